Context: an optimization exercise on an open-source flow, tuned for small area, a short achievable clock period and few clock cycles. The choices shown serve that exercise and are no tape-out recipe.
Where RTL was checked, it was by simulation tests only, not by an equivalence proof against the original.
Order is by start time. A run may have started before the one above it ended, and the first run may already hold edits.
Some runs may be left out. An edit can pass the tests and still lose a function that they never use.
Only the layout flow was run in runs 2 and 3; the RTL was not checked for function there.
Power figures rest on the tool's default switching activity, not on a simulated workload.

==> flow/run.sh <==
#!/bin/bash
# synth_recipe.tcl (not shown) runs the flow's synth.tcl, then flattens the netlist and writes it again
# the make line also repeats each setting of config.mk as NAME=value (left out here)
make -C /OpenROAD-flow-scripts/flow DESIGN_CONFIG=/design/flow/config.mk WORK_HOME=/design/flow/orfs CLKGATE_MAP_FILE= SYNTH_SCRIPT=/design/flow/synth_recipe.tcl finish
==> flow/config.mk <==
export PLATFORM = sky130hd
export DESIGN_NAME = p256_mod_add
export DESIGN_NICKNAME = p256_mod_add
export VERILOG_FILES = /design/flow/design.v
export SDC_FILE = /design/flow/constraint.sdc
export NUM_CORES = 4
export LEC_CHECK = 0
export CAP_MARGIN = 20
export CORE_MARGIN = 2
export CORE_UTILIZATION = 40
export SLEW_MARGIN = 20
==> flow/design.v <==
package p256_pkg;
    localparam logic [255:0] P_256 =
        256'hffffffff00000001000000000000000000000000ffffffffffffffffffffffff;
    localparam logic [255:0] K_256 =
        256'h00000000fffffffeffffffffffffffffffffffff000000000000000000000001;
endpackage
module WordAdd3 (
    input  logic [31:0] x,
    input  logic [31:0] y,
    input  logic [31:0] z,
    input  logic        cx,
    input  logic        cy,
    output logic [31:0] sum,
    output logic        ox,
    output logic        oy
);
    logic [31:0] s, c;
    assign s = x ^ y ^ z;
    assign c = (x & y) | (x & z) | (y & z);
    assign {oy, sum} = {1'b0, s} + {1'b0, c[30:0], cx} + {32'd0, cy};
    assign ox = c[31];
endmodule
module p256_mod_add #(
    parameter int RD_LAT = 3
) (
    input  logic        clk,
    input  logic        rst_n,
    input  logic        ena,
    input  logic [31:0] a_din,
    input  logic [31:0] b_din,
    output logic        rdy,
    output logic [2:0]  a_addr,
    output logic [2:0]  b_addr,
    output logic [2:0]  d_addr,
    output logic        d_wren,
    output logic [31:0] d_dout
);
    logic [3:0]  k_q;
    logic        r_q, f_q, cx_q, cy_q;
    logic        first, word0, kmid, kmid0, last;
    logic        cx_in, cy_in, ox, oy, co;
    logic [31:0] kw, sum;
    assign first = k_q == 4'd2;
    assign word0 = k_q == 4'd3;
    assign last  = k_q == 4'd10;
    assign kmid  = k_q >= 4'd6 && k_q <= 4'd9;
    assign kmid0 = k_q >= 4'd6 && k_q <= 4'd8;
    assign kw    = {{31{r_q & kmid}}, r_q & kmid0};
    assign cx_in = first | (word0 ? r_q : cx_q);
    assign cy_in = first | (cy_q & ~word0);
    WordAdd3 u_add (
        .x(a_din), .y(b_din), .z(kw), .cx(cx_in), .cy(cy_in),
        .sum(sum), .ox(ox), .oy(oy)
    );
    assign co = ox | oy;
    assign a_addr = k_q[2:0];
    assign b_addr = k_q[2:0];
    assign d_addr = {~k_q[2], k_q[1:0]};
    assign d_wren = k_q >= 4'd4 && k_q <= 4'd11;
    assign rdy    = k_q == 4'd12;
    always_ff @(posedge clk or negedge rst_n) begin
        if (!rst_n) begin
            k_q  <= 4'd15;
            r_q  <= 1'b0;
            f_q  <= 1'b0;
            cx_q <= 1'b0;
            cy_q <= 1'b0;
        end else if (ena) begin
            cx_q <= ox;
            cy_q <= oy;
            if (first) r_q <= co & ~f_q;
            if (last && r_q && !co) begin
                k_q <= 4'd15;
                f_q <= 1'b1;
            end else if (k_q != 4'd12) begin
                k_q <= k_q + 4'd1;
            end
        end
    end
    always_ff @(posedge clk) begin
        if (ena) d_dout <= sum;
    end
endmodule
==> flow/constraint.sdc <==
create_clock -name core_clock -period 6.0 [get_ports {clk}]
set_input_delay 1.2000 -clock core_clock [delete_from_list [all_inputs] [get_ports {clk}]]
set_output_delay 1.2000 -clock core_clock [all_outputs]
set_load 0.01 [all_outputs]
==> flow_summary_export.csv, run 1 <==
group,metric,value,unit
power_and_ir_drop,portion_of_total_power_attributed_to_sequential_cells,0.231,
power_and_ir_drop,standby_leakage_power,2.74,nW
timing,timing_worst_slew_pin_value,0.835,ns
clock_network,cts.reportedPaths.clkPinSlew,0.09,ns
power_and_ir_drop,power_report.internal_total,1.47,mW
power_and_ir_drop,power.clock.fraction,0.070,
clock_network,clk_latency,0.30,ns
routing,drt_iter0_markers,130,
floorplan,die_area,11900,um^2
routing,ant_nets,0,
timing,report.final.setup_viol,0,
timing,final.setup.tns,0,ns
grt,grt_pass1_wl,16.0,mm
clock_network,cell_at_the_root_of_the_clock_tree,"sky130_fd_sc_hd__clkbuf_8",
worst_setup_path,worst-endpoint-required,6.17,ns
yosys,synth-edff-count,32,
clock_network,cts-htree-levels,2,
power_and_ir_drop,worst_ir_drop_vdd,0.151,mV
routing,dr.max_layer_used,"met4",
worst_setup_path,critical_path_cell_sequence,"inv_1, ha_1, o21ai_0, a21boi_0, and2_1, inv_1, buf_4, fa_1, inv_1, ha_1, a21oi_1, nor2b_1, o31a_1, a311oi_2, a21boi_1, or4_1, nand3_1",
worst_setup_path,setup.reg_to_reg.worst_slack,0.77,ns
yosys,syn_nets,630,
power_and_ir_drop,power.density_cell_area,450,nW/um^2
clock_network,tritoncts_clock_tree,"done",
floorplan,die_width,109,um
grt,grtUsageTotal,0.167,
timing,final_period_minus_worst_setup_slack,5.23,ns
timing,final_hold_fails,0,
worst_setup_path,worstSetupEndpointType,"register",
floorplan,dieHeight,109,um
cells_and_area,syn_to_final_growth,28.7,%
routing,wl,9.74,mm
power_and_ir_drop,power.switching,1.10,mW
yosys,commonest_register_cell_after_synthesis,"sky130_fd_sc_hd__edfxtp_1",
worst_setup_path,worst_path_most_repeated_cell,"sky130_fd_sc_hd__inv_1",
clock_network,clkSinkCount,40,
power_and_ir_drop,pwr-share-comb,0.699,
yosys,synth_sequential_area_ratio,0.263,
worst_setup_path,worst_ep_arrival_time,5.40,ns
timing,timing.fmax,191,MHz
routing,route.vias.total,3668,
routing,met2_length,4.72,mm
worst_setup_path,cp_slowest_stage_delay,0.65,ns
cells_and_area,post_route_cells_drive_above_1_share,0.0472,
power_and_ir_drop,power.switching_fraction,0.428,
floorplan,core,10800,um^2
flow_run,maxCapViolCount,0,
clock_network,cts-buffers-inserted,5,
clock_network,postCtsSetupRepairBufs,0,
cells_and_area,layout.cells.most_common_list,"sky130_fd_sc_hd__inv_1 (122), sky130_fd_sc_hd__clkdlybuf4s50_1 (108), sky130_fd_sc_hd__ha_1 (40), sky130_fd_sc_hd__fa_1 (34)",
yosys,avgSynthCellArea,9.07,um^2
cells_and_area,final_core_density,0.527,
cells_and_area,antenna_diodes,0,
clock_network,cts-hold-fix-buffers,0,
cells_and_area,nets,733,
cells_and_area,instances_no_fill,733,
yosys,synth.lib_cells_used.distinct,61,
routing,drcViolationCount,0,
cells_and_area,final_common_cell,"sky130_fd_sc_hd__inv_1",
place,final_weighted_congestion_of_routability_driven_global_placement,0.834,
place,dpl.cell_count,725,
yosys,post_synth_instance_area,4440,um^2
cells_and_area,fillCellCount,1041,
status,run_status,"timing/DRC/antenna clean",
timing,worst_clock_skew,0.0115,ns
routing,detail_route.vias_per_cell,5.00,
place,place_hpwl,8.01,mm
floorplan,floorplan.rows,38,
worst_setup_path,critical_path.max_fanout,15,
routing,drt_pre_antenna_iters,5,
routing,detailroute.wirelength.met3,477,um
worst_setup_path,cp-start-kind,"register",
grt,grt_pass1_vias,3620,
routing,routedLengthMet1,4.45,mm
grt,grt_overflow,0,
yosys,post_synthesis_async_set_or_reset_flop_share,0.200,
floorplan,initial_core_util,0.409,
timing,rsz0062_at_grt,"no",
timing,relSlewSlack,0.443,
grt,grt_start_max_net_pins,38,
worst_hold_path,timing.hold.worst.class,"register to register",
grt,number_of_antenna_violations_at_the_first_check_in_global_routing,0,
clock_network,post_cts_resized,0,
yosys,synthesis.instances,489,
timing,timing.final.crit_share,0.871,
yosys,total_number_of_yosys_warnings,1,
place,buffer_ports.inserted,109,
timing,slew_viol_final,0,
yosys,synthesis_stage_register_bit_count,40,
worst_setup_path,cp_slowest_cell,"sky130_fd_sc_hd__inv_1",
floorplan,ioPinCount,110,
worst_setup_path,worst-setup-path-type,"register to register",
routing,avgRoutedWirePerCell,13.3,um
clock_network,clockBufferDepth,2,
==> registers in the layout, summed over array words and instances, names as in the netlist <==
register / count
r_q: 1
f_q: 1
cy_q: 1
cx_q: 1
d_dout: 32
k_q: 4
==> worst paths after layout <==
check / start / end / depth (start not counted)
hold reg to reg: f_q$_DFFE_PN0P_ / f_q$_DFFE_PN0P_ / 1
setup reg to reg: k_q[0]$_DFFE_PN1P_ / d_dout[25]$_DFFE_PP_ / 17
min in group asynchronous: rst_n / f_q$_DFFE_PN0P_ / 1
max in group asynchronous: rst_n / k_q[1]$_DFFE_PN1P_ / 1
hold / removal: f_q$_DFFE_PN0P_ / f_q$_DFFE_PN0P_ / 1
setup / recovery: k_q[0]$_DFFE_PN1P_ / d_dout[25]$_DFFE_PP_ / 17
==> cell families (layout without fill, tap and decap cells) <==
group                    Yosys count  count (layout)  synth area share
adder cells (fa/ha/maj)           74              74             0.266
XOR/XNOR                          26              26            0.0513
multiplexers                       2               2           0.00592
buffers and inverters            137             241             0.123
AO/OA/AOI/OAI                    120             120             0.191
flip-flops                        40              40             0.263
AND/OR/NAND/NOR                   90              90            0.0999
==> cells in the mapped netlist, types with 5 or more instances <==
| master | n | area share |
|---|---|---|
| sky130_fd_sc_hd__nor3_1 | 8 | 0.0090 |
| sky130_fd_sc_hd__o21ai_0 | 24 | 0.027 |
| sky130_fd_sc_hd__edfxtp_1 | 32 | 0.22 |
| sky130_fd_sc_hd__nand3_1 | 8 | 0.0090 |
| sky130_fd_sc_hd__o211ai_1 | 5 | 0.0085 |
| sky130_fd_sc_hd__nor2_1 | 21 | 0.018 |
| sky130_fd_sc_hd__nor2b_1 | 7 | 0.0099 |
| sky130_fd_sc_hd__fa_1 | 34 | 0.15 |
| sky130_fd_sc_hd__ha_1 | 40 | 0.11 |
| sky130_fd_sc_hd__clkbuf_1 | 6 | 0.0051 |
| sky130_fd_sc_hd__a21oi_1 | 32 | 0.036 |
| sky130_fd_sc_hd__xnor2_1 | 18 | 0.036 |
| sky130_fd_sc_hd__a21o_1 | 13 | 0.022 |
| sky130_fd_sc_hd__buf_4 | 8 | 0.014 |
| sky130_fd_sc_hd__inv_1 | 122 | 0.10 |
| sky130_fd_sc_hd__xor2_1 | 8 | 0.016 |
| sky130_fd_sc_hd__nand2_1 | 23 | 0.019 |
==> power by group through the flow <==
stage               clock network, mW  registers (mW)  logic [mW]
floorplan                           0           0.650        1.15
global placement                    0           0.596        1.77
detailed placement                  0           0.602        1.80
CTS                             0.186           0.596        1.81
global route                    0.192           0.611        2.00
finish                          0.179           0.594        1.80
==> per-stage QoR <==
step | hold WS (ns) | total power [mW] | setup slack, ns | cell area [um^2]
4_1_cts | 0.500 | 2.59 | 0.772 | 5710
2_1_floorplan | 0.444 | 1.81 | 1.15 | 4440
3_5_place_dp | 0.480 | 2.40 | 0.774 | 5630
5_1_grt | 0.525 | 2.81 | 0.400 | 5710
3_3_place_gp | 0.467 | 2.37 | 0.877 | 5630
6_report | 0.491 | 2.57 | 0.772 | 5710
==> area by class of cell <==
cell class | instances | area [um^2] | area share
Multi-Input combinational cell | 312 | 2730 | 0.477
Sequential cell | 40 | 1170 | 0.204
Clock buffer | 6 | 72.6 | 0.0127
Timing Repair Buffer | 111 | 1100 | 0.193
Clock inverter | 2 | 11.3 | 0.00197
Tap cell | 140 | 175 | 0.0307
Inverter | 122 | 458 | 0.0802
==> critical path: cells and delay by family (launching register included) <==
kind / cells / cell delay, ns
fa+ha+maj: 3 / 1.00
buf+inv: 4 / 1.20
flops: 1 / 0.62
compound gates: 6 / 1.33
simple gates: 4 / 0.93
==> routing by layer <==
metal / up-vias / GRT usage
met3: 7 / 0.0196
met2: 88 / 0.300
li1: 1822 / -
met4: 0 / 0.0407
met1: 1751 / 0.215
met5: - / 0
Testbench counts, summed over its fixed seeds: cycles 4,480.
==> run 2, diff against run 1 <==
--- a/flow/design.v
+++ b/flow/design.v
@@ -35,19 +35,14 @@
     output logic        d_wren,
     output logic [31:0] d_dout
 );
-    logic [3:0]  k_q;
-    logic        r_q, f_q, cx_q, cy_q;
-    logic        first, word0, kmid, kmid0, last;
+    logic [3:0]  k_q, k_d;
+    logic        r_q, f_q, cx_q, cy_q, r_d, f_d;
+    logic        first_q, word0_q, last_q, m_q, m0_q;
     logic        cx_in, cy_in, ox, oy, co;
     logic [31:0] kw, sum;
-    assign first = k_q == 4'd2;
-    assign word0 = k_q == 4'd3;
-    assign last  = k_q == 4'd10;
-    assign kmid  = k_q >= 4'd6 && k_q <= 4'd9;
-    assign kmid0 = k_q >= 4'd6 && k_q <= 4'd8;
-    assign kw    = {{31{r_q & kmid}}, r_q & kmid0};
-    assign cx_in = first | (word0 ? r_q : cx_q);
-    assign cy_in = first | (cy_q & ~word0);
+    assign kw = {{31{m_q}}, m0_q};
+    assign cx_in = first_q | (word0_q ? r_q : cx_q);
+    assign cy_in = first_q | (cy_q & ~word0_q);
     WordAdd3 u_add (
         .x(a_din), .y(b_din), .z(kw), .cx(cx_in), .cy(cy_in),
         .sum(sum), .ox(ox), .oy(oy)
@@ -58,23 +53,41 @@
     assign d_addr = {~k_q[2], k_q[1:0]};
     assign d_wren = k_q >= 4'd4 && k_q <= 4'd11;
     assign rdy    = k_q == 4'd12;
+    always_comb begin
+        k_d = k_q;
+        r_d = r_q;
+        f_d = f_q;
+        if (first_q) r_d = co & ~f_q;
+        if (last_q && r_q && !co) begin
+            k_d = 4'd15;
+            f_d = 1'b1;
+        end else if (k_q != 4'd12) begin
+            k_d = k_q + 4'd1;
+        end
+    end
     always_ff @(posedge clk or negedge rst_n) begin
         if (!rst_n) begin
-            k_q  <= 4'd15;
-            r_q  <= 1'b0;
-            f_q  <= 1'b0;
-            cx_q <= 1'b0;
-            cy_q <= 1'b0;
+            k_q     <= 4'd15;
+            r_q     <= 1'b0;
+            f_q     <= 1'b0;
+            cx_q    <= 1'b0;
+            cy_q    <= 1'b0;
+            first_q <= 1'b0;
+            word0_q <= 1'b0;
+            last_q  <= 1'b0;
+            m_q     <= 1'b0;
+            m0_q    <= 1'b0;
         end else if (ena) begin
-            cx_q <= ox;
-            cy_q <= oy;
-            if (first) r_q <= co & ~f_q;
-            if (last && r_q && !co) begin
-                k_q <= 4'd15;
-                f_q <= 1'b1;
-            end else if (k_q != 4'd12) begin
-                k_q <= k_q + 4'd1;
-            end
+            k_q     <= k_d;
+            r_q     <= r_d;
+            f_q     <= f_d;
+            cx_q    <= ox;
+            cy_q    <= oy;
+            first_q <= k_d == 4'd2;
+            word0_q <= k_d == 4'd3;
+            last_q  <= k_d == 4'd10;
+            m_q     <= r_d && k_d >= 4'd6 && k_d <= 4'd9;
+            m0_q    <= r_d && k_d >= 4'd6 && k_d <= 4'd8;
         end
     end
     always_ff @(posedge clk) begin
--- a/flow/config.mk
+++ b/flow/config.mk
@@ -8,4 +8,5 @@
 export CAP_MARGIN = 20
 export CORE_MARGIN = 2
 export CORE_UTILIZATION = 40
+export SETUP_SLACK_MARGIN = 3.0
 export SLEW_MARGIN = 20
==> flow_summary_export.csv, run 2 <==
group,metric,value,unit
timing,timing.fmax,238,MHz
cells_and_area,register_area,1290,um^2
worst_setup_path,cell_family_contributing_the_most_delay_on_the_critical_path,"compound AO/OA/AOI/OAI gates",
grt,grt_overflow,0,
floorplan,floorplan.rows,36,
place,place_hpwl,6.90,mm
cells_and_area,layout.cells.most_common_list,"sky130_fd_sc_hd__clkdlybuf4s50_1 (62), sky130_fd_sc_hd__buf_4 (44), sky130_fd_sc_hd__edfxtp_1 (32), sky130_fd_sc_hd__dlygate4sd2_1 (30), sky130_fd_sc_hd__fa_1 (26)",
worst_setup_path,worst-setup-path-type,"input pin to register",
cells_and_area,instances_no_fill,667,
floorplan,ioPinCount,110,
routing,wl,10.4,mm
grt,grtUsageTotal,0.195,
clock_network,cell_at_the_root_of_the_clock_tree,"sky130_fd_sc_hd__clkbuf_8",
timing,timing_worst_slew_pin_value,0.592,ns
yosys,post_synth_instance_area,3950,um^2
routing,drt_pre_antenna_iters,4,
routing,ant_nets,0,
floorplan,initial_core_util,0.408,
worst_setup_path,critical_path.n_buffers_inverters,2,
worst_hold_path,min_from,"cx_q$_DFFE_PN0P_",
yosys,synth-edff-count,32,
routing,drt_iter0_markers,137,
worst_setup_path,critical_path_cell_sequence,"buf_6, fa_1, fa_2, fa_2, a21o_1, a221oi_2, o21a_2, buf_6, o21ai_4, o41a_1, a21oi_1, nor2b_1, a21oi_1, xnor2_1",
timing,final_period_minus_worst_setup_slack,4.20,ns
cells_and_area,max_ffs_per_register,32,
status,run_status,"timing/DRC/antenna clean",
timing,relSlewSlack,0.604,
clock_network,tritoncts_clock_tree,"done",
cells_and_area,syn_to_final_growth,60.6,%
timing,timing.final.crit_share,0.700,
yosys,post_synthesis_async_set_or_reset_flop_share,0.289,
yosys,avgSynthCellArea,10.9,um^2
yosys,synth.lib_cells_used.distinct,53,
clock_network,clockBufferDepth,2,
cells_and_area,final_common_cell,"sky130_fd_sc_hd__clkdlybuf4s50_1",
place,buffer_ports.inserted,109,
cells_and_area,largest_register,"d_dout",
timing,postLayoutSetupSlackWorst,1.80,ns
power_and_ir_drop,power.density_cell_area,419,nW/um^2
clock_network,clk_latency,0.31,ns
worst_setup_path,timing.critical_path.from,"a_din[0]",
routing,drcViolationCount,0,
floorplan,dieHeight,103,um
worst_setup_path,worst_ep_arrival_time,4.27,ns
grt,grt_start_max_net_pins,45,
cells_and_area,nets,668,
place,dpl_cell_area,5220,um^2
worst_hold_path,timing.hold.worst.class,"register to register",
yosys,synthesis.instances,364,
grt,use_met2,0.340,
timing,final_hold_fails,0,
yosys,syn_nets,499,
yosys,yosys.area.top_type_share,0.243,
clock_network,clkSinkCount,45,
yosys,synthesis_stage_register_bit_count,45,
floorplan,die_area,10700,um^2
worst_setup_path,worstSetupEndpointType,"register",
floorplan,die_width,103,um
clock_network,cts-buffers-inserted,5,
routing,route.vias.total,3463,
cells_and_area,fillCellCount,753,
place,place_worst_setup_slack,0.960,ns
clock_network,cts.reportedPaths.clkPinSlew,0.10,ns
worst_setup_path,cp_slowest_stage_delay,0.49,ns
cells_and_area,reg.largest.list,"d_dout: 32 flops, k_q: 4 flops",
timing,slew_viol_final,0,
power_and_ir_drop,worst_ir_drop_vdd,0.199,mV
grt,busiest_layer,"met2",
cells_and_area,post-route-cell-area,6340,um^2
grt,grt_pass1_wl,16.5,mm
yosys,total_number_of_yosys_warnings,1,
cells_and_area,post_route_cells_drive_above_1_share,0.307,
grt,met1_usage,0.250,
grt,number_of_antenna_violations_at_the_first_check_in_global_routing,0,
yosys,commonest_register_cell_after_synthesis,"sky130_fd_sc_hd__edfxtp_1",
routing,avgRoutedWirePerCell,15.6,um
grt,use_met3,0.0343,
worst_setup_path,cp_slowest_cell,"sky130_fd_sc_hd__fa_1",
routing,detail_route.vias_per_cell,5.19,
yosys,synthTopCellsByArea,"sky130_fd_sc_hd__edfxtp_1 (24%), sky130_fd_sc_hd__fa_1 (17%), sky130_fd_sc_hd__ha_1 (11%)",
place,dpl.cell_count,596,
power_and_ir_drop,standby_leakage_power,2.73,nW
worst_setup_path,cp-start-kind,"input pin",
flow_run,maxCapViolCount,0,
grt,grt_pass1_vias,3554,
place,final_weighted_congestion_of_routability_driven_global_placement,0.796,
worst_setup_path,critical_path.max_fanout,3,
yosys,yosysTopAreaCell,"sky130_fd_sc_hd__edfxtp_1",
timing,report.final.setup_viol,0,
yosys,synth_sequential_area_ratio,0.327,
yosys,synth_top_cells_by_count,"sky130_fd_sc_hd__fa_1 (34), sky130_fd_sc_hd__ha_1 (34), sky130_fd_sc_hd__edfxtp_1 (32), sky130_fd_sc_hd__a21oi_1 (30), sky130_fd_sc_hd__nand2_1 (27)",
clock_network,cts-htree-levels,2,
worst_setup_path,r2r-start,"m_q$_DFFE_PN0P_",
timing,worst_clock_skew,0.0106,ns
cells_and_area,multi_input_area,3040,um^2
floorplan,core,9680,um^2
timing,final.setup.tns,0,ns
cells_and_area,antenna_diodes,0,
worst_setup_path,worst-endpoint-required,6.07,ns
timing,rsz0062_at_grt,"yes",
run 2: area by class of cell:
class | count | share of cell area
well taps | 133 | 0.0262
clock inverters | 3 | 0.00375
multi-input cells | 281 | 0.479
flip-flops and latches | 45 | 0.204
repair buffers | 173 | 0.260
inverters | 27 | 0.0160
clock buffers | 5 | 0.0108
run 2: cell families (layout without fill, tap and decap cells):
group / after synthesis / after routing / share of synthesized area
buffers and inverters: 38 / 208 / 0.0437
AO/OA/AOI/OAI: 103 / 103 / 0.180
AND/OR/NAND/NOR: 79 / 79 / 0.101
adder cells (fa/ha/maj): 68 / 68 / 0.280
flip-flops: 45 / 45 / 0.327
XOR/XNOR: 31 / 31 / 0.0687
run 2: tightest hold or removal path, cell delays in order, from the launching register on:
cell	delay [ns]
sky130_fd_sc_hd__dfrtp_1	0.35
sky130_fd_sc_hd__nand2_1	0.05
sky130_fd_sc_hd__o21ai_0	0.06
run 2: final timing paths:
kind / endpoint / cells past startpoint / slack (ns)
setup / recovery: d_dout[20]$_DFFE_PP_ / 14 / 1.80
hold / removal: cx_q$_DFFE_PN0P_ / 2 / 0.49
setup reg to reg: d_dout[20]$_DFFE_PP_ / 14 / 2.27
hold reg to reg: cx_q$_DFFE_PN0P_ / 2 / 0.49
max in group asynchronous: m_q$_DFFE_PN0P_ / 1 / 4.31
min in group asynchronous: first_q$_DFFE_PN0P_ / 1 / 1.25
run 2: power by group:
group / leakage [nW] / switching [mW] / internal (mW)
sequential: 0.473 / 0.0806 / 0.549
clock: 0.0491 / 0.122 / 0.0848
combinational: 2.21 / 0.813 / 1.01
total: 2.73 / 1.02 / 1.64
run 2: metal layers:
layer | wire, um | vias up
met1 | 4520 | 1703
met3 | 471 | 10
met5 | 0 | -
met2 | 5330 | 112
met4 | 108 | 0
li1 | - | 1638
run 2: metrics by stage:
stage	power [mW]	hold WS [ns]	utilization
3_5_place_dp	1.96	0.471	0.539
6_report	2.66	0.489	0.655
2_1_floorplan	1.47	0.442	-
3_3_place_gp	1.96	0.460	0.539
5_1_grt	2.85	0.532	0.655
4_1_cts	2.54	0.494	0.629
run 2: what timing repair did:
action	4_1_cts	5_1_grt
resized for setup	136	27
setup endpoints to repair	42	40
pin swaps	65	40
hold buffers	0	0
setup buffers	49	14
==> run 3, diff against run 2 <==
--- a/flow/config.mk
+++ b/flow/config.mk
@@ -5,8 +5,9 @@
 export SDC_FILE = /design/flow/constraint.sdc
 export NUM_CORES = 4
 export LEC_CHECK = 0
+export ABC_CLOCK_PERIOD_IN_PS = 2500
 export CAP_MARGIN = 20
 export CORE_MARGIN = 2
 export CORE_UTILIZATION = 40
-export SETUP_SLACK_MARGIN = 3.0
+export SETUP_SLACK_MARGIN = 3.5
 export SLEW_MARGIN = 20
==> flow_summary_export.csv, run 3 <==
group,metric,value,unit
status,run_status,"timing/DRC/antenna clean",
clock_network,tritoncts_clock_tree,"done",
cells_and_area,final_common_cell,"sky130_fd_sc_hd__clkdlybuf4s50_1",
power_and_ir_drop,power.total,2.74,mW
clock_network,clk_latency,0.30,ns
routing,route.vias.total,3428,
cells_and_area,instances_no_fill,673,
timing,timing.final.crit_share,0.710,
timing,final.setup.tns,0,ns
worst_setup_path,timing.critical_path.to,"d_dout[20]$_DFFE_PP_",
timing,timing_worst_slew_pin_value,0.615,ns
clock_network,cell_at_the_root_of_the_clock_tree,"sky130_fd_sc_hd__clkbuf_8",
worst_setup_path,critical_path.max_fanout,3,
floorplan,initial_core_util,0.408,
power_and_ir_drop,power.switching,1.06,mW
place,final_weighted_congestion_of_routability_driven_global_placement,0.780,
power_and_ir_drop,pwr-share-comb,0.695,
worst_setup_path,cp-start-kind,"input pin",
routing,avgRoutedWirePerCell,15.9,um
yosys,avgSynthCellArea,10.9,um^2
worst_setup_path,worst_ep_arrival_time,4.32,ns
yosys,yosys.area.top_type_share,0.243,
yosys,parity_gate_share_of_the_synthesized_area_counting_xor_and_xnor_cells,0.0687,
worst_setup_path,worst-endpoint-required,6.06,ns
worst_setup_path,r2r.worst_path.cells,13,
cells_and_area,reg.largest.list,"d_dout: 32 flops, k_q: 4 flops",
yosys,synth_top_cells_by_count,"sky130_fd_sc_hd__fa_1 (34), sky130_fd_sc_hd__ha_1 (34), sky130_fd_sc_hd__edfxtp_1 (32), sky130_fd_sc_hd__a21oi_1 (30), sky130_fd_sc_hd__nand2_1 (27)",
cells_and_area,post-route-cell-area,6360,um^2
yosys,synthesis_stage_register_bit_count,45,
clock_network,cts-buffers-inserted,5,
worst_setup_path,timing.critical_path.from,"a_din[0]",
floorplan,ioPinCount,110,
clock_network,clockBufferDepth,2,
grt,grt_pass1_wl,17.1,mm
timing,final_period_minus_worst_setup_slack,4.26,ns
timing,slew_viol_final,0,
worst_setup_path,worst-setup-path-type,"input pin to register",
routing,detail_route.vias_per_cell,5.09,
timing,postLayoutSetupSlackWorst,1.74,ns
yosys,dominant_combinational_cell_family_by_area_after_synthesis,"adder cells",
floorplan,dieHeight,103,um
cells_and_area,largest_register,"d_dout",
cells_and_area,fillCellCount,774,
clock_network,cts-hold-fix-buffers,0,
worst_setup_path,setup.reg_to_reg.worst_slack,2.14,ns
power_and_ir_drop,power.density_cell_area,431,nW/um^2
yosys,synth_sequential_area_ratio,0.327,
timing,fin_worst_hold_slack,0.501,ns
timing,timing.fmax,235,MHz
place,dpl_cell_area,5230,um^2
clock_network,clkSinkCount,45,
floorplan,floorplan.rows,36,
yosys,synth.lib_cells_used.distinct,53,
yosys,post_synth_and_or_nand_nor_area_fraction,0.101,
yosys,post_synthesis_async_set_or_reset_flop_share,0.289,
floorplan,core,9680,um^2
place,buffer_ports.inserted,109,
timing,final_hold_fails,0,
cells_and_area,antenna_diodes,0,
worst_setup_path,critical_path_cell_sequence,"buf_6, fa_1, fa_2, fa_2, a21o_1, a221oi_2, o21a_2, buf_6, o21ai_4, o41a_1, a21oi_1, nor2b_1, a21oi_1, xnor2_1",
routing,wl,10.7,mm
timing,rsz0062_at_grt,"yes",
routing,drt_iter0_markers,119,
yosys,synthesized_area_fraction_occupied_by_ao_oa_aoi_and_oai_cells,0.180,
yosys,commonest_register_cell_after_synthesis,"sky130_fd_sc_hd__edfxtp_1",
worst_setup_path,r2r-start,"m_q$_DFFE_PN0P_",
worst_setup_path,cp_slowest_cell,"sky130_fd_sc_hd__fa_1",
power_and_ir_drop,power_report.internal_total,1.69,mW
power_and_ir_drop,portion_of_total_power_attributed_to_sequential_cells,0.231,
power_and_ir_drop,standby_leakage_power,2.70,nW
worst_setup_path,worst_r2r_endpoint,"d_dout[20]$_DFFE_PP_",
yosys,yosysTopAreaCell,"sky130_fd_sc_hd__edfxtp_1",
place,dpl.cell_count,597,
cells_and_area,syn_to_final_growth,61.1,%
floorplan,die_area,10700,um^2
routing,drcViolationCount,0,
floorplan,die_width,103,um
routing,drt_pre_antenna_iters,6,
cells_and_area,final_core_density,0.657,
yosys,post_synth_instance_area,3950,um^2
cells_and_area,layout.cells.most_common_list,"sky130_fd_sc_hd__clkdlybuf4s50_1 (66), sky130_fd_sc_hd__buf_4 (42), sky130_fd_sc_hd__edfxtp_1 (32), sky130_fd_sc_hd__buf_6 (32), sky130_fd_sc_hd__fa_1 (29)",
clock_network,cts-htree-levels,2,
yosys,synthesis.instances,364,
yosys,yosys.area_share.adder,0.280,
worst_setup_path,worstSetupEndpointType,"register",
timing,relSlewSlack,0.589,
grt,grt_overflow,0,
flow_run,maxCapViolCount,0,
worst_setup_path,cp_slowest_stage_delay,0.49,ns
power_and_ir_drop,power.clock.fraction,0.074,
grt,grtUsageTotal,0.204,
yosys,syn_nets,499,
power_and_ir_drop,worst_ir_drop_vdd,0.150,mV
grt,grt_start_max_net_pins,45,
place,place_worst_setup_slack,0.959,ns
power_and_ir_drop,power.switching_fraction,0.384,
grt,number_of_antenna_violations_at_the_first_check_in_global_routing,0,
cells_and_area,post_route_cells_drive_above_1_share,0.335,
worst_hold_path,timing.hold.worst.class,"register to register",
routing,ant_nets,0,
place,place_hpwl,7.07,mm
timing,worst_clock_skew,0.00526,ns
yosys,yosys-mux-area-fraction,0,
clock_network,cts.reportedPaths.clkPinSlew,0.09,ns
cells_and_area,max_ffs_per_register,32,
timing,report.final.setup_viol,0,
yosys,synth-edff-count,32,
cells_and_area,nets,674,
yosys,synthTopCellsByArea,"sky130_fd_sc_hd__edfxtp_1 (24%), sky130_fd_sc_hd__fa_1 (17%), sky130_fd_sc_hd__ha_1 (11%)",
yosys,total_number_of_yosys_warnings,1,
grt,grt_pass1_vias,3617,
-- run 3: cell counts after synthesis --
No cell type changed its count.
-- run 3: critical path, delay by kind of cell --
| kind | cells | cell delay [ns] |
|---|---|---|
| AO/OA/AOI/OAI | 7 | 1.45 |
| adder cells (fa/ha/maj) | 3 | 1.27 |
| buffers and inverters | 2 | 0.22 |
| XOR/XNOR | 1 | 0.09 |
| AND/OR/NAND/NOR | 1 | 0.07 |
-- run 3: final cells by class --
class	instances	area [um^2]	share of cell area
clock inverters	2	12.5	0.00197
well taps	133	166	0.0262
clock buffers	6	76.3	0.0120
repair buffers	179	1650	0.260
inverters	27	104	0.0163
multi-input cells	281	3050	0.480
flip-flops and latches	45	1290	0.204
-- run 3: kinds of logic after synthesis --
logic type / count (synthesis)
AND/OR/NAND/NOR: 79
flip-flops: 45
AO/OA/AOI/OAI: 103
XOR/XNOR: 31
buffers and inverters: 38
adder cells (fa/ha/maj): 68
-- run 3: what timing repair did --
action | in CTS | in global routing
resized for setup | 170 | 30
endpoints found under the setup margin | 55 | 51
pin swaps | 68 | 29
setup buffers | 59 | 9
-- run 3: layer usage --
metal / vias up / track usage / routed length (um)
li1: 1653 / - / -
met1: 1667 / 0.266 / 4740
met2: 95 / 0.362 / 5470
met3: 13 / 0.0249 / 373
met4: 0 / 0.0526 / 130
met5: - / 0 / 0
-- run 3: how the worst min path moves through the flow --
stage	startpoint	end	slack, ns	cells past startpoint
2_1_floorplan	cx_q$_DFFE_PN0P_	cx_q$_DFFE_PN0P_	0.44	2
3_3_place_gp	cx_q$_DFFE_PN0P_	cx_q$_DFFE_PN0P_	0.46	2
3_5_place_dp	cx_q$_DFFE_PN0P_	cx_q$_DFFE_PN0P_	0.48	2
4_1_cts	cx_q$_DFFE_PN0P_	cx_q$_DFFE_PN0P_	0.50	2
5_1_grt	cx_q$_DFFE_PN0P_	cx_q$_DFFE_PN0P_	0.53	2
6_report	cx_q$_DFFE_PN0P_	cx_q$_DFFE_PN0P_	0.50	2
-- run 3: power by group through the flow --
stage	combinational (mW)	clock (mW)	sequential (mW)
6_report	1.91	0.203	0.633
4_1_cts	1.77	0.208	0.631
5_1_grt	2.06	0.221	0.652
2_1_floorplan	0.779	0	0.687
3_3_place_gp	1.32	0	0.642
3_5_place_dp	1.33	0	0.639
==> run 4, diff against run 3 <==
==> flow/design.v (replaced) <==
package p256_pkg;
    localparam logic [255:0] P_256 =
        256'hffffffff00000001000000000000000000000000ffffffffffffffffffffffff;
    localparam logic [255:0] K_256 =
        256'h00000000fffffffeffffffffffffffffffffffff000000000000000000000001;
endpackage
module WordAdd3 (
    input  logic [31:0] x,
    input  logic [31:0] y,
    input  logic [31:0] z,
    output logic [31:0] sum,
    output logic        ox,
    output logic        oy
);
    logic [31:0] s, c;
    assign s = x ^ y ^ z;
    assign c = (x & y) | (x & z) | (y & z);
    PrefixAdd #(.W(32)) u_pa (
        .x(s), .y({c[30:0], 1'b0}), .sum(sum), .cout(oy)
    );
    assign ox = c[31];
endmodule
module PrefixAdd #(parameter int W = 32) (
    input  logic [W-1:0] x,
    input  logic [W-1:0] y,
    output logic [W-1:0] sum,
    output logic         cout
);
    localparam int L = $clog2(W);
    logic [W-1:0] g [L+1];
    logic [W-1:0] p [L+1];
    assign g[0] = x & y;
    assign p[0] = x ^ y;
    for (genvar l = 0; l < L; l++) begin : g_lvl
        for (genvar i = 0; i < W; i++) begin : g_bit
            if (i >= (1 << l)) begin : g_comb
                assign g[l+1][i] = g[l][i] | (p[l][i] & g[l][i - (1 << l)]);
                assign p[l+1][i] = p[l][i] & p[l][i - (1 << l)];
            end else begin : g_pass
                assign g[l+1][i] = g[l][i];
                assign p[l+1][i] = p[l][i];
            end
        end
    end
    assign sum  = p[0] ^ {g[L][W-2:0], 1'b0};
    assign cout = g[L][W-1];
endmodule
module p256_mod_add #(
    parameter int RD_LAT = 3
) (
    input  logic        clk,
    input  logic        rst_n,
    input  logic        ena,
    input  logic [31:0] a_din,
    input  logic [31:0] b_din,
    output logic        rdy,
    output logic [2:0]  a_addr,
    output logic [2:0]  b_addr,
    output logic [2:0]  d_addr,
    output logic        d_wren,
    output logic [31:0] d_dout
);
    logic [3:0]  k_q, k_d;
    logic        r_q, f_q, bad_q, r_d;
    logic        first_q, last_q;
    logic        first_d, word0_d, m_d, m0_d;
    logic        zh_q, z1_q, z0_q, zc_q;
    logic [3:0]  zn0, zn1;
    logic        ox, oy, co;
    logic [31:0] z, sum;
    function automatic logic [3:0] zctl(input logic [1:0] n, input logic rr, input logic fst,
                                        input logic w0, input logic m, input logic m0);
        logic [1:0] ci, v;
        ci = fst ? 2'd2 : w0 ? {1'b0, rr} : n;
        v  = ci + {1'b0, m0};
        zctl = {m & ~v[1], m ^ v[1], v[0], m & v[1]};
    endfunction
    assign z = {{30{zh_q}}, z1_q, z0_q};
    WordAdd3 u_add (
        .x(a_din), .y(b_din), .z(z),
        .sum(sum), .ox(ox), .oy(oy)
    );
    assign co = ox | oy | zc_q;
    assign a_addr = k_q[2:0];
    assign b_addr = k_q[2:0];
    assign d_addr = {~k_q[2], k_q[1:0]};
    assign d_wren = k_q >= 4'd4 && k_q <= 4'd11;
    assign rdy    = k_q == 4'd12;
    always_comb begin
        k_d = k_q;
        r_d = r_q;
        if (first_q) r_d = co & ~f_q;
        if (bad_q) begin
            k_d = 4'd15;
        end else if (k_q != 4'd12) begin
            k_d = k_q + 4'd1;
        end
        first_d = k_d == 4'd2;
        word0_d = k_d == 4'd3;
        m_d     = r_q && k_d >= 4'd6 && k_d <= 4'd9;
        m0_d    = r_q && k_d >= 4'd6 && k_d <= 4'd8;
        zn0 = zctl(2'({1'b0, ox} + {1'b0, zc_q}), (ox | zc_q) & ~f_q,
                   first_d, word0_d, m_d, m0_d);
        zn1 = zctl(2'({1'b0, ox} + {1'b0, zc_q} + 2'd1), ~f_q,
                   first_d, word0_d, m_d, m0_d);
    end
    always_ff @(posedge clk or negedge rst_n) begin
        if (!rst_n) begin
            k_q     <= 4'd15;
            r_q     <= 1'b0;
            f_q     <= 1'b0;
            bad_q   <= 1'b0;
            first_q <= 1'b0;
            last_q  <= 1'b0;
            {zh_q, z1_q, z0_q, zc_q} <= 4'd0;
        end else if (ena) begin
            k_q     <= k_d;
            r_q     <= r_d;
            if (bad_q) f_q <= 1'b1;
            bad_q   <= last_q & r_q & ~co;
            first_q <= first_d;
            last_q  <= k_d == 4'd10;
            {zh_q, z1_q, z0_q, zc_q} <= oy ? zn1 : zn0;
        end
    end
    always_ff @(posedge clk) begin
        if (ena) d_dout <= sum;
    end
endmodule
--- a/flow/config.mk
+++ b/flow/config.mk
@@ -5,9 +5,8 @@
 export SDC_FILE = /design/flow/constraint.sdc
 export NUM_CORES = 4
 export LEC_CHECK = 0
-export ABC_CLOCK_PERIOD_IN_PS = 2500
 export CAP_MARGIN = 20
 export CORE_MARGIN = 2
 export CORE_UTILIZATION = 40
-export SETUP_SLACK_MARGIN = 3.5
+export SETUP_SLACK_MARGIN = 3.0
 export SLEW_MARGIN = 20
==> flow_summary_export.csv, run 4 <==
group,metric,value,unit
status,run_status,"timing/DRC/antenna clean",
routing,drt_iter0_markers,140,
timing,slew_viol_final,0,
routing,avgRoutedWirePerCell,15.8,um
yosys,synth.lib_cells_used.distinct,57,
floorplan,ioPinCount,110,
timing,worst_clock_skew,0.0111,ns
routing,drcViolationCount,0,
yosys,post-synth-top-count-cell,"sky130_fd_sc_hd__ha_1",
timing,final_period_minus_worst_setup_slack,4.07,ns
worst_setup_path,worst-endpoint-required,6.15,ns
clock_network,cts-buffers-inserted,5,
worst_setup_path,worst-setup-path-type,"input pin to register",
yosys,synthTopCellsByArea,"sky130_fd_sc_hd__edfxtp_1 (23%), sky130_fd_sc_hd__fa_1 (16%), sky130_fd_sc_hd__ha_1 (12%)",
timing,rsz0062_at_grt,"yes",
timing,relSlewSlack,0.549,
power_and_ir_drop,power.density_cell_area,535,nW/um^2
worst_setup_path,critical_path.max_fanout,3,
clock_network,cts-htree-levels,2,
cells_and_area,syn_to_final_growth,60.1,%
yosys,post_synth_instance_area,4150,um^2
cells_and_area,max_ffs_per_register,32,
worst_setup_path,cp-start-kind,"input pin",
power_and_ir_drop,standby_leakage_power,2.70,nW
timing,report.final.setup_viol,0,
worst_setup_path,worstSetupEndpointType,"register",
place,buffer_ports.inserted,109,
place,dpl_cell_area,5560,um^2
timing,timing_worst_slew_pin_value,0.676,ns
clock_network,cell_at_the_root_of_the_clock_tree,"sky130_fd_sc_hd__clkbuf_8",
worst_setup_path,worst_ep_arrival_time,4.22,ns
cells_and_area,largest_register,"d_dout",
yosys,post_synthesis_async_set_or_reset_flop_share,0.289,
yosys,commonest_register_cell_after_synthesis,"sky130_fd_sc_hd__edfxtp_1",
timing,final.setup.tns,0,ns
yosys,total_number_of_yosys_warnings,4,
worst_setup_path,r2r-start,"zh_q$_DFFE_PN0P_",
cells_and_area,final_common_cell,"sky130_fd_sc_hd__clkdlybuf4s50_1",
timing,timing.final.crit_share,0.678,
clock_network,clk_latency,0.32,ns
routing,wl,11.0,mm
worst_setup_path,critical_path_cell_sequence,"buf_6, fa_1, ha_4, inv_2, fa_2, and2b_1, o211ai_1, a2111oi_4, or3b_1, nand3_2, o21a_1, o31a_1, a221oi_2",
cells_and_area,reg.largest.list,"d_dout: 32 flops, k_q: 4 flops",
routing,drt_pre_antenna_iters,4,
floorplan,core,10200,um^2
yosys,synth_top_cells_by_count,"sky130_fd_sc_hd__ha_1 (39), sky130_fd_sc_hd__fa_1 (33), sky130_fd_sc_hd__a21oi_1 (32), sky130_fd_sc_hd__edfxtp_1 (32), sky130_fd_sc_hd__nor2_1 (28)",
cells_and_area,nets,701,
yosys,yosys.area.top_type_share,0.232,
cells_and_area,post-route-cell-area,6640,um^2
grt,grt_overflow,0,
timing,timing.fmax,246,MHz
floorplan,dieHeight,106,um
place,final_weighted_congestion_of_routability_driven_global_placement,0.852,
routing,route.vias.total,3725,
clock_network,clkSinkCount,45,
cells_and_area,layout.cells.most_common_list,"sky130_fd_sc_hd__clkdlybuf4s50_1 (59), sky130_fd_sc_hd__buf_4 (56), sky130_fd_sc_hd__dlygate4sd2_1 (36), sky130_fd_sc_hd__edfxtp_1 (32), sky130_fd_sc_hd__fa_1 (27)",
yosys,synth-edff-count,32,
floorplan,floorplan.rows,37,
floorplan,die_width,106,um
worst_hold_path,timing.hold.worst.class,"register to register",
floorplan,die_area,11200,um^2
clock_network,cts.reportedPaths.clkPinSlew,0.10,ns
grt,number_of_antenna_violations_at_the_first_check_in_global_routing,0,
clock_network,clockBufferDepth,2,
floorplan,initial_core_util,0.407,
grt,grt_pass1_vias,3896,
flow_run,maxCapViolCount,0,
grt,grtUsageTotal,0.203,
place,place_hpwl,7.43,mm
power_and_ir_drop,worst_ir_drop_vdd,0.250,mV
yosys,yosysTopAreaCell,"sky130_fd_sc_hd__edfxtp_1",
cells_and_area,antenna_diodes,0,
grt,grt_pass1_wl,18.4,mm
yosys,synthesis.instances,398,
timing,final_hold_fails,0,
clock_network,tritoncts_clock_tree,"done",
worst_setup_path,cp_slowest_stage_delay,0.58,ns
cells_and_area,fillCellCount,839,
cells_and_area,post_route_cells_drive_above_1_share,0.341,
worst_hold_path,min_from,"f_q$_DFFE_PN0P_",
yosys,synthesis_stage_register_bit_count,45,
worst_setup_path,cp_slowest_cell,"sky130_fd_sc_hd__fa_1",
worst_setup_path,timing.critical_path.from,"b_din[1]",
grt,grt_start_max_net_pins,55,
routing,ant_nets,0,
yosys,avgSynthCellArea,10.4,um^2
yosys,syn_nets,537,
yosys,synth_sequential_area_ratio,0.311,
routing,detail_route.vias_per_cell,5.33,
[run 4: changes by cell type in the layout (fill, tap and decap cells not counted), moves of 4 or more]
cell                              previous run  this run
sky130_fd_sc_hd__dlygate4sd2_1              25        36
sky130_fd_sc_hd__buf_6                      32         9
sky130_fd_sc_hd__clkdlybuf4s50_1            66        59
sky130_fd_sc_hd__xnor2_1                    17        22
sky130_fd_sc_hd__inv_2                      10         5
sky130_fd_sc_hd__nand3_1                     2        12
sky130_fd_sc_hd__a21oi_1                    20        15
sky130_fd_sc_hd__nand2_1                    25        18
sky130_fd_sc_hd__xor2_1                     11         7
sky130_fd_sc_hd__a21oi_4                     4         8
sky130_fd_sc_hd__nand4_1                     5         1
sky130_fd_sc_hd__nor2_4                      1         6
sky130_fd_sc_hd__nor2_1                     16        21
sky130_fd_sc_hd__buf_4                      42        56
[run 4: kinds of logic (layout without fill, tap and decap cells)]
group                    count (synthesis)  count (layout)  synth area share
XOR/XNOR                                29              29            0.0613
buffers and inverters                   36             201            0.0401
AO/OA/AOI/OAI                          110             110             0.177
AND/OR/NAND/NOR                        102             102             0.123
multiplexers                             4               4            0.0106
adder cells (fa/ha/maj)                 72              72             0.277
flip-flops                              45              45             0.311
[run 4: cell type report]
| type | count | area (um^2) | share of cell area |
|---|---|---|---|
| Sequential cell | 45 | 1290 | 0.195 |
| Tap cell | 136 | 170 | 0.0256 |
| Clock buffer | 6 | 72.6 | 0.0109 |
| Multi-Input combinational cell | 317 | 3490 | 0.526 |
| Timing Repair Buffer | 172 | 1520 | 0.229 |
| Inverter | 21 | 78.8 | 0.0119 |
| Clock inverter | 2 | 12.5 | 0.00189 |
[run 4: what timing repair did]
item                                    CTS  global route
pin swaps                                93            23
hold buffers                              0             0
gates resized for setup                 175            25
endpoints found under the setup margin   33            32
gates cloned                              0             0
setup buffers                            53             9
[run 4: stage by stage]
stage | cells | hold WS, ns | worst slack (ns) | utilization | total power [mW]
4_1_cts | 690 | 0.517 | 2.00 | 0.635 | 3.40
5_1_grt | 699 | 0.555 | 1.78 | 0.652 | 3.82
2_1_floorplan | 398 | 0.469 | 1.89 | - | 2.04
3_3_place_gp | 629 | 0.494 | 1.22 | 0.546 | 2.61
6_report | 699 | 0.518 | 1.93 | 0.652 | 3.55
3_5_place_dp | 629 | 0.496 | 1.18 | 0.546 | 2.63
[run 4: path summary, 6_finish.rpt]
| path | to | slack (ns) | depth (start not counted) |
|---|---|---|---|
| worst min register to register | r_q$_DFFE_PN0P_ | 0.52 | 1 |
| max in group asynchronous | zh_q$_DFFE_PN0P_ | 4.30 | 1 |
| worst max-delay path | d_dout[29]$_DFFE_PP_ | 1.93 | 13 |
| worst min-delay path | r_q$_DFFE_PN0P_ | 0.52 | 1 |
| min in group asynchronous | bad_q$_DFFE_PN0P_ | 1.25 | 1 |
| worst max register to register | d_dout[29]$_DFFE_PP_ | 2.24 | 11 |
[run 4: power breakdown]
group / switching (mW) / total (mW) / leakage [nW] / internal (mW)
sequential: 0.0935 / 0.662 / 0.476 / 0.569
combinational: 1.28 / 2.69 / 2.18 / 1.40
clock: 0.118 / 0.201 / 0.0461 / 0.0831
total: 1.50 / 3.55 / 2.70 / 2.06
[run 4: critical path: cells and delay by family]
family	cells	cell delay, ns
AO/OA/AOI/OAI	5	1.30
adder cells (fa/ha/maj)	3	1.08
buffers and inverters	2	0.13
AND/OR/NAND/NOR	3	0.50
[run 4: per-layer routing]
layer  global-route usage  up-vias  routed length [um]
met4               0.0602        0                 233
met1                0.254     1829                4570
met3               0.0334       18                 524
met5                    0        -                   0
met2                0.361      105                5710
li1                     -     1773                   -
Testbench counts for the RTL of run 4, summed over its fixed seeds: cycles 4,480.
==> run 5, diff against run 4 <==
--- a/flow/config.mk
+++ b/flow/config.mk
@@ -5,8 +5,9 @@
 export SDC_FILE = /design/flow/constraint.sdc
 export NUM_CORES = 4
 export LEC_CHECK = 0
+export ABC_CLOCK_PERIOD_IN_PS = 2000
 export CAP_MARGIN = 20
 export CORE_MARGIN = 2
 export CORE_UTILIZATION = 40
-export SETUP_SLACK_MARGIN = 3.0
+export SETUP_SLACK_MARGIN = 4.0
 export SLEW_MARGIN = 20
==> flow_summary_export.csv, run 5 <==
group,metric,value,unit
worst_setup_path,worstSetupEndpointType,"register",
timing,postLayoutSetupSlackWorst,1.96,ns
worst_setup_path,worst-setup-path-type,"input pin to register",
yosys,synthesis.instances,398,
routing,ant_nets,0,
floorplan,initial_core_util,0.407,
yosys,synth_sequential_area_ratio,0.311,
timing,final.setup.tns,0,ns
worst_setup_path,cp_slowest_stage_delay,0.60,ns
routing,avgRoutedWirePerCell,15.9,um
power_and_ir_drop,power.density_cell_area,543,nW/um^2
cells_and_area,largest_register,"d_dout",
place,place_hpwl,7.41,mm
grt,use_met2,0.355,
power_and_ir_drop,standby_leakage_power,2.80,nW
timing,timing.fmax,247,MHz
clock_network,clkSinkCount,45,
floorplan,floorplan.rows,37,
routing,wl,11.4,mm
worst_hold_path,timing.hold.worst.class,"register to register",
place,dpl.cell_count,629,
place,place_worst_setup_slack,1.10,ns
worst_setup_path,critical_path.max_fanout,2,
timing,final_hold_fails,0,
clock_network,clk_latency,0.30,ns
grt,number_of_antenna_violations_at_the_first_check_in_global_routing,0,
cells_and_area,instances_no_fill,715,
clock_network,cts-buffers-inserted,5,
yosys,synthTopCellsByArea,"sky130_fd_sc_hd__edfxtp_1 (23%), sky130_fd_sc_hd__fa_1 (16%), sky130_fd_sc_hd__ha_1 (12%)",
cells_and_area,antenna_diodes,0,
place,final_weighted_congestion_of_routability_driven_global_placement,0.813,
worst_setup_path,cell_family_contributing_the_most_delay_on_the_critical_path,"compound AO/OA/AOI/OAI gates",
routing,drt_iter0_markers,134,
worst_setup_path,worst_ep_arrival_time,4.18,ns
worst_setup_path,critical_path.n_buffers_inverters,2,
clock_network,cts-htree-levels,2,
cells_and_area,register_area,1290,um^2
yosys,commonest_register_cell_after_synthesis,"sky130_fd_sc_hd__edfxtp_1",
timing,timing_worst_slew_pin_value,0.647,ns
yosys,post_synth_instance_area,4150,um^2
timing,slew_viol_final,0,
cells_and_area,multi_input_area,3530,um^2
yosys,yosys.area.top_type_share,0.232,
floorplan,die_area,11200,um^2
worst_setup_path,critical_path_cell_sequence,"buf_6, fa_2, ha_4, inv_2, fa_2, and2b_1, o211ai_1, a2111oi_4, or3b_1, nand3_2, o21a_1, o31a_1, a221oi_2",
flow_run,maxCapViolCount,0,
grt,grt_pass1_wl,17.9,mm
grt,grtUsageTotal,0.198,
routing,route.vias.total,3726,
yosys,synth_top_cells_by_count,"sky130_fd_sc_hd__ha_1 (39), sky130_fd_sc_hd__fa_1 (33), sky130_fd_sc_hd__a21oi_1 (32), sky130_fd_sc_hd__edfxtp_1 (32), sky130_fd_sc_hd__nor2_1 (28)",
grt,busiest_layer,"met2",
grt,grt_pass1_vias,3832,
worst_setup_path,cp-start-kind,"input pin",
floorplan,ioPinCount,110,
routing,drt_pre_antenna_iters,4,
yosys,synth.lib_cells_used.distinct,57,
cells_and_area,nets,717,
power_and_ir_drop,worst_ir_drop_vdd,0.239,mV
timing,rsz0062_at_grt,"yes",
yosys,synthesis_stage_register_bit_count,45,
yosys,yosysTopAreaCell,"sky130_fd_sc_hd__edfxtp_1",
floorplan,dieHeight,106,um
clock_network,tritoncts_clock_tree,"done",
place,buffer_ports.inserted,109,
floorplan,die_width,106,um
clock_network,cts-hold-fix-buffers,0,
status,run_status,"timing/DRC/antenna clean",
routing,detail_route.vias_per_cell,5.21,
routing,drcViolationCount,0,
timing,final_period_minus_worst_setup_slack,4.04,ns
cells_and_area,fillCellCount,830,
floorplan,core,10200,um^2
timing,report.final.setup_viol,0,
grt,grt_start_max_net_pins,55,
cells_and_area,max_ffs_per_register,32,
yosys,post_synthesis_async_set_or_reset_flop_share,0.289,
cells_and_area,layout.cells.most_common_list,"sky130_fd_sc_hd__buf_4 (65), sky130_fd_sc_hd__buf_2 (40), sky130_fd_sc_hd__edfxtp_1 (32), sky130_fd_sc_hd__ha_4 (28), sky130_fd_sc_hd__buf_6 (28)",
grt,grt_overflow,0,
timing,worst_clock_skew,0.00299,ns
yosys,avgSynthCellArea,10.4,um^2
yosys,post-synth-top-count-cell,"sky130_fd_sc_hd__ha_1",
clock_network,cts.reportedPaths.clkPinSlew,0.09,ns
yosys,total_number_of_yosys_warnings,4,
power_and_ir_drop,power.total,3.63,mW
yosys,synth-edff-count,32,
worst_setup_path,worst_path_most_repeated_cell,"sky130_fd_sc_hd__fa_2",
cells_and_area,post_route_cells_drive_above_1_share,0.482,
cells_and_area,reg.largest.list,"d_dout: 32 flops, k_q: 4 flops",
timing,relSlewSlack,0.567,
clock_network,cell_at_the_root_of_the_clock_tree,"sky130_fd_sc_hd__clkbuf_8",
clock_network,clockBufferDepth,2,
worst_setup_path,worst-endpoint-required,6.14,ns
timing,timing.final.crit_share,0.674,
cells_and_area,syn_to_final_growth,61.3,%
grt,met1_usage,0.256,
worst_setup_path,cp_slowest_cell,"sky130_fd_sc_hd__fa_2",
grt,use_met3,0.0223,
yosys,syn_nets,537,
cells_and_area,final_common_cell,"sky130_fd_sc_hd__buf_4",
-- run 5: logic make-up (layout without fill, tap and decap cells) --
| logic type | count (synthesis) | in the layout | synth area share |
|---|---|---|---|
| buffers and inverters | 36 | 217 | 0.0401 |
| AO/OA/AOI/OAI | 110 | 110 | 0.177 |
| flip-flops | 45 | 45 | 0.311 |
| AND/OR/NAND/NOR | 102 | 102 | 0.123 |
| multiplexers | 4 | 4 | 0.0106 |
| XOR/XNOR | 29 | 29 | 0.0613 |
| adder cells (fa/ha/maj) | 72 | 72 | 0.277 |
-- run 5: through the flow --
stage	hold slack, ns	cell area (um^2)	utilization
2_1_floorplan	0.469	4430	-
3_3_place_gp	0.491	5590	0.549
3_5_place_dp	0.496	5590	0.549
4_1_cts	0.519	6340	0.623
5_1_grt	0.551	6690	0.657
6_report	0.519	6690	0.657
-- run 5: worst paths after layout --
check | slack (ns) | start | end | cells past startpoint
worst min register to register | 0.52 | first_q$_DFFE_PN0P_ | first_q$_DFFE_PN0P_ | 1
max in group asynchronous | 4.23 | rst_n | zh_q$_DFFE_PN0P_ | 1
worst max-delay path | 1.96 | a_din[1] | d_dout[29]$_DFFE_PP_ | 13
worst max register to register | 2.27 | zh_q$_DFFE_PN0P_ | d_dout[29]$_DFFE_PP_ | 11
worst min-delay path | 0.52 | first_q$_DFFE_PN0P_ | first_q$_DFFE_PN0P_ | 1
min in group asynchronous | 1.29 | rst_n | z0_q$_DFFE_PN0P_ | 1
-- run 5: cell type report --
type                            count  share of cell area
Clock inverter                      1             0.00131
Sequential cell                    45               0.194
Timing Repair Buffer              188               0.224
Multi-Input combinational cell    317               0.528
Tap cell                          136              0.0254
Inverter                           21              0.0129
Clock buffer                        7              0.0146
-- run 5: per-layer routing --
metal,vias to the layer above,part of all wire
met5,-,0
met1,1809,0.43
met4,0,0.0066
li1,1802,-
met3,6,0.042
met2,109,0.52
-- run 5: report_power, final --
group	switching, mW	total [mW]	internal [mW]
sequential	0.103	0.672	0.569
combinational	1.32	2.73	1.42
clock	0.115	0.223	0.109
total	1.54	3.63	2.09
-- run 5: timing repair --
action	in CTS	in global routing
endpoints found under the setup margin	83	81
resized for setup	367	66
hold endpoints to repair	0	0
setup buffers	59	19
pin swaps	83	36
gates cloned	0	0
==> run 6, diff against run 5 <==
==> flow/design.v (replaced) <==
package p256_pkg;
    localparam logic [255:0] P_256 =
        256'hffffffff00000001000000000000000000000000ffffffffffffffffffffffff;
    localparam logic [255:0] K_256 =
        256'h00000000fffffffeffffffffffffffffffffffff000000000000000000000001;
endpackage
module WordSplitAdd (
    input  logic [31:0] x,
    input  logic [31:0] y,
    input  logic [31:0] z,
    input  logic        y0,       
    output logic [31:0] s0,       
    output logic        gl,       
    output logic        gh,       
    output logic        c31       
);
    logic [31:0] s, c, w;
    assign s = x ^ y ^ z;
    assign c = (x & y) | (x & z) | (y & z);
    assign w = {c[30:0], y0};
    assign {gl, s0[15:0]}  = {1'b0, s[15:0]} + {1'b0, w[15:0]};
    assign {gh, s0[31:16]} = {1'b0, s[31:16]} + {1'b0, w[31:16]};
    assign c31 = c[31];
endmodule
module WordFinish (
    input  logic [31:0] s0,
    input  logic        gl,
    input  logic        gh,
    input  logic        cin,
    output logic [31:0] sum,
    output logic        cout
);
    logic ch;
    assign ch = gl | (cin & (&s0[15:0]));
    assign sum[15:0]  = s0[15:0] + {15'd0, cin};
    assign sum[31:16] = s0[31:16] + {15'd0, ch};
    assign cout = gh | (ch & (&s0[31:16]));
endmodule
module p256_mod_add #(
    parameter int RD_LAT = 3
) (
    input  logic        clk,
    input  logic        rst_n,
    input  logic        ena,
    input  logic [31:0] a_din,
    input  logic [31:0] b_din,
    output logic        rdy,
    output logic [2:0]  a_addr,
    output logic [2:0]  b_addr,
    output logic [2:0]  d_addr,
    output logic        d_wren,
    output logic [31:0] d_dout
);
    logic [3:0]  k_q, k_d;
    logic        r_q, f_q, cin_q;
    logic        bad;
    logic        first_q, word0_q, m_q, m0_q;
    logic [31:0] s0_q, s0;
    logic        gl_q, gh_q, c31_q, gl, gh, c31;
    logic        co;
    logic [31:0] z;
    assign z = {{30{m_q}}, m_q | first_q, m0_q};
    WordSplitAdd u_split (
        .x(a_din), .y(b_din), .z(z), .y0(c31_q & ~first_q & ~word0_q),
        .s0(s0), .gl(gl), .gh(gh), .c31(c31)
    );
    WordFinish u_fin (
        .s0(s0_q), .gl(gl_q), .gh(gh_q), .cin(cin_q),
        .sum(d_dout), .cout(co)
    );
    assign a_addr = k_q[2:0];
    assign b_addr = k_q[2:0];
    assign d_addr = {~k_q[2], k_q[1:0]};
    assign d_wren = k_q >= 4'd4 && k_q <= 4'd11;
    assign rdy    = k_q == 4'd12;
    assign bad = k_q == 4'd11 && r_q && !(co || c31_q);
    always_comb begin
        k_d = k_q;
        if (bad) begin
            k_d = 4'd15;
        end else if (k_q != 4'd12) begin
            k_d = k_q + 4'd1;
        end
    end
    always_ff @(posedge clk or negedge rst_n) begin
        if (!rst_n) begin
            k_q     <= 4'd15;
            r_q     <= 1'b0;
            f_q     <= 1'b0;
            cin_q   <= 1'b0;
            first_q <= 1'b0;
            word0_q <= 1'b0;
            m_q     <= 1'b0;
            m0_q    <= 1'b0;
        end else if (ena) begin
            k_q <= k_d;
            if (bad) f_q <= 1'b1;
            if (k_q == 4'd3) begin
                r_q   <= (co | c31_q) & ~f_q;
                cin_q <= (co | c31_q) & ~f_q;
            end else begin
                cin_q <= co & (k_q != 4'd2);
            end
            first_q <= k_d == 4'd2;
            word0_q <= k_d == 4'd3;
            m_q     <= r_q && k_d >= 4'd6 && k_d <= 4'd9;
            m0_q    <= r_q && k_d >= 4'd6 && k_d <= 4'd8;
        end
    end
    always_ff @(posedge clk) begin
        if (ena) begin
            s0_q  <= s0;
            gl_q  <= gl;
            gh_q  <= gh;
            c31_q <= c31;
        end
    end
endmodule
--- a/flow/config.mk
+++ b/flow/config.mk
@@ -5,9 +5,8 @@
 export SDC_FILE = /design/flow/constraint.sdc
 export NUM_CORES = 4
 export LEC_CHECK = 0
-export ABC_CLOCK_PERIOD_IN_PS = 2000
 export CAP_MARGIN = 20
 export CORE_MARGIN = 2
 export CORE_UTILIZATION = 40
-export SETUP_SLACK_MARGIN = 4.0
+export SETUP_SLACK_MARGIN = 3.5
 export SLEW_MARGIN = 20
==> flow_summary_export.csv, run 6 <==
group,metric,value,unit
worst_setup_path,critical_path_depth,10,
power_and_ir_drop,worst_ir_drop_vdd,0.293,mV
worst_setup_path,cp-start-kind,"register",
worst_setup_path,worst_ep_arrival_time,2.38,ns
power_and_ir_drop,power_report.internal_total,2.58,mW
timing,timing.final.crit_share,0.597,
yosys,synthesis.instances,450,
grt,grtUsageTotal,0.200,
worst_setup_path,cp_slowest_cell,"sky130_fd_sc_hd__edfxtp_1",
routing,drt_pre_antenna_iters,4,
cells_and_area,final_common_cell,"sky130_fd_sc_hd__buf_4",
cells_and_area,post_route_cells_drive_above_1_share,0.568,
floorplan,dieHeight,111,um
timing,postLayoutSetupSlackWorst,2.42,ns
clock_network,clk_latency,0.28,ns
worst_hold_path,hold-path-cell-count,2,
grt,use_met3,0.0268,
worst_setup_path,critical_path.max_fanout,3,
floorplan,ioPinCount,110,
yosys,avgSynthCellArea,10.2,um^2
timing,timing.fmax,279,MHz
timing,slew_viol_final,0,
yosys,post_synthesis_async_set_or_reset_flop_share,0.239,
worst_setup_path,worst-setup-path-type,"register to primary output",
cells_and_area,largest_register,"s0_q",
yosys,commonest_register_cell_after_synthesis,"sky130_fd_sc_hd__edfxtp_1",
cells_and_area,register_area,1330,um^2
place,buffer_ports.inserted,109,
yosys,synth-edff-count,35,
power_and_ir_drop,power.clock.fraction,0.067,
grt,grt_overflow,0,
grt,grt_start_max_net_pins,50,
power_and_ir_drop,power.total,4.39,mW
place,place_hpwl,8.39,mm
yosys,synth_top_cells_by_count,"sky130_fd_sc_hd__ha_1 (42), sky130_fd_sc_hd__xnor2_1 (37), sky130_fd_sc_hd__edfxtp_1 (35), sky130_fd_sc_hd__fa_1 (34), sky130_fd_sc_hd__nor2_1 (34)",
cells_and_area,fillCellCount,814,
yosys,synthesis_stage_register_bit_count,46,
worst_setup_path,cp_slowest_stage_delay,0.39,ns
timing,timing_worst_slew_pin_value,0.605,ns
timing,fin_worst_hold_slack,0.513,ns
yosys,synth_sequential_area_ratio,0.291,
place,place_worst_setup_slack,1.66,ns
clock_network,cts-hold-fix-buffers,0,
timing,final.setup.tns,0,ns
grt,busiest_layer,"met2",
place,final_weighted_congestion_of_routability_driven_global_placement,0.859,
floorplan,floorplan.rows,39,
grt,met1_usage,0.231,
grt,use_met2,0.398,
cells_and_area,max_ffs_per_register,32,
cells_and_area,reg.largest.list,"s0_q: 32 flops, k_q: 4 flops",
clock_network,cell_at_the_root_of_the_clock_tree,"sky130_fd_sc_hd__clkbuf_16",
clock_network,cts.reportedPaths.clkPinSlew,0.06,ns
worst_setup_path,cell_family_contributing_the_most_delay_on_the_critical_path,"simple AND/OR/NAND/NOR gates",
cells_and_area,final_core_density,0.699,
routing,drt_iter0_markers,177,
cells_and_area,antenna_diodes,0,
yosys,post_synth_instance_area,4570,um^2
power_and_ir_drop,power.density_cell_area,557,nW/um^2
yosys,post-synth-top-count-cell,"sky130_fd_sc_hd__ha_1",
floorplan,initial_core_util,0.405,
grt,grt_pass1_wl,20.3,mm
flow_run,maxCapViolCount,0,
yosys,yosys.area.top_type_share,0.230,
worst_hold_path,timing.hold.worst.class,"register to register",
power_and_ir_drop,standby_leakage_power,3.36,nW
routing,drcViolationCount,0,
clock_network,clkSinkCount,46,
timing,report.final.setup_viol,0,
timing,final_period_minus_worst_setup_slack,3.58,ns
floorplan,die_area,12300,um^2
grt,number_of_antenna_violations_at_the_first_check_in_global_routing,0,
cells_and_area,syn_to_final_growth,72.5,%
routing,ant_nets,0,
timing,final_hold_fails,0,
worst_setup_path,r2r.worst_path.cells,13,
cells_and_area,layout.cells.most_common_list,"sky130_fd_sc_hd__buf_4 (79), sky130_fd_sc_hd__buf_6 (50), sky130_fd_sc_hd__buf_2 (37), sky130_fd_sc_hd__ha_4 (36), sky130_fd_sc_hd__edfxtp_1 (35)",
power_and_ir_drop,power.switching_fraction,0.411,
timing,rsz0062_at_grt,"yes",
clock_network,cts-htree-levels,2,
routing,route.vias.total,4263,
clock_network,tritoncts_clock_tree,"done",
worst_setup_path,critical_path_cell_sequence,"nand3_2, nor4_4, a21oi_4, inv_2, ha_4, nand2_4, or3_4, nor2_4, xor2_2, buf_2",
grt,grt_pass1_vias,4304,
clock_network,cts-buffers-inserted,5,
floorplan,die_width,111,um
power_and_ir_drop,pwr-share-comb,0.762,
yosys,synth.lib_cells_used.distinct,64,
routing,detail_route.vias_per_cell,5.28,
routing,avgRoutedWirePerCell,16.4,um
timing,worst_clock_skew,0.00408,ns
worst_setup_path,worst-endpoint-required,4.80,ns
worst_setup_path,setup.reg_to_reg.worst_slack,2.78,ns
yosys,total_number_of_yosys_warnings,1,
yosys,syn_nets,593,
cells_and_area,nets,807,
timing,relSlewSlack,0.597,
status,run_status,"timing/DRC/antenna clean",
yosys,yosysTopAreaCell,"sky130_fd_sc_hd__edfxtp_1",
power_and_ir_drop,portion_of_total_power_attributed_to_sequential_cells,0.171,
worst_setup_path,worstSetupEndpointType,"primary output",
routing,wl,13.3,mm
worst_setup_path,critical_path.n_buffers_inverters,2,
floorplan,core,11300,um^2
power_and_ir_drop,power.switching,1.80,mW
cells_and_area,multi_input_area,4270,um^2
yosys,synthTopCellsByArea,"sky130_fd_sc_hd__edfxtp_1 (23%), sky130_fd_sc_hd__fa_1 (15%), sky130_fd_sc_hd__ha_1 (12%)",
clock_network,clockBufferDepth,2,
-- run 6: final timing paths --
path | from | to
max in group asynchronous | rst_n | cin_q$_DFFE_PN0P_
min in group asynchronous | rst_n | m0_q$_DFFE_PN0P_
worst max-delay path | s0_q[5]$_DFFE_PP_ | d_dout[29]
worst min-delay path | r_q$_DFFE_PN0P_ | r_q$_DFFE_PN0P_
worst max register to register | m_q$_DFFE_PN0P_ | s0_q[9]$_DFFE_PP_
worst min register to register | r_q$_DFFE_PN0P_ | r_q$_DFFE_PN0P_
-- run 6: repair_timing --
action	CTS	global route
setup endpoints to repair	75	67
gates resized for setup	372	130
setup buffers	77	32
pin swaps	116	90
-- run 6: power groups by stage --
stage | clock network, mW | registers [mW] | logic, mW
4_1_cts | 0.302 | 0.743 | 2.92
5_1_grt | 0.317 | 0.770 | 3.59
2_1_floorplan | 0 | 0.768 | 1.47
6_report | 0.295 | 0.749 | 3.34
3_5_place_dp | 0 | 0.786 | 2.12
3_3_place_gp | 0 | 0.779 | 2.09
-- run 6: layout make-up --
class,count,share of cell area
Inverter,31,0.0170
Clock buffer,6,0.0191
Timing Repair Buffer,220,0.229
Sequential cell,46,0.169
Multi-Input combinational cell,360,0.541
Tap cell,143,0.0227
Clock inverter,2,0.00127
-- run 6: cells by family (layout without fill, tap and decap cells) --
family / after synthesis / in the layout / share of synthesized area
xor+xnor: 56 / 56 / 0.107
mux: 2 / 2 / 0.00438
fa+ha+maj: 76 / 76 / 0.264
simple gates: 139 / 139 / 0.156
flops: 46 / 46 / 0.291
buf+inv: 44 / 259 / 0.0449
compound gates: 87 / 87 / 0.133
-- run 6: through the flow --
step	area [um^2]	instances
3_3_place_gp	6150	691
5_1_grt	7880	808
4_1_cts	7380	776
3_5_place_dp	6150	691
2_1_floorplan	4970	450
6_report	7880	808
-- run 6: metal layers --
layer	wire (um)	part of all wire	vias up
met5	0	0	-
met4	115	0.0087	0
met3	540	0.041	14
met2	7560	0.57	130
met1	5060	0.38	2089
li1	-	-	2030
-- run 6: worst min-delay path: stages, from the launching register on --
cell                      delay (ns)
sky130_fd_sc_hd__dfrtp_1        0.36
sky130_fd_sc_hd__nand2_1        0.06
sky130_fd_sc_hd__o31ai_1        0.06
Testbench counts for the RTL of run 6, summed over its fixed seeds: cycles 4,480.
==> run 7, diff against run 6 <==
==> flow/flow/run.sh (new file) <==
#!/bin/bash
# The standard layout, with the port buffers inserted as the smallest buffer
# (sky130_fd_sc_hd__buf_1) instead of the resizer's default pick; timing repair
# resizes them from there. Each step's full output stays in orfs/logs; make's own
# output goes to standard.log.
set -euo pipefail
export BUFFER_PORTS_ARGS="-buffer_cell sky130_fd_sc_hd__buf_1"
bash standard.sh > standard.log 2>&1
==> flow/standard.sh (new file) <==
#!/bin/bash
# synth_recipe.tcl (not shown) runs the flow's synth.tcl, then flattens the netlist and writes it again
# the make line also repeats each setting of config.mk as NAME=value (left out here)
make -C /OpenROAD-flow-scripts/flow DESIGN_CONFIG=/design/flow/config.mk WORK_HOME=/design/flow/orfs CLKGATE_MAP_FILE= SYNTH_SCRIPT=/design/flow/synth_recipe.tcl "${@:-finish}"
removed: flow/run.sh
==> flow_summary_export.csv, run 7 <==
group,metric,value,unit
yosys,avgSynthCellArea,10.2,um^2
routing,drcViolationCount,0,
floorplan,floorplan.rows,39,
worst_setup_path,r2r.worst_path.cells,10,
yosys,commonest_register_cell_after_synthesis,"sky130_fd_sc_hd__edfxtp_1",
floorplan,die_area,12300,um^2
clock_network,cts-hold-fix-buffers,0,
clock_network,cts-buffers-inserted,5,
worst_setup_path,cp_slowest_stage_delay,0.41,ns
cells_and_area,syn_to_final_growth,48.6,%
grt,number_of_antenna_violations_at_the_first_check_in_global_routing,0,
worst_setup_path,worst_r2r_endpoint,"s0_q[15]$_DFFE_PP_",
place,dpl_cell_area,5470,um^2
power_and_ir_drop,power.density_cell_area,542,nW/um^2
cells_and_area,post_route_cells_drive_above_1_share,0.404,
power_and_ir_drop,standby_leakage_power,2.78,nW
routing,wl,11.5,mm
cells_and_area,fillCellCount,923,
worst_hold_path,hold-path-cell-count,2,
worst_setup_path,critical_path.max_fanout,3,
floorplan,core,11300,um^2
clock_network,clockBufferDepth,2,
floorplan,ioPinCount,110,
yosys,synthesis.instances,450,
timing,report.final.setup_viol,0,
yosys,synthTopCellsByArea,"sky130_fd_sc_hd__edfxtp_1 (23%), sky130_fd_sc_hd__fa_1 (15%), sky130_fd_sc_hd__ha_1 (12%)",
place,buffer_ports.inserted,109,
worst_hold_path,min_from,"r_q$_DFFE_PN0P_",
worst_setup_path,cell_family_contributing_the_most_delay_on_the_critical_path,"simple AND/OR/NAND/NOR gates",
routing,avgRoutedWirePerCell,15.0,um
clock_network,tritoncts_clock_tree,"done",
flow_run,maxCapViolCount,0,
floorplan,dieHeight,111,um
routing,drt_pre_antenna_iters,4,
yosys,post_synth_instance_area,4570,um^2
cells_and_area,antenna_diodes,0,
cells_and_area,layout.cells.most_common_list,"sky130_fd_sc_hd__buf_1 (76), sky130_fd_sc_hd__buf_4 (47), sky130_fd_sc_hd__edfxtp_1 (35), sky130_fd_sc_hd__fa_1 (31)",
worst_setup_path,worst_ep_arrival_time,2.40,ns
yosys,post_synthesis_async_set_or_reset_flop_share,0.239,
timing,fin_worst_hold_slack,0.503,ns
clock_network,cell_at_the_root_of_the_clock_tree,"sky130_fd_sc_hd__clkbuf_16",
timing,timing.fmax,278,MHz
worst_setup_path,worst-setup-path-type,"register to primary output",
place,place_hpwl,8.05,mm
timing,timing.final.crit_share,0.600,
place,final_weighted_congestion_of_routability_driven_global_placement,0.858,
worst_hold_path,min_delay_worst_endpoint,"r_q$_DFFE_PN0P_",
worst_setup_path,worstSetupEndpointType,"primary output",
yosys,total_number_of_yosys_warnings,1,
yosys,synth-edff-count,35,
power_and_ir_drop,power_report.internal_total,2.11,mW
yosys,synth_sequential_area_ratio,0.291,
timing,final.setup.tns,0,ns
worst_setup_path,worst-endpoint-required,4.80,ns
power_and_ir_drop,power.switching,1.56,mW
timing,rsz0062_at_grt,"yes",
power_and_ir_drop,power.switching_fraction,0.425,
yosys,yosys.area.top_type_share,0.230,
worst_setup_path,cp_slowest_cell,"sky130_fd_sc_hd__or3_4",
worst_setup_path,r2r-start,"m_q$_DFFE_PN0P_",
cells_and_area,post-route-cell-area,6790,um^2
power_and_ir_drop,portion_of_total_power_attributed_to_sequential_cells,0.213,
floorplan,initial_core_util,0.405,
cells_and_area,nets,763,
power_and_ir_drop,worst_ir_drop_vdd,0.259,mV
power_and_ir_drop,pwr-share-comb,0.714,
clock_network,clkSinkCount,46,
timing,final_hold_fails,0,
timing,relSlewSlack,0.607,
routing,drt_iter0_markers,180,
yosys,synthesis_stage_register_bit_count,46,
routing,route.vias.total,3953,
timing,final_period_minus_worst_setup_slack,3.60,ns
status,run_status,"timing/DRC/antenna clean",
yosys,yosysTopAreaCell,"sky130_fd_sc_hd__edfxtp_1",
timing,slew_viol_final,0,
grt,grt_pass1_wl,17.6,mm
grt,grt_pass1_vias,3897,
worst_setup_path,cp-start-kind,"register",
grt,grtUsageTotal,0.173,
cells_and_area,max_ffs_per_register,32,
yosys,synth_top_cells_by_count,"sky130_fd_sc_hd__ha_1 (42), sky130_fd_sc_hd__xnor2_1 (37), sky130_fd_sc_hd__edfxtp_1 (35), sky130_fd_sc_hd__fa_1 (34), sky130_fd_sc_hd__nor2_1 (34)",
clock_network,cts-htree-levels,2,
routing,detail_route.vias_per_cell,5.17,
grt,grt_overflow,0,
floorplan,die_width,111,um
worst_setup_path,setup.reg_to_reg.worst_slack,2.55,ns
worst_hold_path,timing.hold.worst.class,"register to register",
timing,worst_clock_skew,0.00488,ns
yosys,syn_nets,593,
worst_setup_path,critical_path_cell_sequence,"nand3_2, nor4_4, a21oi_4, inv_2, ha_4, nand2_4, or3_4, nor2_4, xor2_2, buf_2",
power_and_ir_drop,power.clock.fraction,0.073,
cells_and_area,largest_register,"s0_q",
place,dpl.cell_count,690,
cells_and_area,instances_no_fill,764,
cells_and_area,reg.largest.list,"s0_q: 32 flops, k_q: 4 flops",
routing,ant_nets,0,
worst_setup_path,critical_path.n_buffers_inverters,2,
clock_network,clk_latency,0.28,ns
grt,grt_start_max_net_pins,50,
yosys,post-synth-top-count-cell,"sky130_fd_sc_hd__ha_1",
yosys,synth.lib_cells_used.distinct,64,
cells_and_area,final_common_cell,"sky130_fd_sc_hd__buf_1",
timing,timing_worst_slew_pin_value,0.589,ns
clock_network,cts.reportedPaths.clkPinSlew,0.06,ns
[run 7: changes by cell type in the layout (fill, tap and decap cells not counted), sizes merged]
cell,previous run,this run
dlygate4sd2,25,0
clkinv,2,1
dlymetal6s2s,5,0
clkdlybuf4s15,6,0
clkdlybuf4s50,4,0
buf,167,175
clkbuf,19,8
[run 7: cell families after synthesis]
group	after synthesis	share of synthesized area
simple gates	139	0.156
compound gates	87	0.133
fa+ha+maj	76	0.264
xor+xnor	56	0.107
flops	46	0.291
buf+inv	44	0.0449
mux	2	0.00438
[run 7: worst max path at each step]
stage,from,to,slack (ns),cells past startpoint
5_1_grt,cin_q$_DFFE_PN0P_,d_dout[29],2.28,10
4_1_cts,s0_q[14]$_DFFE_PP_,d_dout[29],2.33,10
6_report,cin_q$_DFFE_PN0P_,d_dout[29],2.40,10
2_1_floorplan,b_din[1],s0_q[15]$_DFFE_PP_,2.42,10
3_5_place_dp,b_din[1],s0_q[15]$_DFFE_PP_,2.03,11
3_3_place_gp,b_din[1],s0_q[15]$_DFFE_PP_,2.07,11
[run 7: worst min-delay path: cells and delay by family, from the launching register on]
family | cells | cell delay (ns)
AO/OA/AOI/OAI | 1 | 0.06
flip-flops | 1 | 0.36
AND/OR/NAND/NOR | 1 | 0.05
[run 7: power groups by stage]
stage	Clock (mW)	Sequential, mW	Combinational (mW)
after floorplan	0	0.768	1.47
after global placement	0	0.810	1.80
after detailed placement	0	0.818	1.83
after CTS	0.280	0.783	2.27
after global routing	0.288	0.807	2.85
final	0.270	0.782	2.63
[run 7: repair_timing]
action | in CTS | in global routing
setup buffers | 33 | 33
gates resized for setup | 96 | 59
pin swaps | 41 | 49
setup endpoints to repair | 65 | 65
[run 7: layout make-up]
type | instances | area, um^2 | area share
Timing Repair Buffer | 176 | 1090 | 0.161
Inverter | 31 | 124 | 0.0182
Clock inverter | 1 | 5.00 | 0.000737
Clock buffer | 7 | 143 | 0.0210
Multi-Input combinational cell | 360 | 3910 | 0.576
Sequential cell | 46 | 1340 | 0.197
Tap cell | 143 | 179 | 0.0263
[run 7: per-stage QoR]
stage	total power [mW]	util	setup slack, ns
final	3.68	0.602	2.40
after global routing	3.94	0.602	2.28
after CTS	3.34	0.557	2.33
after detailed placement	2.65	0.485	2.03
after global placement	2.61	0.485	2.07
after floorplan	2.24	-	2.42
[run 7: routing by layer]
metal / up-vias / routed length, um / track usage
met2: 93 / 6270 / 0.330
li1: 1943 / - / -
met1: 1901 / 4650 / 0.206
met4: 0 / 150 / 0.0450
met5: - / 0 / 0
met3: 16 / 394 / 0.0191
==> run 8, diff against run 7 <==
--- a/flow/design.v
+++ b/flow/design.v
@@ -4,37 +4,47 @@
     localparam logic [255:0] K_256 =
         256'h00000000fffffffeffffffffffffffffffffffff000000000000000000000001;
 endpackage
-module WordSplitAdd (
-    input  logic [31:0] x,
-    input  logic [31:0] y,
-    input  logic [31:0] z,
-    input  logic        y0,       
-    output logic [31:0] s0,       
-    output logic        gl,       
-    output logic        gh,       
-    output logic        c31       
+module WordSplitAdd #(
+    parameter int NB = 2
+) (
+    input  logic [31:0]   x,
+    input  logic [31:0]   y,
+    input  logic [31:0]   z,
+    input  logic          y0,     
+    output logic [31:0]   s0,     
+    output logic [NB-1:0] g,      
+    output logic [NB-1:0] p,      
+    output logic          c31     
 );
+    localparam int BW = 32 / NB;
     logic [31:0] s, c, w;
     assign s = x ^ y ^ z;
     assign c = (x & y) | (x & z) | (y & z);
     assign w = {c[30:0], y0};
-    assign {gl, s0[15:0]}  = {1'b0, s[15:0]} + {1'b0, w[15:0]};
-    assign {gh, s0[31:16]} = {1'b0, s[31:16]} + {1'b0, w[31:16]};
+    for (genvar b = 0; b < NB; b++) begin : g_blk
+        assign {g[b], s0[b*BW +: BW]} = {1'b0, s[b*BW +: BW]} + {1'b0, w[b*BW +: BW]};
+        assign p[b] = &(s[b*BW +: BW] ^ w[b*BW +: BW]);
+    end
     assign c31 = c[31];
 endmodule
-module WordFinish (
-    input  logic [31:0] s0,
-    input  logic        gl,
-    input  logic        gh,
-    input  logic        cin,
-    output logic [31:0] sum,
-    output logic        cout
+module WordFinish #(
+    parameter int NB = 2
+) (
+    input  logic [31:0]   s0,
+    input  logic [NB-1:0] g,
+    input  logic [NB-1:0] p,
+    input  logic          cin,
+    output logic [31:0]   sum,
+    output logic          cout
 );
-    logic ch;
-    assign ch = gl | (cin & (&s0[15:0]));
-    assign sum[15:0]  = s0[15:0] + {15'd0, cin};
-    assign sum[31:16] = s0[31:16] + {15'd0, ch};
-    assign cout = gh | (ch & (&s0[31:16]));
+    localparam int BW = 32 / NB;
+    logic [NB:0] cb;
+    assign cb[0] = cin;
+    for (genvar b = 0; b < NB; b++) begin : g_blk
+        assign cb[b+1] = g[b] | (p[b] & cb[b]);
+        assign sum[b*BW +: BW] = cb[b] ? s0[b*BW +: BW] + 1'b1 : s0[b*BW +: BW];
+    end
+    assign cout = cb[NB];
 endmodule
 module p256_mod_add #(
     parameter int RD_LAT = 3
@@ -51,21 +61,23 @@
     output logic        d_wren,
     output logic [31:0] d_dout
 );
+    localparam int NB = 4;
     logic [3:0]  k_q, k_d;
     logic        r_q, f_q, cin_q;
     logic        bad;
     logic        first_q, word0_q, m_q, m0_q;
     logic [31:0] s0_q, s0;
-    logic        gl_q, gh_q, c31_q, gl, gh, c31;
+    logic [NB-1:0] g_q, p_q, g, p;
+    logic        c31_q, c31;
     logic        co;
     logic [31:0] z;
     assign z = {{30{m_q}}, m_q | first_q, m0_q};
-    WordSplitAdd u_split (
+    WordSplitAdd #(.NB(NB)) u_split (
         .x(a_din), .y(b_din), .z(z), .y0(c31_q & ~first_q & ~word0_q),
-        .s0(s0), .gl(gl), .gh(gh), .c31(c31)
+        .s0(s0), .g(g), .p(p), .c31(c31)
     );
-    WordFinish u_fin (
-        .s0(s0_q), .gl(gl_q), .gh(gh_q), .cin(cin_q),
+    WordFinish #(.NB(NB)) u_fin (
+        .s0(s0_q), .g(g_q), .p(p_q), .cin(cin_q),
         .sum(d_dout), .cout(co)
     );
     assign a_addr = k_q[2:0];
@@ -110,8 +122,8 @@
     always_ff @(posedge clk) begin
         if (ena) begin
             s0_q  <= s0;
-            gl_q  <= gl;
-            gh_q  <= gh;
+            g_q   <= g;
+            p_q   <= p;
             c31_q <= c31;
         end
     end
==> flow_summary_export.csv, run 8 <==
group,metric,value,unit
timing,slew_viol_final,0,
yosys,synth_sequential_area_ratio,0.327,
grt,grt_start_max_net_pins,32,
yosys,synthesized_area_fraction_occupied_by_ao_oa_aoi_and_oai_cells,0.107,
timing,relSlewSlack,0.539,
routing,drt_iter0_markers,147,
yosys,synthesis.instances,422,
worst_setup_path,worst-setup-path-type,"input pin to register",
yosys,syn_nets,567,
grt,grtUsageTotal,0.163,
yosys,post_synth_instance_area,4630,um^2
place,final_weighted_congestion_of_routability_driven_global_placement,0.808,
yosys,avgSynthCellArea,11.0,um^2
timing,rsz0062_at_grt,"yes",
timing,final_hold_fails,0,
cells_and_area,multi_input_area,3350,um^2
place,buffer_ports.inserted,109,
floorplan,initial_core_util,0.407,
yosys,synth.lib_cells_used.distinct,49,
grt,grt_pass1_wl,16.8,mm
cells_and_area,post_route_cells_drive_above_1_share,0.354,
grt,number_of_antenna_violations_at_the_first_check_in_global_routing,0,
power_and_ir_drop,power_report.internal_total,2.20,mW
clock_network,cell_at_the_root_of_the_clock_tree,"sky130_fd_sc_hd__clkbuf_16",
yosys,post-synth-top-count-cell,"sky130_fd_sc_hd__xnor2_1",
yosys,synth_top_cells_by_count,"sky130_fd_sc_hd__xnor2_1 (44), sky130_fd_sc_hd__ha_1 (42), sky130_fd_sc_hd__edfxtp_1 (41), sky130_fd_sc_hd__inv_1 (41), sky130_fd_sc_hd__fa_1 (36)",
routing,drt_pre_antenna_iters,4,
cells_and_area,syn_to_final_growth,34.8,%
routing,avgRoutedWirePerCell,14.6,um
floorplan,die_width,112,um
timing,report.final.setup_viol,0,
yosys,synth-edff-count,41,
worst_hold_path,min_from,"k_q[0]$_DFFE_PN1P_",
cells_and_area,antenna_diodes,0,
timing,timing.fmax,328,MHz
yosys,parity_gate_share_of_the_synthesized_area_counting_xor_and_xnor_cells,0.0965,
cells_and_area,final_core_density,0.548,
clock_network,cts-htree-levels,2,
timing,timing_worst_slew_pin_value,0.691,ns
yosys,dominant_combinational_cell_family_by_area_after_synthesis,"adder cells",
routing,wl,10.3,mm
timing,final_period_minus_worst_setup_slack,3.05,ns
cells_and_area,register_area,1520,um^2
status,run_status,"timing/DRC/antenna clean",
clock_network,tritoncts_clock_tree,"done",
routing,drcViolationCount,0,
routing,ant_nets,0,
yosys,post_synthesis_async_set_or_reset_flop_share,0.212,
power_and_ir_drop,standby_leakage_power,2.60,nW
clock_network,cts.reportedPaths.clkPinSlew,0.06,ns
yosys,yosysTopAreaCell,"sky130_fd_sc_hd__edfxtp_1",
floorplan,die_area,12400,um^2
clock_network,cts-hold-fix-buffers,0,
cells_and_area,nets,709,
power_and_ir_drop,power.density_cell_area,608,nW/um^2
worst_setup_path,worst-endpoint-required,6.03,ns
cells_and_area,largest_register,"s0_q",
yosys,yosys.area.top_type_share,0.266,
clock_network,clockBufferDepth,2,
worst_setup_path,critical_path.max_fanout,2,
flow_run,maxCapViolCount,0,
worst_hold_path,timing.hold.worst.class,"register to register",
yosys,post_synth_and_or_nand_nor_area_fraction,0.126,
place,place_hpwl,7.63,mm
worst_setup_path,worst_ep_arrival_time,3.08,ns
clock_network,clk_latency,0.29,ns
grt,grt_overflow,0,
yosys,synthesis_stage_register_bit_count,52,
floorplan,floorplan.rows,39,
floorplan,ioPinCount,110,
cells_and_area,fillCellCount,1000,
worst_setup_path,cp-start-kind,"input pin",
power_and_ir_drop,power.switching_fraction,0.419,
worst_setup_path,r2r-start,"m_q$_DFFE_PN0P_",
routing,route.vias.total,3591,
routing,detail_route.vias_per_cell,5.07,
power_and_ir_drop,power.clock.fraction,0.072,
timing,final.setup.tns,0,ns
clock_network,clkSinkCount,52,
grt,grt_pass1_vias,3632,
worst_setup_path,worstSetupEndpointType,"register",
yosys,synthTopCellsByArea,"sky130_fd_sc_hd__edfxtp_1 (27%), sky130_fd_sc_hd__fa_1 (16%), sky130_fd_sc_hd__ha_1 (11%)",
power_and_ir_drop,portion_of_total_power_attributed_to_sequential_cells,0.236,
timing,timing.final.crit_share,0.508,
power_and_ir_drop,pwr-share-comb,0.692,
worst_setup_path,timing.critical_path.from,"b_din[25]",
power_and_ir_drop,power.switching,1.59,mW
cells_and_area,max_ffs_per_register,32,
floorplan,core,11400,um^2
cells_and_area,layout.cells.most_common_list,"sky130_fd_sc_hd__buf_1 (67), sky130_fd_sc_hd__edfxtp_1 (41), sky130_fd_sc_hd__xnor2_1 (31), sky130_fd_sc_hd__fa_1 (31)",
power_and_ir_drop,worst_ir_drop_vdd,0.291,mV
yosys,commonest_register_cell_after_synthesis,"sky130_fd_sc_hd__edfxtp_1",
clock_network,cts-buffers-inserted,5,
yosys,total_number_of_yosys_warnings,1,
yosys,yosys.area_share.adder,0.269,
cells_and_area,final_common_cell,"sky130_fd_sc_hd__buf_1",
floorplan,dieHeight,112,um
timing,worst_clock_skew,0.00393,ns
yosys,yosys-mux-area-fraction,0.0173,
-- run 8: logic make-up after synthesis --
kind of cell             after synthesis
buffers and inverters                 55
XOR/XNOR                              51
multiplexers                           7
adder cells (fa/ha/maj)               78
AND/OR/NAND/NOR                      110
flip-flops                            52
AO/OA/AOI/OAI                         69
-- run 8: power groups by stage --
stage / logic [mW] / clock network [mW] / registers [mW]
floorplan: 1.62 / 0 / 0.835
global placement: 1.98 / 0 / 0.885
detailed placement: 2.03 / 0 / 0.898
CTS: 2.35 / 0.284 / 0.878
global route: 2.89 / 0.297 / 0.918
finish: 2.62 / 0.273 / 0.894
-- run 8: final timing paths --
| kind | slack (ns) | endpoint | cells past startpoint |
|---|---|---|---|
| worst max-delay path | 2.95 | s0_q[31]$_DFFE_PP_ | 8 |
| worst min-delay path | 0.51 | k_q[0]$_DFFE_PN1P_ | 2 |
| worst max register to register | 3.13 | s0_q[31]$_DFFE_PP_ | 8 |
| worst min register to register | 0.51 | k_q[0]$_DFFE_PN1P_ | 2 |
| max in group asynchronous | 4.62 | m_q$_DFFE_PN0P_ | 1 |
| min in group asynchronous | 0.91 | word0_q$_DFFE_PN0P_ | 1 |
-- run 8: what timing repair did --
item / 4_1_cts / 5_1_grt
gates resized for setup: 78 / 71
pin swaps: 38 / 41
endpoints found under the setup margin: 63 / 65
setup buffers: 25 / 14
gates cloned: 0 / 0
-- run 8: routing by layer --
metal / vias up / routed length [um] / track usage
met2: 91 / 5570 / 0.293
met5: - / 0 / 0
li1: 1771 / - / -
met3: 7 / 452 / 0.0305
met1: 1722 / 4240 / 0.203
met4: 0 / 76 / 0.0379
-- run 8: critical path, stage by stage --
cell and delay [ns]:
sky130_fd_sc_hd__buf_1 0.09, sky130_fd_sc_hd__fa_1 0.61, sky130_fd_sc_hd__ha_4 0.23, sky130_fd_sc_hd__a21oi_1 0.13
sky130_fd_sc_hd__nor2b_1 0.08, sky130_fd_sc_hd__o31a_1 0.27, sky130_fd_sc_hd__o41ai_2 0.34, sky130_fd_sc_hd__xnor2_1 0.12
-- run 8: final cells by class --
cell class / instances / area share
inverters: 41 / 0.0267
flip-flops and latches: 52 / 0.243
clock buffers: 7 / 0.0213
multi-input cells: 315 / 0.537
clock inverters: 1 / 0.000602
well taps: 143 / 0.0287
repair buffers: 149 / 0.142
-- run 8: stage by stage --
step	hold slack (ns)	worst slack, ns	instances	area (um^2)	total power, mW
6_report	0.509	2.95	708	6240	3.79
4_1_cts	0.513	2.93	694	5840	3.51
3_5_place_dp	0.502	2.49	661	5310	2.93
5_1_grt	0.524	2.87	708	6240	4.10
3_3_place_gp	0.475	2.55	661	5310	2.87
2_1_floorplan	0.456	2.85	422	4830	2.46
Testbench counts for the RTL of run 8, summed over its fixed seeds: cycles 4,480.
==> run 9, diff against run 8 <==
--- a/flow/config.mk
+++ b/flow/config.mk
@@ -8,5 +8,5 @@
 export CAP_MARGIN = 20
 export CORE_MARGIN = 2
 export CORE_UTILIZATION = 40
-export SETUP_SLACK_MARGIN = 3.5
+export SETUP_SLACK_MARGIN = 2.8
 export SLEW_MARGIN = 20
==> flow_summary_export.csv, run 9 <==
group,metric,value,unit
status,run_status,"timing/DRC/antenna clean",
cells_and_area,layout.cells.most_common_list,"sky130_fd_sc_hd__buf_1 (107), sky130_fd_sc_hd__xnor2_1 (44), sky130_fd_sc_hd__ha_1 (42), sky130_fd_sc_hd__inv_1 (41), sky130_fd_sc_hd__edfxtp_1 (41)",
power_and_ir_drop,worst_ir_drop_vdd,0.237,mV
cells_and_area,syn_to_final_growth,15.3,%
yosys,synth_sequential_area_ratio,0.327,
routing,ant_nets,0,
timing,worst_clock_skew,0.00579,ns
worst_setup_path,worstSetupEndpointType,"primary output",
grt,grtUsageTotal,0.143,
yosys,commonest_register_cell_after_synthesis,"sky130_fd_sc_hd__edfxtp_1",
routing,met2_length,4.58,mm
yosys,post_synthesis_async_set_or_reset_flop_share,0.212,
floorplan,ioPinCount,110,
routing,detailroute.wirelength.met3,279,um
grt,grt_pass1_vias,3339,
worst_setup_path,r2r.worst_path.cells,9,
clock_network,cts.reportedPaths.clkPinSlew,0.06,ns
grt,grt_pass1_wl,14.7,mm
routing,drcViolationCount,0,
floorplan,dieHeight,112,um
worst_setup_path,worst-endpoint-required,4.80,ns
clock_network,cts-buffers-inserted,5,
yosys,synth.lib_cells_used.distinct,49,
cells_and_area,final_common_cell,"sky130_fd_sc_hd__buf_1",
routing,dr.max_layer_used,"met4",
cells_and_area,post-route-cell-area,5330,um^2
floorplan,core,11400,um^2
routing,wl,8.79,mm
clock_network,cell_at_the_root_of_the_clock_tree,"sky130_fd_sc_hd__clkbuf_16",
cells_and_area,max_ffs_per_register,32,
yosys,synth_top_cells_by_count,"sky130_fd_sc_hd__xnor2_1 (44), sky130_fd_sc_hd__ha_1 (42), sky130_fd_sc_hd__edfxtp_1 (41), sky130_fd_sc_hd__inv_1 (41), sky130_fd_sc_hd__fa_1 (36)",
worst_setup_path,critical_path.max_fanout,8,
timing,rsz0062_at_grt,"yes",
clock_network,cts-htree-levels,2,
worst_setup_path,cp-start-kind,"register",
place,place_hpwl,7.46,mm
yosys,avgSynthCellArea,11.0,um^2
routing,routedLengthMet1,3.82,mm
grt,grt_overflow,0,
yosys,post-synth-top-count-cell,"sky130_fd_sc_hd__xnor2_1",
timing,final_period_minus_worst_setup_slack,3.13,ns
grt,grt_start_max_net_pins,35,
routing,avgRoutedWirePerCell,13.1,um
yosys,syn_nets,567,
place,dpl.cell_count,661,
place,final_weighted_congestion_of_routability_driven_global_placement,0.832,
floorplan,die_area,12400,um^2
cells_and_area,largest_register,"s0_q",
timing,relSlewSlack,0.593,
place,place_worst_setup_slack,2.55,ns
timing,timing.final.crit_share,0.521,
worst_setup_path,worst-setup-path-type,"register to primary output",
timing,fin_worst_hold_slack,0.500,ns
flow_run,maxCapViolCount,0,
routing,drt_iter0_markers,104,
floorplan,initial_core_util,0.407,
timing,timing_worst_slew_pin_value,0.611,ns
clock_network,cts-hold-fix-buffers,0,
routing,detail_route.vias_per_cell,5.02,
floorplan,floorplan.rows,39,
yosys,synth-edff-count,41,
yosys,synthTopCellsByArea,"sky130_fd_sc_hd__edfxtp_1 (27%), sky130_fd_sc_hd__fa_1 (16%), sky130_fd_sc_hd__ha_1 (11%)",
clock_network,clk_latency,0.28,ns
worst_setup_path,worst_ep_arrival_time,1.93,ns
yosys,yosys.area.top_type_share,0.266,
cells_and_area,nets,674,
worst_hold_path,timing.hold.worst.class,"register to register",
routing,drt_pre_antenna_iters,4,
timing,timing.fmax,320,MHz
floorplan,die_width,112,um
timing,final_hold_fails,0,
yosys,synthesis_stage_register_bit_count,52,
yosys,post_synth_instance_area,4630,um^2
yosys,synthesis.instances,422,
clock_network,clockBufferDepth,2,
routing,route.vias.total,3376,
power_and_ir_drop,power.density_cell_area,578,nW/um^2
grt,number_of_antenna_violations_at_the_first_check_in_global_routing,0,
yosys,total_number_of_yosys_warnings,1,
power_and_ir_drop,standby_leakage_power,2.13,nW
cells_and_area,fillCellCount,1084,
cells_and_area,instances_no_fill,673,
yosys,yosysTopAreaCell,"sky130_fd_sc_hd__edfxtp_1",
clock_network,tritoncts_clock_tree,"done",
place,buffer_ports.inserted,109,
timing,slew_viol_final,0,
timing,postLayoutSetupSlackWorst,2.87,ns
cells_and_area,antenna_diodes,0,
timing,final.setup.tns,0,ns
clock_network,clkSinkCount,52,
timing,report.final.setup_viol,0,
cells_and_area,post_route_cells_drive_above_1_share,0.0660,
place,dpl_cell_area,5120,um^2
worst_hold_path,hold-path-cell-count,1,
==> run 9: cell count changes in the layout (fill, tap and decap cells not counted), sizes merged <==
cell,before,now
clkinv,1,0
clkbuf,12,9
buf,144,113
==> run 9: layout make-up <==
cell class | count | area, um^2 | share of cell area
Sequential cell | 52 | 1520 | 0.284
Timing Repair Buffer | 114 | 449 | 0.0842
Clock buffer | 8 | 146 | 0.0274
Inverter | 41 | 154 | 0.0289
Multi-Input combinational cell | 315 | 2890 | 0.542
Tap cell | 143 | 179 | 0.0335
==> run 9: logic make-up (layout without fill, tap and decap cells) <==
| kind of cell | Yosys count | after routing | synth area share |
|---|---|---|---|
| AOI/OAI and AO/OA | 69 | 69 | 0.107 |
| xor gates and xnor gates | 51 | 51 | 0.0965 |
| adders and majority gates | 78 | 78 | 0.269 |
| DFF | 52 | 52 | 0.327 |
| muxes | 7 | 7 | 0.0173 |
| and+or+nand+nor | 110 | 110 | 0.126 |
| buffers and inverters | 55 | 163 | 0.0576 |
==> run 9: per-stage QoR <==
step | util | power, mW
4_1_cts | 0.466 | 3.10
5_1_grt | 0.469 | 3.39
2_1_floorplan | - | 2.33
3_3_place_gp | 0.450 | 2.74
3_5_place_dp | 0.450 | 2.79
6_report | 0.469 | 3.08
==> run 9: worst max-delay path, stage by stage, from the launching register on <==
cell and delay [ns]:
sky130_fd_sc_hd__dfrtp_2 0.43, sky130_fd_sc_hd__a21o_4 0.23, sky130_fd_sc_hd__a21o_4 0.25, sky130_fd_sc_hd__a21o_4 0.25, sky130_fd_sc_hd__and4_4 0.19, sky130_fd_sc_hd__xor2_2 0.14, sky130_fd_sc_hd__buf_2 0.15
==> run 9: report_power, final <==
part / internal, mW / leakage (nW) / switching [mW]
clock: 0.166 / 0.0712 / 0.112
sequential: 0.682 / 0.536 / 0.188
combinational: 0.908 / 1.52 / 1.03
total: 1.76 / 2.13 / 1.33
==> run 9: worst paths after layout <==
check	startpoint	end	slack [ns]
min	f_q$_DFFE_PN0P_	f_q$_DFFE_PN0P_	0.50
min reg2reg	f_q$_DFFE_PN0P_	f_q$_DFFE_PN0P_	0.50
max in group asynchronous	rst_n	m_q$_DFFE_PN0P_	4.65
max reg2reg	m_q$_DFFE_PN0P_	s0_q[7]$_DFFE_PP_	3.09
max	cin_q$_DFFE_PN0P_	d_dout[31]	2.87
min in group asynchronous	rst_n	m0_q$_DFFE_PN0P_	0.90
==> run 9: metal layers <==
metal / up-vias / global-route usage
met5: - / 0
met4: 0 / 0.0354
met3: 6 / 0.0163
met2: 66 / 0.270
met1: 1600 / 0.174
li1: 1704 / -
==> run 9: what timing repair did <==
item | 4_1_cts | 5_1_grt
endpoints found under the setup margin | 11 | 12
pin swaps | 0 | 3
resized for setup | 6 | 6
setup buffers | 1 | 3
gates cloned | 0 | 0
==> run 10, diff against run 9 <==
--- a/flow/config.mk
+++ b/flow/config.mk
@@ -8,5 +8,5 @@
 export CAP_MARGIN = 20
 export CORE_MARGIN = 2
 export CORE_UTILIZATION = 40
-export SETUP_SLACK_MARGIN = 2.8
+export SETUP_SLACK_MARGIN = 2.3
 export SLEW_MARGIN = 20
==> flow_summary_export.csv, run 10 <==
group,metric,value,unit
clock_network,postCtsSetupRepairBufs,0,
worst_setup_path,r2r.worst_path.cells,9,
clock_network,cts-hold-fix-buffers,0,
yosys,post_synth_instance_area,4630,um^2
power_and_ir_drop,power.total,3.03,mW
grt,grtUsageTotal,0.143,
worst_setup_path,cp-start-kind,"register",
routing,detail_route.vias_per_cell,5.05,
timing,worst_clock_skew,0.00561,ns
worst_setup_path,worst-endpoint-required,4.80,ns
power_and_ir_drop,power.density_cell_area,577,nW/um^2
yosys,post_synth_and_or_nand_nor_area_fraction,0.126,
cells_and_area,register_area,1510,um^2
worst_setup_path,r2r-start,"m_q$_DFFE_PN0P_",
grt,grt_overflow,0,
yosys,dominant_combinational_cell_family_by_area_after_synthesis,"adder cells",
routing,avgRoutedWirePerCell,13.2,um
cells_and_area,multi_input_area,2850,um^2
worst_hold_path,timing.hold.worst.class,"register to register",
flow_run,maxCapViolCount,0,
yosys,synthTopCellsByArea,"sky130_fd_sc_hd__edfxtp_1 (27%), sky130_fd_sc_hd__fa_1 (16%), sky130_fd_sc_hd__ha_1 (11%)",
timing,final_hold_fails,0,
cells_and_area,final_common_cell,"sky130_fd_sc_hd__buf_1",
timing,timing.final.crit_share,0.589,
floorplan,die_width,112,um
floorplan,core,11400,um^2
worst_setup_path,critical_path.max_fanout,8,
timing,timing.fmax,283,MHz
worst_hold_path,hold-path-cell-count,1,
cells_and_area,nets,670,
power_and_ir_drop,worst_ir_drop_vdd,0.243,mV
yosys,synth.lib_cells_used.distinct,49,
grt,use_met2,0.267,
grt,use_met3,0.0201,
routing,drcViolationCount,0,
place,buffer_ports.inserted,109,
timing,relSlewSlack,0.401,
cells_and_area,fillCellCount,1102,
power_and_ir_drop,standby_leakage_power,2.10,nW
floorplan,initial_core_util,0.407,
yosys,synthesis_stage_register_bit_count,52,
clock_network,cts-htree-levels,2,
yosys,post_synthesis_async_set_or_reset_flop_share,0.212,
yosys,parity_gate_share_of_the_synthesized_area_counting_xor_and_xnor_cells,0.0965,
floorplan,floorplan.rows,39,
timing,final_period_minus_worst_setup_slack,3.53,ns
yosys,yosys.area.top_type_share,0.266,
yosys,yosys.area_share.adder,0.269,
clock_network,clockBufferDepth,2,
cells_and_area,syn_to_final_growth,13.5,%
place,place_hpwl,7.41,mm
timing,slew_viol_final,0,
yosys,synth_top_cells_by_count,"sky130_fd_sc_hd__xnor2_1 (44), sky130_fd_sc_hd__ha_1 (42), sky130_fd_sc_hd__edfxtp_1 (41), sky130_fd_sc_hd__inv_1 (41), sky130_fd_sc_hd__fa_1 (36)",
floorplan,ioPinCount,110,
timing,rsz0062_at_grt,"no",
worst_hold_path,min_from,"f_q$_DFFE_PN0P_",
grt,grt_pass1_wl,14.7,mm
yosys,total_number_of_yosys_warnings,1,
clock_network,cts-buffers-inserted,5,
routing,ant_nets,0,
worst_setup_path,setup.reg_to_reg.worst_slack,2.77,ns
clock_network,clk_latency,0.28,ns
yosys,post-synth-top-count-cell,"sky130_fd_sc_hd__xnor2_1",
yosys,synth-edff-count,41,
worst_setup_path,worst-setup-path-type,"register to primary output",
yosys,yosysTopAreaCell,"sky130_fd_sc_hd__edfxtp_1",
yosys,synth_sequential_area_ratio,0.327,
floorplan,die_area,12400,um^2
cells_and_area,antenna_diodes,0,
timing,timing_worst_slew_pin_value,0.898,ns
grt,number_of_antenna_violations_at_the_first_check_in_global_routing,0,
grt,grt_pass1_vias,3291,
routing,drt_iter0_markers,121,
status,run_status,"timing/DRC/antenna clean",
cells_and_area,max_ffs_per_register,32,
clock_network,tritoncts_clock_tree,"done",
cells_and_area,largest_register,"s0_q",
worst_setup_path,worst_ep_arrival_time,2.33,ns
floorplan,dieHeight,112,um
yosys,avgSynthCellArea,11.0,um^2
yosys,synthesis.instances,422,
place,final_weighted_congestion_of_routability_driven_global_placement,0.846,
routing,drt_pre_antenna_iters,4,
grt,grt_start_max_net_pins,32,
yosys,synthesized_area_fraction_occupied_by_ao_oa_aoi_and_oai_cells,0.107,
clock_network,cts.reportedPaths.clkPinSlew,0.07,ns
grt,busiest_layer,"met2",
clock_network,post_cts_resized,0,
worst_hold_path,min_delay_worst_endpoint,"f_q$_DFFE_PN0P_",
grt,met1_usage,0.171,
clock_network,cell_at_the_root_of_the_clock_tree,"sky130_fd_sc_hd__clkbuf_16",
yosys,commonest_register_cell_after_synthesis,"sky130_fd_sc_hd__edfxtp_1",
clock_network,clkSinkCount,52,
routing,wl,8.85,mm
routing,route.vias.total,3378,
worst_setup_path,worst_r2r_endpoint,"s0_q[7]$_DFFE_PP_",
yosys,syn_nets,567,
timing,report.final.setup_viol,0,
worst_setup_path,worstSetupEndpointType,"primary output",
cells_and_area,layout.cells.most_common_list,"sky130_fd_sc_hd__buf_1 (108), sky130_fd_sc_hd__xnor2_1 (44), sky130_fd_sc_hd__ha_1 (42), sky130_fd_sc_hd__inv_1 (41), sky130_fd_sc_hd__edfxtp_1 (41)",
yosys,yosys-mux-area-fraction,0.0173,
timing,final.setup.tns,0,ns
cells_and_area,post_route_cells_drive_above_1_share,0.0456,
==> run 10: cell counts after synthesis <==
Identical to the previous run, type by type.
==> run 10: metal layers <==
layer  vias up  part of all wire
met1      1601              0.43
met2        73              0.52
met5         -                 0
li1       1695                 -
met4         0             0.014
met3         9             0.037
==> run 10: cells by family (layout without fill, tap and decap cells) <==
group | after synthesis | in the layout
AOI/OAI and AO/OA | 69 | 69
and+or+nand+nor | 110 | 110
DFF | 52 | 52
adders and majority gates | 78 | 78
xor gates and xnor gates | 51 | 51
muxes | 7 | 7
buffers and inverters | 55 | 159
==> run 10: worst max path at each step <==
stage / slack [ns] / startpoint / end / cells after the start
4_1_cts: 2.43 / cin_q$_DFFE_PN0P_ / d_dout[31] / 6
5_1_grt: 2.37 / cin_q$_DFFE_PN0P_ / d_dout[31] / 6
2_1_floorplan: 2.76 / a_din[1] / s0_q[7]$_DFFE_PP_ / 9
3_3_place_gp: 2.61 / a_din[0] / s0_q[6]$_DFFE_PP_ / 10
3_5_place_dp: 2.53 / a_din[0] / s0_q[6]$_DFFE_PP_ / 10
6_report: 2.47 / cin_q$_DFFE_PN0P_ / d_dout[31] / 6
==> run 10: metrics by stage <==
| step | hold slack (ns) | worst slack (ns) | cell area [um^2] | cells | util |
|---|---|---|---|---|---|
| 2_1_floorplan | 0.456 | 2.76 | 4630 | 422 | - |
| 3_3_place_gp | 0.480 | 2.61 | 5110 | 661 | 0.450 |
| 3_5_place_dp | 0.487 | 2.53 | 5110 | 661 | 0.450 |
| 4_1_cts | 0.507 | 2.43 | 5250 | 669 | 0.462 |
| 5_1_grt | 0.548 | 2.37 | 5250 | 669 | 0.462 |
| 6_report | 0.508 | 2.47 | 5250 | 669 | 0.462 |
==> run 10: power breakdown <==
part	internal, mW	switching [mW]	leakage, nW
registers	0.678	0.190	0.538
logic	0.877	1.02	1.49
clock network	0.152	0.117	0.0710
total	1.71	1.32	2.10
==> run 10: cell type report <==
cell class / instances / share of cell area
repair buffers: 110 / 0.0796
multi-input cells: 315 / 0.543
clock buffers: 5 / 0.0238
inverters: 41 / 0.0293
flip-flops and latches: 52 / 0.288
well taps: 143 / 0.0341
clock inverters: 3 / 0.00262
==> run 10: worst max-delay path, cell delays in order, from the launching register on <==
cell                      delay (ns)
sky130_fd_sc_hd__dfrtp_1        0.53
sky130_fd_sc_hd__a21o_1         0.38
sky130_fd_sc_hd__a21o_4         0.21
sky130_fd_sc_hd__a21o_1         0.28
sky130_fd_sc_hd__and4_4         0.26
sky130_fd_sc_hd__xor2_1         0.20
sky130_fd_sc_hd__buf_1          0.18
==> run 11, diff against run 10 <==
--- a/flow/config.mk
+++ b/flow/config.mk
@@ -8,5 +8,4 @@
 export CAP_MARGIN = 20
 export CORE_MARGIN = 2
 export CORE_UTILIZATION = 40
-export SETUP_SLACK_MARGIN = 2.3
 export SLEW_MARGIN = 20
==> flow_summary_export.csv, run 11 <==
group,metric,value,unit
clock_network,cts-buffers-inserted,5,
worst_setup_path,critical_path.n_buffers_inverters,1,
cells_and_area,post_route_cells_drive_above_1_share,0.0456,
worst_setup_path,cp_slowest_stage_delay,0.53,ns
worst_setup_path,worst_path_most_repeated_cell,"sky130_fd_sc_hd__a21o_1",
cells_and_area,instances_no_fill,669,
yosys,synthesis.instances,422,
yosys,synth-edff-count,41,
timing,final_period_minus_worst_setup_slack,3.53,ns
yosys,post_synth_instance_area,4630,um^2
cells_and_area,antenna_diodes,0,
cells_and_area,post-route-cell-area,5250,um^2
cells_and_area,max_ffs_per_register,32,
worst_setup_path,worstSetupEndpointType,"primary output",
timing,final_hold_fails,0,
yosys,total_number_of_yosys_warnings,1,
yosys,synth_top_cells_by_count,"sky130_fd_sc_hd__xnor2_1 (44), sky130_fd_sc_hd__ha_1 (42), sky130_fd_sc_hd__edfxtp_1 (41), sky130_fd_sc_hd__inv_1 (41), sky130_fd_sc_hd__fa_1 (36)",
place,final_weighted_congestion_of_routability_driven_global_placement,0.846,
timing,report.final.setup_viol,0,
timing,relSlewSlack,0.401,
timing,timing.fmax,283,MHz
timing,rsz0062_at_grt,"no",
status,run_status,"timing/DRC/antenna clean",
power_and_ir_drop,power.total,3.03,mW
floorplan,dieHeight,112,um
clock_network,cts.reportedPaths.clkPinSlew,0.07,ns
cells_and_area,syn_to_final_growth,13.5,%
worst_setup_path,worst-endpoint-required,4.80,ns
worst_setup_path,worst_r2r_endpoint,"s0_q[7]$_DFFE_PP_",
yosys,post_synthesis_async_set_or_reset_flop_share,0.212,
worst_hold_path,min_from,"f_q$_DFFE_PN0P_",
power_and_ir_drop,worst_ir_drop_vdd,0.243,mV
timing,timing.final.crit_share,0.589,
clock_network,post_cts_resized,0,
worst_setup_path,cell_family_contributing_the_most_delay_on_the_critical_path,"compound AO/OA/AOI/OAI gates",
routing,drt_iter0_markers,121,
clock_network,clkSinkCount,52,
routing,route.vias.total,3378,
worst_setup_path,worst_ep_arrival_time,2.33,ns
yosys,post-synth-top-count-cell,"sky130_fd_sc_hd__xnor2_1",
floorplan,core,11400,um^2
worst_setup_path,critical_path_depth,6,
worst_setup_path,critical_path.max_fanout,8,
place,buffer_ports.inserted,109,
cells_and_area,fillCellCount,1102,
yosys,commonest_register_cell_after_synthesis,"sky130_fd_sc_hd__edfxtp_1",
cells_and_area,final_core_density,0.462,
cells_and_area,nets,670,
worst_setup_path,critical_path_cell_sequence,"a21o_1, a21o_4, a21o_1, and4_4, xor2_1, buf_1",
worst_setup_path,cp-start-kind,"register",
floorplan,die_width,112,um
yosys,synth_sequential_area_ratio,0.327,
grt,grt_pass1_vias,3291,
worst_setup_path,r2r-start,"m_q$_DFFE_PN0P_",
worst_setup_path,worst-setup-path-type,"register to primary output",
worst_setup_path,r2r.worst_path.cells,9,
routing,avgRoutedWirePerCell,13.2,um
cells_and_area,register_area,1510,um^2
yosys,synthesis_stage_register_bit_count,52,
floorplan,initial_core_util,0.407,
place,dpl_cell_area,5110,um^2
floorplan,floorplan.rows,39,
grt,number_of_antenna_violations_at_the_first_check_in_global_routing,0,
timing,slew_viol_final,0,
grt,grt_pass1_wl,14.7,mm
yosys,synthTopCellsByArea,"sky130_fd_sc_hd__edfxtp_1 (27%), sky130_fd_sc_hd__fa_1 (16%), sky130_fd_sc_hd__ha_1 (11%)",
yosys,avgSynthCellArea,11.0,um^2
worst_setup_path,timing.critical_path.from,"cin_q$_DFFE_PN0P_",
timing,worst_clock_skew,0.00561,ns
worst_setup_path,cp_slowest_cell,"sky130_fd_sc_hd__dfrtp_1",
routing,ant_nets,0,
routing,wl,8.85,mm
cells_and_area,largest_register,"s0_q",
cells_and_area,layout.cells.most_common_list,"sky130_fd_sc_hd__buf_1 (108), sky130_fd_sc_hd__xnor2_1 (44), sky130_fd_sc_hd__ha_1 (42), sky130_fd_sc_hd__inv_1 (41), sky130_fd_sc_hd__edfxtp_1 (41)",
yosys,syn_nets,567,
grt,grt_start_max_net_pins,32,
routing,drt_pre_antenna_iters,4,
clock_network,cts-hold-fix-buffers,0,
worst_setup_path,timing.critical_path.to,"d_dout[31]",
timing,timing_worst_slew_pin_value,0.898,ns
clock_network,clk_latency,0.28,ns
place,place_hpwl,7.41,mm
clock_network,clockBufferDepth,2,
grt,grtUsageTotal,0.143,
routing,drcViolationCount,0,
cells_and_area,multi_input_area,2850,um^2
clock_network,postCtsSetupRepairBufs,0,
clock_network,cts-htree-levels,2,
clock_network,tritoncts_clock_tree,"done",
power_and_ir_drop,power.density_cell_area,577,nW/um^2
routing,detail_route.vias_per_cell,5.05,
floorplan,ioPinCount,110,
floorplan,die_area,12400,um^2
power_and_ir_drop,standby_leakage_power,2.10,nW
flow_run,maxCapViolCount,0,
place,dpl.cell_count,661,
yosys,synth.lib_cells_used.distinct,49,
yosys,yosys.area.top_type_share,0.266,
yosys,yosysTopAreaCell,"sky130_fd_sc_hd__edfxtp_1",
timing,final.setup.tns,0,ns
worst_setup_path,setup.reg_to_reg.worst_slack,2.77,ns
clock_network,cell_at_the_root_of_the_clock_tree,"sky130_fd_sc_hd__clkbuf_16",
grt,grt_overflow,0,
worst_hold_path,timing.hold.worst.class,"register to register",
cells_and_area,final_common_cell,"sky130_fd_sc_hd__buf_1",
[run 11: logic make-up after synthesis]
family | synth area share
XOR/XNOR | 0.0965
multiplexers | 0.0173
adder cells (fa/ha/maj) | 0.269
AO/OA/AOI/OAI | 0.107
AND/OR/NAND/NOR | 0.126
buffers and inverters | 0.0576
flip-flops | 0.327
[run 11: where the power goes]
group / internal [mW] / total, mW / switching (mW) / leakage, nW
clock network: 0.152 / 0.269 / 0.117 / 0.0710
registers: 0.678 / 0.868 / 0.190 / 0.538
logic: 0.877 / 1.89 / 1.02 / 1.49
[run 11: area by class of cell]
cell class,count,area share
multi-input cells,315,0.543
flip-flops and latches,52,0.288
repair buffers,110,0.0796
well taps,143,0.0341
inverters,41,0.0293
clock buffers,5,0.0238
clock inverters,3,0.00262
[run 11: through the flow]
| stage | hold WS (ns) | worst slack [ns] |
|---|---|---|
| floorplan | 0.456 | 2.76 |
| global placement | 0.480 | 2.61 |
| detailed placement | 0.487 | 2.53 |
| CTS | 0.507 | 2.43 |
| global route | 0.548 | 2.37 |
| finish | 0.508 | 2.47 |
[run 11: how the worst min path moves through the flow]
stage / to / cells past startpoint
6_report: f_q$_DFFE_PN0P_ / 1
5_1_grt: f_q$_DFFE_PN0P_ / 1
4_1_cts: f_q$_DFFE_PN0P_ / 1
3_5_place_dp: f_q$_DFFE_PN0P_ / 1
3_3_place_gp: f_q$_DFFE_PN0P_ / 1
2_1_floorplan: f_q$_DFFE_PN0P_ / 1
[run 11: per-layer routing]
| metal | wire [um] | vias up | global-route usage |
|---|---|---|---|
| met1 | 3820 | 1601 | 0.171 |
| li1 | - | 1695 | - |
| met5 | 0 | - | 0 |
| met3 | 328 | 9 | 0.0201 |
| met2 | 4570 | 73 | 0.267 |
| met4 | 126 | 0 | 0.0387 |
[run 11: worst reg2reg max path, cell delays in order, from the launching register on]
cell	delay, ns
sky130_fd_sc_hd__dfrtp_2	0.96
sky130_fd_sc_hd__nor2_1	0.16
sky130_fd_sc_hd__fa_1	0.59
sky130_fd_sc_hd__inv_1	0.06
sky130_fd_sc_hd__ha_1	0.31
sky130_fd_sc_hd__a21oi_1	0.16
sky130_fd_sc_hd__nor2b_1	0.08
sky130_fd_sc_hd__o31a_1	0.26
sky130_fd_sc_hd__o41ai_1	0.31
sky130_fd_sc_hd__xnor2_1	0.10
==> run 12, diff against run 11 <==
--- a/flow/design.v
+++ b/flow/design.v
@@ -39,10 +39,27 @@
 );
     localparam int BW = 32 / NB;
     logic [NB:0] cb;
-    assign cb[0] = cin;
+    always_comb begin
+        for (int b = 0; b <= NB; b++) begin
+            logic t;
+            t = cin;
+            for (int k = 0; k < b; k++) t = t & p[k];
+            cb[b] = t;
+            for (int k = 0; k < b; k++) begin
+                t = g[k];
+                for (int j = k + 1; j < b; j++) t = t & p[j];
+                cb[b] = cb[b] | t;
+            end
+        end
+    end
     for (genvar b = 0; b < NB; b++) begin : g_blk
-        assign cb[b+1] = g[b] | (p[b] & cb[b]);
-        assign sum[b*BW +: BW] = cb[b] ? s0[b*BW +: BW] + 1'b1 : s0[b*BW +: BW];
+        for (genvar i = 0; i < BW; i++) begin : g_bit
+            if (i == 0) begin : g_lsb
+                assign sum[b*BW] = s0[b*BW] ^ cb[b];
+            end else begin : g_up
+                assign sum[b*BW + i] = s0[b*BW + i] ^ (cb[b] & (&s0[b*BW +: i]));
+            end
+        end
     end
     assign cout = cb[NB];
 endmodule
--- a/flow/config.mk
+++ b/flow/config.mk
@@ -8,4 +8,6 @@
 export CAP_MARGIN = 20
 export CORE_MARGIN = 2
 export CORE_UTILIZATION = 40
+export SETUP_SLACK_MARGIN = 2.8
 export SLEW_MARGIN = 20
+export SYNTH_HIERARCHICAL = 1
==> flow_summary_export.csv, run 12 <==
group,metric,value,unit
flow_run,maxCapViolCount,0,
worst_setup_path,critical_path.max_fanout,5,
yosys,yosys.area_share.adder,0.273,
worst_setup_path,r2r-start,"m_q$_DFFE_PN0P_",
yosys,synth_top_cells_by_count,"sky130_fd_sc_hd__inv_1 (51), sky130_fd_sc_hd__ha_1 (42), sky130_fd_sc_hd__edfxtp_1 (41), sky130_fd_sc_hd__fa_1 (36), sky130_fd_sc_hd__xnor2_1 (36)",
place,final_weighted_congestion_of_routability_driven_global_placement,0.859,
floorplan,floorplan.rows,38,
clock_network,cts-buffers-inserted,5,
power_and_ir_drop,standby_leakage_power,2.29,nW
cells_and_area,post_route_cells_drive_above_1_share,0.0847,
cells_and_area,largest_register,"s0_q",
place,dpl_cell_area,5100,um^2
cells_and_area,fillCellCount,1032,
floorplan,dieHeight,111,um
cells_and_area,nets,675,
routing,detail_route.vias_per_cell,4.87,
power_and_ir_drop,power.switching,1.38,mW
worst_setup_path,cp-start-kind,"register",
routing,route.vias.total,3271,
yosys,post-synth-top-count-cell,"sky130_fd_sc_hd__inv_1",
timing,rsz0062_at_grt,"yes",
grt,number_of_antenna_violations_at_the_first_check_in_global_routing,0,
clock_network,clkSinkCount,52,
grt,grt_pass1_wl,14.8,mm
floorplan,core,11000,um^2
timing,postLayoutSetupSlackWorst,2.86,ns
yosys,synthesis.instances,415,
place,place_worst_setup_slack,2.59,ns
yosys,total_number_of_yosys_warnings,8,
grt,grt_start_max_net_pins,59,
yosys,post_synth_instance_area,4560,um^2
power_and_ir_drop,power.switching_fraction,0.435,
clock_network,cts.reportedPaths.clkPinSlew,0.06,ns
clock_network,cts-hold-fix-buffers,0,
cells_and_area,syn_to_final_growth,17.8,%
grt,grt_pass1_vias,3213,
power_and_ir_drop,worst_ir_drop_vdd,0.201,mV
timing,fin_worst_hold_slack,0.471,ns
routing,drt_pre_antenna_iters,4,
timing,relSlewSlack,0.552,
timing,report.final.setup_viol,0,
worst_setup_path,worst-endpoint-required,4.80,ns
yosys,synth.lib_cells_used.distinct,48,
timing,final_period_minus_worst_setup_slack,3.14,ns
power_and_ir_drop,power.total,3.16,mW
place,dpl.cell_count,657,
floorplan,initial_core_util,0.415,
power_and_ir_drop,pwr-share-comb,0.628,
timing,timing.fmax,318,MHz
worst_hold_path,timing.hold.worst.class,"register to register",
yosys,synth_sequential_area_ratio,0.332,
place,place_hpwl,7.12,mm
power_and_ir_drop,power.clock.fraction,0.114,
routing,drcViolationCount,0,
routing,ant_nets,0,
power_and_ir_drop,power.density_cell_area,589,nW/um^2
yosys,post_synthesis_async_set_or_reset_flop_share,0.212,
status,run_status,"timing/DRC/antenna clean",
worst_setup_path,worst-setup-path-type,"register to primary output",
timing,slew_viol_final,0,
yosys,parity_gate_share_of_the_synthesized_area_counting_xor_and_xnor_cells,0.104,
yosys,dominant_combinational_cell_family_by_area_after_synthesis,"adder cells",
yosys,avgSynthCellArea,11.0,um^2
cells_and_area,instances_no_fill,671,
yosys,synthesized_area_fraction_occupied_by_ao_oa_aoi_and_oai_cells,0.148,
yosys,yosysTopAreaCell,"sky130_fd_sc_hd__edfxtp_1",
worst_hold_path,min_from,"f_q$_DFFE_PN0P_",
cells_and_area,layout.cells.most_common_list,"sky130_fd_sc_hd__buf_1 (106), sky130_fd_sc_hd__inv_1 (51), sky130_fd_sc_hd__ha_1 (42), sky130_fd_sc_hd__edfxtp_1 (41)",
floorplan,ioPinCount,110,
routing,drt_iter0_markers,74,
worst_setup_path,timing.critical_path.from,"cin_q$_DFFE_PN0P_",
floorplan,die_area,12300,um^2
timing,final_hold_fails,0,
yosys,syn_nets,560,
power_and_ir_drop,portion_of_total_power_attributed_to_sequential_cells,0.258,
clock_network,tritoncts_clock_tree,"done",
timing,worst_clock_skew,0.00664,ns
worst_setup_path,worstSetupEndpointType,"primary output",
timing,final.setup.tns,0,ns
yosys,synth-edff-count,41,
clock_network,cts-htree-levels,2,
yosys,commonest_register_cell_after_synthesis,"sky130_fd_sc_hd__edfxtp_1",
routing,wl,8.74,mm
power_and_ir_drop,power_report.internal_total,1.79,mW
timing,timing.final.crit_share,0.524,
yosys,synthesis_stage_register_bit_count,52,
place,buffer_ports.inserted,109,
grt,grtUsageTotal,0.145,
routing,avgRoutedWirePerCell,13.0,um
floorplan,die_width,111,um
yosys,synthTopCellsByArea,"sky130_fd_sc_hd__edfxtp_1 (27%), sky130_fd_sc_hd__fa_1 (16%), sky130_fd_sc_hd__ha_1 (12%)",
yosys,post_synth_and_or_nand_nor_area_fraction,0.0859,
cells_and_area,antenna_diodes,0,
worst_setup_path,worst_ep_arrival_time,1.94,ns
clock_network,cell_at_the_root_of_the_clock_tree,"sky130_fd_sc_hd__clkbuf_16",
yosys,yosys.area.top_type_share,0.270,
timing,timing_worst_slew_pin_value,0.672,ns
cells_and_area,max_ffs_per_register,32,
clock_network,clk_latency,0.29,ns
yosys,yosys-mux-area-fraction,0,
cells_and_area,final_common_cell,"sky130_fd_sc_hd__buf_1",
cells_and_area,post-route-cell-area,5370,um^2
clock_network,clockBufferDepth,2,
grt,grt_overflow,0,
cells_and_area,final_core_density,0.489,
-- run 12: logic make-up (layout without fill, tap and decap cells) --
group / after synthesis / count (layout)
and+or+nand+nor: 76 / 76
AOI/OAI and AO/OA: 94 / 94
adders and majority gates: 78 / 78
xor gates and xnor gates: 54 / 54
buffers and inverters: 61 / 177
DFF: 52 / 52
-- run 12: power by group through the flow --
| stage | clock network [mW] | registers (mW) | logic (mW) |
|---|---|---|---|
| after global routing | 0.387 | 0.840 | 2.25 |
| after floorplan | 0 | 0.827 | 1.48 |
| final | 0.362 | 0.816 | 1.98 |
| after global placement | 0 | 0.830 | 1.90 |
| after CTS | 0.372 | 0.830 | 1.96 |
| after detailed placement | 0 | 0.836 | 1.94 |
-- run 12: critical path: stages, from the launching register on --
cell                        delay (ns)
sky130_fd_sc_hd__dfrtp_2          0.41
sky130_fd_sc_hd__a21oi_4          0.07
sky130_fd_sc_hd__buf_4            0.15
sky130_fd_sc_hd__a2111oi_4        0.46
sky130_fd_sc_hd__nand3_1          0.19
sky130_fd_sc_hd__xnor2_2          0.20
sky130_fd_sc_hd__buf_1            0.17
-- run 12: final cells by class --
cell class / instances / area (um^2) / share of cell area
Clock inverter: 2 / 60.1 / 0.0112
Tap cell: 140 / 175 / 0.0326
Multi-Input combinational cell: 302 / 2820 / 0.524
Clock buffer: 6 / 129 / 0.0240
Timing Repair Buffer: 117 / 480 / 0.0895
Inverter: 52 / 195 / 0.0363
Sequential cell: 52 / 1510 / 0.282
-- run 12: final timing paths --
path	slack (ns)	cells past startpoint	endpoint
min in group asynchronous	0.89	1	m0_q$_DFFE_PN0P_
max in group asynchronous	4.68	1	cin_q$_DFFE_PN0P_
setup / recovery	2.86	6	d_dout[23]
hold reg to reg	0.47	1	f_q$_DFFE_PN0P_
hold / removal	0.47	1	f_q$_DFFE_PN0P_
setup reg to reg	3.21	10	s0_q[30]$_DFFE_PP_
-- run 12: what timing repair did --
action,4_1_cts,5_1_grt
endpoints found under the setup margin,6,7
setup buffers,2,4
pin swaps,2,1
resized for setup,3,7
-- run 12: metal layers --
metal  up-vias  GRT usage  part of all wire  wire length [um]
met3        10     0.0230             0.029               252
li1       1682          -                 -                 -
met2        60      0.257              0.51              4430
met5         -          0                 0                 0
met1      1519      0.187              0.45              3940
met4         0     0.0358             0.014               121
Testbench counts for the RTL of run 12, summed over its fixed seeds: cycles 4,480.
==> run 13, diff against run 12 <==
--- a/flow/config.mk
+++ b/flow/config.mk
@@ -8,6 +8,6 @@
 export CAP_MARGIN = 20
 export CORE_MARGIN = 2
 export CORE_UTILIZATION = 40
-export SETUP_SLACK_MARGIN = 2.8
+export SETUP_SLACK_MARGIN = 3.1
 export SLEW_MARGIN = 20
 export SYNTH_HIERARCHICAL = 1
==> flow_summary_export.csv, run 13 <==
group,metric,value,unit
cells_and_area,syn_to_final_growth,25.8,%
clock_network,cts.reportedPaths.clkPinSlew,0.06,ns
yosys,yosysTopAreaCell,"sky130_fd_sc_hd__edfxtp_1",
floorplan,floorplan.rows,38,
worst_setup_path,setup.reg_to_reg.worst_slack,3.21,ns
worst_hold_path,hold-path-cell-count,1,
grt,grt_pass1_vias,3348,
cells_and_area,instances_no_fill,685,
timing,relSlewSlack,0.562,
routing,drt_pre_antenna_iters,5,
yosys,total_number_of_yosys_warnings,8,
cells_and_area,largest_register,"s0_q",
yosys,synth_top_cells_by_count,"sky130_fd_sc_hd__inv_1 (51), sky130_fd_sc_hd__ha_1 (42), sky130_fd_sc_hd__edfxtp_1 (41), sky130_fd_sc_hd__fa_1 (36), sky130_fd_sc_hd__xnor2_1 (36)",
worst_setup_path,timing.critical_path.from,"p_q[0]$_DFFE_PP_",
yosys,synthTopCellsByArea,"sky130_fd_sc_hd__edfxtp_1 (27%), sky130_fd_sc_hd__fa_1 (16%), sky130_fd_sc_hd__ha_1 (12%)",
routing,avgRoutedWirePerCell,13.3,um
clock_network,clockBufferDepth,2,
power_and_ir_drop,worst_ir_drop_vdd,0.251,mV
place,final_weighted_congestion_of_routability_driven_global_placement,0.846,
power_and_ir_drop,power.density_cell_area,593,nW/um^2
flow_run,maxCapViolCount,0,
clock_network,cell_at_the_root_of_the_clock_tree,"sky130_fd_sc_hd__clkbuf_16",
clock_network,cts-htree-levels,2,
cells_and_area,final_common_cell,"sky130_fd_sc_hd__buf_1",
worst_hold_path,timing.hold.worst.class,"register to register",
yosys,synthesis_stage_register_bit_count,52,
yosys,post_synthesis_async_set_or_reset_flop_share,0.212,
cells_and_area,antenna_diodes,0,
grt,grtUsageTotal,0.148,
grt,grt_start_max_net_pins,58,
cells_and_area,nets,689,
yosys,synth.lib_cells_used.distinct,48,
cells_and_area,layout.cells.most_common_list,"sky130_fd_sc_hd__buf_1 (88), sky130_fd_sc_hd__inv_1 (50), sky130_fd_sc_hd__edfxtp_1 (41), sky130_fd_sc_hd__ha_1 (35), sky130_fd_sc_hd__fa_1 (31)",
yosys,post-synth-top-count-cell,"sky130_fd_sc_hd__inv_1",
floorplan,core,11000,um^2
grt,grt_overflow,0,
floorplan,ioPinCount,110,
routing,drt_iter0_markers,78,
routing,route.vias.total,3341,
timing,timing.final.crit_share,0.507,
timing,final.setup.tns,0,ns
worst_setup_path,worst-endpoint-required,4.80,ns
timing,slew_viol_final,0,
yosys,synthesis.instances,415,
power_and_ir_drop,standby_leakage_power,2.47,nW
grt,number_of_antenna_violations_at_the_first_check_in_global_routing,0,
timing,final_hold_fails,0,
routing,drcViolationCount,0,
routing,detail_route.vias_per_cell,4.88,
timing,rsz0062_at_grt,"yes",
timing,report.final.setup_viol,0,
worst_setup_path,cp-start-kind,"register",
status,run_status,"timing/DRC/antenna clean",
place,dpl.cell_count,657,
clock_network,tritoncts_clock_tree,"done",
yosys,synth_sequential_area_ratio,0.332,
yosys,syn_nets,560,
yosys,yosys.area.top_type_share,0.270,
floorplan,die_width,111,um
timing,timing_worst_slew_pin_value,0.657,ns
worst_setup_path,critical_path.max_fanout,5,
routing,wl,9.11,mm
worst_setup_path,worst-setup-path-type,"register to primary output",
clock_network,cts-buffers-inserted,5,
worst_setup_path,worst_ep_arrival_time,1.84,ns
timing,final_period_minus_worst_setup_slack,3.04,ns
cells_and_area,max_ffs_per_register,32,
timing,timing.fmax,328,MHz
yosys,avgSynthCellArea,11.0,um^2
clock_network,clk_latency,0.29,ns
place,buffer_ports.inserted,109,
grt,grt_pass1_wl,15.1,mm
worst_setup_path,r2r.worst_path.cells,10,
floorplan,initial_core_util,0.415,
yosys,synth-edff-count,41,
place,place_hpwl,7.25,mm
clock_network,clkSinkCount,52,
floorplan,die_area,12300,um^2
cells_and_area,post_route_cells_drive_above_1_share,0.206,
worst_setup_path,worstSetupEndpointType,"primary output",
yosys,post_synth_instance_area,4560,um^2
floorplan,dieHeight,111,um
timing,worst_clock_skew,0.00784,ns
worst_setup_path,worst_r2r_endpoint,"s0_q[30]$_DFFE_PP_",
routing,ant_nets,0,
worst_hold_path,min_from,"f_q$_DFFE_PN0P_",
worst_setup_path,r2r-start,"m_q$_DFFE_PN0P_",
yosys,commonest_register_cell_after_synthesis,"sky130_fd_sc_hd__edfxtp_1",
worst_hold_path,min_delay_worst_endpoint,"f_q$_DFFE_PN0P_",
==> run 13: kinds of logic after synthesis <==
group / synth area share
simple gates: 0.0859
flops: 0.332
buf+inv: 0.0571
compound gates: 0.148
fa+ha+maj: 0.273
xor+xnor: 0.104
==> run 13: critical path, stage by stage, from the launching register on <==
cell and delay, ns:
sky130_fd_sc_hd__edfxtp_1 0.38, sky130_fd_sc_hd__a21oi_4 0.08, sky130_fd_sc_hd__buf_6 0.13, sky130_fd_sc_hd__a2111oi_4 0.46, sky130_fd_sc_hd__buf_4 0.20, sky130_fd_sc_hd__nand2_4 0.05, sky130_fd_sc_hd__xnor2_2 0.13, sky130_fd_sc_hd__buf_2 0.14
==> run 13: power by group <==
part | total (mW) | switching [mW] | internal [mW]
sequential | 0.840 | 0.156 | 0.684
combinational | 2.20 | 1.18 | 1.02
clock | 0.360 | 0.121 | 0.239
==> run 13: timing repair <==
item / 4_1_cts / 5_1_grt
pin swaps: 12 / 25
setup buffers: 9 / 11
resized for setup: 29 / 39
endpoints found under the setup margin: 22 / 28
hold buffers: 0 / 0
==> run 13: per-layer routing <==
layer,routed length (um),vias to the layer above,global-route usage
met5,0,-,0
met3,298,5,0.0164
met2,4850,70,0.279
met4,81,0,0.0375
li1,-,1713,-
met1,3870,1553,0.179
==> run 13: how the worst max path moves through the flow <==
stage                              end  slack (ns)
finish                      d_dout[22]        2.96
global route                d_dout[21]        2.85
CTS                         d_dout[23]        2.93
detailed placement  s0_q[30]$_DFFE_PP_        2.57
global placement    s0_q[30]$_DFFE_PP_        2.61
floorplan           s0_q[30]$_DFFE_PP_        2.89
==> run 13: area by class of cell <==
class / instances / area [um^2]
inverters: 52 / 203
flip-flops and latches: 52 / 1520
multi-input cells: 302 / 3000
clock inverters: 2 / 60.1
well taps: 140 / 175
fillers: 978 / 5250
repair buffers: 131 / 652
clock buffers: 6 / 129
==> run 13: stage by stage <==
step                      area, um^2  total power, mW  worst slack, ns  utilization  hold WS, ns
after floorplan                 4620             2.35             2.89            -        0.429
after global placement          5160             2.77             2.61        0.470        0.448
after detailed placement        5160             2.81             2.57        0.470        0.455
after CTS                       5500             3.29             2.93        0.501        0.469
after global routing            5730             3.71             2.85        0.522        0.489
final                           5730             3.40             2.96        0.522        0.466
==> run 14, diff against run 13 <==
--- a/flow/design.v
+++ b/flow/design.v
@@ -39,27 +39,10 @@
 );
     localparam int BW = 32 / NB;
     logic [NB:0] cb;
-    always_comb begin
-        for (int b = 0; b <= NB; b++) begin
-            logic t;
-            t = cin;
-            for (int k = 0; k < b; k++) t = t & p[k];
-            cb[b] = t;
-            for (int k = 0; k < b; k++) begin
-                t = g[k];
-                for (int j = k + 1; j < b; j++) t = t & p[j];
-                cb[b] = cb[b] | t;
-            end
-        end
-    end
+    assign cb[0] = cin;
     for (genvar b = 0; b < NB; b++) begin : g_blk
-        for (genvar i = 0; i < BW; i++) begin : g_bit
-            if (i == 0) begin : g_lsb
-                assign sum[b*BW] = s0[b*BW] ^ cb[b];
-            end else begin : g_up
-                assign sum[b*BW + i] = s0[b*BW + i] ^ (cb[b] & (&s0[b*BW +: i]));
-            end
-        end
+        assign cb[b+1] = g[b] | (p[b] & cb[b]);
+        assign sum[b*BW +: BW] = cb[b] ? s0[b*BW +: BW] + 1'b1 : s0[b*BW +: BW];
     end
     assign cout = cb[NB];
 endmodule
--- a/flow/config.mk
+++ b/flow/config.mk
@@ -7,7 +7,6 @@
 export LEC_CHECK = 0
 export CAP_MARGIN = 20
 export CORE_MARGIN = 2
-export CORE_UTILIZATION = 40
-export SETUP_SLACK_MARGIN = 3.1
+export CORE_UTILIZATION = 65
+export SETUP_SLACK_MARGIN = 2.8
 export SLEW_MARGIN = 20
-export SYNTH_HIERARCHICAL = 1
==> flow_summary_export.csv, run 14 <==
group,metric,value,unit
worst_setup_path,worst-endpoint-required,6.06,ns
timing,slew_viol_final,0,
clock_network,cell_at_the_root_of_the_clock_tree,"sky130_fd_sc_hd__clkbuf_8",
flow_run,maxCapViolCount,0,
yosys,synthesis.instances,422,
routing,wl,8.66,mm
timing,timing.fmax,317,MHz
yosys,post_synth_instance_area,4630,um^2
routing,route.vias.total,3439,
routing,drcViolationCount,0,
routing,ant_nets,0,
floorplan,ioPinCount,110,
worst_setup_path,cp-start-kind,"input pin",
floorplan,core,6830,um^2
timing,timing_worst_slew_pin_value,0.669,ns
worst_setup_path,worst_r2r_endpoint,"s0_q[7]$_DFFE_PP_",
floorplan,die_area,7810,um^2
worst_setup_path,worstSetupEndpointType,"register",
routing,detail_route.vias_per_cell,5.48,
yosys,synth_sequential_area_ratio,0.327,
yosys,syn_nets,567,
clock_network,clockBufferDepth,2,
cells_and_area,final_common_cell,"sky130_fd_sc_hd__buf_1",
routing,drt_iter0_markers,133,
timing,final_period_minus_worst_setup_slack,3.16,ns
grt,grt_pass1_wl,14.1,mm
grt,busiest_layer,"met2",
floorplan,dieHeight,88.4,um
routing,drt_pre_antenna_iters,5,
grt,use_met2,0.429,
yosys,yosysTopAreaCell,"sky130_fd_sc_hd__edfxtp_1",
routing,avgRoutedWirePerCell,13.8,um
place,buffer_ports.inserted,109,
worst_setup_path,r2r.worst_path.cells,10,
worst_setup_path,r2r-start,"m_q$_DFFE_PN0P_",
yosys,synth-edff-count,41,
grt,grt_start_max_net_pins,32,
yosys,total_number_of_yosys_warnings,1,
clock_network,clkSinkCount,52,
worst_hold_path,min_delay_worst_endpoint,"f_q$_DFFE_PN0P_",
cells_and_area,antenna_diodes,0,
place,dpl.cell_count,615,
yosys,commonest_register_cell_after_synthesis,"sky130_fd_sc_hd__edfxtp_1",
timing,worst_clock_skew,0.0176,ns
cells_and_area,max_ffs_per_register,32,
grt,use_met3,0.0438,
yosys,avgSynthCellArea,11.0,um^2
place,final_weighted_congestion_of_routability_driven_global_placement,0.910,
power_and_ir_drop,power.density_cell_area,578,nW/um^2
place,place_hpwl,7.07,mm
floorplan,die_width,88.4,um
cells_and_area,nets,675,
clock_network,cts-htree-levels,2,
yosys,post-synth-top-count-cell,"sky130_fd_sc_hd__xnor2_1",
worst_setup_path,timing.critical_path.from,"a_din[0]",
grt,grt_overflow,0,
power_and_ir_drop,worst_ir_drop_vdd,0.285,mV
timing,timing.final.crit_share,0.526,
grt,met1_usage,0.268,
worst_hold_path,hold-path-cell-count,1,
timing,relSlewSlack,0.554,
cells_and_area,layout.cells.most_common_list,"sky130_fd_sc_hd__buf_1 (107), sky130_fd_sc_hd__xnor2_1 (44), sky130_fd_sc_hd__inv_1 (41), sky130_fd_sc_hd__ha_1 (41), sky130_fd_sc_hd__edfxtp_1 (41)",
yosys,synthTopCellsByArea,"sky130_fd_sc_hd__edfxtp_1 (27%), sky130_fd_sc_hd__fa_1 (16%), sky130_fd_sc_hd__ha_1 (11%)",
status,run_status,"timing/DRC/antenna clean",
worst_setup_path,setup.reg_to_reg.worst_slack,3.10,ns
yosys,synth_top_cells_by_count,"sky130_fd_sc_hd__xnor2_1 (44), sky130_fd_sc_hd__ha_1 (42), sky130_fd_sc_hd__edfxtp_1 (41), sky130_fd_sc_hd__inv_1 (41), sky130_fd_sc_hd__fa_1 (36)",
cells_and_area,syn_to_final_growth,12.7,%
clock_network,tritoncts_clock_tree,"done",
worst_setup_path,worst-setup-path-type,"input pin to register",
yosys,synthesis_stage_register_bit_count,52,
timing,final_hold_fails,0,
timing,rsz0062_at_grt,"yes",
cells_and_area,largest_register,"s0_q",
grt,grtUsageTotal,0.233,
yosys,yosys.area.top_type_share,0.266,
worst_hold_path,timing.hold.worst.class,"register to register",
clock_network,cts.reportedPaths.clkPinSlew,0.09,ns
yosys,post_synthesis_async_set_or_reset_flop_share,0.212,
cells_and_area,instances_no_fill,627,
yosys,synth.lib_cells_used.distinct,49,
power_and_ir_drop,power.total,3.01,mW
grt,grt_pass1_vias,3386,
floorplan,initial_core_util,0.677,
floorplan,floorplan.rows,30,
cells_and_area,post_route_cells_drive_above_1_share,0.0640,
timing,final.setup.tns,0,ns
worst_hold_path,min_from,"f_q$_DFFE_PN0P_",
power_and_ir_drop,standby_leakage_power,2.10,nW
timing,report.final.setup_viol,0,
worst_setup_path,worst_ep_arrival_time,3.21,ns
grt,number_of_antenna_violations_at_the_first_check_in_global_routing,0,
clock_network,cts-buffers-inserted,5,
worst_setup_path,critical_path.max_fanout,2,
clock_network,clk_latency,0.30,ns
run 14: cell types whose count changed in the layout (fill, tap and decap cells not counted), sizes merged, moves of 6 or more:
| cell | change |
|---|---|
| buf | -15 |
| a21oi | -13 |
| nor2 | +9 |
| a21o | -10 |
| nand4 | +9 |
| inv | -11 |
| xor2 | -11 |
| a31oi | -6 |
| a211oi | -10 |
| xnor2 | +8 |
run 14: layer usage:
layer / vias up / part of all wire
li1: 1706 / -
met2: 95 / 0.51
met3: 25 / 0.047
met1: 1613 / 0.41
met4: 0 / 0.030
met5: - / 0
run 14: critical path: stages:
cell,delay (ns)
sky130_fd_sc_hd__buf_1,0.09
sky130_fd_sc_hd__fa_1,0.59
sky130_fd_sc_hd__ha_1,0.21
sky130_fd_sc_hd__inv_1,0.07
sky130_fd_sc_hd__fa_1,0.40
sky130_fd_sc_hd__nor2b_1,0.15
sky130_fd_sc_hd__o21ai_0,0.12
sky130_fd_sc_hd__a21boi_1,0.18
sky130_fd_sc_hd__or4_1,0.13
sky130_fd_sc_hd__nand3_1,0.06
run 14: per-stage QoR:
| step | hold WS (ns) | worst slack (ns) | area (um^2) | utilization |
|---|---|---|---|---|
| after floorplan | 0.456 | 2.82 | 4630 | - |
| after global placement | 0.489 | 2.62 | 5070 | 0.742 |
| after detailed placement | 0.494 | 2.55 | 5070 | 0.742 |
| after CTS | 0.518 | 2.82 | 5170 | 0.757 |
| after global routing | 0.548 | 2.74 | 5210 | 0.763 |
| final | 0.520 | 2.84 | 5210 | 0.763 |
run 14: worst max path at each step:
stage                         end  slack [ns]  depth (start not counted)
2_1_floorplan  s0_q[30]$_DFFE_PP_        2.82                          9
3_3_place_gp   s0_q[14]$_DFFE_PP_        2.62                         10
3_5_place_dp    s0_q[6]$_DFFE_PP_        2.55                         10
4_1_cts         s0_q[6]$_DFFE_PP_        2.82                         10
5_1_grt        s0_q[30]$_DFFE_PP_        2.74                         10
6_report        s0_q[6]$_DFFE_PP_        2.84                         10
run 14: power breakdown:
group / leakage (nW) / internal, mW / switching, mW / total [mW]
logic: 1.52 / 0.924 / 1.09 / 2.01
clock network: 0.0422 / 0.0820 / 0.105 / 0.187
registers: 0.538 / 0.678 / 0.139 / 0.817
run 14: kinds of logic after synthesis:
family,Yosys count,synth area share
AO/OA/AOI/OAI,69,0.107
XOR/XNOR,51,0.0965
adder cells (fa/ha/maj),78,0.269
buffers and inverters,55,0.0576
flip-flops,52,0.327
multiplexers,7,0.0173
AND/OR/NAND/NOR,110,0.126
run 14: area by class of cell:
class / count / area (um^2)
Clock inverter: 1 / 5.00
Clock buffer: 7 / 76.3
Multi-Input combinational cell: 315 / 2890
Fill cell: 496 / 1620
Tap cell: 96 / 120
Inverter: 41 / 154
Sequential cell: 52 / 1510
Timing Repair Buffer: 115 / 457
run 14: repair_timing:
item,CTS,global route
resized for setup,6,6
setup buffers,1,3
endpoints found under the setup margin,10,7
hold buffers,0,0
pin swaps,0,4
Testbench counts for the RTL of run 14, summed over its fixed seeds: cycles 4,480.
==> run 15, diff against run 14 <==
--- a/flow/config.mk
+++ b/flow/config.mk
@@ -8,5 +8,6 @@
 export CAP_MARGIN = 20
 export CORE_MARGIN = 2
 export CORE_UTILIZATION = 65
+export PLACE_DENSITY = 0.8
 export SETUP_SLACK_MARGIN = 2.8
 export SLEW_MARGIN = 20
==> flow_summary_export.csv, run 15 <==
group,metric,value,unit
cells_and_area,layout.cells.most_common_list,"sky130_fd_sc_hd__buf_1 (107), sky130_fd_sc_hd__xnor2_1 (44), sky130_fd_sc_hd__ha_1 (42), sky130_fd_sc_hd__inv_1 (41), sky130_fd_sc_hd__edfxtp_1 (41)",
worst_hold_path,timing.hold.worst.class,"register to register",
clock_network,clockBufferDepth,2,
worst_setup_path,cell_family_contributing_the_most_delay_on_the_critical_path,"adder cells",
clock_network,cts-buffers-inserted,5,
clock_network,cell_at_the_root_of_the_clock_tree,"sky130_fd_sc_hd__clkbuf_8",
clock_network,clk_latency,0.29,ns
yosys,avgSynthCellArea,11.0,um^2
timing,relSlewSlack,0.540,
clock_network,cts-htree-levels,2,
yosys,synthTopCellsByArea,"sky130_fd_sc_hd__edfxtp_1 (27%), sky130_fd_sc_hd__fa_1 (16%), sky130_fd_sc_hd__ha_1 (11%)",
grt,grtUsageTotal,0.230,
timing,rsz0062_at_grt,"yes",
cells_and_area,max_ffs_per_register,32,
grt,grt_pass1_vias,3320,
grt,number_of_antenna_violations_at_the_first_check_in_global_routing,0,
clock_network,clkSinkCount,52,
place,final_weighted_congestion_of_routability_driven_global_placement,0.870,
routing,ant_nets,0,
routing,wl,8.78,mm
yosys,yosys.area.top_type_share,0.266,
worst_setup_path,cp_slowest_cell,"sky130_fd_sc_hd__fa_1",
clock_network,cts-hold-fix-buffers,0,
power_and_ir_drop,pwr-share-comb,0.648,
floorplan,dieHeight,88.4,um
yosys,post_synthesis_async_set_or_reset_flop_share,0.212,
power_and_ir_drop,portion_of_total_power_attributed_to_sequential_cells,0.288,
yosys,total_number_of_yosys_warnings,1,
floorplan,floorplan.rows,30,
yosys,synth_sequential_area_ratio,0.327,
clock_network,cts.reportedPaths.clkPinSlew,0.09,ns
routing,drt_pre_antenna_iters,6,
place,dpl_cell_area,5060,um^2
timing,final_period_minus_worst_setup_slack,3.14,ns
routing,drcViolationCount,0,
yosys,synth.lib_cells_used.distinct,49,
timing,timing.final.crit_share,0.523,
yosys,syn_nets,567,
yosys,synthesis.instances,422,
cells_and_area,syn_to_final_growth,12.1,%
routing,drt_iter0_markers,138,
routing,avgRoutedWirePerCell,14.1,um
yosys,synth_top_cells_by_count,"sky130_fd_sc_hd__xnor2_1 (44), sky130_fd_sc_hd__ha_1 (42), sky130_fd_sc_hd__edfxtp_1 (41), sky130_fd_sc_hd__inv_1 (41), sky130_fd_sc_hd__fa_1 (36)",
timing,timing.fmax,319,MHz
cells_and_area,nets,672,
floorplan,initial_core_util,0.677,
cells_and_area,post_route_cells_drive_above_1_share,0.0587,
place,place_hpwl,7.13,mm
cells_and_area,fillCellCount,520,
clock_network,tritoncts_clock_tree,"done",
yosys,post_synth_instance_area,4630,um^2
timing,report.final.setup_viol,0,
cells_and_area,final_common_cell,"sky130_fd_sc_hd__buf_1",
cells_and_area,post-route-cell-area,5180,um^2
grt,grt_start_max_net_pins,60,
place,buffer_ports.inserted,109,
yosys,synthesis_stage_register_bit_count,52,
yosys,yosysTopAreaCell,"sky130_fd_sc_hd__edfxtp_1",
yosys,synth-edff-count,41,
power_and_ir_drop,power.switching_fraction,0.446,
worst_setup_path,cp_slowest_stage_delay,0.53,ns
timing,slew_viol_final,0,
timing,worst_clock_skew,0.00443,ns
worst_setup_path,worst-endpoint-required,6.03,ns
floorplan,die_width,88.4,um
floorplan,ioPinCount,110,
worst_setup_path,critical_path_cell_sequence,"buf_1, fa_1, ha_1, inv_1, fa_1, nor2b_1, o21ai_0, a21boi_1, or3_1, o2111ai_1",
worst_setup_path,critical_path.max_fanout,2,
worst_setup_path,setup.reg_to_reg.worst_slack,3.09,ns
timing,final.setup.tns,0,ns
timing,final_hold_fails,0,
timing,timing_worst_slew_pin_value,0.690,ns
grt,grt_overflow,0,
worst_setup_path,critical_path.n_buffers_inverters,2,
grt,grt_pass1_wl,14.2,mm
worst_setup_path,worstSetupEndpointType,"register",
power_and_ir_drop,power.total,3.01,mW
timing,fin_worst_hold_slack,0.519,ns
cells_and_area,antenna_diodes,0,
cells_and_area,final_core_density,0.759,
routing,detail_route.vias_per_cell,5.64,
floorplan,die_area,7810,um^2
yosys,commonest_register_cell_after_synthesis,"sky130_fd_sc_hd__edfxtp_1",
power_and_ir_drop,power.density_cell_area,580,nW/um^2
worst_setup_path,worst_path_most_repeated_cell,"sky130_fd_sc_hd__fa_1",
status,run_status,"timing/DRC/antenna clean",
power_and_ir_drop,standby_leakage_power,2.09,nW
worst_setup_path,cp-start-kind,"input pin",
power_and_ir_drop,power.switching,1.34,mW
cells_and_area,largest_register,"s0_q",
worst_setup_path,worst-setup-path-type,"input pin to register",
routing,route.vias.total,3521,
worst_setup_path,worst_ep_arrival_time,3.16,ns
flow_run,maxCapViolCount,0,
yosys,post-synth-top-count-cell,"sky130_fd_sc_hd__xnor2_1",
power_and_ir_drop,worst_ir_drop_vdd,0.316,mV
power_and_ir_drop,power.clock.fraction,0.064,
floorplan,core,6830,um^2
power_and_ir_drop,power_report.internal_total,1.66,mW
==> run 15: cells by family after synthesis <==
family | count (synthesis) | synth area share
and+or+nand+nor | 110 | 0.126
AOI/OAI and AO/OA | 69 | 0.107
adders and majority gates | 78 | 0.269
muxes | 7 | 0.0173
buffers and inverters | 55 | 0.0576
xor gates and xnor gates | 51 | 0.0965
DFF | 52 | 0.327
==> run 15: power groups by stage <==
stage | Clock, mW | Sequential, mW | Combinational, mW
2_1_floorplan | 0 | 0.819 | 1.51
5_1_grt | 0.208 | 0.895 | 2.19
3_3_place_gp | 0 | 0.862 | 1.83
6_report | 0.192 | 0.865 | 1.95
4_1_cts | 0.194 | 0.864 | 1.95
3_5_place_dp | 0 | 0.874 | 1.91
==> run 15: routing by layer <==
metal,up-vias,track usage,part of all wire
met5,-,0,0
met1,1697,0.287,0.42
li1,1697,-,-
met4,0,0.0523,0.017
met2,110,0.420,0.51
met3,17,0.0364,0.048
==> run 15: layout make-up <==
| cell class | instances | area (um^2) | share of cell area |
|---|---|---|---|
| clock inverters | 1 | 5.00 | 0.000965 |
| well taps | 96 | 120 | 0.0232 |
| repair buffers | 112 | 434 | 0.0837 |
| inverters | 41 | 154 | 0.0297 |
| clock buffers | 7 | 76.3 | 0.0147 |
| flip-flops and latches | 52 | 1520 | 0.292 |
| multi-input cells | 315 | 2880 | 0.555 |
==> run 15: what timing repair did <==
action                                  in CTS  in global routing
cloned                                       0                  0
endpoints found under the setup margin      12                  8
resized for setup                            7                  4
setup buffers                                1                  1
pin swaps                                    1                  2
==> run 15: metrics by stage <==
step | instances | setup WS, ns
2_1_floorplan | 422 | 2.82
3_3_place_gp | 614 | 2.65
3_5_place_dp | 614 | 2.53
4_1_cts | 623 | 2.81
5_1_grt | 624 | 2.74
6_report | 624 | 2.86
==> run 15: worst paths after layout <==
path | start | end | depth (start not counted)
max | a_din[24] | s0_q[30]$_DFFE_PP_ | 10
min | f_q$_DFFE_PN0P_ | f_q$_DFFE_PN0P_ | 1
max in group asynchronous | rst_n | m_q$_DFFE_PN0P_ | 1
min reg2reg | f_q$_DFFE_PN0P_ | f_q$_DFFE_PN0P_ | 1
max reg2reg | m_q$_DFFE_PN0P_ | s0_q[7]$_DFFE_PP_ | 9
min in group asynchronous | rst_n | m0_q$_DFFE_PN0P_ | 1
==> run 16, diff against run 15 <==
--- a/flow/design.v
+++ b/flow/design.v
@@ -39,10 +39,27 @@
 );
     localparam int BW = 32 / NB;
     logic [NB:0] cb;
-    assign cb[0] = cin;
+    always_comb begin
+        for (int b = 0; b <= NB; b++) begin
+            logic t;
+            t = cin;
+            for (int k = 0; k < b; k++) t = t & p[k];
+            cb[b] = t;
+            for (int k = 0; k < b; k++) begin
+                t = g[k];
+                for (int j = k + 1; j < b; j++) t = t & p[j];
+                cb[b] = cb[b] | t;
+            end
+        end
+    end
     for (genvar b = 0; b < NB; b++) begin : g_blk
-        assign cb[b+1] = g[b] | (p[b] & cb[b]);
-        assign sum[b*BW +: BW] = cb[b] ? s0[b*BW +: BW] + 1'b1 : s0[b*BW +: BW];
+        for (genvar i = 0; i < BW; i++) begin : g_bit
+            if (i == 0) begin : g_lsb
+                assign sum[b*BW] = s0[b*BW] ^ cb[b];
+            end else begin : g_up
+                assign sum[b*BW + i] = s0[b*BW + i] ^ (cb[b] & (&s0[b*BW +: i]));
+            end
+        end
     end
     assign cout = cb[NB];
 endmodule
--- a/flow/config.mk
+++ b/flow/config.mk
@@ -5,9 +5,9 @@
 export SDC_FILE = /design/flow/constraint.sdc
 export NUM_CORES = 4
 export LEC_CHECK = 0
+export ABC_AREA = 1
 export CAP_MARGIN = 20
 export CORE_MARGIN = 2
-export CORE_UTILIZATION = 65
-export PLACE_DENSITY = 0.8
+export CORE_UTILIZATION = 40
 export SETUP_SLACK_MARGIN = 2.8
 export SLEW_MARGIN = 20
==> flow_summary_export.csv, run 16 <==
group,metric,value,unit
status,run_status,"timing/DRC/antenna clean",
worst_hold_path,timing.hold.worst.class,"register to register",
worst_setup_path,r2r-start,"m_q$_DFFE_PN0P_",
power_and_ir_drop,standby_leakage_power,2.35,nW
clock_network,cts-htree-levels,2,
worst_setup_path,worst-endpoint-required,6.03,ns
clock_network,cts.reportedPaths.clkPinSlew,0.06,ns
cells_and_area,nets,707,
place,place_worst_setup_slack,2.61,ns
grt,grt_overflow,0,
clock_network,cell_at_the_root_of_the_clock_tree,"sky130_fd_sc_hd__clkbuf_16",
grt,number_of_antenna_violations_at_the_first_check_in_global_routing,0,
place,final_weighted_congestion_of_routability_driven_global_placement,0.821,
floorplan,ioPinCount,110,
yosys,yosys.area.top_type_share,0.273,
clock_network,cts-buffers-inserted,5,
place,place_hpwl,7.23,mm
cells_and_area,largest_register,"s0_q",
cells_and_area,antenna_diodes,0,
timing,timing.fmax,326,MHz
worst_hold_path,min_delay_worst_endpoint,"f_q$_DFFE_PN0P_",
timing,worst_clock_skew,0.00438,ns
yosys,synth_sequential_area_ratio,0.335,
power_and_ir_drop,power.density_cell_area,456,nW/um^2
worst_setup_path,worstSetupEndpointType,"register",
yosys,total_number_of_yosys_warnings,2,
cells_and_area,syn_to_final_growth,15.0,%
flow_run,maxCapViolCount,0,
grt,grt_pass1_wl,14.2,mm
worst_setup_path,worst_ep_arrival_time,3.10,ns
worst_setup_path,worst-setup-path-type,"input pin to register",
yosys,synthesis.instances,454,
timing,final_hold_fails,0,
yosys,synth_top_cells_by_count,"sky130_fd_sc_hd__inv_1 (71), sky130_fd_sc_hd__nand2_1 (56), sky130_fd_sc_hd__ha_1 (42), sky130_fd_sc_hd__edfxtp_1 (41), sky130_fd_sc_hd__fa_1 (36)",
timing,rsz0062_at_grt,"no",
timing,final_period_minus_worst_setup_slack,3.07,ns
floorplan,core,10900,um^2
yosys,post_synthesis_async_set_or_reset_flop_share,0.212,
clock_network,clkSinkCount,52,
floorplan,dieHeight,110,um
clock_network,postCtsSetupRepairBufs,0,
power_and_ir_drop,worst_ir_drop_vdd,0.186,mV
place,buffer_ports.inserted,109,
clock_network,post_cts_resized,0,
timing,timing.final.crit_share,0.512,
routing,drt_iter0_markers,148,
yosys,synthTopCellsByArea,"sky130_fd_sc_hd__edfxtp_1 (27%), sky130_fd_sc_hd__fa_1 (16%), sky130_fd_sc_hd__ha_1 (12%)",
yosys,avgSynthCellArea,9.95,um^2
cells_and_area,layout.cells.most_common_list,"sky130_fd_sc_hd__buf_1 (108), sky130_fd_sc_hd__inv_1 (71), sky130_fd_sc_hd__nand2_1 (56), sky130_fd_sc_hd__ha_1 (42), sky130_fd_sc_hd__edfxtp_1 (41)",
yosys,synthesis_stage_register_bit_count,52,
floorplan,die_area,12200,um^2
worst_hold_path,min_from,"f_q$_DFFE_PN0P_",
routing,detail_route.vias_per_cell,4.77,
routing,ant_nets,0,
grt,grtUsageTotal,0.148,
routing,route.vias.total,3351,
routing,drcViolationCount,0,
clock_network,clockBufferDepth,2,
worst_setup_path,worst_r2r_endpoint,"s0_q[22]$_DFFE_PP_",
routing,wl,8.52,mm
clock_network,clk_latency,0.28,ns
timing,final.setup.tns,0,ns
yosys,post_synth_instance_area,4520,um^2
worst_setup_path,setup.reg_to_reg.worst_slack,3.08,ns
clock_network,cts-hold-fix-buffers,0,
yosys,syn_nets,599,
timing,postLayoutSetupSlackWorst,2.93,ns
cells_and_area,max_ffs_per_register,32,
yosys,commonest_register_cell_after_synthesis,"sky130_fd_sc_hd__edfxtp_1",
floorplan,initial_core_util,0.413,
yosys,synth-edff-count,41,
worst_setup_path,cp-start-kind,"input pin",
timing,report.final.setup_viol,0,
timing,timing_worst_slew_pin_value,0.904,ns
worst_setup_path,timing.critical_path.from,"a_din[16]",
worst_hold_path,hold-path-cell-count,2,
routing,drt_pre_antenna_iters,4,
worst_setup_path,r2r.worst_path.cells,7,
floorplan,die_width,110,um
cells_and_area,final_common_cell,"sky130_fd_sc_hd__buf_1",
timing,slew_viol_final,0,
yosys,yosysTopAreaCell,"sky130_fd_sc_hd__edfxtp_1",
floorplan,floorplan.rows,38,
grt,grt_pass1_vias,3389,
routing,avgRoutedWirePerCell,12.1,um
worst_setup_path,critical_path.max_fanout,3,
timing,relSlewSlack,0.398,
clock_network,tritoncts_clock_tree,"done",
cells_and_area,post_route_cells_drive_above_1_share,0.0622,
yosys,synth.lib_cells_used.distinct,33,
grt,grt_start_max_net_pins,32,
yosys,post-synth-top-count-cell,"sky130_fd_sc_hd__inv_1",
[run 16: cell families (layout without fill, tap and decap cells)]
logic type               after synthesis  in the layout  synth area share
AND/OR/NAND/NOR                      143            143             0.157
buffers and inverters                 82            191            0.0748
adder cells (fa/ha/maj)               78             78             0.276
AO/OA/AOI/OAI                         53             53            0.0667
flip-flops                            52             52             0.335
XOR/XNOR                              46             46            0.0908
[run 16: area by class of cell]
cell class	count	area, um^2
clock buffers	8	146
flip-flops and latches	52	1510
fillers	1066	5740
inverters	73	274
multi-input cells	320	2670
well taps	140	175
repair buffers	110	418
[run 16: worst max path at each step]
stage	end	slack, ns	depth (start not counted)
floorplan	s0_q[14]$_DFFE_PP_	2.87	7
global placement	s0_q[14]$_DFFE_PP_	2.67	8
detailed placement	s0_q[6]$_DFFE_PP_	2.61	9
CTS	d_dout[7]	2.84	8
global route	s0_q[22]$_DFFE_PP_	2.82	8
finish	s0_q[22]$_DFFE_PP_	2.93	8
[run 16: through the flow]
step,instances,total power [mW],hold slack (ns),instance area (um^2),util
2_1_floorplan,454,1.75,0.428,4520,-
6_report,703,2.37,0.476,5200,0.475
3_3_place_gp,695,2.07,0.445,5050,0.462
4_1_cts,703,2.40,0.461,5190,0.475
3_5_place_dp,695,2.11,0.448,5050,0.462
5_1_grt,703,2.63,0.502,5200,0.475
[run 16: routing by layer]
| metal | wire length [um] | up-vias | GRT usage |
|---|---|---|---|
| met2 | 4420 | 76 | 0.280 |
| met4 | 55 | 0 | 0.0393 |
| met3 | 339 | 2 | 0.0194 |
| li1 | - | 1711 | - |
| met5 | 0 | - | 0 |
| met1 | 3700 | 1562 | 0.174 |
[run 16: power by group]
part | internal, mW | switching [mW]
sequential | 0.626 | 0.142
combinational | 0.527 | 0.795
clock | 0.166 | 0.113
[run 16: critical path, cell delays in order]
cell	delay (ns)
sky130_fd_sc_hd__buf_1	0.09
sky130_fd_sc_hd__fa_1	0.54
sky130_fd_sc_hd__ha_1	0.17
sky130_fd_sc_hd__inv_1	0.06
sky130_fd_sc_hd__fa_1	0.41
sky130_fd_sc_hd__o21ai_0	0.36
sky130_fd_sc_hd__a21oi_1	0.14
sky130_fd_sc_hd__xnor2_1	0.14
Testbench counts for the RTL of run 16, summed over its fixed seeds: cycles 4,480.
==> run 17, diff against run 16 <==
--- a/flow/config.mk
+++ b/flow/config.mk
@@ -9,5 +9,5 @@
 export CAP_MARGIN = 20
 export CORE_MARGIN = 2
 export CORE_UTILIZATION = 40
-export SETUP_SLACK_MARGIN = 2.8
+export SETUP_SLACK_MARGIN = 3.0
 export SLEW_MARGIN = 20
==> flow_summary_export.csv, run 17 <==
group,metric,value,unit
status,run_status,"timing/DRC/antenna clean",
routing,ant_nets,0,
clock_network,tritoncts_clock_tree,"done",
routing,drt_pre_antenna_iters,5,
timing,timing.fmax,336,MHz
power_and_ir_drop,standby_leakage_power,2.42,nW
grt,grt_pass1_wl,14.0,mm
yosys,post-synth-top-count-cell,"sky130_fd_sc_hd__inv_1",
worst_setup_path,worst-endpoint-required,4.80,ns
floorplan,die_width,110,um
routing,drt_iter0_markers,130,
grt,number_of_antenna_violations_at_the_first_check_in_global_routing,0,
grt,grt_overflow,0,
yosys,synthTopCellsByArea,"sky130_fd_sc_hd__edfxtp_1 (27%), sky130_fd_sc_hd__fa_1 (16%), sky130_fd_sc_hd__ha_1 (12%)",
clock_network,cts-htree-levels,2,
grt,grtUsageTotal,0.144,
timing,final_hold_fails,0,
cells_and_area,post-route-cell-area,5290,um^2
yosys,synth-edff-count,41,
worst_setup_path,worst_path_most_repeated_cell,"sky130_fd_sc_hd__nand2_4",
worst_setup_path,worst_ep_arrival_time,1.78,ns
routing,detail_route.vias_per_cell,4.78,
cells_and_area,antenna_diodes,0,
floorplan,ioPinCount,110,
place,place_worst_setup_slack,2.78,ns
timing,relSlewSlack,0.597,
timing,fin_worst_hold_slack,0.480,ns
worst_setup_path,critical_path.n_buffers_inverters,3,
clock_network,clockBufferDepth,2,
yosys,commonest_register_cell_after_synthesis,"sky130_fd_sc_hd__edfxtp_1",
timing,final.setup.tns,0,ns
yosys,synthesis.instances,454,
power_and_ir_drop,power.total,2.41,mW
cells_and_area,syn_to_final_growth,17.0,%
cells_and_area,nets,712,
yosys,synthesis_stage_register_bit_count,52,
place,final_weighted_congestion_of_routability_driven_global_placement,0.819,
yosys,post_synth_instance_area,4520,um^2
clock_network,cts.reportedPaths.clkPinSlew,0.06,ns
floorplan,initial_core_util,0.413,
cells_and_area,final_core_density,0.483,
cells_and_area,post_route_cells_drive_above_1_share,0.0968,
floorplan,core,10900,um^2
timing,timing.final.crit_share,0.496,
floorplan,dieHeight,110,um
clock_network,cell_at_the_root_of_the_clock_tree,"sky130_fd_sc_hd__clkbuf_16",
cells_and_area,layout.cells.most_common_list,"sky130_fd_sc_hd__buf_1 (101), sky130_fd_sc_hd__inv_1 (71), sky130_fd_sc_hd__nand2_1 (56), sky130_fd_sc_hd__ha_1 (42), sky130_fd_sc_hd__edfxtp_1 (41)",
worst_setup_path,critical_path_cell_sequence,"a21o_4, nand2_4, nand2_4, nand2_2, inv_2, nand2_2, inv_2, nand2_4, nor2_8, nand2_4, xnor2_2, buf_2",
worst_hold_path,timing.hold.worst.class,"register to register",
yosys,yosysTopAreaCell,"sky130_fd_sc_hd__edfxtp_1",
grt,grt_start_max_net_pins,32,
timing,slew_viol_final,0,
floorplan,die_area,12200,um^2
place,place_hpwl,7.02,mm
routing,wl,8.44,mm
power_and_ir_drop,worst_ir_drop_vdd,0.198,mV
timing,worst_clock_skew,0.00482,ns
yosys,yosys.area.top_type_share,0.273,
routing,drcViolationCount,0,
cells_and_area,instances_no_fill,708,
place,buffer_ports.inserted,109,
routing,route.vias.total,3382,
flow_run,maxCapViolCount,0,
worst_setup_path,cp-start-kind,"register",
yosys,total_number_of_yosys_warnings,2,
worst_setup_path,critical_path.max_fanout,5,
timing,postLayoutSetupSlackWorst,3.02,ns
cells_and_area,final_common_cell,"sky130_fd_sc_hd__buf_1",
routing,avgRoutedWirePerCell,11.9,um
yosys,post_synthesis_async_set_or_reset_flop_share,0.212,
floorplan,floorplan.rows,38,
place,dpl.cell_count,695,
place,dpl_cell_area,5060,um^2
clock_network,cts-hold-fix-buffers,0,
worst_setup_path,cp_slowest_stage_delay,0.44,ns
cells_and_area,largest_register,"s0_q",
yosys,synth_top_cells_by_count,"sky130_fd_sc_hd__inv_1 (71), sky130_fd_sc_hd__nand2_1 (56), sky130_fd_sc_hd__ha_1 (42), sky130_fd_sc_hd__edfxtp_1 (41), sky130_fd_sc_hd__fa_1 (36)",
clock_network,clkSinkCount,52,
timing,final_period_minus_worst_setup_slack,2.98,ns
yosys,synth_sequential_area_ratio,0.335,
worst_setup_path,cell_family_contributing_the_most_delay_on_the_critical_path,"simple AND/OR/NAND/NOR gates",
grt,grt_pass1_vias,3269,
yosys,synth.lib_cells_used.distinct,33,
timing,report.final.setup_viol,0,
worst_setup_path,cp_slowest_cell,"sky130_fd_sc_hd__dfrtp_2",
power_and_ir_drop,power.density_cell_area,455,nW/um^2
timing,timing_worst_slew_pin_value,0.605,ns
yosys,avgSynthCellArea,9.95,um^2
yosys,syn_nets,599,
clock_network,clk_latency,0.28,ns
cells_and_area,max_ffs_per_register,32,
worst_setup_path,worst-setup-path-type,"register to primary output",
worst_setup_path,worstSetupEndpointType,"primary output",
timing,rsz0062_at_grt,"yes",
clock_network,cts-buffers-inserted,5,
-- run 17: cell counts after synthesis --
No cell type changed its count.
-- run 17: routing by layer --
layer  global-route usage  vias to the layer above  wire [um]
li1                     -                     1724          -
met2                0.259                       84       4190
met3               0.0176                        6        367
met4               0.0357                        0         87
met1                0.183                     1568       3790
met5                    0                        -          0
-- run 17: cells by family after synthesis --
family | count (synthesis) | synth area share
AOI/OAI and AO/OA | 53 | 0.0667
DFF | 52 | 0.335
xor gates and xnor gates | 46 | 0.0908
adders and majority gates | 78 | 0.276
buffers and inverters | 82 | 0.0748
and+or+nand+nor | 143 | 0.157
-- run 17: layout make-up --
cell class	count	area [um^2]
inverter	73	274
timing repair buffer	115	464
sequential	52	1520
clock inverter	2	10.0
multi-input combinational	320	2710
fill	1066	5650
clock buffer	6	139
tap	140	175
-- run 17: worst paths after layout --
kind | startpoint | end | slack (ns) | cells past startpoint
max | cin_q$_DFFE_PN0P_ | d_dout[22] | 3.02 | 12
min | f_q$_DFFE_PN0P_ | f_q$_DFFE_PN0P_ | 0.48 | 2
max reg2reg | m_q$_DFFE_PN0P_ | s0_q[14]$_DFFE_PP_ | 3.34 | 7
min reg2reg | f_q$_DFFE_PN0P_ | f_q$_DFFE_PN0P_ | 0.48 | 2
max in group asynchronous | rst_n | m_q$_DFFE_PN0P_ | 4.66 | 1
min in group asynchronous | rst_n | r_q$_DFFE_PN0P_ | 0.90 | 1
-- run 17: where the power goes --
group          switching [mW]  internal [mW]
logic                   0.800          0.551
clock network           0.122          0.165
registers               0.142          0.627
-- run 17: tightest hold or removal path: cells and delay by family (launching register included) --
kind            cells  cell delay [ns]
compound gates      1             0.06
buf+inv             1             0.05
flops               1             0.33
-- run 17: timing repair --
item / in CTS / in global routing
resized for setup: 3 / 12
setup buffers: 1 / 4
endpoints found under the setup margin: 11 / 14
pin swaps: 1 / 1
==> run 18, diff against run 17 <==
--- a/flow/design.v
+++ b/flow/design.v
@@ -78,7 +78,7 @@
     output logic        d_wren,
     output logic [31:0] d_dout
 );
-    localparam int NB = 4;
+    localparam int NB = 8;
     logic [3:0]  k_q, k_d;
     logic        r_q, f_q, cin_q;
     logic        bad;
--- a/flow/config.mk
+++ b/flow/config.mk
@@ -9,5 +9,5 @@
 export CAP_MARGIN = 20
 export CORE_MARGIN = 2
 export CORE_UTILIZATION = 40
-export SETUP_SLACK_MARGIN = 3.0
+export SETUP_SLACK_MARGIN = 3.2
 export SLEW_MARGIN = 20
==> flow_summary_export.csv, run 18 <==
group,metric,value,unit
routing,drcViolationCount,0,
yosys,synthesis.instances,416,
yosys,synthTopCellsByArea,"sky130_fd_sc_hd__edfxtp_1 (32%), sky130_fd_sc_hd__fa_1 (17%), sky130_fd_sc_hd__ha_1 (13%)",
flow_run,maxCapViolCount,0,
grt,grt_pass1_vias,3164,
timing,worst_clock_skew,0.00826,ns
cells_and_area,max_ffs_per_register,32,
cells_and_area,final_core_density,0.501,
worst_setup_path,cp_slowest_cell,"sky130_fd_sc_hd__edfxtp_1",
cells_and_area,syn_to_final_growth,23.6,%
power_and_ir_drop,power.total,2.86,mW
worst_setup_path,critical_path.max_fanout,4,
routing,drt_iter0_markers,81,
clock_network,tritoncts_clock_tree,"done",
worst_setup_path,cp-start-kind,"register",
routing,detailroute.wirelength.met3,206,um
worst_hold_path,timing.hold.worst.class,"register to register",
clock_network,clkSinkCount,60,
floorplan,initial_core_util,0.406,
worst_hold_path,min_from,"f_q$_DFFE_PN0P_",
timing,final_hold_fails,0,
clock_network,cts.reportedPaths.clkPinSlew,0.05,ns
grt,grtUsageTotal,0.140,
worst_hold_path,hold-path-cell-count,2,
timing,report.final.setup_viol,0,
floorplan,die_width,111,um
worst_setup_path,worstSetupEndpointType,"primary output",
timing,final.setup.tns,0,ns
routing,routedLengthMet1,3.52,mm
yosys,synth.lib_cells_used.distinct,28,
worst_setup_path,r2r-start,"m_q$_DFFE_PN0P_",
yosys,synth-edff-count,49,
routing,dr.max_layer_used,"met4",
worst_setup_path,worst_ep_arrival_time,1.79,ns
worst_setup_path,critical_path_cell_sequence,"nor2_2, nand2_2, nand3_2, nand2_4, nand2_4, nand2_4, nand2_4, nand2_4, ha_4, xor2_2, buf_2",
yosys,commonest_register_cell_after_synthesis,"sky130_fd_sc_hd__edfxtp_1",
clock_network,clockBufferDepth,2,
place,buffer_ports.inserted,109,
cells_and_area,layout.cells.most_common_list,"sky130_fd_sc_hd__buf_1 (84), sky130_fd_sc_hd__inv_1 (75), sky130_fd_sc_hd__edfxtp_1 (49), sky130_fd_sc_hd__ha_1 (41), sky130_fd_sc_hd__fa_1 (40)",
worst_setup_path,cp_slowest_stage_delay,0.40,ns
grt,number_of_antenna_violations_at_the_first_check_in_global_routing,0,
power_and_ir_drop,standby_leakage_power,2.53,nW
timing,timing.final.crit_share,0.498,
floorplan,floorplan.rows,39,
yosys,avgSynthCellArea,11.0,um^2
yosys,yosysTopAreaCell,"sky130_fd_sc_hd__edfxtp_1",
grt,grt_overflow,0,
cells_and_area,final_common_cell,"sky130_fd_sc_hd__buf_1",
yosys,synth_top_cells_by_count,"sky130_fd_sc_hd__inv_1 (76), sky130_fd_sc_hd__edfxtp_1 (49), sky130_fd_sc_hd__ha_1 (46), sky130_fd_sc_hd__fa_1 (40), sky130_fd_sc_hd__nand2_1 (40)",
routing,route.vias.total,3144,
yosys,synthesis_stage_register_bit_count,60,
worst_setup_path,worst-setup-path-type,"register to primary output",
power_and_ir_drop,worst_ir_drop_vdd,0.248,mV
worst_hold_path,min_delay_worst_endpoint,"f_q$_DFFE_PN0P_",
yosys,total_number_of_yosys_warnings,2,
routing,detail_route.vias_per_cell,4.59,
timing,timing.fmax,335,MHz
clock_network,clk_latency,0.32,ns
cells_and_area,nets,689,
routing,drt_pre_antenna_iters,4,
timing,rsz0062_at_grt,"yes",
cells_and_area,post_route_cells_drive_above_1_share,0.152,
timing,final_period_minus_worst_setup_slack,2.99,ns
floorplan,core,11300,um^2
grt,grt_pass1_wl,13.9,mm
yosys,synth_sequential_area_ratio,0.381,
place,final_weighted_congestion_of_routability_driven_global_placement,0.862,
yosys,post-synth-top-count-cell,"sky130_fd_sc_hd__inv_1",
status,run_status,"timing/DRC/antenna clean",
routing,avgRoutedWirePerCell,12.3,um
worst_setup_path,worst_path_most_repeated_cell,"sky130_fd_sc_hd__nand2_4",
timing,slew_viol_final,0,
worst_setup_path,worst_r2r_endpoint,"s0_q[3]$_DFFE_PP_",
floorplan,dieHeight,111,um
grt,grt_start_max_net_pins,61,
routing,ant_nets,0,
routing,met2_length,4.58,mm
worst_setup_path,setup.reg_to_reg.worst_slack,3.45,ns
timing,fin_worst_hold_slack,0.475,ns
yosys,post_synthesis_async_set_or_reset_flop_share,0.183,
routing,wl,8.44,mm
worst_setup_path,worst-endpoint-required,4.80,ns
yosys,post_synth_instance_area,4590,um^2
place,place_hpwl,6.76,mm
yosys,syn_nets,569,
yosys,yosys.area.top_type_share,0.320,
cells_and_area,largest_register,"s0_q",
timing,timing_worst_slew_pin_value,0.881,ns
timing,relSlewSlack,0.413,
cells_and_area,reg.largest.list,"s0_q: 32 flops, g_q: 8 flops, p_q: 8 flops",
floorplan,die_area,12400,um^2
clock_network,cell_at_the_root_of_the_clock_tree,"sky130_fd_sc_hd__clkbuf_16",
floorplan,ioPinCount,110,
clock_network,cts-htree-levels,3,
clock_network,cts-buffers-inserted,9,
worst_setup_path,r2r.worst_path.cells,7,
power_and_ir_drop,power.density_cell_area,503,nW/um^2
cells_and_area,fillCellCount,1049,
==> run 18: cell types whose count changed after synthesis, moves of 5 or more <==
| cell | change |
|---|---|
| sky130_fd_sc_hd__nand2_1 | -16 |
| sky130_fd_sc_hd__xor2_1 | -11 |
| sky130_fd_sc_hd__inv_1 | +5 |
| sky130_fd_sc_hd__a21oi_1 | -14 |
| sky130_fd_sc_hd__nor2_1 | -8 |
| sky130_fd_sc_hd__o31ai_1 | +5 |
| sky130_fd_sc_hd__xnor2_1 | +9 |
| sky130_fd_sc_hd__edfxtp_1 | +8 |
==> run 18: report_power, final <==
part	switching (mW)	total, mW	internal, mW
Sequential	0.165	0.874	0.709
Clock	0.166	0.493	0.326
Combinational	0.802	1.49	0.689
==> run 18: how the worst max path moves through the flow <==
stage	to	slack (ns)	start	cells after the start
global placement	d_dout[29]	3.10	cin_q$_DFFE_PN0P_	11
global route	d_dout[31]	2.91	cin_q$_DFFE_PN0P_	11
detailed placement	g_q[4]$_DFFE_PP_	3.08	a_din[16]	6
floorplan	g_q[1]$_DFFE_PP_	3.30	a_din[4]	5
CTS	d_dout[29]	2.95	g_q[0]$_DFFE_PP_	11
finish	d_dout[29]	3.01	g_q[0]$_DFFE_PP_	11
==> run 18: cells by family after synthesis <==
| group | Yosys count | synth area share |
|---|---|---|
| AND/OR/NAND/NOR | 105 | 0.114 |
| flip-flops | 60 | 0.381 |
| AO/OA/AOI/OAI | 37 | 0.0463 |
| adder cells (fa/ha/maj) | 86 | 0.300 |
| XOR/XNOR | 43 | 0.0820 |
| buffers and inverters | 85 | 0.0768 |
==> run 18: cell type report <==
class | instances | area, um^2 | area share
diodes | 1 | 2.50 | 0.000441
flip-flops and latches | 60 | 1750 | 0.309
inverters | 76 | 285 | 0.0503
well taps | 143 | 179 | 0.0315
clock buffers | 15 | 289 | 0.0509
clock inverters | 1 | 5.00 | 0.000882
repair buffers | 118 | 543 | 0.0957
multi-input cells | 271 | 2620 | 0.461
==> run 18: stage by stage <==
step           area [um^2]  setup slack [ns]  cells
2_1_floorplan         4590              3.30    416
3_3_place_gp          5120              3.10    660
3_5_place_dp          5120              3.08    660
4_1_cts               5580              2.95    681
5_1_grt               5670              2.91    684
6_report              5680              3.01    685
==> run 18: metal layers <==
metal	up-vias	global-route usage
met2	53	0.260
met5	-	0
met3	12	0.0197
li1	1605	-
met4	0	0.0609
met1	1474	0.160
==> run 18: what timing repair did <==
| action | 4_1_cts | 5_1_grt |
|---|---|---|
| endpoints found under the setup margin | 20 | 24 |
| hold buffers | 0 | 0 |
| pin swaps | 8 | 6 |
| setup buffers | 5 | 3 |
| gates resized for setup | 37 | 21 |
==> run 18: critical path: cells and delay by family, from the launching register on <==
kind	cells	cell delay (ns)
adders and majority gates	1	0.16
buffers and inverters	1	0.15
DFF	1	0.40
and+or+nand+nor	8	0.62
xor gates and xnor gates	1	0.14
Testbench counts for the RTL of run 18, summed over its fixed seeds: cycles 4,480.
==> run 19, diff against run 18 <==
--- a/flow/design.v
+++ b/flow/design.v
@@ -78,7 +78,7 @@
     output logic        d_wren,
     output logic [31:0] d_dout
 );
-    localparam int NB = 8;
+    localparam int NB = 4;
     logic [3:0]  k_q, k_d;
     logic        r_q, f_q, cin_q;
     logic        bad;
--- a/flow/config.mk
+++ b/flow/config.mk
@@ -9,5 +9,5 @@
 export CAP_MARGIN = 20
 export CORE_MARGIN = 2
 export CORE_UTILIZATION = 40
-export SETUP_SLACK_MARGIN = 3.2
+export SETUP_SLACK_MARGIN = 3.3
 export SLEW_MARGIN = 20
==> flow_summary_export.csv, run 19 <==
group,metric,value,unit
routing,drt_pre_antenna_iters,4,
cells_and_area,instances_no_fill,735,
clock_network,cts-htree-levels,2,
worst_hold_path,timing.hold.worst.class,"register to register",
timing,timing_worst_slew_pin_value,0.586,ns
timing,fin_worst_hold_slack,0.461,ns
routing,detail_route.vias_per_cell,4.86,
yosys,total_number_of_yosys_warnings,2,
floorplan,die_width,110,um
timing,worst_clock_skew,0.00708,ns
cells_and_area,post_route_cells_drive_above_1_share,0.292,
floorplan,dieHeight,110,um
timing,relSlewSlack,0.609,
timing,final.setup.tns,0,ns
floorplan,core,10900,um^2
flow_run,maxCapViolCount,0,
cells_and_area,antenna_diodes,0,
clock_network,cell_at_the_root_of_the_clock_tree,"sky130_fd_sc_hd__clkbuf_16",
routing,wl,9.40,mm
place,dpl_cell_area,5130,um^2
worst_hold_path,hold-path-cell-count,2,
timing,final_period_minus_worst_setup_slack,2.94,ns
routing,drt_iter0_markers,95,
grt,grtUsageTotal,0.150,
worst_setup_path,r2r.worst_path.cells,8,
yosys,post-synth-top-count-cell,"sky130_fd_sc_hd__inv_1",
cells_and_area,largest_register,"s0_q",
timing,rsz0062_at_grt,"yes",
routing,route.vias.total,3571,
routing,avgRoutedWirePerCell,12.8,um
routing,ant_nets,0,
power_and_ir_drop,worst_ir_drop_vdd,0.213,mV
yosys,yosysTopAreaCell,"sky130_fd_sc_hd__edfxtp_1",
clock_network,cts.reportedPaths.clkPinSlew,0.06,ns
power_and_ir_drop,standby_leakage_power,2.66,nW
yosys,yosys.area.top_type_share,0.273,
clock_network,clockBufferDepth,2,
yosys,synth.lib_cells_used.distinct,33,
timing,timing.fmax,340,MHz
place,final_weighted_congestion_of_routability_driven_global_placement,0.818,
place,buffer_ports.inserted,109,
clock_network,tritoncts_clock_tree,"done",
yosys,post_synthesis_async_set_or_reset_flop_share,0.212,
yosys,synth_sequential_area_ratio,0.335,
worst_setup_path,worst_r2r_endpoint,"s0_q[6]$_DFFE_PP_",
timing,final_hold_fails,0,
yosys,synth-edff-count,41,
floorplan,floorplan.rows,38,
routing,drcViolationCount,0,
worst_setup_path,worst-setup-path-type,"register to primary output",
grt,number_of_antenna_violations_at_the_first_check_in_global_routing,0,
worst_hold_path,min_delay_worst_endpoint,"f_q$_DFFE_PN0P_",
status,run_status,"timing/DRC/antenna clean",
yosys,synthTopCellsByArea,"sky130_fd_sc_hd__edfxtp_1 (27%), sky130_fd_sc_hd__fa_1 (16%), sky130_fd_sc_hd__ha_1 (12%)",
floorplan,die_area,12200,um^2
cells_and_area,layout.cells.most_common_list,"sky130_fd_sc_hd__buf_1 (76), sky130_fd_sc_hd__inv_1 (59), sky130_fd_sc_hd__nand2_1 (48), sky130_fd_sc_hd__edfxtp_1 (41)",
cells_and_area,final_core_density,0.545,
cells_and_area,max_ffs_per_register,32,
grt,grt_start_max_net_pins,32,
cells_and_area,nets,739,
cells_and_area,final_common_cell,"sky130_fd_sc_hd__buf_1",
grt,grt_pass1_wl,14.5,mm
worst_setup_path,r2r-start,"m_q$_DFFE_PN0P_",
clock_network,cts-hold-fix-buffers,0,
worst_setup_path,setup.reg_to_reg.worst_slack,3.38,ns
place,place_hpwl,7.13,mm
yosys,post_synth_instance_area,4520,um^2
clock_network,clkSinkCount,52,
clock_network,clk_latency,0.28,ns
place,dpl.cell_count,695,
worst_setup_path,worst_ep_arrival_time,1.74,ns
floorplan,ioPinCount,110,
yosys,synthesis.instances,454,
worst_setup_path,worst-endpoint-required,4.80,ns
timing,timing.final.crit_share,0.490,
yosys,synth_top_cells_by_count,"sky130_fd_sc_hd__inv_1 (71), sky130_fd_sc_hd__nand2_1 (56), sky130_fd_sc_hd__ha_1 (42), sky130_fd_sc_hd__edfxtp_1 (41), sky130_fd_sc_hd__fa_1 (36)",
worst_setup_path,critical_path.max_fanout,4,
yosys,syn_nets,599,
grt,grt_pass1_vias,3398,
power_and_ir_drop,power.density_cell_area,468,nW/um^2
yosys,commonest_register_cell_after_synthesis,"sky130_fd_sc_hd__edfxtp_1",
worst_hold_path,min_from,"f_q$_DFFE_PN0P_",
grt,grt_overflow,0,
cells_and_area,syn_to_final_growth,31.9,%
worst_setup_path,worstSetupEndpointType,"primary output",
worst_setup_path,cp-start-kind,"register",
yosys,avgSynthCellArea,9.95,um^2
clock_network,cts-buffers-inserted,5,
floorplan,initial_core_util,0.413,
cells_and_area,post-route-cell-area,5960,um^2
timing,report.final.setup_viol,0,
timing,slew_viol_final,0,
yosys,synthesis_stage_register_bit_count,52,
-- run 19: area by class of cell --
cell class	count	area, um^2
Clock buffer	8	136
Fill cell	999	4980
Inverter	73	287
Multi-Input combinational cell	320	3060
Sequential cell	52	1520
Tap cell	140	175
Timing Repair Buffer	142	788
-- run 19: worst max path at each step --
stage	from	to	slack, ns	depth (start not counted)
6_report	cin_q$_DFFE_PN0P_	d_dout[7]	3.06	9
5_1_grt	cin_q$_DFFE_PN0P_	d_dout[7]	2.94	9
4_1_cts	cin_q$_DFFE_PN0P_	d_dout[21]	3.06	11
3_5_place_dp	a_din[1]	s0_q[5]$_DFFE_PP_	2.79	11
3_3_place_gp	a_din[1]	s0_q[5]$_DFFE_PP_	2.84	11
2_1_floorplan	a_din[8]	s0_q[14]$_DFFE_PP_	3.09	7
-- run 19: metal layers --
| layer | track usage | wire (um) |
|---|---|---|
| met2 | 0.279 | 4960 |
| met4 | 0.0446 | 136 |
| met3 | 0.0141 | 351 |
| met5 | 0 | 0 |
| met1 | 0.185 | 3950 |
-- run 19: where the power goes --
part           internal [mW]  switching [mW]
Clock                  0.155           0.115
Sequential             0.628           0.160
Combinational          0.792           0.938
-- run 19: what timing repair did --
| action | 4_1_cts | 5_1_grt |
|---|---|---|
| hold endpoints to repair | 0 | 0 |
| setup buffers | 13 | 19 |
| setup endpoints to repair | 36 | 52 |
| pin swaps | 16 | 31 |
| gates resized for setup | 51 | 86 |
-- run 19: through the flow --
stage / setup slack (ns) / power, mW
after floorplan: 3.09 / 1.80
after global placement: 2.84 / 2.12
after detailed placement: 2.79 / 2.15
after CTS: 3.06 / 2.56
after global routing: 2.94 / 3.04
final: 3.06 / 2.79
-- run 19: worst max-delay path, stage by stage, from the launching register on --
cell and delay (ns):
sky130_fd_sc_hd__dfrtp_2 0.40, sky130_fd_sc_hd__buf_4 0.13, sky130_fd_sc_hd__nand4_1 0.13, sky130_fd_sc_hd__nor2_2 0.14, sky130_fd_sc_hd__inv_1 0.06, sky130_fd_sc_hd__nor2_2 0.10, sky130_fd_sc_hd__and2_4 0.17, sky130_fd_sc_hd__nand2_2 0.05
sky130_fd_sc_hd__xnor2_1 0.15, sky130_fd_sc_hd__buf_2 0.15
-- run 19: logic make-up after synthesis --
family | Yosys count | synth area share
compound gates | 53 | 0.0667
xor+xnor | 46 | 0.0908
fa+ha+maj | 78 | 0.276
buf+inv | 82 | 0.0748
flops | 52 | 0.335
simple gates | 143 | 0.157
Testbench counts for the RTL of run 19, summed over its fixed seeds: cycles 4,480.
==> run 20, diff against run 19 <==
--- a/flow/design.v
+++ b/flow/design.v
@@ -82,15 +82,18 @@
     logic [3:0]  k_q, k_d;
     logic        r_q, f_q, cin_q;
     logic        bad;
-    logic        first_q, word0_q, m_q, m0_q;
+    logic        first, word0;
+    logic        m_q, m0_q;
     logic [31:0] s0_q, s0;
     logic [NB-1:0] g_q, p_q, g, p;
     logic        c31_q, c31;
     logic        co;
     logic [31:0] z;
-    assign z = {{30{m_q}}, m_q | first_q, m0_q};
+    assign first = k_q == 4'd2;
+    assign word0 = k_q == 4'd3;
+    assign z = {{30{m_q}}, m_q | first, m0_q};
     WordSplitAdd #(.NB(NB)) u_split (
-        .x(a_din), .y(b_din), .z(z), .y0(c31_q & ~first_q & ~word0_q),
+        .x(a_din), .y(b_din), .z(z), .y0(c31_q & ~first & ~word0),
         .s0(s0), .g(g), .p(p), .c31(c31)
     );
     WordFinish #(.NB(NB)) u_fin (
@@ -117,8 +120,6 @@
             r_q     <= 1'b0;
             f_q     <= 1'b0;
             cin_q   <= 1'b0;
-            first_q <= 1'b0;
-            word0_q <= 1'b0;
             m_q     <= 1'b0;
             m0_q    <= 1'b0;
         end else if (ena) begin
@@ -130,8 +131,6 @@
             end else begin
                 cin_q <= co & (k_q != 4'd2);
             end
-            first_q <= k_d == 4'd2;
-            word0_q <= k_d == 4'd3;
             m_q     <= r_q && k_d >= 4'd6 && k_d <= 4'd9;
             m0_q    <= r_q && k_d >= 4'd6 && k_d <= 4'd8;
         end
--- a/flow/config.mk
+++ b/flow/config.mk
@@ -9,5 +9,5 @@
 export CAP_MARGIN = 20
 export CORE_MARGIN = 2
 export CORE_UTILIZATION = 40
-export SETUP_SLACK_MARGIN = 3.3
+export SETUP_SLACK_MARGIN = 3.0
 export SLEW_MARGIN = 20
==> flow_summary_export.csv, run 20 <==
group,metric,value,unit
worst_hold_path,timing.hold.worst.class,"register to register",
place,dpl.cell_count,683,
clock_network,tritoncts_clock_tree,"done",
worst_hold_path,hold-path-cell-count,2,
routing,drcViolationCount,0,
grt,grtUsageTotal,0.151,
clock_network,clockBufferDepth,2,
timing,final_hold_fails,0,
yosys,yosys.area.top_type_share,0.280,
timing,final_period_minus_worst_setup_slack,2.99,ns
place,place_hpwl,7.01,mm
worst_setup_path,critical_path.max_fanout,5,
timing,timing.final.crit_share,0.498,
yosys,yosysTopAreaCell,"sky130_fd_sc_hd__edfxtp_1",
clock_network,cts-htree-levels,2,
floorplan,floorplan.rows,38,
worst_setup_path,worst_ep_arrival_time,1.79,ns
worst_setup_path,worstSetupEndpointType,"primary output",
cells_and_area,instances_no_fill,708,
floorplan,core,10800,um^2
worst_hold_path,min_delay_worst_endpoint,"f_q$_DFFE_PN0P_",
yosys,synth-edff-count,41,
cells_and_area,antenna_diodes,0,
worst_setup_path,worst_r2r_endpoint,"s0_q[6]$_DFFE_PP_",
yosys,synthesis_stage_register_bit_count,50,
cells_and_area,fillCellCount,1027,
timing,final.setup.tns,0,ns
timing,relSlewSlack,0.543,
grt,grt_pass1_wl,14.3,mm
routing,ant_nets,0,
yosys,synth.lib_cells_used.distinct,33,
flow_run,maxCapViolCount,0,
floorplan,initial_core_util,0.407,
power_and_ir_drop,power.density_cell_area,540,nW/um^2
timing,timing.fmax,335,MHz
timing,worst_clock_skew,0.00388,ns
clock_network,clk_latency,0.29,ns
yosys,synth_top_cells_by_count,"sky130_fd_sc_hd__inv_1 (68), sky130_fd_sc_hd__nand2_1 (55), sky130_fd_sc_hd__ha_1 (42), sky130_fd_sc_hd__edfxtp_1 (41), sky130_fd_sc_hd__fa_1 (36)",
routing,avgRoutedWirePerCell,12.2,um
place,place_worst_setup_slack,2.81,ns
routing,wl,8.62,mm
yosys,avgSynthCellArea,9.96,um^2
clock_network,cts.reportedPaths.clkPinSlew,0.09,ns
yosys,commonest_register_cell_after_synthesis,"sky130_fd_sc_hd__edfxtp_1",
power_and_ir_drop,standby_leakage_power,2.42,nW
yosys,post-synth-top-count-cell,"sky130_fd_sc_hd__inv_1",
routing,drt_iter0_markers,117,
floorplan,dieHeight,109,um
timing,rsz0062_at_grt,"yes",
place,buffer_ports.inserted,109,
cells_and_area,syn_to_final_growth,19.4,%
clock_network,cts-hold-fix-buffers,0,
worst_hold_path,min_from,"f_q$_DFFE_PN0P_",
floorplan,die_area,11800,um^2
clock_network,cts-buffers-inserted,5,
worst_setup_path,setup.reg_to_reg.worst_slack,3.24,ns
routing,route.vias.total,3399,
yosys,post_synthesis_async_set_or_reset_flop_share,0.180,
worst_setup_path,worst-endpoint-required,4.80,ns
yosys,post_synth_instance_area,4390,um^2
worst_setup_path,worst-setup-path-type,"register to primary output",
yosys,synthesis.instances,441,
yosys,synth_sequential_area_ratio,0.333,
status,run_status,"timing/DRC/antenna clean",
worst_setup_path,r2r.worst_path.cells,9,
yosys,syn_nets,586,
cells_and_area,max_ffs_per_register,32,
yosys,synthTopCellsByArea,"sky130_fd_sc_hd__edfxtp_1 (28%), sky130_fd_sc_hd__fa_1 (16%), sky130_fd_sc_hd__ha_1 (12%)",
cells_and_area,largest_register,"s0_q",
power_and_ir_drop,worst_ir_drop_vdd,0.204,mV
grt,number_of_antenna_violations_at_the_first_check_in_global_routing,0,
grt,grt_overflow,0,
timing,postLayoutSetupSlackWorst,3.01,ns
place,final_weighted_congestion_of_routability_driven_global_placement,0.873,
clock_network,clkSinkCount,50,
timing,report.final.setup_viol,0,
timing,slew_viol_final,0,
worst_setup_path,r2r-start,"k_q[2]$_DFFE_PN1P_",
clock_network,cell_at_the_root_of_the_clock_tree,"sky130_fd_sc_hd__clkbuf_8",
floorplan,die_width,109,um
cells_and_area,nets,712,
grt,grt_pass1_vias,3287,
cells_and_area,layout.cells.most_common_list,"sky130_fd_sc_hd__buf_1 (93), sky130_fd_sc_hd__inv_1 (68), sky130_fd_sc_hd__nand2_1 (50), sky130_fd_sc_hd__ha_1 (41), sky130_fd_sc_hd__edfxtp_1 (41)",
timing,timing_worst_slew_pin_value,0.685,ns
yosys,total_number_of_yosys_warnings,2,
worst_setup_path,cp-start-kind,"register",
routing,drt_pre_antenna_iters,4,
grt,grt_start_max_net_pins,32,
cells_and_area,final_common_cell,"sky130_fd_sc_hd__buf_1",
timing,fin_worst_hold_slack,0.474,ns
cells_and_area,post_route_cells_drive_above_1_share,0.141,
routing,detail_route.vias_per_cell,4.80,
floorplan,ioPinCount,110,
[run 20: cell types whose count changed after synthesis, sizes merged, moves of 2 or more]
cell	previous run	this run
a21oi	33	35
inv	73	71
xor2	33	35
nand4	16	11
xnor2	13	11
nand2	64	61
dfrtp	7	5
nand3	20	18
[run 20: layout make-up]
class / instances / area, um^2 / share of cell area
inverters: 71 / 267 / 0.0508
multi-input cells: 312 / 2680 / 0.511
clock buffers: 8 / 80.1 / 0.0153
repair buffers: 127 / 577 / 0.110
well taps: 140 / 175 / 0.0334
flip-flops and latches: 50 / 1470 / 0.280
[run 20: cell families (layout without fill, tap and decap cells)]
kind of cell               Yosys count  after routing  share of synthesized area
and+or+nand+nor                    133            133                      0.145
buffers and inverters               79            206                     0.0744
adders and majority gates           78             78                      0.284
DFF                                 50             50                      0.333
xor gates and xnor gates            46             46                     0.0935
AOI/OAI and AO/OA                   55             55                     0.0707
[run 20: worst max-delay path, stage by stage, from the launching register on]
cell and delay [ns]:
sky130_fd_sc_hd__edfxtp_1 0.44, sky130_fd_sc_hd__a21oi_4 0.20, sky130_fd_sc_hd__inv_2 0.06, sky130_fd_sc_hd__nand2_2 0.05, sky130_fd_sc_hd__nand2_2 0.07, sky130_fd_sc_hd__nand2_2 0.06, sky130_fd_sc_hd__inv_2 0.04, sky130_fd_sc_hd__nand2_2 0.05
sky130_fd_sc_hd__inv_2 0.05, sky130_fd_sc_hd__nand2_4 0.08, sky130_fd_sc_hd__nor2_8 0.05, sky130_fd_sc_hd__nand2_2 0.07, sky130_fd_sc_hd__xnor2_2 0.12, sky130_fd_sc_hd__buf_2 0.15
[run 20: per-layer routing]
layer,global-route usage,up-vias,part of all wire
met5,0,-,0
li1,-,1706,-
met1,0.179,1612,0.42
met4,0.0302,0,0.0075
met2,0.288,77,0.53
met3,0.0215,4,0.042
[run 20: worst max path at each step]
stage / start / endpoint / cells after the start
detailed placement: a_din[24] / s0_q[30]$_DFFE_PP_ / 8
CTS: cin_q$_DFFE_PN0P_ / d_dout[31] / 9
floorplan: a_din[24] / s0_q[30]$_DFFE_PP_ / 7
global route: p_q[0]$_DFFE_PP_ / d_dout[22] / 13
finish: p_q[0]$_DFFE_PP_ / d_dout[22] / 13
global placement: a_din[8] / s0_q[14]$_DFFE_PP_ / 8
[run 20: where the power goes]
group          switching [mW]  total (mW)  internal [mW]
registers               0.162       0.815          0.653
logic                    1.05        1.83          0.774
clock network           0.104       0.187         0.0831
[run 20: per-stage QoR]
stage	power (mW)	util	area (um^2)
after global routing	3.14	0.486	5240
after CTS	2.80	0.477	5150
after detailed placement	2.55	0.458	4940
after global placement	2.50	0.458	4940
after floorplan	2.11	-	4410
final	2.83	0.486	5240
[run 20: what timing repair did]
item                                    4_1_cts  5_1_grt
endpoints found under the setup margin       12       22
gates cloned                                  0        0
pin swaps                                     7       16
resized for setup                            11       26
setup buffers                                12        5
Testbench counts for the RTL of run 20, summed over its fixed seeds: cycles 4,480.
==> run 21, diff against run 20 <==
--- a/flow/config.mk
+++ b/flow/config.mk
@@ -9,5 +9,5 @@
 export CAP_MARGIN = 20
 export CORE_MARGIN = 2
 export CORE_UTILIZATION = 40
-export SETUP_SLACK_MARGIN = 3.0
+export SETUP_SLACK_MARGIN = 2.9
 export SLEW_MARGIN = 20
==> flow_summary_export.csv, run 21 <==
group,metric,value,unit
status,run_status,"timing/DRC/antenna clean",
yosys,avgSynthCellArea,9.96,um^2
timing,final.setup.tns,0,ns
cells_and_area,fillCellCount,1084,
yosys,synth-edff-count,41,
routing,ant_nets,0,
yosys,post-synth-top-count-cell,"sky130_fd_sc_hd__inv_1",
worst_setup_path,critical_path.max_fanout,4,
yosys,yosysTopAreaCell,"sky130_fd_sc_hd__edfxtp_1",
timing,postLayoutSetupSlackWorst,2.96,ns
clock_network,cts-hold-fix-buffers,0,
timing,timing.final.crit_share,0.507,
cells_and_area,nets,702,
cells_and_area,syn_to_final_growth,16.9,%
floorplan,core,10800,um^2
flow_run,maxCapViolCount,0,
yosys,syn_nets,586,
grt,grtUsageTotal,0.145,
worst_setup_path,cp_slowest_stage_delay,0.45,ns
worst_setup_path,r2r-start,"m_q$_DFFE_PN0P_",
floorplan,die_width,109,um
worst_hold_path,min_from,"f_q$_DFFE_PN0P_",
grt,number_of_antenna_violations_at_the_first_check_in_global_routing,0,
floorplan,die_area,11800,um^2
grt,grt_overflow,0,
clock_network,cts-buffers-inserted,5,
power_and_ir_drop,power.density_cell_area,537,nW/um^2
worst_setup_path,r2r.worst_path.cells,7,
place,final_weighted_congestion_of_routability_driven_global_placement,0.873,
place,place_worst_setup_slack,2.71,ns
floorplan,floorplan.rows,38,
worst_setup_path,worst_ep_arrival_time,1.84,ns
routing,drt_iter0_markers,88,
yosys,synthTopCellsByArea,"sky130_fd_sc_hd__edfxtp_1 (28%), sky130_fd_sc_hd__fa_1 (16%), sky130_fd_sc_hd__ha_1 (12%)",
timing,timing.fmax,329,MHz
cells_and_area,final_common_cell,"sky130_fd_sc_hd__buf_1",
yosys,total_number_of_yosys_warnings,2,
worst_setup_path,worst-setup-path-type,"register to primary output",
yosys,synthesis_stage_register_bit_count,50,
yosys,synth_top_cells_by_count,"sky130_fd_sc_hd__inv_1 (68), sky130_fd_sc_hd__nand2_1 (55), sky130_fd_sc_hd__ha_1 (42), sky130_fd_sc_hd__edfxtp_1 (41), sky130_fd_sc_hd__fa_1 (36)",
worst_hold_path,min_delay_worst_endpoint,"f_q$_DFFE_PN0P_",
yosys,synth.lib_cells_used.distinct,33,
timing,worst_clock_skew,0.0121,ns
place,place_hpwl,6.93,mm
worst_hold_path,timing.hold.worst.class,"register to register",
cells_and_area,layout.cells.most_common_list,"sky130_fd_sc_hd__buf_1 (101), sky130_fd_sc_hd__inv_1 (68), sky130_fd_sc_hd__nand2_1 (53), sky130_fd_sc_hd__ha_1 (42), sky130_fd_sc_hd__edfxtp_1 (41)",
yosys,synth_sequential_area_ratio,0.333,
routing,wl,8.38,mm
power_and_ir_drop,worst_ir_drop_vdd,0.198,mV
routing,avgRoutedWirePerCell,12.0,um
worst_setup_path,setup.reg_to_reg.worst_slack,3.03,ns
timing,final_period_minus_worst_setup_slack,3.04,ns
worst_setup_path,cp-start-kind,"register",
cells_and_area,max_ffs_per_register,32,
cells_and_area,largest_register,"s0_q",
routing,drt_pre_antenna_iters,4,
timing,report.final.setup_viol,0,
yosys,post_synthesis_async_set_or_reset_flop_share,0.180,
timing,slew_viol_final,0,
cells_and_area,post_route_cells_drive_above_1_share,0.0950,
grt,grt_start_max_net_pins,32,
grt,grt_pass1_vias,3120,
timing,final_hold_fails,0,
worst_setup_path,critical_path_cell_sequence,"nand4_1, nand4_4, nand2_2, nor2_4, nand2_2, nor2_4, nand2_1, xnor2_1, buf_2",
worst_setup_path,cp_slowest_cell,"sky130_fd_sc_hd__dfrtp_2",
routing,route.vias.total,3294,
routing,drcViolationCount,0,
cells_and_area,antenna_diodes,0,
timing,relSlewSlack,0.401,
clock_network,tritoncts_clock_tree,"done",
clock_network,clockBufferDepth,2,
clock_network,cts-htree-levels,2,
worst_setup_path,worst_r2r_endpoint,"s0_q[31]$_DFFE_PP_",
place,buffer_ports.inserted,109,
yosys,yosys.area.top_type_share,0.280,
floorplan,dieHeight,109,um
timing,rsz0062_at_grt,"yes",
yosys,post_synth_instance_area,4390,um^2
clock_network,cts.reportedPaths.clkPinSlew,0.08,ns
clock_network,cell_at_the_root_of_the_clock_tree,"sky130_fd_sc_hd__clkbuf_8",
floorplan,initial_core_util,0.407,
yosys,commonest_register_cell_after_synthesis,"sky130_fd_sc_hd__edfxtp_1",
clock_network,clk_latency,0.30,ns
worst_setup_path,worstSetupEndpointType,"primary output",
power_and_ir_drop,standby_leakage_power,2.35,nW
timing,timing_worst_slew_pin_value,0.899,ns
worst_setup_path,worst-endpoint-required,4.80,ns
yosys,synthesis.instances,441,
routing,detail_route.vias_per_cell,4.72,
clock_network,clkSinkCount,50,
floorplan,ioPinCount,110,
worst_hold_path,hold-path-cell-count,2,
grt,grt_pass1_wl,13.6,mm
-- run 21: cell counts after synthesis --
No cell type changed its count.
-- run 21: worst max-delay path by stage --
stage	startpoint	endpoint	slack, ns	cells after the start
finish	cin_q$_DFFE_PN0P_	d_dout[30]	2.96	9
global route	cin_q$_DFFE_PN0P_	d_dout[30]	2.78	9
CTS	cin_q$_DFFE_PN0P_	d_dout[22]	2.89	13
detailed placement	a_din[8]	s0_q[14]$_DFFE_PP_	2.71	8
global placement	a_din[8]	s0_q[14]$_DFFE_PP_	2.78	8
floorplan	a_din[24]	s0_q[30]$_DFFE_PP_	2.95	7
-- run 21: cells by family (layout without fill, tap and decap cells) --
| kind of cell | count (synthesis) | after routing | synth area share |
|---|---|---|---|
| flip-flops | 50 | 50 | 0.333 |
| AND/OR/NAND/NOR | 133 | 133 | 0.145 |
| XOR/XNOR | 46 | 46 | 0.0935 |
| buffers and inverters | 79 | 196 | 0.0744 |
| AO/OA/AOI/OAI | 55 | 55 | 0.0707 |
| adder cells (fa/ha/maj) | 78 | 78 | 0.284 |
-- run 21: cell type report --
| type | instances | area [um^2] | share of cell area |
|---|---|---|---|
| multi-input cells | 312 | 2650 | 0.515 |
| flip-flops and latches | 50 | 1460 | 0.285 |
| repair buffers | 117 | 492 | 0.0958 |
| clock buffers | 8 | 90.1 | 0.0175 |
| inverters | 71 | 267 | 0.0519 |
| well taps | 140 | 175 | 0.0341 |
-- run 21: stage by stage --
stage          utilization  power, mW  hold slack (ns)  instance area [um^2]  instances
2_1_floorplan            -       2.09            0.428                  4390        441
3_3_place_gp         0.456       2.49            0.442                  4920        683
3_5_place_dp         0.456       2.52            0.453                  4920        683
4_1_cts              0.465       2.73            0.473                  5020        691
5_1_grt              0.476       3.05            0.492                  5130        698
6_report             0.476       2.76            0.466                  5130        698
-- run 21: routing by layer --
layer / GRT usage / up-vias / routed length (um)
li1: - / 1684 / -
met3: 0.0215 / 6 / 256
met1: 0.176 / 1539 / 3690
met5: 0 / - / 0
met2: 0.272 / 65 / 4370
met4: 0.0302 / 0 / 69
-- run 21: repair_timing --
action,CTS,global route
resized for setup,1,21
endpoints found under the setup margin,8,9
setup buffers,0,7
endpoints found under the hold margin,0,0
pin swaps,0,8
-- run 21: power breakdown --
group / switching [mW] / leakage [nW] / internal (mW)
logic: 1.02 / 1.80 / 0.727
registers: 0.161 / 0.506 / 0.651
clock network: 0.106 / 0.0455 / 0.0943
total: 1.28 / 2.35 / 1.47
-- run 21: worst max-delay path, delay by kind of cell, from the launching register on --
family / cells / cell delay, ns
and+or+nand+nor: 7 / 0.80
DFF: 1 / 0.45
buffers and inverters: 1 / 0.15
xor gates and xnor gates: 1 / 0.14
==> run 22, diff against run 21 <==
--- a/flow/config.mk
+++ b/flow/config.mk
@@ -6,8 +6,8 @@
 export NUM_CORES = 4
 export LEC_CHECK = 0
 export ABC_AREA = 1
-export CAP_MARGIN = 20
+export CAP_MARGIN = 10
 export CORE_MARGIN = 2
 export CORE_UTILIZATION = 40
 export SETUP_SLACK_MARGIN = 2.9
-export SLEW_MARGIN = 20
+export SLEW_MARGIN = 10
==> flow_summary_export.csv, run 22 <==
group,metric,value,unit
status,run_status,"timing/DRC/antenna clean",
clock_network,clockBufferDepth,2,
timing,postLayoutSetupSlackWorst,2.96,ns
cells_and_area,syn_to_final_growth,16.9,%
power_and_ir_drop,power.clock.fraction,0.073,
yosys,synth_sequential_area_ratio,0.333,
grt,grt_overflow,0,
timing,worst_clock_skew,0.0121,ns
clock_network,cts-buffers-inserted,5,
routing,detail_route.vias_per_cell,4.72,
routing,drt_iter0_markers,88,
timing,timing.fmax,329,MHz
routing,route.vias.total,3294,
place,place_hpwl,6.93,mm
timing,final_period_minus_worst_setup_slack,3.04,ns
worst_setup_path,worst-setup-path-type,"register to primary output",
cells_and_area,post-route-cell-area,5130,um^2
grt,grt_pass1_vias,3120,
place,buffer_ports.inserted,109,
power_and_ir_drop,power.switching_fraction,0.466,
yosys,commonest_register_cell_after_synthesis,"sky130_fd_sc_hd__edfxtp_1",
timing,report.final.setup_viol,0,
yosys,avgSynthCellArea,9.96,um^2
power_and_ir_drop,pwr-share-comb,0.633,
yosys,synth.lib_cells_used.distinct,33,
timing,timing.final.crit_share,0.507,
worst_setup_path,worstSetupEndpointType,"primary output",
floorplan,core,10800,um^2
timing,final_hold_fails,0,
grt,grtUsageTotal,0.145,
routing,ant_nets,0,
grt,grt_pass1_wl,13.6,mm
routing,avgRoutedWirePerCell,12.0,um
power_and_ir_drop,portion_of_total_power_attributed_to_sequential_cells,0.295,
floorplan,ioPinCount,110,
yosys,synthesis.instances,441,
yosys,synthesis_stage_register_bit_count,50,
clock_network,cts.reportedPaths.clkPinSlew,0.08,ns
place,final_weighted_congestion_of_routability_driven_global_placement,0.873,
cells_and_area,final_common_cell,"sky130_fd_sc_hd__buf_1",
floorplan,initial_core_util,0.407,
power_and_ir_drop,standby_leakage_power,2.35,nW
yosys,post_synthesis_async_set_or_reset_flop_share,0.180,
cells_and_area,final_core_density,0.476,
worst_setup_path,worst_ep_arrival_time,1.84,ns
cells_and_area,nets,702,
flow_run,maxCapViolCount,0,
timing,relSlewSlack,0.401,
worst_hold_path,timing.hold.worst.class,"register to register",
power_and_ir_drop,power.total,2.76,mW
yosys,synth_top_cells_by_count,"sky130_fd_sc_hd__inv_1 (68), sky130_fd_sc_hd__nand2_1 (55), sky130_fd_sc_hd__ha_1 (42), sky130_fd_sc_hd__edfxtp_1 (41), sky130_fd_sc_hd__fa_1 (36)",
routing,drt_pre_antenna_iters,4,
routing,drcViolationCount,0,
place,place_worst_setup_slack,2.71,ns
cells_and_area,layout.cells.most_common_list,"sky130_fd_sc_hd__buf_1 (101), sky130_fd_sc_hd__inv_1 (68), sky130_fd_sc_hd__nand2_1 (53), sky130_fd_sc_hd__ha_1 (42), sky130_fd_sc_hd__edfxtp_1 (41)",
yosys,syn_nets,586,
yosys,post-synth-top-count-cell,"sky130_fd_sc_hd__inv_1",
place,dpl_cell_area,4920,um^2
power_and_ir_drop,power.density_cell_area,537,nW/um^2
yosys,yosys.area.top_type_share,0.280,
clock_network,cts-htree-levels,2,
timing,rsz0062_at_grt,"yes",
worst_setup_path,critical_path.max_fanout,4,
cells_and_area,fillCellCount,1084,
timing,final.setup.tns,0,ns
yosys,total_number_of_yosys_warnings,2,
yosys,synthTopCellsByArea,"sky130_fd_sc_hd__edfxtp_1 (28%), sky130_fd_sc_hd__fa_1 (16%), sky130_fd_sc_hd__ha_1 (12%)",
cells_and_area,largest_register,"s0_q",
timing,slew_viol_final,0,
power_and_ir_drop,power.switching,1.28,mW
yosys,post_synth_instance_area,4390,um^2
yosys,yosysTopAreaCell,"sky130_fd_sc_hd__edfxtp_1",
worst_setup_path,worst-endpoint-required,4.80,ns
power_and_ir_drop,worst_ir_drop_vdd,0.198,mV
floorplan,die_area,11800,um^2
cells_and_area,post_route_cells_drive_above_1_share,0.0950,
floorplan,floorplan.rows,38,
yosys,synth-edff-count,41,
power_and_ir_drop,power_report.internal_total,1.47,mW
cells_and_area,max_ffs_per_register,32,
cells_and_area,antenna_diodes,0,
timing,timing_worst_slew_pin_value,0.899,ns
clock_network,clkSinkCount,50,
clock_network,tritoncts_clock_tree,"done",
clock_network,cell_at_the_root_of_the_clock_tree,"sky130_fd_sc_hd__clkbuf_8",
grt,grt_start_max_net_pins,32,
floorplan,die_width,109,um
clock_network,clk_latency,0.30,ns
floorplan,dieHeight,109,um
grt,number_of_antenna_violations_at_the_first_check_in_global_routing,0,
worst_setup_path,cp-start-kind,"register",
routing,wl,8.38,mm
-- run 22: cell counts in the layout (fill, tap and decap cells not counted) --
No cell type changed its count.
-- run 22: critical path, cell delays in order (launching register included) --
cell and delay (ns):
sky130_fd_sc_hd__dfrtp_2 0.45, sky130_fd_sc_hd__nand4_1 0.16, sky130_fd_sc_hd__nand4_4 0.13, sky130_fd_sc_hd__nand2_2 0.07
sky130_fd_sc_hd__nor2_4 0.14, sky130_fd_sc_hd__nand2_2 0.07, sky130_fd_sc_hd__nor2_4 0.15, sky130_fd_sc_hd__nand2_1 0.08
sky130_fd_sc_hd__xnor2_1 0.14, sky130_fd_sc_hd__buf_2 0.15
-- run 22: power by group through the flow --
| stage | combinational, mW | clock (mW) | sequential, mW |
|---|---|---|---|
| finish | 1.74 | 0.201 | 0.812 |
| global route | 1.99 | 0.222 | 0.838 |
| CTS | 1.71 | 0.209 | 0.813 |
| detailed placement | 1.70 | 0 | 0.821 |
| global placement | 1.68 | 0 | 0.811 |
| floorplan | 1.32 | 0 | 0.774 |
-- run 22: cell families (layout without fill, tap and decap cells) --
logic type / after synthesis / after routing / synth area share
buf+inv: 79 / 196 / 0.0744
fa+ha+maj: 78 / 78 / 0.284
compound gates: 55 / 55 / 0.0707
xor+xnor: 46 / 46 / 0.0935
simple gates: 133 / 133 / 0.145
flops: 50 / 50 / 0.333
-- run 22: path summary, 6_finish.rpt --
path / startpoint / endpoint / slack (ns) / cells after the start
max: cin_q$_DFFE_PN0P_ / d_dout[30] / 2.96 / 9
min: f_q$_DFFE_PN0P_ / f_q$_DFFE_PN0P_ / 0.47 / 2
max reg2reg: m_q$_DFFE_PN0P_ / s0_q[31]$_DFFE_PP_ / 3.03 / 7
min reg2reg: f_q$_DFFE_PN0P_ / f_q$_DFFE_PN0P_ / 0.47 / 2
max in group asynchronous: rst_n / cin_q$_DFFE_PN0P_ / 4.80 / 1
min in group asynchronous: rst_n / m_q$_DFFE_PN0P_ / 0.84 / 1
-- run 22: repair_timing --
| item | CTS | global route |
|---|---|---|
| resized for setup | 1 | 21 |
| pin swaps | 0 | 8 |
| setup buffers | 0 | 7 |
| endpoints found under the setup margin | 8 | 9 |
| hold buffers | 0 | 0 |
-- run 22: metrics by stage --
step,cells,hold WS (ns)
after floorplan,441,0.428
after CTS,691,0.473
after detailed placement,683,0.453
final,698,0.466
after global routing,698,0.492
after global placement,683,0.442
-- run 22: layout make-up --
cell class                 count  area, um^2  area share
sequential                    50        1460       0.285
tap                          140         175      0.0341
inverter                      71         267      0.0519
timing repair buffer         117         492      0.0958
clock buffer                   8        90.1      0.0175
multi-input combinational    312        2650       0.515
-- run 22: layer usage --
metal,vias to the layer above,routed length [um],track usage,share of wire
met4,0,69,0.0302,0.0082
met1,1539,3690,0.176,0.44
met5,-,0,0,0
li1,1684,-,-,-
met3,6,256,0.0215,0.031
met2,65,4370,0.272,0.52
==> run 23, diff against run 22 <==
--- a/flow/design.v
+++ b/flow/design.v
@@ -5,7 +5,8 @@
         256'h00000000fffffffeffffffffffffffffffffffff000000000000000000000001;
 endpackage
 module WordSplitAdd #(
-    parameter int NB = 2
+    parameter int NB = 4,
+    parameter logic [8*NB+7:0] BND = {8'd32, 8'd24, 8'd16, 8'd8, 8'd0}
 ) (
     input  logic [31:0]   x,
     input  logic [31:0]   y,
@@ -16,19 +17,21 @@
     output logic [NB-1:0] p,      
     output logic          c31     
 );
-    localparam int BW = 32 / NB;
     logic [31:0] s, c, w;
     assign s = x ^ y ^ z;
     assign c = (x & y) | (x & z) | (y & z);
     assign w = {c[30:0], y0};
     for (genvar b = 0; b < NB; b++) begin : g_blk
-        assign {g[b], s0[b*BW +: BW]} = {1'b0, s[b*BW +: BW]} + {1'b0, w[b*BW +: BW]};
-        assign p[b] = &(s[b*BW +: BW] ^ w[b*BW +: BW]);
+        localparam int LO = BND[8*b +: 8];
+        localparam int BW = BND[8*(b+1) +: 8] - LO;
+        assign {g[b], s0[LO +: BW]} = {1'b0, s[LO +: BW]} + {1'b0, w[LO +: BW]};
+        assign p[b] = &(s[LO +: BW] ^ w[LO +: BW]);
     end
     assign c31 = c[31];
 endmodule
 module WordFinish #(
-    parameter int NB = 2
+    parameter int NB = 4,
+    parameter logic [8*NB+7:0] BND = {8'd32, 8'd24, 8'd16, 8'd8, 8'd0}
 ) (
     input  logic [31:0]   s0,
     input  logic [NB-1:0] g,
@@ -37,7 +40,6 @@
     output logic [31:0]   sum,
     output logic          cout
 );
-    localparam int BW = 32 / NB;
     logic [NB:0] cb;
     always_comb begin
         for (int b = 0; b <= NB; b++) begin
@@ -53,11 +55,13 @@
         end
     end
     for (genvar b = 0; b < NB; b++) begin : g_blk
+        localparam int LO = BND[8*b +: 8];
+        localparam int BW = BND[8*(b+1) +: 8] - LO;
         for (genvar i = 0; i < BW; i++) begin : g_bit
             if (i == 0) begin : g_lsb
-                assign sum[b*BW] = s0[b*BW] ^ cb[b];
+                assign sum[LO] = s0[LO] ^ cb[b];
             end else begin : g_up
-                assign sum[b*BW + i] = s0[b*BW + i] ^ (cb[b] & (&s0[b*BW +: i]));
+                assign sum[LO + i] = s0[LO + i] ^ (cb[b] & (&s0[LO +: i]));
             end
         end
     end
@@ -78,7 +82,8 @@
     output logic        d_wren,
     output logic [31:0] d_dout
 );
-    localparam int NB = 4;
+    localparam int NB = 6;
+    localparam logic [8*NB+7:0] BND = {8'd32, 8'd27, 8'd22, 8'd17, 8'd12, 8'd6, 8'd0};
     logic [3:0]  k_q, k_d;
     logic        r_q, f_q, cin_q;
     logic        bad;
@@ -92,11 +97,11 @@
     assign first = k_q == 4'd2;
     assign word0 = k_q == 4'd3;
     assign z = {{30{m_q}}, m_q | first, m0_q};
-    WordSplitAdd #(.NB(NB)) u_split (
+    WordSplitAdd #(.NB(NB), .BND(BND)) u_split (
         .x(a_din), .y(b_din), .z(z), .y0(c31_q & ~first & ~word0),
         .s0(s0), .g(g), .p(p), .c31(c31)
     );
-    WordFinish #(.NB(NB)) u_fin (
+    WordFinish #(.NB(NB), .BND(BND)) u_fin (
         .s0(s0_q), .g(g_q), .p(p_q), .cin(cin_q),
         .sum(d_dout), .cout(co)
     );
--- a/flow/config.mk
+++ b/flow/config.mk
@@ -6,8 +6,8 @@
 export NUM_CORES = 4
 export LEC_CHECK = 0
 export ABC_AREA = 1
-export CAP_MARGIN = 10
+export CAP_MARGIN = 20
 export CORE_MARGIN = 2
 export CORE_UTILIZATION = 40
 export SETUP_SLACK_MARGIN = 2.9
-export SLEW_MARGIN = 10
+export SLEW_MARGIN = 20
==> flow_summary_export.csv, run 23 <==
group,metric,value,unit
status,run_status,"timing/DRC/antenna clean",
worst_setup_path,timing.critical_path.from,"g_q[1]$_DFFE_PP_",
timing,relSlewSlack,0.497,
routing,drcViolationCount,0,
yosys,post_synth_instance_area,4370,um^2
cells_and_area,post_route_cells_drive_above_1_share,0.0801,
timing,timing_worst_slew_pin_value,0.754,ns
grt,grt_overflow,0,
power_and_ir_drop,power.clock.fraction,0.099,
floorplan,die_width,109,um
flow_run,maxCapViolCount,0,
power_and_ir_drop,power.switching,0.987,mW
grt,grt_start_max_net_pins,32,
worst_setup_path,worstSetupEndpointType,"primary output",
clock_network,cts.reportedPaths.clkPinSlew,0.10,ns
floorplan,core,10700,um^2
clock_network,cts-htree-levels,2,
worst_setup_path,cp-start-kind,"register",
yosys,avgSynthCellArea,10.9,um^2
floorplan,dieHeight,109,um
cells_and_area,final_common_cell,"sky130_fd_sc_hd__buf_1",
power_and_ir_drop,worst_ir_drop_vdd,0.146,mV
grt,grtUsageTotal,0.139,
routing,wl,8.05,mm
yosys,total_number_of_yosys_warnings,2,
power_and_ir_drop,portion_of_total_power_attributed_to_sequential_cells,0.325,
worst_setup_path,worst_ep_arrival_time,1.83,ns
power_and_ir_drop,power_report.internal_total,1.30,mW
grt,grt_pass1_vias,2909,
place,final_weighted_congestion_of_routability_driven_global_placement,0.846,
yosys,synthesis_stage_register_bit_count,54,
cells_and_area,nets,660,
timing,final_period_minus_worst_setup_slack,3.03,ns
yosys,synthTopCellsByArea,"sky130_fd_sc_hd__edfxtp_1 (31%), sky130_fd_sc_hd__fa_1 (17%), sky130_fd_sc_hd__ha_1 (13%)",
floorplan,initial_core_util,0.407,
yosys,synth_top_cells_by_count,"sky130_fd_sc_hd__inv_1 (69), sky130_fd_sc_hd__edfxtp_1 (45), sky130_fd_sc_hd__ha_1 (44), sky130_fd_sc_hd__nand2_1 (41), sky130_fd_sc_hd__fa_1 (38)",
timing,rsz0062_at_grt,"yes",
power_and_ir_drop,power.total,2.29,mW
cells_and_area,syn_to_final_growth,15.9,%
routing,drt_pre_antenna_iters,4,
place,place_hpwl,6.67,mm
worst_setup_path,r2r-start,"k_q[2]$_DFFE_PN1P_",
yosys,synthesis.instances,400,
cells_and_area,max_ffs_per_register,32,
yosys,yosys.area.top_type_share,0.309,
yosys,synth-edff-count,45,
worst_setup_path,timing.critical_path.to,"d_dout[28]",
yosys,synth_sequential_area_ratio,0.362,
clock_network,cts-buffers-inserted,5,
yosys,synth.lib_cells_used.distinct,30,
cells_and_area,layout.cells.most_common_list,"sky130_fd_sc_hd__buf_1 (99), sky130_fd_sc_hd__inv_1 (69), sky130_fd_sc_hd__edfxtp_1 (45), sky130_fd_sc_hd__ha_1 (44), sky130_fd_sc_hd__nand2_1 (41)",
routing,drt_iter0_markers,92,
worst_setup_path,r2r.worst_path.cells,11,
worst_setup_path,worst_r2r_endpoint,"s0_q[5]$_DFFE_PP_",
yosys,syn_nets,549,
place,buffer_ports.inserted,109,
cells_and_area,reg.largest.list,"s0_q: 32 flops, g_q: 6 flops, p_q: 6 flops",
clock_network,tritoncts_clock_tree,"done",
timing,timing.fmax,330,MHz
worst_setup_path,worst-endpoint-required,4.80,ns
routing,detail_route.vias_per_cell,4.53,
floorplan,floorplan.rows,38,
power_and_ir_drop,power.density_cell_area,451,nW/um^2
routing,route.vias.total,2954,
clock_network,clk_latency,0.31,ns
cells_and_area,antenna_diodes,0,
cells_and_area,fillCellCount,991,
clock_network,clkSinkCount,54,
timing,final_hold_fails,0,
timing,worst_clock_skew,0.00849,ns
cells_and_area,largest_register,"s0_q",
yosys,post-synth-top-count-cell,"sky130_fd_sc_hd__inv_1",
power_and_ir_drop,power.switching_fraction,0.432,
clock_network,cell_at_the_root_of_the_clock_tree,"sky130_fd_sc_hd__clkbuf_8",
yosys,post_synthesis_async_set_or_reset_flop_share,0.167,
yosys,yosysTopAreaCell,"sky130_fd_sc_hd__edfxtp_1",
grt,grt_pass1_wl,12.8,mm
clock_network,clockBufferDepth,2,
power_and_ir_drop,standby_leakage_power,2.27,nW
yosys,commonest_register_cell_after_synthesis,"sky130_fd_sc_hd__edfxtp_1",
timing,timing.final.crit_share,0.505,
floorplan,die_area,11800,um^2
timing,slew_viol_final,0,
worst_hold_path,timing.hold.worst.class,"register to register",
clock_network,cts-hold-fix-buffers,0,
routing,ant_nets,0,
routing,avgRoutedWirePerCell,12.3,um
grt,number_of_antenna_violations_at_the_first_check_in_global_routing,0,
power_and_ir_drop,pwr-share-comb,0.577,
floorplan,ioPinCount,110,
timing,report.final.setup_viol,0,
worst_setup_path,critical_path.max_fanout,3,
worst_setup_path,setup.reg_to_reg.worst_slack,3.16,ns
timing,final.setup.tns,0,ns
worst_setup_path,worst-setup-path-type,"register to primary output",
-- run 23: cell types whose count changed after synthesis, sizes merged, moves of 4 or more --
cell | before | now
nand3 | 18 | 14
nand2 | 61 | 47
nand4 | 11 | 3
a21o | 0 | 5
edfxtp | 41 | 45
o21bai | 0 | 6
nor2 | 36 | 20
a21oi | 35 | 18
-- run 23: worst min-delay path by stage --
stage	slack [ns]	depth (start not counted)	endpoint	start
6_report	0.48	2	f_q$_DFFE_PN0P_	f_q$_DFFE_PN0P_
3_5_place_dp	0.46	2	f_q$_DFFE_PN0P_	f_q$_DFFE_PN0P_
3_3_place_gp	0.45	2	f_q$_DFFE_PN0P_	f_q$_DFFE_PN0P_
2_1_floorplan	0.43	2	f_q$_DFFE_PN0P_	f_q$_DFFE_PN0P_
4_1_cts	0.48	2	f_q$_DFFE_PN0P_	f_q$_DFFE_PN0P_
5_1_grt	0.55	2	f_q$_DFFE_PN0P_	f_q$_DFFE_PN0P_
-- run 23: power groups by stage --
stage               Clock [mW]  Sequential [mW]  Combinational (mW)
global route             0.247            0.763                1.51
CTS                      0.234            0.744                1.32
finish                   0.225            0.742                1.32
floorplan                    0            0.719               0.992
global placement             0            0.746                1.27
detailed placement           0            0.753                1.30
-- run 23: worst max-delay path, cell delays in order, from the launching register on --
cell and delay (ns):
sky130_fd_sc_hd__edfxtp_1 0.43, sky130_fd_sc_hd__nor2_1 0.12, sky130_fd_sc_hd__nand2_1 0.09, sky130_fd_sc_hd__nand3_2 0.09, sky130_fd_sc_hd__nand2_4 0.06, sky130_fd_sc_hd__nand2_4 0.06
sky130_fd_sc_hd__nand2_4 0.06, sky130_fd_sc_hd__nand2_4 0.06, sky130_fd_sc_hd__nand2_4 0.06, sky130_fd_sc_hd__ha_1 0.19, sky130_fd_sc_hd__xor2_1 0.16, sky130_fd_sc_hd__buf_2 0.14
-- run 23: cell families (layout without fill, tap and decap cells) --
group                    Yosys count  in the layout  share of synthesized area
flip-flops                        54             54                      0.362
AO/OA/AOI/OAI                     46             46                     0.0621
AND/OR/NAND/NOR                   94             94                      0.109
adder cells (fa/ha/maj)           82             82                      0.300
buffers and inverters             77            189                     0.0730
XOR/XNOR                          47             47                     0.0942
-- run 23: metal layers --
layer / up-vias / part of all wire / track usage / routed length (um)
met2: 75 / 0.51 / 0.246 / 4080
met1: 1351 / 0.43 / 0.172 / 3460
met5: - / 0 / 0 / 0
met4: 0 / 0.023 / 0.0522 / 187
met3: 11 / 0.040 / 0.0211 / 319
li1: 1517 / - / - / -
-- run 23: area by class of cell --
class	count	area (um^2)	share of cell area
Sequential cell	54	1590	0.313
Tap cell	140	175	0.0346
Timing Repair Buffer	112	444	0.0877
Inverter	69	259	0.0511
Multi-Input combinational cell	269	2500	0.493
Clock buffer	8	101	0.0200
-- run 23: per-stage QoR --
stage / hold slack (ns) / setup WS, ns / cells / utilization / cell area (um^2)
after floorplan: 0.428 / 2.99 / 400 / - / 4370
after global placement: 0.448 / 2.80 / 642 / 0.456 / 4900
after detailed placement: 0.456 / 2.61 / 642 / 0.456 / 4900
after CTS: 0.479 / 2.88 / 651 / 0.467 / 5020
after global routing: 0.550 / 2.78 / 652 / 0.471 / 5070
final: 0.478 / 2.97 / 652 / 0.471 / 5070
-- run 23: what timing repair did --
| action | in CTS | in global routing |
|---|---|---|
| setup buffers | 1 | 1 |
| hold endpoints to repair | 0 | 0 |
| setup endpoints to repair | 7 | 12 |
| resized for setup | 5 | 15 |
Testbench counts for the RTL of run 23, summed over its fixed seeds: cycles 4,480.
==> run 24, diff against run 23 <==
--- a/flow/design.v
+++ b/flow/design.v
@@ -82,8 +82,8 @@
     output logic        d_wren,
     output logic [31:0] d_dout
 );
-    localparam int NB = 6;
-    localparam logic [8*NB+7:0] BND = {8'd32, 8'd27, 8'd22, 8'd17, 8'd12, 8'd6, 8'd0};
+    localparam int NB = 5;
+    localparam logic [8*NB+7:0] BND = {8'd32, 8'd26, 8'd20, 8'd14, 8'd7, 8'd0};
     logic [3:0]  k_q, k_d;
     logic        r_q, f_q, cin_q;
     logic        bad;
==> flow_summary_export.csv, run 24 <==
group,metric,value,unit
clock_network,clockBufferDepth,2,
timing,timing_worst_slew_pin_value,0.702,ns
clock_network,cts-htree-levels,2,
yosys,synthesis_stage_register_bit_count,52,
cells_and_area,post_route_cells_drive_above_1_share,0.115,
timing,report.final.setup_viol,0,
worst_setup_path,critical_path.max_fanout,2,
clock_network,clkSinkCount,52,
grt,grt_start_max_net_pins,32,
cells_and_area,final_common_cell,"sky130_fd_sc_hd__buf_1",
worst_setup_path,worst_ep_arrival_time,3.10,ns
grt,grt_overflow,0,
cells_and_area,largest_register,"s0_q",
cells_and_area,layout.cells.most_common_list,"sky130_fd_sc_hd__buf_1 (103), sky130_fd_sc_hd__inv_1 (73), sky130_fd_sc_hd__edfxtp_1 (43), sky130_fd_sc_hd__ha_1 (42), sky130_fd_sc_hd__fa_1 (37)",
yosys,synthesized_area_fraction_occupied_by_ao_oa_aoi_and_oai_cells,0.0642,
routing,detail_route.vias_per_cell,4.58,
cells_and_area,fillCellCount,1073,
flow_run,maxCapViolCount,0,
yosys,post_synthesis_async_set_or_reset_flop_share,0.173,
clock_network,cell_at_the_root_of_the_clock_tree,"sky130_fd_sc_hd__clkbuf_8",
floorplan,dieHeight,109,um
yosys,syn_nets,565,
timing,slew_viol_final,0,
clock_network,clk_latency,0.30,ns
yosys,post-synth-top-count-cell,"sky130_fd_sc_hd__inv_1",
power_and_ir_drop,power.density_cell_area,520,nW/um^2
clock_network,cts-buffers-inserted,5,
cells_and_area,syn_to_final_growth,16.7,%
timing,final.setup.tns,0,ns
timing,final_hold_fails,0,
yosys,yosys.area_share.adder,0.292,
place,place_worst_setup_slack,2.63,ns
timing,worst_clock_skew,0.00354,ns
yosys,parity_gate_share_of_the_synthesized_area_counting_xor_and_xnor_cells,0.0879,
timing,rsz0062_at_grt,"yes",
place,place_hpwl,6.75,mm
timing,timing.fmax,329,MHz
cells_and_area,post-route-cell-area,5110,um^2
place,final_weighted_congestion_of_routability_driven_global_placement,0.811,
floorplan,ioPinCount,110,
yosys,total_number_of_yosys_warnings,2,
clock_network,cts.reportedPaths.clkPinSlew,0.09,ns
yosys,synth-edff-count,43,
yosys,synth_sequential_area_ratio,0.347,
worst_hold_path,timing.hold.worst.class,"register to register",
yosys,yosys.area.top_type_share,0.295,
grt,grt_pass1_wl,13.2,mm
yosys,avgSynthCellArea,10.5,um^2
power_and_ir_drop,worst_ir_drop_vdd,0.174,mV
cells_and_area,max_ffs_per_register,32,
grt,grt_pass1_vias,3021,
timing,postLayoutSetupSlackWorst,2.96,ns
timing,relSlewSlack,0.532,
routing,avgRoutedWirePerCell,11.9,um
yosys,synth.lib_cells_used.distinct,36,
timing,timing.final.crit_share,0.507,
yosys,synthesis.instances,418,
worst_setup_path,worstSetupEndpointType,"register",
routing,wl,7.99,mm
place,buffer_ports.inserted,109,
yosys,post_synth_instance_area,4380,um^2
yosys,dominant_combinational_cell_family_by_area_after_synthesis,"adder cells",
routing,drt_iter0_markers,59,
routing,route.vias.total,3078,
cells_and_area,nets,678,
floorplan,die_width,109,um
yosys,yosysTopAreaCell,"sky130_fd_sc_hd__edfxtp_1",
grt,grtUsageTotal,0.142,
floorplan,die_area,11800,um^2
cells_and_area,reg.largest.list,"s0_q: 32 flops, g_q: 5 flops, p_q: 5 flops",
power_and_ir_drop,standby_leakage_power,2.29,nW
floorplan,floorplan.rows,38,
worst_setup_path,worst-setup-path-type,"input pin to register",
routing,ant_nets,0,
worst_setup_path,cp-start-kind,"input pin",
yosys,yosys-mux-area-fraction,0,
floorplan,initial_core_util,0.408,
floorplan,core,10700,um^2
routing,drt_pre_antenna_iters,4,
cells_and_area,antenna_diodes,0,
yosys,commonest_register_cell_after_synthesis,"sky130_fd_sc_hd__edfxtp_1",
yosys,post_synth_and_or_nand_nor_area_fraction,0.127,
status,run_status,"timing/DRC/antenna clean",
yosys,synth_top_cells_by_count,"sky130_fd_sc_hd__inv_1 (75), sky130_fd_sc_hd__edfxtp_1 (43), sky130_fd_sc_hd__ha_1 (43), sky130_fd_sc_hd__fa_1 (37)",
grt,number_of_antenna_violations_at_the_first_check_in_global_routing,0,
timing,final_period_minus_worst_setup_slack,3.04,ns
worst_setup_path,worst-endpoint-required,6.06,ns
place,dpl_cell_area,4920,um^2
routing,drcViolationCount,0,
yosys,synthTopCellsByArea,"sky130_fd_sc_hd__edfxtp_1 (29%), sky130_fd_sc_hd__fa_1 (17%), sky130_fd_sc_hd__ha_1 (12%)",
clock_network,tritoncts_clock_tree,"done",
==> run 24: critical path, cell delays in order <==
cell and delay, ns:
sky130_fd_sc_hd__buf_1 0.09, sky130_fd_sc_hd__fa_1 0.57, sky130_fd_sc_hd__ha_2 0.20, sky130_fd_sc_hd__inv_1 0.05, sky130_fd_sc_hd__fa_1 0.40, sky130_fd_sc_hd__o21ai_1 0.19
sky130_fd_sc_hd__a21oi_2 0.09, sky130_fd_sc_hd__nor2_1 0.08, sky130_fd_sc_hd__o21ai_0 0.08, sky130_fd_sc_hd__nand2_1 0.08, sky130_fd_sc_hd__xor2_1 0.07
==> run 24: power by group <==
group,internal (mW),leakage [nW],switching [mW]
clock,0.0794,0.0453,0.109
sequential,0.665,0.526,0.146
combinational,0.695,1.72,0.965
==> run 24: what timing repair did <==
| item | CTS | global route |
|---|---|---|
| pin swaps | 0 | 10 |
| gates resized for setup | 3 | 26 |
| setup endpoints to repair | 5 | 11 |
| setup buffers | 0 | 5 |
| hold buffers | 0 | 0 |
==> run 24: stage by stage <==
step                std cells  hold slack (ns)  power [mW]   util
CTS                       667            0.488        2.63  0.466
floorplan                 418            0.439        2.00      -
global route              672            0.540        2.97  0.476
global placement          659            0.456        2.38  0.457
detailed placement        659            0.467        2.43  0.457
finish                    672            0.483        2.66  0.476
==> run 24: path summary, 6_finish.rpt <==
check	startpoint	endpoint	slack [ns]	cells past startpoint
worst max-delay path	a_din[0]	s0_q[6]$_DFFE_PP_	2.96	11
worst min-delay path	f_q$_DFFE_PN0P_	f_q$_DFFE_PN0P_	0.48	2
worst max register to register	k_q[0]$_DFFE_PN1P_	g_q[0]$_DFFE_PP_	3.03	14
worst min register to register	f_q$_DFFE_PN0P_	f_q$_DFFE_PN0P_	0.48	2
max in group asynchronous	rst_n	m_q$_DFFE_PN0P_	4.83	1
min in group asynchronous	rst_n	m_q$_DFFE_PN0P_	0.82	1
==> run 24: kinds of logic after synthesis <==
group,after synthesis
and+or+nand+nor,107
AOI/OAI and AO/OA,48
buffers and inverters,87
xor gates and xnor gates,44
adders and majority gates,80
DFF,52
==> run 24: final cells by class <==
cell class / instances / area [um^2] / share of cell area
clock buffer: 5 / 68.8 / 0.0135
clock inverter: 3 / 13.8 / 0.00269
inverter: 78 / 293 / 0.0573
multi-input combinational: 279 / 2570 / 0.504
sequential: 52 / 1530 / 0.299
tap: 140 / 175 / 0.0343
timing repair buffer: 115 / 462 / 0.0903
==> run 24: layer usage <==
layer / up-vias / wire [um] / global-route usage
met2: 61 / 4140 / 0.255
li1: 1570 / - / -
met4: 0 / 151 / 0.0403
met1: 1437 / 3390 / 0.175
met3: 10 / 303 / 0.0227
met5: - / 0 / 0
Testbench counts for the RTL of run 24, summed over its fixed seeds: cycles 4,480.
==> run 25, diff against run 24 <==
--- a/flow/design.v
+++ b/flow/design.v
@@ -82,8 +82,8 @@
     output logic        d_wren,
     output logic [31:0] d_dout
 );
-    localparam int NB = 5;
-    localparam logic [8*NB+7:0] BND = {8'd32, 8'd26, 8'd20, 8'd14, 8'd7, 8'd0};
+    localparam int NB = 6;
+    localparam logic [8*NB+7:0] BND = {8'd32, 8'd26, 8'd21, 8'd16, 8'd11, 8'd6, 8'd0};
     logic [3:0]  k_q, k_d;
     logic        r_q, f_q, cin_q;
     logic        bad;
==> flow_summary_export.csv, run 25 <==
group,metric,value,unit
status,run_status,"timing/DRC/antenna clean",
yosys,commonest_register_cell_after_synthesis,"sky130_fd_sc_hd__edfxtp_1",
worst_hold_path,timing.hold.worst.class,"register to register",
clock_network,cell_at_the_root_of_the_clock_tree,"sky130_fd_sc_hd__clkbuf_8",
grt,number_of_antenna_violations_at_the_first_check_in_global_routing,0,
routing,drt_iter0_markers,58,
yosys,synth-edff-count,45,
cells_and_area,max_ffs_per_register,32,
yosys,synth.lib_cells_used.distinct,31,
timing,worst_clock_skew,0.00645,ns
grt,grt_overflow,0,
yosys,syn_nets,555,
timing,report.final.setup_viol,0,
timing,rsz0062_at_grt,"yes",
yosys,synth_top_cells_by_count,"sky130_fd_sc_hd__inv_1 (72), sky130_fd_sc_hd__edfxtp_1 (45), sky130_fd_sc_hd__ha_1 (44), sky130_fd_sc_hd__fa_1 (38), sky130_fd_sc_hd__nand2_1 (38)",
worst_setup_path,cp_slowest_stage_delay,0.42,ns
clock_network,cts.reportedPaths.clkPinSlew,0.09,ns
power_and_ir_drop,standby_leakage_power,2.25,nW
yosys,synth_sequential_area_ratio,0.360,
routing,detail_route.vias_per_cell,4.58,
floorplan,dieHeight,109,um
grt,grtUsageTotal,0.154,
power_and_ir_drop,pwr-share-comb,0.615,
power_and_ir_drop,power.total,2.71,mW
timing,slew_viol_final,0,
cells_and_area,final_core_density,0.468,
floorplan,die_area,11800,um^2
place,buffer_ports.inserted,109,
cells_and_area,final_common_cell,"sky130_fd_sc_hd__buf_1",
place,final_weighted_congestion_of_routability_driven_global_placement,0.872,
clock_network,clockBufferDepth,2,
place,dpl_cell_area,4920,um^2
cells_and_area,reg.largest.list,"s0_q: 32 flops, g_q: 6 flops, p_q: 6 flops",
yosys,synthTopCellsByArea,"sky130_fd_sc_hd__edfxtp_1 (31%), sky130_fd_sc_hd__fa_1 (17%), sky130_fd_sc_hd__ha_1 (13%)",
clock_network,clkSinkCount,54,
power_and_ir_drop,worst_ir_drop_vdd,0.195,mV
clock_network,cts-buffers-inserted,5,
cells_and_area,layout.cells.most_common_list,"sky130_fd_sc_hd__buf_1 (106), sky130_fd_sc_hd__inv_1 (72), sky130_fd_sc_hd__edfxtp_1 (45), sky130_fd_sc_hd__ha_1 (43), sky130_fd_sc_hd__fa_1 (38)",
timing,relSlewSlack,0.555,
clock_network,tritoncts_clock_tree,"done",
floorplan,core,10800,um^2
grt,grt_pass1_vias,3081,
timing,final_period_minus_worst_setup_slack,3.01,ns
power_and_ir_drop,power.density_cell_area,536,nW/um^2
worst_setup_path,worst-endpoint-required,4.80,ns
routing,route.vias.total,3020,
worst_setup_path,worst_path_most_repeated_cell,"sky130_fd_sc_hd__nand2_2",
clock_network,clk_latency,0.31,ns
worst_setup_path,cell_family_contributing_the_most_delay_on_the_critical_path,"simple AND/OR/NAND/NOR gates",
cells_and_area,post_route_cells_drive_above_1_share,0.0692,
yosys,post_synthesis_async_set_or_reset_flop_share,0.167,
worst_setup_path,worstSetupEndpointType,"primary output",
yosys,post-synth-top-count-cell,"sky130_fd_sc_hd__inv_1",
timing,timing.final.crit_share,0.502,
cells_and_area,syn_to_final_growth,15.1,%
yosys,yosysTopAreaCell,"sky130_fd_sc_hd__edfxtp_1",
cells_and_area,instances_no_fill,660,
worst_setup_path,critical_path_cell_sequence,"nor2_2, nand2_2, nand3_2, nand2_2, nand2_2, nand2_4, ha_2, xor2_1, buf_2",
timing,timing_worst_slew_pin_value,0.668,ns
yosys,synthesis.instances,406,
grt,grt_pass1_wl,14.1,mm
routing,drcViolationCount,0,
floorplan,ioPinCount,110,
worst_setup_path,worst-setup-path-type,"register to primary output",
routing,drt_pre_antenna_iters,4,
worst_setup_path,cp-start-kind,"register",
yosys,synthesis_stage_register_bit_count,54,
yosys,post_synth_instance_area,4390,um^2
place,dpl.cell_count,647,
worst_setup_path,cp_slowest_cell,"sky130_fd_sc_hd__edfxtp_1",
power_and_ir_drop,portion_of_total_power_attributed_to_sequential_cells,0.312,
yosys,avgSynthCellArea,10.8,um^2
cells_and_area,largest_register,"s0_q",
cells_and_area,antenna_diodes,0,
timing,final.setup.tns,0,ns
routing,avgRoutedWirePerCell,12.7,um
power_and_ir_drop,power.clock.fraction,0.073,
flow_run,maxCapViolCount,0,
yosys,yosys.area.top_type_share,0.308,
clock_network,cts-htree-levels,2,
power_and_ir_drop,power.switching,1.23,mW
routing,ant_nets,0,
worst_setup_path,worst_ep_arrival_time,1.81,ns
cells_and_area,post-route-cell-area,5050,um^2
worst_setup_path,critical_path.n_buffers_inverters,1,
cells_and_area,nets,668,
routing,wl,8.36,mm
power_and_ir_drop,power.switching_fraction,0.456,
power_and_ir_drop,power_report.internal_total,1.47,mW
worst_setup_path,critical_path.max_fanout,4,
floorplan,initial_core_util,0.407,
yosys,total_number_of_yosys_warnings,2,
floorplan,floorplan.rows,38,
timing,final_hold_fails,0,
timing,timing.fmax,332,MHz
floorplan,die_width,109,um
grt,grt_start_max_net_pins,54,
place,place_hpwl,6.95,mm
==> run 25: cell types whose count changed after synthesis, moves of 3 or more <==
cell	before	now
sky130_fd_sc_hd__o21ai_1	3	0
sky130_fd_sc_hd__nand2_1	34	38
sky130_fd_sc_hd__nor2_1	33	22
sky130_fd_sc_hd__inv_2	3	0
sky130_fd_sc_hd__inv_1	75	72
sky130_fd_sc_hd__nand3_1	13	16
sky130_fd_sc_hd__xnor2_1	10	13
==> run 25: final cells by class <==
| type | count | area (um^2) |
|---|---|---|
| Clock buffer | 8 | 80.1 |
| Tap cell | 140 | 175 |
| Inverter | 72 | 270 |
| Fill cell | 1018 | 5740 |
| Multi-Input combinational cell | 271 | 2480 |
| Timing Repair Buffer | 115 | 458 |
| Sequential cell | 54 | 1590 |
==> run 25: power by group through the flow <==
stage | logic [mW] | registers (mW) | clock network, mW
after global routing | 1.92 | 0.871 | 0.218
after CTS | 1.67 | 0.850 | 0.208
after global placement | 1.59 | 0.853 | 0
final | 1.66 | 0.845 | 0.197
after detailed placement | 1.65 | 0.860 | 0
after floorplan | 1.23 | 0.814 | 0
==> run 25: worst min-delay path, stage by stage (launching register included) <==
cell	delay (ns)
sky130_fd_sc_hd__dfrtp_1	0.33
sky130_fd_sc_hd__inv_1	0.05
sky130_fd_sc_hd__o21ai_0	0.07
==> run 25: metal layers <==
metal / track usage / part of all wire / vias up
met4: 0.0513 / 0.018 / 0
met5: 0 / 0 / -
li1: - / - / 1542
met1: 0.185 / 0.42 / 1410
met2: 0.281 / 0.52 / 59
met3: 0.0221 / 0.036 / 9
==> run 25: logic make-up after synthesis <==
| kind of cell | after synthesis | share of synthesized area |
|---|---|---|
| AOI/OAI and AO/OA | 48 | 0.0650 |
| xor gates and xnor gates | 46 | 0.0918 |
| adders and majority gates | 82 | 0.299 |
| buffers and inverters | 81 | 0.0764 |
| DFF | 54 | 0.360 |
| and+or+nand+nor | 95 | 0.108 |
==> run 25: repair_timing <==
action,CTS,global route
endpoints found under the setup margin,6,5
pin swaps,0,2
setup buffers,1,4
hold buffers,0,0
resized for setup,3,6
==> run 25: stage by stage <==
step                setup slack, ns  hold WS, ns
finish                         2.99        0.485
CTS                            2.91        0.497
global route                   2.87        0.533
detailed placement             2.73        0.473
global placement               2.77        0.463
floorplan                      2.94        0.440
==> run 25: path summary, 6_finish.rpt <==
| check | slack (ns) | to | startpoint | cells past startpoint |
|---|---|---|---|---|
| min in group asynchronous | 0.83 | m0_q$_DFFE_PN0P_ | rst_n | 1 |
| setup / recovery | 2.99 | d_dout[27] | g_q[0]$_DFFE_PP_ | 9 |
| hold reg to reg | 0.49 | f_q$_DFFE_PN0P_ | f_q$_DFFE_PN0P_ | 2 |
| setup reg to reg | 3.09 | s0_q[5]$_DFFE_PP_ | k_q[2]$_DFFE_PN1P_ | 13 |
| hold / removal | 0.49 | f_q$_DFFE_PN0P_ | f_q$_DFFE_PN0P_ | 2 |
| max in group asynchronous | 4.76 | m_q$_DFFE_PN0P_ | rst_n | 1 |
Testbench counts for the RTL of run 25, summed over its fixed seeds: cycles 4,480.
==> run 26, diff against run 25 <==
--- a/flow/config.mk
+++ b/flow/config.mk
@@ -9,5 +9,5 @@
 export CAP_MARGIN = 20
 export CORE_MARGIN = 2
 export CORE_UTILIZATION = 40
-export SETUP_SLACK_MARGIN = 2.9
+export SETUP_SLACK_MARGIN = 3.05
 export SLEW_MARGIN = 20
==> flow_summary_export.csv, run 26 <==
group,metric,value,unit
clock_network,tritoncts_clock_tree,"done",
floorplan,initial_core_util,0.407,
worst_setup_path,worst-setup-path-type,"register to primary output",
clock_network,cts-htree-levels,2,
timing,relSlewSlack,0.555,
routing,wl,8.05,mm
timing,timing_worst_slew_pin_value,0.667,ns
floorplan,ioPinCount,110,
yosys,synth-edff-count,45,
clock_network,clk_latency,0.31,ns
routing,route.vias.total,3022,
yosys,synthTopCellsByArea,"sky130_fd_sc_hd__edfxtp_1 (31%), sky130_fd_sc_hd__fa_1 (17%), sky130_fd_sc_hd__ha_1 (13%)",
grt,grt_overflow,0,
place,dpl_cell_area,4940,um^2
routing,detail_route.vias_per_cell,4.56,
timing,slew_viol_final,0,
routing,drt_pre_antenna_iters,4,
cells_and_area,nets,671,
grt,number_of_antenna_violations_at_the_first_check_in_global_routing,0,
clock_network,cell_at_the_root_of_the_clock_tree,"sky130_fd_sc_hd__clkbuf_8",
cells_and_area,largest_register,"s0_q",
clock_network,cts.reportedPaths.clkPinSlew,0.10,ns
worst_setup_path,worst_ep_arrival_time,1.77,ns
flow_run,maxCapViolCount,0,
yosys,avgSynthCellArea,10.8,um^2
clock_network,clockBufferDepth,2,
floorplan,die_width,109,um
yosys,yosys-mux-area-fraction,0,
yosys,synthesis.instances,406,
worst_hold_path,timing.hold.worst.class,"register to register",
yosys,synth_sequential_area_ratio,0.360,
timing,worst_clock_skew,0.00957,ns
timing,report.final.setup_viol,0,
place,place_hpwl,6.56,mm
timing,timing.final.crit_share,0.495,
yosys,synthesized_area_fraction_occupied_by_ao_oa_aoi_and_oai_cells,0.0650,
yosys,dominant_combinational_cell_family_by_area_after_synthesis,"adder cells",
cells_and_area,reg.largest.list,"s0_q: 32 flops, g_q: 6 flops, p_q: 6 flops",
routing,drt_iter0_markers,55,
worst_setup_path,worstSetupEndpointType,"primary output",
floorplan,floorplan.rows,38,
timing,final.setup.tns,0,ns
yosys,parity_gate_share_of_the_synthesized_area_counting_xor_and_xnor_cells,0.0918,
yosys,total_number_of_yosys_warnings,2,
place,buffer_ports.inserted,109,
clock_network,cts-hold-fix-buffers,0,
routing,avgRoutedWirePerCell,12.1,um
yosys,yosysTopAreaCell,"sky130_fd_sc_hd__edfxtp_1",
cells_and_area,final_common_cell,"sky130_fd_sc_hd__buf_1",
yosys,commonest_register_cell_after_synthesis,"sky130_fd_sc_hd__edfxtp_1",
cells_and_area,post_route_cells_drive_above_1_share,0.138,
yosys,synthesis_stage_register_bit_count,54,
routing,drcViolationCount,0,
power_and_ir_drop,worst_ir_drop_vdd,0.195,mV
power_and_ir_drop,power.density_cell_area,542,nW/um^2
power_and_ir_drop,standby_leakage_power,2.34,nW
floorplan,core,10800,um^2
yosys,synth_top_cells_by_count,"sky130_fd_sc_hd__inv_1 (72), sky130_fd_sc_hd__edfxtp_1 (45), sky130_fd_sc_hd__ha_1 (44), sky130_fd_sc_hd__fa_1 (38), sky130_fd_sc_hd__nand2_1 (38)",
worst_setup_path,critical_path.max_fanout,3,
yosys,post_synth_and_or_nand_nor_area_fraction,0.107,
worst_setup_path,worst-endpoint-required,4.80,ns
yosys,yosys.area.top_type_share,0.308,
cells_and_area,antenna_diodes,0,
grt,grtUsageTotal,0.146,
place,final_weighted_congestion_of_routability_driven_global_placement,0.807,
worst_setup_path,cp-start-kind,"register",
floorplan,die_area,11800,um^2
yosys,synth.lib_cells_used.distinct,31,
yosys,syn_nets,555,
grt,grt_pass1_wl,13.5,mm
status,run_status,"timing/DRC/antenna clean",
yosys,yosys.area_share.adder,0.299,
grt,grt_pass1_vias,3053,
yosys,post_synthesis_async_set_or_reset_flop_share,0.167,
timing,final_period_minus_worst_setup_slack,2.97,ns
timing,fin_worst_hold_slack,0.484,ns
cells_and_area,layout.cells.most_common_list,"sky130_fd_sc_hd__buf_1 (94), sky130_fd_sc_hd__inv_1 (71), sky130_fd_sc_hd__edfxtp_1 (45), sky130_fd_sc_hd__ha_1 (40), sky130_fd_sc_hd__fa_1 (38)",
cells_and_area,max_ffs_per_register,32,
clock_network,clkSinkCount,54,
timing,timing.fmax,337,MHz
grt,grt_start_max_net_pins,54,
floorplan,dieHeight,109,um
yosys,post-synth-top-count-cell,"sky130_fd_sc_hd__inv_1",
yosys,post_synth_instance_area,4390,um^2
routing,ant_nets,0,
cells_and_area,post-route-cell-area,5250,um^2
clock_network,cts-buffers-inserted,5,
timing,final_hold_fails,0,
cells_and_area,syn_to_final_growth,19.6,%
timing,rsz0062_at_grt,"yes",
==> run 26: cell counts after synthesis <==
Identical to the previous run, type by type.
==> run 26: worst max-delay path, stage by stage, from the launching register on <==
cell and delay, ns:
sky130_fd_sc_hd__edfxtp_1 0.42, sky130_fd_sc_hd__nor2_2 0.13, sky130_fd_sc_hd__nand2_2 0.09, sky130_fd_sc_hd__nand3_2 0.10, sky130_fd_sc_hd__nand2_4 0.07, sky130_fd_sc_hd__buf_4 0.15
sky130_fd_sc_hd__nand3_4 0.06, sky130_fd_sc_hd__buf_4 0.11, sky130_fd_sc_hd__xor2_1 0.14, sky130_fd_sc_hd__buf_1 0.19
==> run 26: final cells by class <==
type	instances	area, um^2
fill	1043	5540
multi-input combinational	271	2600
timing repair buffer	118	502
clock buffer	8	111
tap	140	175
sequential	54	1590
inverter	72	273
==> run 26: path summary, 6_finish.rpt <==
check	cells past startpoint	slack (ns)	startpoint	endpoint
max	9	3.03	g_q[1]$_DFFE_PP_	d_dout[23]
min	2	0.48	f_q$_DFFE_PN0P_	f_q$_DFFE_PN0P_
max reg2reg	13	3.24	k_q[2]$_DFFE_PN1P_	s0_q[5]$_DFFE_PP_
min reg2reg	2	0.48	f_q$_DFFE_PN0P_	f_q$_DFFE_PN0P_
max in group asynchronous	1	4.81	rst_n	m_q$_DFFE_PN0P_
min in group asynchronous	1	0.82	rst_n	m0_q$_DFFE_PN0P_
==> run 26: logic make-up (layout without fill, tap and decap cells) <==
kind of cell / count (synthesis) / count (layout)
and+or+nand+nor: 95 / 95
buffers and inverters: 81 / 198
DFF: 54 / 54
xor gates and xnor gates: 46 / 46
AOI/OAI and AO/OA: 48 / 48
adders and majority gates: 82 / 82
==> run 26: routing by layer <==
layer / wire length, um / up-vias / track usage
met5: 0 / - / 0
met4: 167 / 0 / 0.0522
met3: 255 / 12 / 0.0155
met2: 3990 / 64 / 0.254
met1: 3640 / 1404 / 0.188
li1: - / 1542 / -
==> run 26: power by group <==
part | switching [mW] | internal, mW | total, mW | leakage, nW
sequential | 0.159 | 0.692 | 0.851 | 0.546
combinational | 0.986 | 0.773 | 1.76 | 1.74
clock | 0.117 | 0.119 | 0.236 | 0.0566
==> run 26: repair_timing <==
action,4_1_cts,5_1_grt
setup buffers,2,6
gates resized for setup,15,31
endpoints found under the setup margin,11,17
pin swaps,5,11
endpoints found under the hold margin,0,0
==> run 26: stage by stage <==
step	setup WS [ns]	util	total power, mW	cells
final	3.03	0.486	2.85	663
after CTS	3.00	0.474	2.80	657
after floorplan	3.03	-	2.07	406
after global routing	2.91	0.486	3.16	663
after detailed placement	2.78	0.458	2.51	647
after global placement	2.81	0.458	2.47	647
==> run 27, diff against run 26 <==
--- a/flow/config.mk
+++ b/flow/config.mk
@@ -9,5 +9,5 @@
 export CAP_MARGIN = 20
 export CORE_MARGIN = 2
 export CORE_UTILIZATION = 40
-export SETUP_SLACK_MARGIN = 3.05
+export SETUP_SLACK_MARGIN = 2.8
 export SLEW_MARGIN = 20
==> flow_summary_export.csv, run 27 <==
group,metric,value,unit
timing,timing.final.crit_share,0.505,
routing,drt_pre_antenna_iters,4,
yosys,synth.lib_cells_used.distinct,31,
worst_setup_path,cell_family_contributing_the_most_delay_on_the_critical_path,"simple AND/OR/NAND/NOR gates",
place,place_hpwl,6.95,mm
floorplan,die_width,109,um
worst_setup_path,worst-setup-path-type,"register to primary output",
cells_and_area,largest_register,"s0_q",
routing,ant_nets,0,
routing,detailroute.wirelength.met3,284,um
floorplan,ioPinCount,110,
worst_setup_path,cp_slowest_stage_delay,0.42,ns
grt,grt_pass1_vias,3072,
cells_and_area,antenna_diodes,0,
grt,grt_overflow,0,
yosys,syn_nets,555,
power_and_ir_drop,worst_ir_drop_vdd,0.194,mV
worst_setup_path,worst_path_most_repeated_cell,"sky130_fd_sc_hd__nand2_2",
worst_setup_path,critical_path.n_buffers_inverters,1,
routing,drt_iter0_markers,60,
yosys,synthesis_stage_register_bit_count,54,
worst_setup_path,cp-start-kind,"register",
yosys,commonest_register_cell_after_synthesis,"sky130_fd_sc_hd__edfxtp_1",
yosys,post-synth-top-count-cell,"sky130_fd_sc_hd__inv_1",
floorplan,floorplan.rows,38,
timing,final_period_minus_worst_setup_slack,3.03,ns
yosys,synthesis.instances,406,
power_and_ir_drop,standby_leakage_power,2.24,nW
floorplan,dieHeight,109,um
place,buffer_ports.inserted,109,
yosys,yosys.area.top_type_share,0.308,
yosys,avgSynthCellArea,10.8,um^2
timing,final.setup.tns,0,ns
yosys,synth_top_cells_by_count,"sky130_fd_sc_hd__inv_1 (72), sky130_fd_sc_hd__edfxtp_1 (45), sky130_fd_sc_hd__ha_1 (44), sky130_fd_sc_hd__fa_1 (38), sky130_fd_sc_hd__nand2_1 (38)",
place,final_weighted_congestion_of_routability_driven_global_placement,0.872,
worst_setup_path,cp_slowest_cell,"sky130_fd_sc_hd__edfxtp_1",
timing,rsz0062_at_grt,"yes",
cells_and_area,post_route_cells_drive_above_1_share,0.0598,
timing,report.final.setup_viol,0,
clock_network,clk_latency,0.31,ns
yosys,yosysTopAreaCell,"sky130_fd_sc_hd__edfxtp_1",
yosys,synth_sequential_area_ratio,0.360,
status,run_status,"timing/DRC/antenna clean",
clock_network,cts-htree-levels,2,
worst_setup_path,setup.reg_to_reg.worst_slack,3.06,ns
floorplan,die_area,11800,um^2
routing,wl,8.32,mm
cells_and_area,max_ffs_per_register,32,
cells_and_area,syn_to_final_growth,14.7,%
floorplan,core,10800,um^2
timing,slew_viol_final,0,
routing,routedLengthMet1,3.52,mm
cells_and_area,nets,666,
power_and_ir_drop,power.density_cell_area,536,nW/um^2
cells_and_area,post-route-cell-area,5030,um^2
routing,drcViolationCount,0,
yosys,synthTopCellsByArea,"sky130_fd_sc_hd__edfxtp_1 (31%), sky130_fd_sc_hd__fa_1 (17%), sky130_fd_sc_hd__ha_1 (13%)",
clock_network,cell_at_the_root_of_the_clock_tree,"sky130_fd_sc_hd__clkbuf_8",
clock_network,cts.reportedPaths.clkPinSlew,0.09,ns
timing,worst_clock_skew,0.00579,ns
timing,relSlewSlack,0.565,
worst_setup_path,worstSetupEndpointType,"primary output",
cells_and_area,layout.cells.most_common_list,"sky130_fd_sc_hd__buf_1 (107), sky130_fd_sc_hd__inv_1 (72), sky130_fd_sc_hd__edfxtp_1 (45), sky130_fd_sc_hd__ha_1 (44)",
routing,avgRoutedWirePerCell,12.6,um
yosys,total_number_of_yosys_warnings,2,
routing,met2_length,4.36,mm
grt,grtUsageTotal,0.153,
worst_setup_path,critical_path.max_fanout,4,
clock_network,tritoncts_clock_tree,"done",
yosys,synth-edff-count,45,
routing,route.vias.total,3007,
cells_and_area,instances_no_fill,658,
worst_setup_path,critical_path_cell_sequence,"nor2_2, nand2_2, nand3_2, nand2_2, nand2_2, nand2_4, ha_1, xor2_1, buf_1",
worst_hold_path,timing.hold.worst.class,"register to register",
timing,final_hold_fails,0,
floorplan,initial_core_util,0.407,
routing,detail_route.vias_per_cell,4.57,
place,dpl_cell_area,4920,um^2
grt,grt_pass1_wl,14.1,mm
grt,grt_start_max_net_pins,54,
worst_setup_path,worst_ep_arrival_time,1.83,ns
timing,fin_worst_hold_slack,0.487,ns
clock_network,clkSinkCount,54,
clock_network,cts-buffers-inserted,5,
timing,timing.fmax,330,MHz
grt,number_of_antenna_violations_at_the_first_check_in_global_routing,0,
flow_run,maxCapViolCount,0,
cells_and_area,reg.largest.list,"s0_q: 32 flops, g_q: 6 flops, p_q: 6 flops",
cells_and_area,final_common_cell,"sky130_fd_sc_hd__buf_1",
worst_setup_path,worst-endpoint-required,4.80,ns
place,dpl.cell_count,647,
clock_network,clockBufferDepth,2,
yosys,post_synth_instance_area,4390,um^2
power_and_ir_drop,power.total,2.69,mW
yosys,post_synthesis_async_set_or_reset_flop_share,0.167,
timing,timing_worst_slew_pin_value,0.652,ns
routing,dr.max_layer_used,"met4",
## run 27: area by class of cell
type	instances	area [um^2]
fill	1015	5760
multi-input combinational	271	2480
sequential	54	1590
timing repair buffer	113	442
inverter	72	270
tap	140	175
clock buffer	8	80.1
## run 27: stage by stage
| stage | setup WS [ns] | utilization |
|---|---|---|
| 2_1_floorplan | 2.94 | - |
| 3_5_place_dp | 2.73 | 0.456 |
| 5_1_grt | 2.80 | 0.466 |
| 4_1_cts | 2.80 | 0.463 |
| 6_report | 2.97 | 0.466 |
| 3_3_place_gp | 2.77 | 0.456 |
## run 27: what timing repair did
item	in CTS	in global routing
setup endpoints to repair	0	4
setup buffers	0	3
hold buffers	0	0
gates resized for setup	0	4
## run 27: per-layer routing
metal | up-vias | track usage
li1 | 1538 | -
met1 | 1402 | 0.183
met2 | 57 | 0.280
met3 | 10 | 0.0221
met4 | 0 | 0.0513
met5 | - | 0
## run 27: power breakdown
group          total, mW  internal [mW]  switching [mW]  leakage [nW]
logic               1.65          0.689           0.964          1.66
clock network      0.197         0.0833           0.113        0.0395
registers          0.845          0.692           0.153         0.546
## run 27: worst min-delay path, delay by kind of cell (launching register included)
kind / cells / cell delay, ns
flops: 1 / 0.33
compound gates: 1 / 0.07
buf+inv: 1 / 0.05
## run 27: cells by family after synthesis
logic type,synth area share
fa+ha+maj,0.299
compound gates,0.0650
xor+xnor,0.0918
simple gates,0.108
buf+inv,0.0764
flops,0.360
## run 27: path summary, 6_finish.rpt
| path | startpoint | endpoint | depth (start not counted) |
|---|---|---|---|
| hold reg to reg | f_q$_DFFE_PN0P_ | f_q$_DFFE_PN0P_ | 2 |
| hold / removal | f_q$_DFFE_PN0P_ | f_q$_DFFE_PN0P_ | 2 |
| min in group asynchronous | rst_n | m0_q$_DFFE_PN0P_ | 1 |
| max in group asynchronous | rst_n | m_q$_DFFE_PN0P_ | 1 |
| setup / recovery | g_q[1]$_DFFE_PP_ | d_dout[27] | 9 |
| setup reg to reg | k_q[2]$_DFFE_PN1P_ | s0_q[5]$_DFFE_PP_ | 13 |
==> run 28, diff against run 27 <==
--- a/flow/config.mk
+++ b/flow/config.mk
@@ -9,5 +9,5 @@
 export CAP_MARGIN = 20
 export CORE_MARGIN = 2
 export CORE_UTILIZATION = 40
-export SETUP_SLACK_MARGIN = 2.8
+export SETUP_SLACK_MARGIN = 2.7
 export SLEW_MARGIN = 20
==> flow_summary_export.csv, run 28 <==
group,metric,value,unit
status,run_status,"timing/DRC/antenna clean",
power_and_ir_drop,worst_ir_drop_vdd,0.194,mV
worst_setup_path,critical_path_cell_sequence,"nand2_1, nand2_2, nand3_2, nand2_2, nand2_2, nand2_4, nand4_4, nor2_4, nand2_1, xnor2_1, buf_1",
worst_setup_path,cp-start-kind,"register",
flow_run,maxCapViolCount,0,
place,dpl.cell_count,647,
place,final_weighted_congestion_of_routability_driven_global_placement,0.872,
routing,drt_pre_antenna_iters,4,
grt,grt_pass1_vias,3072,
yosys,synthesis.instances,406,
yosys,yosys.area.top_type_share,0.308,
grt,grt_start_max_net_pins,54,
cells_and_area,reg.largest.list,"s0_q: 32 flops, g_q: 6 flops, p_q: 6 flops",
yosys,commonest_register_cell_after_synthesis,"sky130_fd_sc_hd__edfxtp_1",
power_and_ir_drop,pwr-share-comb,0.608,
power_and_ir_drop,power.clock.fraction,0.073,
timing,slew_viol_final,0,
yosys,synth_top_cells_by_count,"sky130_fd_sc_hd__inv_1 (72), sky130_fd_sc_hd__edfxtp_1 (45), sky130_fd_sc_hd__ha_1 (44), sky130_fd_sc_hd__fa_1 (38), sky130_fd_sc_hd__nand2_1 (38)",
cells_and_area,syn_to_final_growth,13.9,%
routing,avgRoutedWirePerCell,12.6,um
yosys,yosysTopAreaCell,"sky130_fd_sc_hd__edfxtp_1",
floorplan,initial_core_util,0.407,
routing,detail_route.vias_per_cell,4.57,
timing,relSlewSlack,0.556,
timing,timing_worst_slew_pin_value,0.666,ns
cells_and_area,final_common_cell,"sky130_fd_sc_hd__buf_1",
cells_and_area,final_core_density,0.463,
timing,timing.fmax,320,MHz
clock_network,clkSinkCount,54,
grt,number_of_antenna_violations_at_the_first_check_in_global_routing,0,
cells_and_area,max_ffs_per_register,32,
timing,fin_worst_hold_slack,0.487,ns
cells_and_area,largest_register,"s0_q",
floorplan,die_area,11800,um^2
routing,wl,8.26,mm
yosys,post-synth-top-count-cell,"sky130_fd_sc_hd__inv_1",
yosys,post_synth_instance_area,4390,um^2
yosys,synthesis_stage_register_bit_count,54,
grt,grt_pass1_wl,14.1,mm
place,buffer_ports.inserted,109,
timing,rsz0062_at_grt,"no",
clock_network,cts-htree-levels,2,
power_and_ir_drop,power_report.internal_total,1.45,mW
floorplan,floorplan.rows,38,
yosys,syn_nets,555,
power_and_ir_drop,portion_of_total_power_attributed_to_sequential_cells,0.318,
worst_hold_path,hold-path-cell-count,2,
worst_setup_path,r2r.worst_path.cells,13,
yosys,post_synthesis_async_set_or_reset_flop_share,0.167,
cells_and_area,instances_no_fill,655,
place,place_hpwl,6.95,mm
clock_network,clk_latency,0.30,ns
clock_network,tritoncts_clock_tree,"done",
cells_and_area,nets,663,
routing,route.vias.total,2994,
cells_and_area,register_area,1590,um^2
cells_and_area,fillCellCount,1016,
clock_network,cell_at_the_root_of_the_clock_tree,"sky130_fd_sc_hd__clkbuf_8",
yosys,synth-edff-count,45,
timing,timing.final.crit_share,0.520,
timing,report.final.setup_viol,0,
floorplan,die_width,109,um
clock_network,cts-hold-fix-buffers,0,
worst_hold_path,timing.hold.worst.class,"register to register",
cells_and_area,antenna_diodes,0,
timing,final_hold_fails,0,
yosys,synthTopCellsByArea,"sky130_fd_sc_hd__edfxtp_1 (31%), sky130_fd_sc_hd__fa_1 (17%), sky130_fd_sc_hd__ha_1 (13%)",
yosys,synth.lib_cells_used.distinct,31,
timing,worst_clock_skew,0.00402,ns
worst_setup_path,worst_ep_arrival_time,1.92,ns
floorplan,dieHeight,109,um
power_and_ir_drop,power.density_cell_area,534,nW/um^2
grt,grtUsageTotal,0.153,
floorplan,ioPinCount,110,
worst_setup_path,worst-endpoint-required,4.80,ns
grt,grt_overflow,0,
cells_and_area,multi_input_area,2470,um^2
worst_setup_path,worst-setup-path-type,"register to primary output",
worst_setup_path,cp_slowest_cell,"sky130_fd_sc_hd__dfrtp_1",
cells_and_area,layout.cells.most_common_list,"sky130_fd_sc_hd__buf_1 (108), sky130_fd_sc_hd__inv_1 (72), sky130_fd_sc_hd__edfxtp_1 (45), sky130_fd_sc_hd__ha_1 (44)",
routing,ant_nets,0,
routing,drcViolationCount,0,
timing,final_period_minus_worst_setup_slack,3.12,ns
clock_network,cts-buffers-inserted,5,
cells_and_area,post_route_cells_drive_above_1_share,0.0485,
worst_setup_path,worstSetupEndpointType,"primary output",
clock_network,clockBufferDepth,2,
worst_setup_path,cp_slowest_stage_delay,0.46,ns
clock_network,cts.reportedPaths.clkPinSlew,0.09,ns
power_and_ir_drop,power.switching,1.22,mW
routing,drt_iter0_markers,78,
power_and_ir_drop,power.switching_fraction,0.457,
floorplan,core,10800,um^2
power_and_ir_drop,standby_leakage_power,2.23,nW
timing,final.setup.tns,0,ns
yosys,avgSynthCellArea,10.8,um^2
worst_setup_path,worst_path_most_repeated_cell,"sky130_fd_sc_hd__nand2_2",
yosys,total_number_of_yosys_warnings,2,
worst_setup_path,critical_path.max_fanout,5,
yosys,synth_sequential_area_ratio,0.360,
[run 28: repair_timing]
| action | 4_1_cts | 5_1_grt |
|---|---|---|
| setup endpoints to repair | 0 | 1 |
| setup buffers | 0 | 0 |
| gates resized for setup | 0 | 1 |
[run 28: path summary, 6_finish.rpt]
path	startpoint	to	slack [ns]
min in group asynchronous	rst_n	m0_q$_DFFE_PN0P_	0.84
min reg2reg	f_q$_DFFE_PN0P_	f_q$_DFFE_PN0P_	0.49
min	f_q$_DFFE_PN0P_	f_q$_DFFE_PN0P_	0.49
max in group asynchronous	rst_n	m_q$_DFFE_PN0P_	4.74
max	cin_q$_DFFE_PN0P_	d_dout[31]	2.88
max reg2reg	k_q[2]$_DFFE_PN1P_	s0_q[5]$_DFFE_PP_	3.01
[run 28: cell type report]
| type | instances | share of cell area |
|---|---|---|
| Multi-Input combinational cell | 271 | 0.494 |
| Sequential cell | 54 | 0.317 |
| Timing Repair Buffer | 110 | 0.0836 |
| Inverter | 72 | 0.0541 |
| Tap cell | 140 | 0.0350 |
| Clock buffer | 8 | 0.0160 |
[run 28: cells by family after synthesis]
group / share of synthesized area
buffers and inverters: 0.0764
adder cells (fa/ha/maj): 0.299
XOR/XNOR: 0.0918
flip-flops: 0.360
AO/OA/AOI/OAI: 0.0650
AND/OR/NAND/NOR: 0.108
[run 28: stage by stage]
stage | total power [mW] | worst slack, ns | area, um^2
2_1_floorplan | 2.05 | 2.94 | 4390
3_3_place_gp | 2.44 | 2.77 | 4920
3_5_place_dp | 2.51 | 2.73 | 4920
4_1_cts | 2.71 | 2.80 | 5000
5_1_grt | 2.97 | 2.71 | 5000
6_report | 2.67 | 2.88 | 5000
[run 28: power by group through the flow]
| stage | Combinational [mW] | Sequential [mW] | Clock (mW) |
|---|---|---|---|
| final | 1.62 | 0.849 | 0.196 |
| after global routing | 1.88 | 0.877 | 0.217 |
| after CTS | 1.66 | 0.851 | 0.208 |
| after detailed placement | 1.65 | 0.860 | 0 |
| after global placement | 1.59 | 0.853 | 0 |
| after floorplan | 1.23 | 0.814 | 0 |
[run 28: critical path: cells and delay by family (launching register included)]
kind                   cells  cell delay [ns]
AND/OR/NAND/NOR            9             0.82
flip-flops                 1             0.46
buffers and inverters      1             0.17
XOR/XNOR                   1             0.15
[run 28: per-layer routing]
layer,part of all wire,track usage
met1,0.42,0.183
met2,0.52,0.280
met3,0.039,0.0221
met4,0.019,0.0513
met5,0,0
==> run 29, diff against run 28 <==
--- a/flow/config.mk
+++ b/flow/config.mk
@@ -8,6 +8,7 @@
 export ABC_AREA = 1
 export CAP_MARGIN = 20
 export CORE_MARGIN = 2
-export CORE_UTILIZATION = 40
-export SETUP_SLACK_MARGIN = 2.7
+export CORE_UTILIZATION = 60
+export PLACE_DENSITY = 0.75
+export SETUP_SLACK_MARGIN = 2.9
 export SLEW_MARGIN = 20
==> flow_summary_export.csv, run 29 <==
group,metric,value,unit
status,run_status,"timing/DRC/antenna clean",
power_and_ir_drop,worst_ir_drop_vdd,0.270,mV
yosys,yosys-mux-area-fraction,0,
timing,timing_worst_slew_pin_value,0.802,ns
timing,timing.fmax,335,MHz
place,buffer_ports.inserted,109,
grt,met1_usage,0.234,
clock_network,clk_latency,0.30,ns
grt,busiest_layer,"met2",
floorplan,die_area,8010,um^2
clock_network,clockBufferDepth,2,
worst_setup_path,setup.reg_to_reg.worst_slack,3.11,ns
worst_setup_path,worst_path_most_repeated_cell,"sky130_fd_sc_hd__nand2_1",
yosys,avgSynthCellArea,10.8,um^2
routing,drt_pre_antenna_iters,4,
cells_and_area,largest_register,"s0_q",
routing,route.vias.total,3127,
cells_and_area,post_route_cells_drive_above_1_share,0.0784,
clock_network,cts-hold-fix-buffers,0,
timing,worst_clock_skew,0.00420,ns
cells_and_area,max_ffs_per_register,32,
timing,final_period_minus_worst_setup_slack,2.98,ns
grt,grt_overflow,0,
floorplan,floorplan.rows,31,
timing,slew_viol_final,0,
cells_and_area,final_core_density,0.703,
floorplan,ioPinCount,110,
yosys,yosys.area_share.adder,0.299,
worst_setup_path,cp_slowest_stage_delay,0.39,ns
yosys,synth-edff-count,45,
worst_setup_path,r2r-start,"k_q[2]$_DFFE_PN1P_",
yosys,synth.lib_cells_used.distinct,31,
power_and_ir_drop,standby_leakage_power,2.28,nW
worst_setup_path,worst_ep_arrival_time,1.78,ns
power_and_ir_drop,power.density_cell_area,541,nW/um^2
cells_and_area,layout.cells.most_common_list,"sky130_fd_sc_hd__buf_1 (107), sky130_fd_sc_hd__inv_1 (72), sky130_fd_sc_hd__edfxtp_1 (45), sky130_fd_sc_hd__ha_1 (44), sky130_fd_sc_hd__fa_1 (38)",
routing,avgRoutedWirePerCell,12.6,um
floorplan,die_width,89.5,um
timing,final.setup.tns,0,ns
floorplan,core,7180,um^2
grt,grt_pass1_vias,3003,
timing,timing.final.crit_share,0.497,
worst_hold_path,timing.hold.worst.class,"register to register",
worst_setup_path,r2r.worst_path.cells,11,
yosys,post_synth_instance_area,4390,um^2
yosys,synthesized_area_fraction_occupied_by_ao_oa_aoi_and_oai_cells,0.0650,
worst_setup_path,cp-start-kind,"register",
routing,drcViolationCount,0,
timing,relSlewSlack,0.465,
worst_setup_path,worst-endpoint-required,4.80,ns
timing,report.final.setup_viol,0,
yosys,synthTopCellsByArea,"sky130_fd_sc_hd__edfxtp_1 (31%), sky130_fd_sc_hd__fa_1 (17%), sky130_fd_sc_hd__ha_1 (13%)",
yosys,post-synth-top-count-cell,"sky130_fd_sc_hd__inv_1",
timing,rsz0062_at_grt,"no",
clock_network,cell_at_the_root_of_the_clock_tree,"sky130_fd_sc_hd__clkbuf_8",
worst_setup_path,cp_slowest_cell,"sky130_fd_sc_hd__dfrtp_2",
worst_setup_path,worstSetupEndpointType,"primary output",
place,place_hpwl,6.37,mm
yosys,post_synthesis_async_set_or_reset_flop_share,0.167,
routing,drt_iter0_markers,97,
worst_setup_path,critical_path.max_fanout,3,
floorplan,initial_core_util,0.612,
routing,detail_route.vias_per_cell,5.03,
yosys,post_synth_and_or_nand_nor_area_fraction,0.107,
yosys,parity_gate_share_of_the_synthesized_area_counting_xor_and_xnor_cells,0.0918,
grt,use_met3,0.0305,
worst_hold_path,hold-path-cell-count,2,
grt,grt_start_max_net_pins,34,
clock_network,cts.reportedPaths.clkPinSlew,0.09,ns
yosys,total_number_of_yosys_warnings,2,
worst_hold_path,min_from,"f_q$_DFFE_PN0P_",
grt,use_met2,0.378,
cells_and_area,post-route-cell-area,5050,um^2
clock_network,cts-buffers-inserted,5,
yosys,synthesis_stage_register_bit_count,54,
grt,grt_pass1_wl,12.3,mm
place,dpl_cell_area,4870,um^2
yosys,synthesis.instances,406,
clock_network,tritoncts_clock_tree,"done",
routing,ant_nets,0,
yosys,commonest_register_cell_after_synthesis,"sky130_fd_sc_hd__edfxtp_1",
routing,wl,7.84,mm
place,final_weighted_congestion_of_routability_driven_global_placement,0.862,
grt,number_of_antenna_violations_at_the_first_check_in_global_routing,0,
flow_run,maxCapViolCount,0,
grt,grtUsageTotal,0.201,
yosys,synth_sequential_area_ratio,0.360,
cells_and_area,nets,671,
yosys,yosys.area.top_type_share,0.308,
worst_hold_path,min_delay_worst_endpoint,"f_q$_DFFE_PN0P_",
yosys,yosysTopAreaCell,"sky130_fd_sc_hd__edfxtp_1",
timing,final_hold_fails,0,
yosys,synth_top_cells_by_count,"sky130_fd_sc_hd__inv_1 (72), sky130_fd_sc_hd__edfxtp_1 (45), sky130_fd_sc_hd__ha_1 (44), sky130_fd_sc_hd__fa_1 (38), sky130_fd_sc_hd__nand2_1 (38)",
worst_setup_path,critical_path_cell_sequence,"nand2_1, nand2_2, a31o_2, nand3_1, nor2_1, nand2_1, xnor2_1, buf_1",
cells_and_area,antenna_diodes,0,
cells_and_area,syn_to_final_growth,15.0,%
worst_setup_path,worst-setup-path-type,"register to primary output",
yosys,syn_nets,555,
cells_and_area,reg.largest.list,"s0_q: 32 flops, g_q: 6 flops, p_q: 6 flops",
cells_and_area,final_common_cell,"sky130_fd_sc_hd__buf_1",
worst_setup_path,worst_r2r_endpoint,"g_q[0]$_DFFE_PP_",
yosys,dominant_combinational_cell_family_by_area_after_synthesis,"adder cells",
clock_network,clkSinkCount,54,
floorplan,dieHeight,89.5,um
clock_network,cts-htree-levels,2,
-- run 29: worst max path at each step --
stage,cells after the start,start,slack [ns],to
4_1_cts,11,cin_q$_DFFE_PN0P_,2.92,d_dout[31]
6_report,8,cin_q$_DFFE_PN0P_,3.02,d_dout[20]
3_3_place_gp,12,a_din[1],2.80,s0_q[5]$_DFFE_PP_
2_1_floorplan,11,m_q$_DFFE_PN0P_,2.94,s0_q[5]$_DFFE_PP_
3_5_place_dp,12,a_din[1],2.75,s0_q[5]$_DFFE_PP_
5_1_grt,8,cin_q$_DFFE_PN0P_,2.90,d_dout[20]
-- run 29: stage by stage --
step	power [mW]	cells	worst slack (ns)	hold slack, ns
CTS	2.69	614	2.92	0.513
detailed placement	2.48	606	2.75	0.489
global route	3.04	622	2.90	0.521
global placement	2.40	606	2.80	0.463
finish	2.73	622	3.02	0.507
floorplan	2.05	406	2.94	0.440
-- run 29: where the power goes --
part	switching [mW]	internal, mW
logic	0.971	0.711
registers	0.150	0.692
clock network	0.114	0.0934
total	1.24	1.50
-- run 29: kinds of logic (layout without fill, tap and decap cells) --
logic type	after synthesis	in the layout
XOR/XNOR	46	46
AO/OA/AOI/OAI	48	48
flip-flops	54	54
buffers and inverters	81	198
AND/OR/NAND/NOR	95	95
adder cells (fa/ha/maj)	82	82
-- run 29: layout make-up --
| type | instances | area (um^2) |
|---|---|---|
| Timing Repair Buffer | 118 | 479 |
| Sequential cell | 54 | 1590 |
| Clock buffer | 7 | 86.3 |
| Tap cell | 99 | 124 |
| Inverter | 72 | 270 |
| Fill cell | 563 | 2130 |
| Clock inverter | 1 | 5.00 |
| Multi-Input combinational cell | 271 | 2490 |
-- run 29: metal layers --
layer	part of all wire	routed length (um)
met3	0.051	397
met4	0.012	96
met1	0.43	3370
met2	0.51	3970
met5	0	0
-- run 29: timing repair --
action | CTS | global route
setup buffers | 0 | 8
setup endpoints to repair | 2 | 8
gates resized for setup | 1 | 9
pin swaps | 0 | 5
-- run 29: worst max-delay path, delay by kind of cell, from the launching register on --
family                    cells  cell delay [ns]
and+or+nand+nor               5             0.56
xor gates and xnor gates      1             0.19
AOI/OAI and AO/OA             1             0.17
DFF                           1             0.39
buffers and inverters         1             0.17

-- separate check: timing with driven ports --
No port has a modelled driver above. Below, the same layouts with a new extraction and two added sets of constraints.
Step 1 (the two cells are an assumption about what drives the block):
set clk [get_ports {clk}]
set_driving_cell -lib_cell sky130_fd_sc_hd__clkbuf_16 $clk
set_driving_cell -lib_cell sky130_fd_sc_hd__buf_2 [delete_from_list [all_inputs] $clk]
Step 2 also shifts input and output timing later by t, the mid clock arrival at the registers, as if the neighbouring blocks saw the same clock.
Slacks: no drivers / after step 1 / after step 2; pairs: no drivers / after step 1.
| run | t (ns) | setup slack, ns | worst data-port slew with drivers (ns) | cell pins on the clock port's net |
|---|---|---|---|---|
| run 1 | 0.321 | 0.772 / 0.772 / 0.772 | 0.04 | 1 |
| run 2 | 0.332 | 1.802 / 1.795 / 1.463 | 0.05 | 1 |
| run 3 | 0.331 | 1.743 / 1.738 / 1.407 | 0.05 | 1 |
| run 4 | 0.345 | 1.929 / 1.923 / 1.578 | 0.05 | 1 |
| run 5 | 0.329 | 1.958 / 1.954 / 1.626 | 0.04 | 1 |
| run 6 | 0.316 | 2.416 / 2.380 / 2.234 | 0.04 | 1 |
| run 7 | 0.306 | 2.398 / 2.366 / 2.141 | 0.05 | 1 |
| run 8 | 0.316 | 2.954 / 2.945 / 2.649 | 0.05 | 1 |
| run 9 | 0.312 | 2.875 / 2.839 / 2.609 | 0.03 | 1 |
| run 10 | 0.314 | 2.467 / 2.433 / 2.536 | 0.03 | 1 |
| run 11 | 0.314 | 2.467 / 2.433 / 2.536 | 0.03 | 1 |
| run 12 | 0.320 | 2.857 / 2.822 / 2.616 | 0.03 | 1 |
| run 13 | 0.319 | 2.955 / 2.918 / 2.767 | 0.05 | 1 |
| run 14 | 0.324 | 2.843 / 2.842 / 2.518 | 0.05 | 1 |
| run 15 | 0.321 | 2.863 / 2.841 / 2.550 | 0.04 | 1 |
| run 16 | 0.311 | 2.930 / 2.942 / 2.631 | 0.04 | 1 |
| run 17 | 0.313 | 3.022 / 2.989 / 2.759 | 0.04 | 1 |
| run 18 | 0.348 | 3.011 / 2.977 / 3.093 | 0.06 | 1 |
| run 19 | 0.315 | 3.062 / 3.026 / 2.836 | 0.05 | 1 |
| run 20 | 0.319 | 3.015 / 2.985 / 2.785 | 0.03 | 1 |
| run 21 | 0.321 | 2.957 / 2.929 / 2.714 | 0.03 | 1 |
| run 22 | 0.321 | 2.957 / 2.929 / 2.714 | 0.03 | 1 |
| run 23 | 0.336 | 2.971 / 2.940 / 2.720 | 0.06 | 1 |
| run 24 | 0.325 | 2.959 / 2.966 / 2.641 | 0.06 | 1 |
| run 25 | 0.336 | 2.989 / 2.959 / 2.778 | 0.05 | 1 |
| run 26 | 0.334 | 3.030 / 2.998 / 2.821 | 0.05 | 1 |
| run 27 | 0.333 | 2.968 / 2.938 / 2.734 | 0.05 | 1 |
| run 28 | 0.333 | 2.878 / 2.848 / 2.707 | 0.05 | 1 |
| run 29 | 0.332 | 3.017 / 2.987 / 2.761 | 0.04 | 1 |
After both steps setup and hold are still met in every run listed. For run 4, which loses most, drivers alone change the setup slack by -0.006 ns; drivers and shift together by -0.351 ns.
